Background: an optimization exercise with open tools, aiming at small area. Do not read the settings as production practice. RTL that was checked went through simulation tests only; none was proved equivalent to the original. The runs stand in the order in which they began. Some may have run side by side, so a run need not build on the results above it, and the first need not be the original design. The series may have gaps, and a smaller design here may also do less where the tests do not look. No functional check of the RTL was part of runs 3, 4, 10, 12 to 14, 19 and 20. Power figures rest on the tool's default switching activity, not on a simulated workload.

===== flow/run.sh =====
#!/bin/bash
# synth_recipe.tcl (not shown) runs the flow's synth.tcl, then flattens the netlist and writes it again
# the make line also repeats each setting of config.mk as NAME=value (left out here)
make -C /OpenROAD-flow-scripts/flow DESIGN_CONFIG=/design/flow/config.mk WORK_HOME=/design/flow/orfs CLKGATE_MAP_FILE= SYNTH_SCRIPT=/design/flow/synth_recipe.tcl finish

===== flow/design.v =====
`default_nettype none
package cpu_pkg;
    localparam int WORD_W    = 32;
    localparam int REG_IDX_W = 5;
    typedef logic [WORD_W-1:0]    word_t;
    typedef logic [REG_IDX_W-1:0] reg_idx_t;
    typedef logic [4:0]           alu_op_t;
    typedef logic [4:0]           shamt_t;
    typedef logic [16:0]          imm_t;
    localparam logic [4:0] OP_RTYPE = 5'd0;
    localparam logic [4:0] OP_J     = 5'd1;
    localparam logic [4:0] OP_BNE   = 5'd2;
    localparam logic [4:0] OP_JAL   = 5'd3;
    localparam logic [4:0] OP_JR    = 5'd4;
    localparam logic [4:0] OP_ADDI  = 5'd5;
    localparam logic [4:0] OP_BLT   = 5'd6;
    localparam logic [4:0] OP_SW    = 5'd7;
    localparam logic [4:0] OP_LW    = 5'd8;
    localparam alu_op_t ALU_ADD = 5'd0;
    localparam alu_op_t ALU_SUB = 5'd1;
    localparam alu_op_t ALU_AND = 5'd2;
    localparam alu_op_t ALU_OR  = 5'd3;
    localparam alu_op_t ALU_SLL = 5'd4;
    localparam alu_op_t ALU_SRA = 5'd5;
    localparam reg_idx_t REG_ZERO = 5'd0;
    localparam reg_idx_t REG_LINK = 5'd31;
    typedef struct packed {
        logic    reg_write;
        logic    mem_read;
        logic    mem_write;
        logic    use_imm;
        logic    is_bne;
        logic    is_blt;
        logic    is_jump;
        logic    is_jal;
        logic    is_jr;
        alu_op_t alu_op;
    } ctrl_t;
    typedef struct packed {
        logic  valid;
        word_t pc_next;
        word_t insn;
    } fd_t;
    typedef struct packed {
        logic        valid;
        ctrl_t       ctrl;
        reg_idx_t    dest;
        reg_idx_t    src_a;
        reg_idx_t    src_b;
        shamt_t      shamt;
        word_t       imm;
        word_t       a;
        word_t       b;
        word_t       c;
        word_t       pc_next;
        logic [26:0] target;
    } dx_t;
    typedef struct packed {
        logic     valid;
        ctrl_t    ctrl;
        reg_idx_t dest;
        word_t    result;
        word_t    store_data;
    } xm_t;
    typedef struct packed {
        logic     valid;
        ctrl_t    ctrl;
        reg_idx_t dest;
        word_t    result;
        word_t    load_data;
    } mw_t;
endpackage
`default_nettype wire
`default_nettype none
module fetch_unit (
    input  logic           clock,
    input  logic           arst_n,
    input  logic           stall,
    input  logic           redirect,
    input  cpu_pkg::word_t redirect_pc,
    input  cpu_pkg::word_t q_imem,
    output cpu_pkg::word_t address_imem,
    output cpu_pkg::fd_t   fd
);
    cpu_pkg::word_t pc;
    cpu_pkg::word_t pc_plus_one;
    assign pc_plus_one  = pc + 32'd1;
    assign address_imem = pc;
    always_ff @(posedge clock or negedge arst_n) begin
        if (!arst_n) begin
            pc <= '0;
            fd <= '0;
        end else if (redirect) begin
            pc <= redirect_pc;
            fd <= '0;
        end else if (!stall) begin
            pc         <= pc_plus_one;
            fd.valid   <= 1'b1;
            fd.pc_next <= pc_plus_one;
            fd.insn    <= q_imem;
        end
    end
endmodule
`default_nettype wire
`default_nettype none
module decode_stage (
    input  logic              clock,
    input  logic              arst_n,
    input  logic              stall,
    input  logic              redirect,
    input  cpu_pkg::fd_t      fd,
    output cpu_pkg::reg_idx_t ctrl_read_reg_a,
    output cpu_pkg::reg_idx_t ctrl_read_reg_b,
    input  cpu_pkg::word_t    data_read_reg_a,
    input  cpu_pkg::word_t    data_read_reg_b,
    output cpu_pkg::dx_t      dx
);
    logic [4:0] opcode;
    cpu_pkg::reg_idx_t   f_dest;
    cpu_pkg::reg_idx_t   f_src_a;
    cpu_pkg::reg_idx_t   f_src_b;
    cpu_pkg::imm_t       f_imm;
    cpu_pkg::ctrl_t      ctrl;
    logic       i_type;
    logic       dest_on_a;
    assign opcode  = fd.insn[31:27];
    assign f_dest  = fd.insn[26:22];
    assign f_src_a = fd.insn[21:17];
    assign f_src_b = fd.insn[16:12];
    assign f_imm   = fd.insn[16:0];
    always_comb begin
        ctrl        = '0;
        ctrl.alu_op = cpu_pkg::ALU_ADD;
        case (opcode)
            cpu_pkg::OP_RTYPE: begin
                ctrl.reg_write = 1'b1;
                ctrl.alu_op    = fd.insn[6:2];
            end
            cpu_pkg::OP_ADDI: begin
                ctrl.reg_write = 1'b1;
                ctrl.use_imm   = 1'b1;
            end
            cpu_pkg::OP_LW: begin
                ctrl.reg_write = 1'b1;
                ctrl.mem_read  = 1'b1;
                ctrl.use_imm   = 1'b1;
            end
            cpu_pkg::OP_SW: begin
                ctrl.mem_write = 1'b1;
                ctrl.use_imm   = 1'b1;
            end
            cpu_pkg::OP_BNE: ctrl.is_bne = 1'b1;
            cpu_pkg::OP_BLT: ctrl.is_blt = 1'b1;
            cpu_pkg::OP_J:   ctrl.is_jump = 1'b1;
            cpu_pkg::OP_JAL: begin
                ctrl.is_jal    = 1'b1;
                ctrl.reg_write = 1'b1;
            end
            cpu_pkg::OP_JR:  ctrl.is_jr = 1'b1;
            default: ctrl = '0;
        endcase
    end
    assign i_type    = ctrl.use_imm | ctrl.is_bne | ctrl.is_blt;
    assign dest_on_a = i_type | ctrl.is_jr;
    assign ctrl_read_reg_a = dest_on_a ? f_dest : f_src_a;
    assign ctrl_read_reg_b = dest_on_a ? f_src_a : f_src_b;
    always_ff @(posedge clock or negedge arst_n) begin
        if (!arst_n) begin
            dx <= '0;
        end else if (stall || redirect || !fd.valid) begin
            dx <= '0;
        end else begin
            dx.valid   <= 1'b1;
            dx.ctrl    <= ctrl;
            dx.dest    <= ctrl.is_jal ? cpu_pkg::REG_LINK : f_dest;
            dx.src_a   <= f_src_a;
            dx.src_b   <= f_src_b;
            dx.shamt   <= fd.insn[11:7];
            dx.imm     <= {{15{f_imm[16]}}, f_imm};
            dx.a       <= dest_on_a ? data_read_reg_b : data_read_reg_a;
            dx.b       <= data_read_reg_b;
            dx.c       <= data_read_reg_a;
            dx.pc_next <= fd.pc_next;
            dx.target  <= fd.insn[26:0];
        end
    end
endmodule
`default_nettype wire
`default_nettype none
module hazard_bypass (
    input  cpu_pkg::dx_t   dx,
    input  cpu_pkg::xm_t   xm,
    input  cpu_pkg::mw_t   mw,
    input  cpu_pkg::fd_t   fd,
    output logic           stall,
    output cpu_pkg::word_t fwd_a,
    output cpu_pkg::word_t fwd_b,
    output cpu_pkg::word_t fwd_c
);
    logic [4:0] fd_op;
    logic       reads_dest;
    logic       reads_a;
    logic       reads_b;
    logic       load_live;
    logic           x_fwd;
    logic           m_fwd;
    cpu_pkg::word_t m_val;
    function automatic cpu_pkg::word_t bypass(input cpu_pkg::reg_idx_t r, input cpu_pkg::word_t dflt,
                                     input logic x_ok, input cpu_pkg::reg_idx_t x_dest,
                                     input cpu_pkg::word_t x_res,
                                     input logic m_ok, input cpu_pkg::reg_idx_t m_dest,
                                     input cpu_pkg::word_t m_res);
        cpu_pkg::word_t v;
        v = dflt;
        if (r != cpu_pkg::REG_ZERO) begin
            if (x_ok && x_dest == r) begin
                v = x_res;
            end else if (m_ok && m_dest == r) begin
                v = m_res;
            end
        end
        bypass = v;
    endfunction
    assign x_fwd = xm.valid && xm.ctrl.reg_write && !xm.ctrl.mem_read;
    assign m_fwd = mw.valid && mw.ctrl.reg_write;
    assign m_val = mw.ctrl.mem_read ? mw.load_data : mw.result;
    assign fwd_a = bypass(dx.src_a, dx.a, x_fwd, xm.dest, xm.result, m_fwd, mw.dest, m_val);
    assign fwd_b = bypass(dx.src_b, dx.b, x_fwd, xm.dest, xm.result, m_fwd, mw.dest, m_val);
    assign fwd_c = bypass(dx.dest, dx.c, x_fwd, xm.dest, xm.result, m_fwd, mw.dest, m_val);
    assign fd_op = fd.insn[31:27];
    always_comb begin
        reads_dest = 1'b0;
        reads_a    = 1'b0;
        reads_b    = 1'b0;
        case (fd_op)
            cpu_pkg::OP_RTYPE: begin
                reads_a = 1'b1;
                reads_b = 1'b1;
            end
            cpu_pkg::OP_ADDI, cpu_pkg::OP_LW: reads_a = 1'b1;
            cpu_pkg::OP_SW, cpu_pkg::OP_BNE, cpu_pkg::OP_BLT: begin
                reads_a    = 1'b1;
                reads_dest = 1'b1;
            end
            cpu_pkg::OP_JR: reads_dest = 1'b1;
            default: reads_a = 1'b0;
        endcase
    end
    assign load_live = dx.valid && dx.ctrl.mem_read && (dx.dest != cpu_pkg::REG_ZERO);
    assign stall = load_live && fd.valid &&
                   ((reads_dest && fd.insn[26:22] == dx.dest) ||
                    (reads_a    && fd.insn[21:17] == dx.dest) ||
                    (reads_b    && fd.insn[16:12] == dx.dest));
endmodule
`default_nettype wire
`default_nettype none
module execute_stage (
    input  logic           clock,
    input  logic           arst_n,
    input  cpu_pkg::dx_t   dx,
    input  cpu_pkg::word_t fwd_a,
    input  cpu_pkg::word_t fwd_b,
    input  cpu_pkg::word_t fwd_c,
    output logic           redirect,
    output cpu_pkg::word_t redirect_pc,
    output cpu_pkg::xm_t   xm
);
    cpu_pkg::word_t op_a;
    cpu_pkg::word_t op_b;
    cpu_pkg::word_t alu_out;
    logic  taken;
    assign op_a = fwd_a;
    assign op_b = dx.ctrl.use_imm ? dx.imm : fwd_b;
    always_comb begin
        case (dx.ctrl.alu_op)
            cpu_pkg::ALU_ADD: alu_out = op_a + op_b;
            cpu_pkg::ALU_SUB: alu_out = op_a - op_b;
            cpu_pkg::ALU_AND: alu_out = op_a & op_b;
            cpu_pkg::ALU_OR:  alu_out = op_a | op_b;
            cpu_pkg::ALU_SLL: alu_out = op_a << dx.shamt;
            cpu_pkg::ALU_SRA: alu_out = cpu_pkg::word_t'($signed(op_a) >>> dx.shamt);
            default: alu_out = '0;
        endcase
    end
    assign taken = (dx.ctrl.is_bne && (fwd_c != fwd_a)) ||
                   (dx.ctrl.is_blt && ($signed(fwd_c) < $signed(fwd_a)));
    assign redirect = dx.valid &&
                      (taken || dx.ctrl.is_jump || dx.ctrl.is_jal || dx.ctrl.is_jr);
    always_comb begin
        if (dx.ctrl.is_jr) begin
            redirect_pc = fwd_c;
        end else if (dx.ctrl.is_jump || dx.ctrl.is_jal) begin
            redirect_pc = {5'd0, dx.target};
        end else begin
            redirect_pc = dx.pc_next + dx.imm;
        end
    end
    always_ff @(posedge clock or negedge arst_n) begin
        if (!arst_n) begin
            xm <= '0;
        end else begin
            xm.valid      <= dx.valid;
            xm.ctrl       <= dx.ctrl;
            xm.dest       <= dx.dest;
            xm.result     <= dx.ctrl.is_jal ? dx.pc_next : alu_out;
            xm.store_data <= fwd_c;
        end
    end
endmodule
`default_nettype wire
`default_nettype none
module mem_wb_stage (
    input  logic              clock,
    input  logic              arst_n,
    input  cpu_pkg::xm_t      xm,
    output cpu_pkg::word_t    address_dmem,
    output cpu_pkg::word_t    data_dmem,
    output logic              wren,
    input  cpu_pkg::word_t    q_dmem,
    output cpu_pkg::mw_t      mw,
    output logic              ctrl_write_enable,
    output cpu_pkg::reg_idx_t ctrl_write_reg,
    output cpu_pkg::word_t    data_write_reg
);
    assign address_dmem = xm.result;
    assign data_dmem    = xm.store_data;
    assign wren         = xm.valid && xm.ctrl.mem_write;
    always_ff @(posedge clock or negedge arst_n) begin
        if (!arst_n) begin
            mw <= '0;
        end else begin
            mw.valid     <= xm.valid;
            mw.ctrl      <= xm.ctrl;
            mw.dest      <= xm.dest;
            mw.result    <= xm.result;
            mw.load_data <= q_dmem;
        end
    end
    assign ctrl_write_reg = mw.dest;
    assign data_write_reg = mw.ctrl.mem_read ? mw.load_data : mw.result;
    assign ctrl_write_enable = mw.valid && mw.ctrl.reg_write &&
                               (ctrl_write_reg != cpu_pkg::REG_ZERO);
endmodule
`default_nettype wire
`default_nettype none
module pipeline_cpu (
    input  logic              clock,
    input  logic              arst_n,
    output cpu_pkg::word_t    address_imem,
    input  cpu_pkg::word_t    q_imem,
    output cpu_pkg::word_t    address_dmem,
    output cpu_pkg::word_t    data_dmem,
    output logic              wren,
    input  cpu_pkg::word_t    q_dmem,
    output logic              ctrl_write_enable,
    output cpu_pkg::reg_idx_t ctrl_write_reg,
    output cpu_pkg::reg_idx_t ctrl_read_reg_a,
    output cpu_pkg::reg_idx_t ctrl_read_reg_b,
    output cpu_pkg::word_t    data_write_reg,
    input  cpu_pkg::word_t    data_read_reg_a,
    input  cpu_pkg::word_t    data_read_reg_b
);
    cpu_pkg::fd_t   fd;
    cpu_pkg::dx_t   dx;
    cpu_pkg::xm_t   xm;
    cpu_pkg::mw_t   mw;
    logic  stall;
    logic  redirect;
    cpu_pkg::word_t redirect_pc;
    cpu_pkg::word_t fwd_a;
    cpu_pkg::word_t fwd_b;
    cpu_pkg::word_t fwd_c;
    fetch_unit u_fetch (
        .clock        (clock),
        .arst_n       (arst_n),
        .stall        (stall),
        .redirect     (redirect),
        .redirect_pc  (redirect_pc),
        .q_imem       (q_imem),
        .address_imem (address_imem),
        .fd           (fd)
    );
    decode_stage u_decode (
        .clock           (clock),
        .arst_n          (arst_n),
        .stall           (stall),
        .redirect        (redirect),
        .fd              (fd),
        .ctrl_read_reg_a (ctrl_read_reg_a),
        .ctrl_read_reg_b (ctrl_read_reg_b),
        .data_read_reg_a (data_read_reg_a),
        .data_read_reg_b (data_read_reg_b),
        .dx              (dx)
    );
    hazard_bypass u_hazard (
        .dx    (dx),
        .xm    (xm),
        .mw    (mw),
        .fd    (fd),
        .stall (stall),
        .fwd_a (fwd_a),
        .fwd_b (fwd_b),
        .fwd_c (fwd_c)
    );
    execute_stage u_execute (
        .clock       (clock),
        .arst_n      (arst_n),
        .dx          (dx),
        .fwd_a       (fwd_a),
        .fwd_b       (fwd_b),
        .fwd_c       (fwd_c),
        .redirect    (redirect),
        .redirect_pc (redirect_pc),
        .xm          (xm)
    );
    mem_wb_stage u_mem_wb (
        .clock             (clock),
        .arst_n            (arst_n),
        .xm                (xm),
        .address_dmem      (address_dmem),
        .data_dmem         (data_dmem),
        .wren              (wren),
        .q_dmem            (q_dmem),
        .mw                (mw),
        .ctrl_write_enable (ctrl_write_enable),
        .ctrl_write_reg    (ctrl_write_reg),
        .data_write_reg    (data_write_reg)
    );
endmodule
`default_nettype wire

===== flow/constraint.sdc =====
create_clock -name core_clock -period 6.5 [get_ports {clock}]
set_input_delay 1.3000 -clock core_clock [delete_from_list [all_inputs] [get_ports {clock}]]
set_output_delay 1.3000 -clock core_clock [all_outputs]
set_load 0.01 [all_outputs]

===== flow/config.mk =====
export PLATFORM = sky130hd
export DESIGN_NAME = pipeline_cpu
export DESIGN_NICKNAME = pipeline_cpu
export VERILOG_FILES = /design/flow/design.v
export SDC_FILE = /design/flow/constraint.sdc
export NUM_CORES = 4
export LEC_CHECK = 0
export CAP_MARGIN = 20
export CORE_MARGIN = 2
export CORE_UTILIZATION = 40
export SLEW_MARGIN = 20

==> results of run 1 <==
## critical path, cell delays in order (launching register included)
cell	delay, ns
dfrtp_1	0.56
xnor2_1	0.16
nand4_1	0.10
nor3_1	0.50
nor2b_2	0.66
buf_4	0.32
a22oi_1	0.11
o21ai_0	0.20
buf_4	0.25
ha_1	0.38
and3_1	0.23
nand3_1	0.10
nor3_1	0.18
buf_4	0.18
nand2_1	0.09
a21o_1	0.23
and2_1	0.16
or3_1	0.51
inv_2	0.14
nand2_1	0.38
o311ai_0	0.52
## power groups by stage
| stage | registers [mW] | clock network, mW | logic (mW) |
|---|---|---|---|
| global placement | 5.05 | 0 | 15.0 |
| floorplan | 4.33 | 0 | 9.26 |
| global route | 5.14 | 2.97 | 16.3 |
| CTS | 5.03 | 2.85 | 15.1 |
| detailed placement | 5.07 | 0 | 15.0 |
| finish | 5.08 | 2.82 | 15.5 |
## routing by layer
metal | track usage (%) | routed length [um]
met5 | 0 | 37
met1 | 47.2 | 55400
met4 | 24.7 | 11100
met2 | 61.5 | 65700
met3 | 8.13 | 11800
## through the flow
stage | utilization (%) | setup slack, ns | instances | hold slack [ns]
finish | 48.4 | 0.381 | 4358 | 0.349
global route | 48.4 | 0.00599 | 4351 | 0.358
CTS | 48.4 | 0.481 | 4351 | 0.348
detailed placement | 46.0 | 0.562 | 4266 | 0.335
global placement | 46.0 | 0.654 | 4265 | 0.339
floorplan | - | 1.18 | 3178 | 0.331
## final cells by class
cell class                 count  area, sq um  share of cell area, %
antenna                        7         17.5                 0.0516
clock buffer                  61         1340                   3.95
clock inverter                24          287                  0.844
inverter                      80          300                  0.884
multi-input combinational   2397        16400                   48.2
sequential                   417        10400                   30.7
tap                          940         1180                   3.46
timing repair buffer         432         4020                   11.8
## state kept, by name, indices dropped and copies added (netlist names)
register,flops
u_fetch.pc,32
u_execute.xm,73
u_decode.dx,175
u_mem_wb.mw,72
u_fetch.fd,65
## cell usage after synthesis (all sizes together) (37+ instances only)
cell type,n
a31oi,46
and2,150
nor3,66
xnor2,98
nor2,227
a22o,37
buf,110
mux2,58
mux2i,100
xor2,60
o22ai,52
o211ai,47
ha,98
o21ai,210
clkbuf,174
dfrtp,417
a22oi,51
nand4,37
a21o,64
a21oi,207
inv,78
nand2,285
nand3,52
## worst max path at each step
stage | endpoint | cells after the start | slack [ns] | start
2_1_floorplan | u_decode.dx[155] | 23 | 1.18 | u_decode.dx[203]
3_3_place_gp | u_execute.xm[59] | 19 | 0.65 | u_decode.dx[193]
3_5_place_dp | u_execute.xm[53] | 20 | 0.56 | u_decode.dx[193]
4_1_cts | u_execute.xm[53] | 20 | 0.48 | u_decode.dx[193]
5_1_grt | u_execute.xm[53] | 21 | 0.006 | u_decode.dx[195]
6_report | u_fetch.pc[23] | 20 | 0.38 | u_decode.dx[206]
## logic make-up after synthesis
logic type	synth area share, %
AO/OA/AOI/OAI	22.9
AND/OR/NAND/NOR	16.7
flip-flops	36.7
buffers and inverters	5.86
multiplexers	7.57
XOR/XNOR	4.87
adder cells (fa/ha/maj)	5.37
==> flow_summary.json, run 1 <==
{
  "slew_viol_final": 0,
  "start_kind": "flop",
  "cts_root_buf": "clkbuf_16",
  "maxCapViolCount": 0,
  "grt_pass1_wl_um": 203000,
  "cts_tree": "done",
  "avgViaCountPerCell": 6.40,
  "synth_edf_count": 0,
  "status": "timing/DRC/antenna clean",
  "slew_headroom_pct": 22.5,
  "synth-main-ff-cell": "dfrtp_1",
  "vdd_drop_max_mv": 0.336,
  "yosysWarningCount": 5,
  "worstPathArrival_ns": 6.61,
  "ctsResizeCount": 0,
  "first_global_vias": 27400,
  "power.total_mw": 23.4,
  "cts_setup_buffers": 0,
  "die_area_sq_mm": 0.0732,
  "p_seq_share_pct": 21.7,
  "numCtsBuffers": 48,
  "p_int_mw": 11.2,
  "finalHoldViolCount": 0,
  "p_sw_mw": 12.2,
  "cellLeakagePower_nw": 14.2,
  "rr_worst_depth": 20,
  "setup_violations": 0,
  "htree_num_levels": 2,
  "dpl_cell_area_sq_mm": 0.0323,
  "syn-mean-instance-area_sq_um": 8.94,
  "async_flop_share_pct": 100,
  "drt-total-wl_um": 144000,
  "die_x_um": 270,
  "nets": 3606,
  "clockBufferDepth": 3,
  "tightest_slew_ns": 1.15,
  "worstSetupPathType": "flop to flop",
  "final_common_cell": "dfrtp_1",
  "drive_above_1_share_pct": 11.2,
  "combPwrFrac_pct": 66.2,
  "hpwl_um": 113000,
  "ios": 275,
  "gr-usage-all-layers_pct": 38.5,
  "end_kind": "flop",
  "start_util_pct": 40.5,
  "ant_nets": 0,
  "ys_seq_area_share_pct": 36.7,
  "r2r_start": "u_decode.dx[206]",
  "finalSetupTns_ns": 0,
  "insertion_delay_ns": 0.62,
  "grt_max_degree": 136,
  "synthToLayoutAreaGrowth_pct": 19.5,
  "drtIter0Drc": 3248,
  "rows": 97,
  "drt_first_pass_iters": 8,
  "clock-sinks": 417,
  "yosysTopAreaCellShare_pct": 36.7,
  "hp-start": "u_decode.dx[218]",
  "die_h_um": 270,
  "netlist_area_sq_mm": 0.0284,
  "ys_ff_latch": 417,
  "rsz0062_at_grt": "no",
  "synthTopCellsByArea": "dfrtp_1 (37%), ha_1 (4.3%), nand2_1 (3.8%), a21oi_1 (3.6%), o21ai_0 (3.5%)",
  "clk_transition_reported_paths_ns": 0.06,
  "antenna_found_initial": 8,
  "wl_per_cell_um": 33.1,
  "io_buffers": 274,
  "gp_congestion": 1.05,
  "drc_errors": 0,
  "hold-path-cell-count": 0,
  "power_density_mw_per_mm2": 690,
  "syn_inst": 3178,
  "hold_end": "u_execute.xm[80]",
  "finalClockSkew_ns": 0.0505,
  "synth_cell_types": 93,
  "period_share_pct": 94.1,
  "rrSetupSlack_ns": 0.38,
  "fill_cells": 6779,
  "r2r-end": "u_fetch.pc[23]",
  "postCtsHoldBufs": 0,
  "power_frac_clock_pct": 12.1,
  "final_cell_mix": "dfrtp_1 (413), nand2_1 (284), clkdlybuf4s50_1 (273), nor2_1 (223), a21oi_1 (207)",
  "switching_share_pct": 52.2,
  "placeableCoreArea_sq_mm": 0.0701,
  "hp-class": "flop to flop",
  "synth_top_area_cell": "dfrtp_1",
  "cp_max_fo": 15,
  "num_vias": 27900,
  "cp.required_ns": 6.99,
  "overflow": 0,
  "final_cell_area_sq_mm": 0.0340,
  "fin_crit_ns": 6.12,
  "synth_nets": 3408,
  "fmaxAchievable_mhz": 163
}
==> run 2: changes to the inputs <==
==> flow/design.v (replaced) <==
`default_nettype none
package cpu_pkg;
    localparam logic [4:0] OP_RTYPE = 5'd0;
    localparam logic [4:0] OP_J     = 5'd1;
    localparam logic [4:0] OP_BNE   = 5'd2;
    localparam logic [4:0] OP_JAL   = 5'd3;
    localparam logic [4:0] OP_JR    = 5'd4;
    localparam logic [4:0] OP_ADDI  = 5'd5;
    localparam logic [4:0] OP_BLT   = 5'd6;
    localparam logic [4:0] OP_SW    = 5'd7;
    localparam logic [4:0] OP_LW    = 5'd8;
    localparam logic [4:0] ALU_ADD = 5'd0;
    localparam logic [4:0] ALU_SUB = 5'd1;
    localparam logic [4:0] ALU_AND = 5'd2;
    localparam logic [4:0] ALU_OR  = 5'd3;
    localparam logic [4:0] ALU_SLL = 5'd4;
    localparam logic [4:0] ALU_SRA = 5'd5;
endpackage
`default_nettype wire
`default_nettype none
module pipeline_cpu (
    input  logic        clock,
    input  logic        arst_n,
    output logic [31:0] address_imem,
    input  logic [31:0] q_imem,
    output logic [31:0] address_dmem,
    output logic [31:0] data_dmem,
    output logic        wren,
    input  logic [31:0] q_dmem,
    output logic        ctrl_write_enable,
    output logic [4:0]  ctrl_write_reg,
    output logic [4:0]  ctrl_read_reg_a,
    output logic [4:0]  ctrl_read_reg_b,
    output logic [31:0] data_write_reg,
    input  logic [31:0] data_read_reg_a,
    input  logic [31:0] data_read_reg_b
);
    localparam int SEG_W = 8;
    localparam int NSEG  = 32 / SEG_W;
    localparam logic [1:0] S_EX = 2'd0;
    localparam logic [1:0] S_SH = 2'd1;
    localparam logic [1:0] S_PC = 2'd2;
    logic [1:0]  st;
    logic [4:0]  cnt;
    logic [31:0] pc;
    logic [31:0] res;
    logic        taken;
    logic [NSEG-1:1] cy_q;
    logic [4:0] op, rd, rs, rt, shamt, func;
    assign op    = q_imem[31:27];
    assign rd    = q_imem[26:22];
    assign rs    = q_imem[21:17];
    assign rt    = q_imem[16:12];
    assign shamt = q_imem[11:7];
    assign func  = q_imem[6:2];
    logic rtype, i_j, i_bne, i_jal, i_jr, i_addi, i_blt, i_sw, i_lw;
    assign rtype  = (op == cpu_pkg::OP_RTYPE);
    assign i_j    = (op == cpu_pkg::OP_J);
    assign i_bne  = (op == cpu_pkg::OP_BNE);
    assign i_jal  = (op == cpu_pkg::OP_JAL);
    assign i_jr   = (op == cpu_pkg::OP_JR);
    assign i_addi = (op == cpu_pkg::OP_ADDI);
    assign i_blt  = (op == cpu_pkg::OP_BLT);
    assign i_sw   = (op == cpu_pkg::OP_SW);
    assign i_lw   = (op == cpu_pkg::OP_LW);
    logic f_add, f_sub, f_and, f_or, f_shift;
    assign f_add   = rtype && (func == cpu_pkg::ALU_ADD);
    assign f_sub   = rtype && (func == cpu_pkg::ALU_SUB);
    assign f_and   = rtype && (func == cpu_pkg::ALU_AND);
    assign f_or    = rtype && (func == cpu_pkg::ALU_OR);
    assign f_shift = rtype && (func == cpu_pkg::ALU_SLL || func == cpu_pkg::ALU_SRA);
    logic is_branch, uses_adder, writes_reg;
    assign is_branch  = i_bne | i_blt;
    assign uses_adder = f_add | f_sub | i_addi | i_lw | i_sw | is_branch | i_jal;
    assign writes_reg = rtype | i_addi | i_lw | i_jal;
    assign ctrl_read_reg_a = rs;
    assign ctrl_read_reg_b = rtype ? rt : rd;
    logic [31:0] pa, pb;
    assign pa = data_read_reg_a;
    assign pb = data_read_reg_b;
    logic last;
    assign last = (cnt[1:0] == 2'(NSEG - 1));
    assign address_imem      = pc;
    assign address_dmem      = res;
    assign data_dmem         = pb;
    assign data_write_reg    = res;
    assign ctrl_write_reg    = i_jal ? 5'd31 : rd;
    assign ctrl_write_enable = (st == S_PC) && last && writes_reg && (i_jal || rd != 5'd0);
    assign wren              = (st == S_PC) && last && i_sw;
    logic a_pa, a_pc, b_pb, b_inv, b_imm, b_tgt, cin;
    always_comb begin
        a_pa  = 1'b0;
        a_pc  = 1'b0;
        b_pb  = 1'b0;
        b_inv = 1'b0;
        b_imm = 1'b0;
        b_tgt = 1'b0;
        cin   = 1'b0;
        if (st == S_EX) begin
            if (i_jal) begin
                a_pc = 1'b1;
                cin  = 1'b1;
            end else begin
                a_pa = 1'b1;
            end
            if (f_add || f_sub || is_branch) b_pb = 1'b1;
            if (f_sub || is_branch) begin
                b_inv = 1'b1;
                cin   = 1'b1;
            end
            if (i_addi || i_lw || i_sw) b_imm = 1'b1;
        end else begin
            if (i_jr) begin
                b_pb = 1'b1;
            end else if (i_j || i_jal) begin
                b_tgt = 1'b1;
            end else begin
                a_pc = 1'b1;
                cin  = 1'b1;
                if (is_branch && taken) b_imm = 1'b1;
            end
        end
    end
    logic [31:0] imm_s, tgt, opa, opb;
    assign imm_s = {{15{q_imem[16]}}, q_imem[16:0]};
    assign tgt   = {5'd0, q_imem[26:0]};
    assign opa   = ({32{a_pa}} & pa) | ({32{a_pc}} & pc);
    assign opb   = ({32{b_pb}} & (pb ^ {32{b_inv}})) | ({32{b_imm}} & imm_s) | ({32{b_tgt}} & tgt);
    logic [32:0] c;
    logic [31:0] sum;
    genvar i;
    generate
        for (i = 0; i < 32; i = i + 1) begin : g_add
            logic ci;
            if (i == 0) begin : g_c0
                assign ci = cin;
            end else if (i % SEG_W == 0) begin : g_cs
                assign ci = cy_q[i / SEG_W];
            end else begin : g_cr
                assign ci = c[i];
            end
            assign sum[i]  = opa[i] ^ opb[i] ^ ci;
            assign c[i+1]  = (opa[i] & opb[i]) | (ci & (opa[i] ^ opb[i]));
        end
    endgenerate
    assign c[0] = cin;
    always_ff @(posedge clock) begin
        for (int k = 1; k < NSEG; k++) cy_q[k] <= c[k * SEG_W];
    end
    logic eq, lt_rs_rd, br_taken;
    assign eq       = (sum == 32'd0);
    assign lt_rs_rd = (pa[31] != pb[31]) ? pa[31] : sum[31];
    assign br_taken = i_bne ? !eq : (!lt_rs_rd && !eq);
    logic [31:0] lgc;
    assign lgc = f_and   ? (pa & pb) :
                 f_or    ? (pa | pb) :
                 f_shift ? pa : 32'd0;
    logic        sh4;
    logic [31:0] shv;
    assign sh4 = (cnt[4:2] != 3'd0);
    always_comb begin
        if (!func[0]) shv = sh4 ? {res[27:0], 4'd0} : {res[30:0], 1'b0};
        else          shv = sh4 ? {{4{res[31]}}, res[31:4]} : {res[31], res[31:1]};
    end
    always_ff @(posedge clock or negedge arst_n) begin
        if (!arst_n) begin
            st  <= S_EX;
            cnt <= 5'd0;
            pc  <= 32'd0;
        end else begin
            case (st)
                S_EX: begin
                    if (uses_adder) begin
                        if (last) begin
                            st  <= S_PC;
                            cnt <= 5'd0;
                        end else begin
                            cnt[1:0] <= cnt[1:0] + 2'd1;
                        end
                    end else if (f_shift && shamt != 5'd0) begin
                        st  <= S_SH;
                        cnt <= shamt;
                    end else begin
                        st  <= S_PC;
                        cnt <= 5'd0;
                    end
                end
                S_SH: begin
                    if (cnt == 5'd4 || cnt == 5'd1) begin
                        st  <= S_PC;
                        cnt <= 5'd0;
                    end else if (sh4) begin
                        cnt[4:2] <= cnt[4:2] - 3'd1;
                    end else begin
                        cnt[1:0] <= cnt[1:0] - 2'd1;
                    end
                end
                default: begin
                    if (last) begin
                        st  <= S_EX;
                        cnt <= 5'd0;
                        pc  <= sum;
                    end else begin
                        cnt[1:0] <= cnt[1:0] + 2'd1;
                    end
                end
            endcase
        end
    end
    always_ff @(posedge clock) begin
        if (st == S_EX) begin
            if (uses_adder) begin
                if (last) begin
                    res   <= sum;
                    taken <= br_taken;
                end
            end else begin
                res <= lgc;
            end
        end else if (st == S_SH) begin
            res <= shv;
        end else if (i_lw && cnt[1:0] == 2'd0) begin
            res <= q_dmem;
        end
    end
endmodule
`default_nettype wire
==> flow_summary.json, run 2 <==
{
  "pre_cts_ws_ns": -0.695,
  "gr-usage-all-layers_pct": 32.0,
  "multi_input_area_sq_mm": 0.00460,
  "whs_ns": 0.524,
  "syn_inst": 858,
  "fill_cells": 1661,
  "rr_worst_depth": 22,
  "yosysWarningCount": 1,
  "htree_num_levels": 3,
  "stdcell_count": 1331,
  "p_int_mw": 2.39,
  "ys_ff_latch": 75,
  "nets": 1267,
  "synth-main-ff-cell": "dfrtp_1",
  "synth_edf_count": 33,
  "io_buffers": 274,
  "cp_max_fo": 6,
  "p_sw_mw": 1.85,
  "postCtsHoldBufs": 0,
  "combPwrFrac_pct": 64.0,
  "clock-sinks": 75,
  "hp-start": "pc[2]",
  "clockBufferDepth": 2,
  "antenna_found_initial": 0,
  "start_kind": "primary input",
  "netlist_top_cells_count": "o21ai_0 (111), a21oi_1 (98), nand2_1 (97)",
  "rsz0062_at_grt": "no",
  "rrSetupSlack_ns": 0.90,
  "rows": 49,
  "first_global_vias": 7651,
  "drt_first_pass_iters": 7,
  "hold-path-cell-count": 2,
  "reg.largest.list": "pc (32), res (32), cnt (5)",
  "gp_congestion": 0.913,
  "finalSetupTns_ns": 0,
  "placeableCoreArea_sq_mm": 0.0180,
  "ys_seq_area_share_pct": 27.7,
  "final_common_cell": "clkdlybuf4s50_1",
  "overflow": 0,
  "p_seq_share_pct": 22.2,
  "drive_above_1_share_pct": 15.9,
  "numCtsBuffers": 9,
  "switching_share_pct": 43.7,
  "dpl.cell_count": 1313,
  "power_density_mw_per_mm2": 396,
  "cellLeakagePower_nw": 4.31,
  "final_cell_mix": "clkdlybuf4s50_1 (263), o21ai_0 (110), nand2_1 (97), a21oi_1 (97), buf_4 (79)",
  "grt_max_degree": 49,
  "hold_end": "pc[2]",
  "tightest_slew_ns": 1.02,
  "finalClockSkew_ns": 0.00777,
  "worstSetupPathType": "primary input to flop",
  "cp.required_ns": 6.58,
  "drt-total-wl_um": 31400,
  "start_util_pct": 40.7,
  "finalHoldViolCount": 0,
  "syn-mean-instance-area_sq_um": 8.52,
  "hp-class": "flop to flop",
  "die_area_sq_mm": 0.0194,
  "die_x_um": 139,
  "synthToLayoutAreaGrowth_pct": 46.5,
  "yosysMostFrequentCell": "o21ai_0",
  "num_vias": 7845,
  "ios": 275,
  "drtIter0Drc": 859,
  "synth_top_area_cell": "edfxtp_1",
  "clk_transition_reported_paths_ns": 0.06,
  "status": "timing/DRC/antenna clean",
  "hpwl_um": 24800,
  "fin_crit_ns": 6.22,
  "antennaDiodeCount": 0,
  "slew_viol_final": 0,
  "seq_area_sq_mm": 0.00203,
  "avgViaCountPerCell": 5.89,
  "grt_pass1_wl_um": 47200,
  "maxCapViolCount": 0,
  "cts_tree": "done",
  "netlist_area_sq_mm": 0.00731,
  "r2r-end": "taken",
  "synth_cell_types": 66,
  "drc_errors": 0,
  "power_frac_clock_pct": 13.8,
  "end_kind": "flop",
  "async_flop_share_pct": 52.0,
  "cts_root_buf": "clkbuf_16",
  "setup_violations": 0,
  "yosysTopAreaCellShare_pct": 13.6,
  "die_h_um": 139,
  "r2r_start": "st[1]",
  "fmaxAchievable_mhz": 161,
  "ant_nets": 0,
  "synth_nets": 1027,
  "period_share_pct": 95.8,
  "synthTopCellsByArea": "edfxtp_1 (14%), dfrtp_1 (13%), fa_1 (8.5%), o21ai_0 (7.6%), buf_4 (7.2%)",
  "wl_per_cell_um": 23.6,
  "slew_headroom_pct": 32.0,
  "vdd_drop_max_mv": 0.175,
  "insertion_delay_ns": 0.35,
  "utilization_pct": 59.6,
  "worstPathArrival_ns": 6.31,
  "fin_ws_ns": 0.276
}
-- run 2: changes by cell type after synthesis, moves of 47 or more --
cell / delta
o21ai_0: -90
mux2i_1: -100
dfrtp_1: -378
and2_1: -146
a21oi_1: -109
nor2_1: -193
o22ai_1: -47
clkbuf_1: -138
nand3_1: -50
nor3_1: -56
nand2_1: -187
a21o_1: -52
ha_1: -90
xnor2_1: -76
-- run 2: per-layer routing --
metal / global-route usage, % / part of all wire, % / up-vias
met4: 8.93 / 1.9 / 0
met5: 0 / 0 / -
li1: - / - / 3548
met2: 49.1 / 45 / 492
met1: 45.4 / 43 / 3764
met3: 7.25 / 9.6 / 41
-- run 2: kinds of logic after synthesis --
logic type / count (synthesis) / share of synthesized area, %
XOR/XNOR: 36 / 4.32
flip-flops: 75 / 27.7
adder cells (fa/ha/maj): 39 / 9.86
multiplexers: 29 / 5.09
buffers and inverters: 153 / 11.7
AND/OR/NAND/NOR: 193 / 12.7
AO/OA/AOI/OAI: 333 / 28.6
-- run 2: worst max-delay path, cell delays in order --
cell and delay [ns]:
dlymetal6s2s_1 0.20, buf_4 0.18, nand2_1 0.18, nor2_8 0.07
nor2_2 0.25, buf_4 0.22, a22o_1 0.17, fa_1 0.17
inv_1 0.06, fa_1 0.45, fa_2 0.41, fa_1 0.44
inv_1 0.09, fa_1 0.16, inv_1 0.05, fa_1 0.44
inv_2 0.08, fa_2 0.21, fa_1 0.43, nor4_2 0.29
nand4_1 0.15, nor4_2 0.24, a32oi_1 0.08
-- run 2: worst max path at each step --
| stage | start | endpoint | slack, ns | depth (start not counted) |
|---|---|---|---|---|
| after floorplan | q_imem[31] | taken | 0.02 | 21 |
| after global placement | q_imem[29] | taken | -0.53 | 24 |
| after detailed placement | q_imem[30] | taken | -0.70 | 24 |
| after CTS | q_imem[3] | taken | -0.04 | 21 |
| after global routing | q_imem[30] | taken | 0.01 | 24 |
| final | q_imem[28] | taken | 0.28 | 23 |
-- run 2: timing repair --
item | in CTS | in global routing
resized for setup | 17 | 29
pin swaps | 3 | 13
setup buffers | 1 | 2
endpoints found under the setup margin | 3 | 9
-- run 2: power by group through the flow --
stage               clock, mW  combinational [mW]  sequential (mW)
global route            0.609                2.87            0.971
finish                  0.583                2.71            0.943
floorplan                   0                1.29            0.953
CTS                     0.588                2.66            0.941
global placement            0                2.61            0.945
detailed placement          0                2.61            0.945
-- run 2: layout make-up --
class,instances,share of cell area (%)
tap,229,2.68
sequential,75,18.9
clock inverter,5,0.970
clock buffer,10,2.14
timing repair buffer,353,31.3
multi-input combinational,630,43.0
inverter,29,1.02
-- run 2: through the flow --
stage / power [mW] / cell area (sq um)
after floorplan: 2.25 / 7320
after global placement: 3.56 / 10200
after detailed placement: 3.55 / 10200
after CTS: 4.19 / 10600
after global routing: 4.45 / 10700
final: 4.24 / 10700
==> run 3: changes to the inputs <==
--- a/flow/design.v
+++ b/flow/design.v
@@ -87,4 +87,5 @@
     assign ctrl_write_reg    = i_jal ? 5'd31 : rd;
-    assign ctrl_write_enable = (st == S_PC) && last && writes_reg && (i_jal || rd != 5'd0);
-    assign wren              = (st == S_PC) && last && i_sw;
+    assign ctrl_write_enable = (st == S_PC) && (cnt[1:0] == {1'b0, i_lw}) && writes_reg &&
+                               (i_jal || rd != 5'd0);
+    assign wren              = (st == S_PC) && (cnt[1:0] == 2'd0) && i_sw;
     logic a_pa, a_pc, b_pb, b_inv, b_imm, b_tgt, cin;
@@ -210,16 +211,7 @@
     always_ff @(posedge clock) begin
-        if (st == S_EX) begin
-            if (uses_adder) begin
-                if (last) begin
-                    res   <= sum;
-                    taken <= br_taken;
-                end
-            end else begin
-                res <= lgc;
-            end
-        end else if (st == S_SH) begin
-            res <= shv;
-        end else if (i_lw && cnt[1:0] == 2'd0) begin
-            res <= q_dmem;
-        end
+        if (st == S_SH)                           res <= shv;
+        else if (st == S_EX && !uses_adder)       res <= lgc;
+        else if (st == S_PC && i_lw && cnt[1:0] == 2'd0) res <= q_dmem;
+        else                                      res <= sum;
+        if (st == S_EX && last) taken <= br_taken;
     end
==> flow/flow/run.sh (new file) <==
#!/bin/bash
# The standard layout, with every port buffered by the smallest buffer,
# no dummy loads in the clock tree, and non-critical gates downsized.
set -euo pipefail
bash standard.sh \
  "BUFFER_PORTS_ARGS=-buffer_cell sky130_fd_sc_hd__buf_1" \
  "CTS_ARGS=-sink_clustering_enable -repair_clock_nets -dont_use_dummy_load" \
  RECOVER_POWER=100 \
  finish > standard.log 2>&1
==> flow/standard.sh (new file) <==
#!/bin/bash
# synth_recipe.tcl (not shown) runs the flow's synth.tcl, then flattens the netlist and writes it again
# the make line also repeats each setting of config.mk as NAME=value (left out here)
make -C /OpenROAD-flow-scripts/flow DESIGN_CONFIG=/design/flow/config.mk WORK_HOME=/design/flow/orfs CLKGATE_MAP_FILE= SYNTH_SCRIPT=/design/flow/synth_recipe.tcl "${@:-finish}"
removed: flow/run.sh
==> flow_summary.json, run 3 <==
{
  "yosysWarningCount": 1,
  "synth_edf_count": 2,
  "final_common_cell": "buf_1",
  "synth_nets": 985,
  "antennaDiodeCount": 0,
  "die_h_um": 141,
  "yosysMostFrequentCell": "buf_4",
  "first_global_vias": 7000,
  "power_frac_clock_pct": 10.9,
  "combPwrFrac_pct": 65.2,
  "syn-mean-instance-area_sq_um": 9.22,
  "insertion_delay_ns": 0.35,
  "netlist_top_cells_count": "buf_4 (70), nand2_1 (65), a22oi_1 (57)",
  "drive_above_1_share_pct": 15.4,
  "drc_errors": 0,
  "failed_checks": "max-capacitance violations, max-slew violations",
  "overflow": 0,
  "rr_worst_depth": 21,
  "numCtsBuffers": 9,
  "fin_crit_ns": 6.27,
  "setup_violations": 0,
  "worstPathArrival_ns": 6.34,
  "cts_tree": "done",
  "cp.required_ns": 6.57,
  "p_int_mw": 2.12,
  "drtIter0Drc": 691,
  "tightest_slew_ns": 2.54,
  "power.total_mw": 4.02,
  "finalHoldViolCount": 0,
  "rrSetupSlack_ns": 0.86,
  "maxCapViolCount": 1,
  "slew_viol_final": 40,
  "cp_max_fo": 10,
  "synth-main-ff-cell": "dfrtp_1",
  "hold_end": "pc[3]",
  "ys_seq_area_share_pct": 22.8,
  "synth_top_area_cell": "dfrtp_1",
  "synth_cell_types": 70,
  "end_kind": "flop",
  "hpwl_um": 21900,
  "finalClockSkew_ns": 0.0214,
  "async_flop_share_pct": 52.0,
  "whs_ns": 0.515,
  "drt-total-wl_um": 28900,
  "r2r_start": "st[1]",
  "rsz0062_at_grt": "no",
  "gr-usage-all-layers_pct": 28.7,
  "antenna_found_initial": 0,
  "cts_root_buf": "clkbuf_16",
  "wl_per_cell_um": 23.0,
  "drt_first_pass_iters": 5,
  "period_share_pct": 96.5,
  "num_vias": 7411,
  "status": "complete, but fails checks",
  "start_util_pct": 40.5,
  "ant_nets": 0,
  "switching_share_pct": 47.3,
  "netlist_area_sq_mm": 0.00752,
  "gp_congestion": 0.904,
  "clock-sinks": 75,
  "worstSetupPathType": "primary input to flop",
  "hp-start": "pc[3]",
  "ys_ff_latch": 75,
  "placeableCoreArea_sq_mm": 0.0186,
  "io_buffers": 274,
  "die_area_sq_mm": 0.0199,
  "hold-path-cell-count": 2,
  "avgViaCountPerCell": 5.91,
  "final_cell_mix": "buf_1 (264), nand2_1 (64), a22oi_1 (55), buf_4 (44), dfrtp_1 (39)",
  "fmaxAchievable_mhz": 159,
  "start_kind": "primary input",
  "die_x_um": 141,
  "syn_inst": 816,
  "reg.largest.list": "pc (32), res (32), cnt (5)",
  "synthToLayoutAreaGrowth_pct": 16.7,
  "p_seq_share_pct": 23.9,
  "grt_pass1_wl_um": 43000,
  "clk_transition_reported_paths_ns": 0.05,
  "vdd_drop_max_mv": 0.206,
  "nets": 1190,
  "power_density_mw_per_mm2": 458,
  "synthTopCellsByArea": "dfrtp_1 (13%), dfxtp_1 (9.0%), fa_1 (8.3%), mux4_2 (7.8%), buf_4 (7.0%)",
  "yosysTopAreaCellShare_pct": 13.0,
  "r2r-end": "taken",
  "cellLeakagePower_nw": 3.46,
  "ios": 275,
  "final_cell_area_sq_mm": 0.00878,
  "dpl_cell_area_sq_mm": 0.00853,
  "p_sw_mw": 1.90,
  "hp-class": "flop to flop",
  "slew_headroom_pct": -69.6,
  "rows": 50,
  "postCtsHoldBufs": 0,
  "grt_max_degree": 66,
  "clockBufferDepth": 2,
  "htree_num_levels": 3
}
==> run 3: changes by cell type after synthesis, moves of 14 or more <==
cell / delta
o21a_1: +29
edfxtp_1: -31
a21o_1: +18
a21oi_1: -66
a221o_1: -14
mux4_2: +22
dfxtp_1: +31
nand2_1: -32
o21ai_0: -85
o221ai_1: +24
mux2i_1: +20
a22oi_1: +34
==> run 3: routing by layer <==
metal | share of wire [%] | vias to the layer above | GRT usage (%)
met5 | 0 | - | 0
met4 | 3.2 | 0 | 10.8
met3 | 7.2 | 45 | 4.28
met2 | 48 | 391 | 46.8
met1 | 42 | 3616 | 38.6
li1 | - | 3359 | -
==> run 3: critical path, cell delays in order <==
cell and delay (ns):
buf_1 0.13, buf_4 0.21, nor3_1 0.24, a21oi_2 0.10, o32ai_1 0.62, a22oi_2 0.15
fa_2 0.42, fa_1 0.38, fa_2 0.36, fa_2 0.33, inv_1 0.07, fa_1 0.18
inv_2 0.04, fa_2 0.32, inv_2 0.06, fa_1 0.42, or4_4 0.56, nor4_4 0.16
and4_1 0.22, a311oi_1 0.05
==> run 3: logic make-up after synthesis <==
group | synth area share (%)
AND/OR/NAND/NOR | 11.6
XOR/XNOR | 3.96
AO/OA/AOI/OAI | 26.4
buffers and inverters | 12.6
flip-flops | 22.8
multiplexers | 13.1
adder cells (fa/ha/maj) | 9.58
==> run 3: worst max-delay path by stage <==
| stage | startpoint | endpoint | slack [ns] | cells after the start |
|---|---|---|---|---|
| 6_report | q_imem[29] | taken | 0.23 | 20 |
| 2_1_floorplan | q_imem[31] | taken | -0.08 | 22 |
| 5_1_grt | q_imem[29] | taken | 0.01 | 23 |
| 3_5_place_dp | q_imem[30] | taken | -0.24 | 22 |
| 4_1_cts | q_imem[30] | taken | 0.09 | 22 |
| 3_3_place_gp | q_imem[27] | taken | -0.14 | 23 |
==> run 3: area by class of cell <==
class                   count  area (sq um)
flip-flops and latches     75          1720
clock buffers               9           225
fillers                  1863          9800
inverters                  32           120
repair buffers            330          1440
multi-input cells         573          4990
well taps                 234           293
==> run 3: timing repair <==
item	4_1_cts	5_1_grt
endpoints found under the hold margin	0	0
setup buffers	0	1
setup endpoints to repair	0	2
gates resized for setup	0	11
==> run 3: power groups by stage <==
stage	combinational [mW]	sequential (mW)	clock [mW]
6_report	2.62	0.962	0.439
3_5_place_dp	2.58	0.964	0
2_1_floorplan	1.74	0.954	0
5_1_grt	2.83	0.993	0.467
3_3_place_gp	2.58	0.960	0
4_1_cts	2.60	0.957	0.440
==> run 3: per-stage QoR <==
stage                     setup TNS (ns)  setup slack (ns)  std cells  utilization [%]
after CTS                              0            0.0928       1251             47.1
final                                  0             0.229       1253             47.3
after detailed placement          -0.375            -0.237       1242             45.9
after floorplan                  -0.0789           -0.0789        816                -
after global placement            -0.245            -0.139       1242             45.9
after global routing                   0            0.0112       1253             47.3
==> run 4: changes to the inputs <==
==> flow/flow/run.sh (replaced) <==
#!/bin/bash
# The standard layout, with every port buffered by the smallest buffer and
# no dummy loads in the clock tree.
set -euo pipefail
bash standard.sh \
  "BUFFER_PORTS_ARGS=-buffer_cell sky130_fd_sc_hd__buf_1" \
  "CTS_ARGS=-sink_clustering_enable -repair_clock_nets -dont_use_dummy_load" \
  finish > standard.log 2>&1
==> flow_summary.json, run 4 <==
{
  "syn_inst": 816,
  "netlist_area_sq_mm": 0.00752,
  "p_int_mw": 2.15,
  "synth_nets": 985,
  "synth_cell_types": 70,
  "yosysWarningCount": 1,
  "r2r_start": "st[1]",
  "numCtsBuffers": 9,
  "rrSetupSlack_ns": 0.74,
  "overflow": 0,
  "die_area_sq_mm": 0.0199,
  "finalHoldViolCount": 0,
  "antennaDiodeCount": 0,
  "drc_errors": 0,
  "combPwrFrac_pct": 65.4,
  "slew_viol_final": 0,
  "cellLeakagePower_nw": 3.49,
  "hold_end": "pc[11]",
  "fill_cells": 1848,
  "cts_tree": "done",
  "gp_congestion": 0.904,
  "drt_first_pass_iters": 5,
  "cp_max_fo": 21,
  "hold-path-cell-count": 2,
  "synthToLayoutAreaGrowth_pct": 17.4,
  "wl_per_cell_um": 23.0,
  "postCtsHoldBufs": 0,
  "clock-sinks": 75,
  "end_kind": "flop",
  "utilization_pct": 47.5,
  "gr-usage-all-layers_pct": 28.7,
  "ys_seq_area_share_pct": 22.8,
  "clk_transition_reported_paths_ns": 0.05,
  "worstSetupPathType": "primary input to flop",
  "avgViaCountPerCell": 5.96,
  "hpwl_um": 21900,
  "ant_nets": 0,
  "htree_num_levels": 3,
  "clockBufferDepth": 2,
  "fmaxAchievable_mhz": 160,
  "grt_max_degree": 66,
  "netlist_top_cells_count": "buf_4 (70), nand2_1 (65), a22oi_1 (57)",
  "cts_root_buf": "clkbuf_16",
  "rows": 50,
  "start_util_pct": 40.5,
  "power_frac_clock_pct": 10.8,
  "drive_above_1_share_pct": 17.0,
  "tightest_slew_ns": 0.944,
  "finalClockSkew_ns": 0.0211,
  "synthTopCellsByArea": "dfrtp_1 (13%), dfxtp_1 (9.0%), fa_1 (8.3%), mux4_2 (7.8%), buf_4 (7.0%)",
  "antenna_found_initial": 0,
  "p_seq_share_pct": 23.8,
  "setup_violations": 0,
  "ios": 275,
  "syn-mean-instance-area_sq_um": 9.22,
  "fin_crit_ns": 6.27,
  "finalSetupTns_ns": 0,
  "num_vias": 7462,
  "async_flop_share_pct": 52.0,
  "switching_share_pct": 46.9,
  "die_h_um": 141,
  "hp-class": "flop to flop",
  "yosysMostFrequentCell": "buf_4",
  "rsz0062_at_grt": "no",
  "period_share_pct": 96.4,
  "power.total_mw": 4.05,
  "hp-start": "pc[11]",
  "insertion_delay_ns": 0.35,
  "nets": 1190,
  "io_buffers": 274,
  "p_sw_mw": 1.90,
  "start_kind": "primary input",
  "cp.required_ns": 6.64,
  "final_cell_mix": "buf_1 (272), nand2_1 (64), a22oi_1 (55), buf_4 (54), dfrtp_1 (39)",
  "synth_edf_count": 2,
  "power_density_mw_per_mm2": 459,
  "vdd_drop_max_mv": 0.206,
  "synth-main-ff-cell": "dfrtp_1",
  "status": "timing/DRC/antenna clean",
  "yosysTopAreaCellShare_pct": 13.0,
  "die_x_um": 141,
  "synth_top_area_cell": "dfrtp_1",
  "placeableCoreArea_sq_mm": 0.0186,
  "r2r-end": "taken",
  "drtIter0Drc": 684,
  "maxCapViolCount": 0,
  "reg.largest.list": "pc (32), res (32), cnt (5)",
  "final_common_cell": "buf_1",
  "grt_pass1_wl_um": 43000,
  "rr_worst_depth": 21,
  "ys_ff_latch": 75,
  "slew_headroom_pct": 36.5,
  "drt-total-wl_um": 28800,
  "worstPathArrival_ns": 6.40,
  "first_global_vias": 7000
}
-- run 4: area by class of cell --
type                    count  area (sq um)  share of cell area, %
inverters                  32           120                   1.36
flip-flops and latches     75          1720                   19.4
repair buffers            330          1470                   16.6
clock buffers               9           225                   2.55
multi-input cells         573          5010                   56.7
well taps                 234           293                   3.32
-- run 4: how the worst max path moves through the flow --
stage | slack [ns] | end | from
finish | 0.23 | taken | q_imem[28]
detailed placement | -0.24 | taken | q_imem[30]
global placement | -0.14 | taken | q_imem[27]
CTS | 0.09 | taken | q_imem[30]
global route | 0.02 | taken | q_imem[30]
floorplan | -0.08 | taken | q_imem[31]
-- run 4: what timing repair did --
action,4_1_cts,5_1_grt
resized for setup,0,11
endpoints found under the setup margin,0,2
setup buffers,0,1
-- run 4: cell families after synthesis --
kind of cell / Yosys count / synth area share (%)
and+or+nand+nor: 165 / 11.6
xor gates and xnor gates: 34 / 3.96
DFF: 75 / 22.8
AOI/OAI and AO/OA: 271 / 26.4
muxes: 64 / 13.1
adders and majority gates: 39 / 9.58
buffers and inverters: 168 / 12.6
-- run 4: power by group through the flow --
| stage | combinational [mW] | sequential (mW) | clock, mW |
|---|---|---|---|
| after floorplan | 1.74 | 0.954 | 0 |
| after global placement | 2.58 | 0.960 | 0 |
| after detailed placement | 2.58 | 0.964 | 0 |
| after CTS | 2.60 | 0.957 | 0.440 |
| after global routing | 2.86 | 0.993 | 0.467 |
| final | 2.65 | 0.962 | 0.438 |
-- run 4: metal layers --
metal  up-vias  track usage, %  wire length (um)
li1       3359               -                 -
met1      3647            38.6             12000
met2       409            46.8             13800
met3        47            4.28              2130
met4         0            10.8               911
met5         -               0                 0
-- run 4: worst max-delay path, cell delays in order --
cell,delay [ns]
buf_1,0.09
buf_4,0.16
buf_4,0.14
o21ai_0,0.31
a31oi_2,0.21
buf_6,0.23
a22oi_1,0.21
fa_2,0.23
inv_1,0.05
fa_2,0.38
fa_2,0.35
fa_1,0.42
inv_1,0.11
fa_1,0.17
inv_1,0.05
fa_2,0.34
fa_1,0.44
inv_1,0.08
fa_1,0.46
nand4_1,0.13
nor4_2,0.06
and4_1,0.20
a311oi_1,0.26
-- run 4: metrics by stage --
step | setup WS (ns) | instances | hold slack [ns] | cell area (sq um)
global placement | -0.139 | 1242 | 0.494 | 8530
floorplan | -0.0789 | 816 | 0.528 | 7580
detailed placement | -0.237 | 1242 | 0.498 | 8530
finish | 0.232 | 1253 | 0.513 | 8830
global route | 0.0184 | 1253 | 0.554 | 8830
CTS | 0.0928 | 1251 | 0.509 | 8750
==> run 5: changes to the inputs <==
--- a/flow/design.v
+++ b/flow/design.v
@@ -65,3 +65,3 @@
     assign i_lw   = (op == cpu_pkg::OP_LW);
-    logic f_add, f_sub, f_and, f_or, f_shift;
+    logic f_add, f_sub, f_and, f_or, f_shift, f_zero;
     assign f_add   = rtype && (func == cpu_pkg::ALU_ADD);
@@ -71,5 +71,6 @@
     assign f_shift = rtype && (func == cpu_pkg::ALU_SLL || func == cpu_pkg::ALU_SRA);
+    assign f_zero  = rtype && (func > cpu_pkg::ALU_SRA);
     logic is_branch, uses_adder, writes_reg;
     assign is_branch  = i_bne | i_blt;
-    assign uses_adder = f_add | f_sub | i_addi | i_lw | i_sw | is_branch | i_jal;
+    assign uses_adder = rtype | i_addi | i_lw | i_sw | is_branch | i_jal;
     assign writes_reg = rtype | i_addi | i_lw | i_jal;
@@ -90,3 +91,3 @@
     assign wren              = (st == S_PC) && (cnt[1:0] == 2'd0) && i_sw;
-    logic a_pa, a_pc, b_pb, b_inv, b_imm, b_tgt, cin;
+    logic a_pa, a_pc, a_res, b_pb, b_and, b_or, b_inv, b_imm, b_tgt, cin;
     always_comb begin
@@ -94,3 +95,6 @@
         a_pc  = 1'b0;
+        a_res = 1'b0;
         b_pb  = 1'b0;
+        b_and = 1'b0;
+        b_or  = 1'b0;
         b_inv = 1'b0;
@@ -103,3 +107,3 @@
                 cin  = 1'b1;
-            end else begin
+            end else if (!f_and && !f_zero) begin
                 a_pa = 1'b1;
@@ -111,3 +115,7 @@
             end
+            if (f_and) b_and = 1'b1;
+            if (f_or)  b_or  = 1'b1;
             if (i_addi || i_lw || i_sw) b_imm = 1'b1;
+        end else if (st == S_SH) begin
+            a_res = 1'b1;
         end else begin
@@ -124,7 +132,8 @@
     end
-    logic [31:0] imm_s, tgt, opa, opb;
-    assign imm_s = {{15{q_imem[16]}}, q_imem[16:0]};
-    assign tgt   = {5'd0, q_imem[26:0]};
-    assign opa   = ({32{a_pa}} & pa) | ({32{a_pc}} & pc);
-    assign opb   = ({32{b_pb}} & (pb ^ {32{b_inv}})) | ({32{b_imm}} & imm_s) | ({32{b_tgt}} & tgt);
+    logic [31:0] imm_s, tgt, opa, opb, pb_keep;
+    assign imm_s   = {{15{q_imem[16]}}, q_imem[16:0]};
+    assign tgt     = {5'd0, q_imem[26:0]};
+    assign pb_keep = {32{b_pb}} | ({32{b_and}} & pa) | ({32{b_or}} & ~pa);
+    assign opa     = ({32{a_pa}} & pa) | ({32{a_pc}} & pc) | ({32{a_res}} & res);
+    assign opb     = (pb_keep & (pb ^ {32{b_inv}})) | ({32{b_imm}} & imm_s) | ({32{b_tgt}} & tgt);
     logic [32:0] c;
@@ -154,13 +163,14 @@
     assign br_taken = i_bne ? !eq : (!lt_rs_rd && !eq);
-    logic [31:0] lgc;
-    assign lgc = f_and   ? (pa & pb) :
-                 f_or    ? (pa | pb) :
-                 f_shift ? pa : 32'd0;
-    logic        sh4;
+    logic [4:0]  sh_left, sh_next;
+    logic        sh5;
     logic [31:0] shv;
-    assign sh4 = (cnt[4:2] != 3'd0);
+    assign sh_left = (st == S_EX) ? shamt : cnt;
+    assign sh5     = (sh_left >= 5'd5);
+    assign sh_next = sh_left - (sh5 ? 5'd5 : 5'd1);
     always_comb begin
-        if (!func[0]) shv = sh4 ? {res[27:0], 4'd0} : {res[30:0], 1'b0};
-        else          shv = sh4 ? {{4{res[31]}}, res[31:4]} : {res[31], res[31:1]};
-    end
+        if (!func[0]) shv = sh5 ? {sum[26:0], 5'd0} : {sum[30:0], 1'b0};
+        else          shv = sh5 ? {{5{sum[31]}}, sum[31:5]} : {sum[31], sum[31:1]};
+    end
+    logic sh_go;
+    assign sh_go = (st == S_SH) || (st == S_EX && last && f_shift && shamt != 5'd0);
     always_ff @(posedge clock or negedge arst_n) begin
@@ -173,15 +183,12 @@
                 S_EX: begin
-                    if (uses_adder) begin
-                        if (last) begin
+                    if (!uses_adder || last) begin
+                        if (sh_go && sh_next != 5'd0) begin
+                            st  <= S_SH;
+                            cnt <= sh_next;
+                        end else begin
                             st  <= S_PC;
                             cnt <= 5'd0;
-                        end else begin
-                            cnt[1:0] <= cnt[1:0] + 2'd1;
                         end
-                    end else if (f_shift && shamt != 5'd0) begin
-                        st  <= S_SH;
-                        cnt <= shamt;
                     end else begin
-                        st  <= S_PC;
-                        cnt <= 5'd0;
+                        cnt[1:0] <= cnt[1:0] + 2'd1;
                     end
@@ -189,9 +196,7 @@
                 S_SH: begin
-                    if (cnt == 5'd4 || cnt == 5'd1) begin
+                    if (sh_next == 5'd0) begin
                         st  <= S_PC;
                         cnt <= 5'd0;
-                    end else if (sh4) begin
-                        cnt[4:2] <= cnt[4:2] - 3'd1;
                     end else begin
-                        cnt[1:0] <= cnt[1:0] - 2'd1;
+                        cnt <= sh_next;
                     end
@@ -211,6 +216,5 @@
     always_ff @(posedge clock) begin
-        if (st == S_SH)                           res <= shv;
-        else if (st == S_EX && !uses_adder)       res <= lgc;
+        if (sh_go)                                        res <= shv;
         else if (st == S_PC && i_lw && cnt[1:0] == 2'd0) res <= q_dmem;
-        else                                      res <= sum;
+        else                                              res <= sum;
         if (st == S_EX && last) taken <= br_taken;
==> flow/flow/run.sh (replaced) <==
#!/bin/bash
# The standard layout, with every port buffered by the smallest buffer and
# a clock tree of small buffers without dummy loads.
set -euo pipefail
bash standard.sh \
  "BUFFER_PORTS_ARGS=-buffer_cell sky130_fd_sc_hd__buf_1" \
  "CTS_ARGS=-sink_clustering_enable -repair_clock_nets -dont_use_dummy_load -buf_list {sky130_fd_sc_hd__clkbuf_4 sky130_fd_sc_hd__clkbuf_8}" \
  finish > standard.log 2>&1
==> flow_summary.json, run 5 <==
{
  "grt_pass1_wl_um": 42500,
  "drt-total-wl_um": 29400,
  "worstPathArrival_ns": 6.41,
  "numCtsBuffers": 9,
  "syn_inst": 836,
  "ios": 275,
  "synth_nets": 1003,
  "clock-sinks": 75,
  "vdd_drop_max_mv": 0.223,
  "synth-main-ff-cell": "dfrtp_1",
  "synth_edf_count": 1,
  "synthTopCellsByArea": "dfrtp_1 (14%), dfxtp_1 (10%), fa_1 (8.9%), buf_4 (7.5%), o21ai_0 (6.4%)",
  "drive_above_1_share_pct": 13.9,
  "fill_cells": 1786,
  "worstSetupPathType": "primary input to flop",
  "synth_top_area_cell": "dfrtp_1",
  "synthToLayoutAreaGrowth_pct": 19.3,
  "htree_num_levels": 3,
  "maxCapViolCount": 0,
  "final_cell_mix": "buf_1 (272), nand2_1 (88), o21ai_0 (87), buf_4 (68)",
  "end_kind": "flop",
  "power_density_mw_per_mm2": 469,
  "cts_root_buf": "clkbuf_8",
  "num_vias": 7636,
  "clk_transition_reported_paths_ns": 0.09,
  "cts_setup_buffers": 0,
  "cellLeakagePower_nw": 3.19,
  "status": "timing/DRC/antenna clean",
  "die_area_sq_mm": 0.0184,
  "r2r_start": "st[0]",
  "startpoint": "q_imem[4]",
  "io_buffers": 274,
  "ant_nets": 0,
  "cp_max_fo": 8,
  "slew_headroom_pct": 19.2,
  "clockBufferDepth": 2,
  "reg.largest.list": "pc (32), res (32), cnt (5)",
  "insertion_delay_ns": 0.39,
  "synth_cell_types": 66,
  "ctsResizeCount": 0,
  "netlist_top_cells_count": "nand2_1 (89), o21ai_0 (89), buf_4 (69)",
  "ys_ff_latch": 75,
  "yosysTopAreaCellShare_pct": 14.0,
  "placeableCoreArea_sq_mm": 0.0171,
  "cp_common_cell": "fa_2",
  "grt_max_degree": 55,
  "hp-start": "pc[17]",
  "setup_violations": 0,
  "overflow": 0,
  "async_flop_share_pct": 52.0,
  "tightest_slew_ns": 1.21,
  "rows": 48,
  "start_kind": "primary input",
  "ys_seq_area_share_pct": 24.6,
  "first_global_vias": 7046,
  "wl_per_cell_um": 22.9,
  "fmaxAchievable_mhz": 159,
  "yosysWarningCount": 1,
  "crit_chain": "buf_1 -> or4_1 -> nor4_2 -> o21a_2 -> xor2_1 -> a22oi_2 -> fa_2 -> fa_2 -> fa_2 -> fa_2 -> fa_2 -> inv_2 -> fa_2 -> fa_1 -> fa_1 -> nor4b_2 -> nand3_1 -> o32ai_1 -> mux2i_1",
  "fin_crit_ns": 6.28,
  "fin_ws_ns": 0.224,
  "period_share_pct": 96.6,
  "syn-mean-instance-area_sq_um": 8.31,
  "finalHoldViolCount": 0,
  "cts_tree": "done",
  "avgViaCountPerCell": 5.94,
  "netlist_area_sq_mm": 0.00695,
  "gr-usage-all-layers_pct": 31.3,
  "critPathSlowestCell": "or4_1",
  "drt_first_pass_iters": 9,
  "utilization_pct": 48.4,
  "final_common_cell": "buf_1",
  "hpwl_um": 23100,
  "die_h_um": 136,
  "finalClockSkew_ns": 0.0333,
  "drtIter0Drc": 1080,
  "postCtsHoldBufs": 0,
  "die_x_um": 136,
  "slew_viol_final": 0,
  "pre_cts_ws_ns": -0.160,
  "cp.required_ns": 6.64,
  "antenna_found_initial": 1,
  "drc_errors": 0,
  "start_util_pct": 40.6,
  "slowest_delay_ns": 0.55,
  "finalSetupTns_ns": 0,
  "whs_ns": 0.517,
  "nets": 1229,
  "hp-class": "flop to flop",
  "gp_congestion": 0.960,
  "rsz0062_at_grt": "no"
}
run 5: cell types whose count changed in the layout (fill, tap and decap cells not counted), sizes merged, moves of 17 or more:
cell    change
a22o       -17
a222oi     +29
o21ai      +54
mux4       -26
a22oi      -46
o21a       -27
xor2       +21
a21o       -26
nand2      +24
run 5: kinds of logic (layout without fill, tap and decap cells):
logic type	Yosys count	count (layout)	share of synthesized area, %
other	0	1	0
muxes	33	33	5.08
xor gates and xnor gates	70	70	8.93
AOI/OAI and AO/OA	255	255	24.7
buffers and inverters	163	387	12.7
and+or+nand+nor	203	203	14.0
DFF	75	75	24.6
adders and majority gates	37	37	10.0
run 5: final timing paths:
check | to | slack [ns] | depth (start not counted)
worst min-delay path | pc[17] | 0.52 | 2
max in group asynchronous | pc[10] | 5.06 | 2
min in group asynchronous | pc[28] | 1.01 | 2
worst max register to register | taken | 0.96 | 20
worst min register to register | pc[17] | 0.52 | 2
worst max-delay path | taken | 0.22 | 19
run 5: per-layer routing:
layer  vias up  GRT usage, %  routed length [um]  part of all wire (%)
met2       541          51.0               13900                    47
met4         0          10.1                 862                   2.9
li1       3405             -                   -                     -
met1      3625          41.2               11400                    39
met5         -             0                   0                     0
met3        65          7.07                3300                    11
run 5: area by class of cell:
cell class | count | area [sq um] | share of cell area (%)
Timing Repair Buffer | 344 | 1580 | 19.1
Inverter | 34 | 128 | 1.54
Sequential cell | 75 | 1710 | 20.6
Tap cell | 225 | 282 | 3.40
Antenna cell | 1 | 2.50 | 0.0302
Multi-Input combinational cell | 598 | 4470 | 53.9
Clock buffer | 9 | 124 | 1.49
run 5: metrics by stage:
stage | cells | cell area [sq um] | total power, mW
after floorplan | 836 | 7090 | 2.60
final | 1286 | 8290 | 3.89
after CTS | 1285 | 8280 | 3.84
after global routing | 1286 | 8290 | 4.15
after global placement | 1276 | 8160 | 3.51
after detailed placement | 1276 | 8160 | 3.53
run 5: worst max-delay path: cells and delay by family:
| family | cells | cell delay [ns] |
|---|---|---|
| AO/OA/AOI/OAI | 3 | 0.54 |
| XOR/XNOR | 1 | 0.23 |
| adder cells (fa/ha/maj) | 8 | 2.79 |
| AND/OR/NAND/NOR | 4 | 1.23 |
| buffers and inverters | 2 | 0.22 |
| multiplexers | 1 | 0.10 |
run 5: report_power, final:
part           switching [mW]  internal, mW  total, mW  leakage (nW)
logic                    1.66          1.05       2.72          2.33
clock network           0.179         0.124      0.303        0.0647
registers               0.195         0.671      0.866         0.799
total                    2.04          1.85       3.89          3.19
==> run 6: changes to the inputs <==
--- a/flow/config.mk
+++ b/flow/config.mk
@@ -9,3 +9,4 @@
 export CORE_MARGIN = 2
-export CORE_UTILIZATION = 40
+export CORE_UTILIZATION = 60
+export GPL_TIMING_DRIVEN = 0
 export SLEW_MARGIN = 20
==> flow_summary.json, run 6 <==
{
  "dpl_cell_area_sq_mm": 0.00831,
  "reg.largest.list": "pc (32), res (32), cnt (5)",
  "synth-main-ff-cell": "dfrtp_1",
  "maxCapViolCount": 0,
  "final_cell_area_sq_mm": 0.00880,
  "die_h_um": 112,
  "slew_headroom_pct": 34.6,
  "die_x_um": 112,
  "fill_cells": 866,
  "cellLeakagePower_nw": 3.46,
  "rsz0062_at_grt": "yes",
  "nets": 1302,
  "wl_per_cell_um": 23.1,
  "rrSetupSlack_ns": 0.27,
  "synth_top_area_cell": "dfrtp_1",
  "drc_errors": 0,
  "drt_first_pass_iters": 7,
  "yosysTopAreaCellShare_pct": 14.0,
  "worstSetupPathType": "primary input to flop",
  "drtIter0Drc": 1468,
  "yosysWarningCount": 1,
  "rr_worst_depth": 21,
  "status": "complete, but fails checks",
  "synthToLayoutAreaGrowth_pct": 26.7,
  "synth_nets": 1003,
  "htree_num_levels": 3,
  "clock-sinks": 75,
  "netlist_area_sq_mm": 0.00695,
  "cts_root_buf": "clkbuf_8",
  "synth_edf_count": 1,
  "end_kind": "flop",
  "hpwl_um": 22500,
  "die_area_sq_mm": 0.0125,
  "grt_max_degree": 30,
  "slew_viol_final": 0,
  "syn-mean-instance-area_sq_um": 8.31,
  "cp.required_ns": 6.61,
  "ys_seq_area_share_pct": 24.6,
  "fin_ws_ns": -0.0377,
  "clk_transition_reported_paths_ns": 0.08,
  "antenna_found_initial": 2,
  "ant_nets": 0,
  "start_kind": "primary input",
  "start_util_pct": 61.1,
  "clockBufferDepth": 2,
  "drive_above_1_share_pct": 18.4,
  "hp-class": "flop to flop",
  "final_cell_mix": "buf_1 (271), nand2_1 (89), buf_4 (89), o21ai_0 (87), nor2_1 (43)",
  "period_share_pct": 101,
  "vdd_drop_max_mv": 0.315,
  "whs_ns": 0.514,
  "ys_ff_latch": 75,
  "finalSetupTns_ns": -0.0377,
  "num_vias": 8381,
  "seq_area_sq_mm": 0.00171,
  "overflow": 0,
  "cp_max_fo": 9,
  "final_common_cell": "buf_1",
  "grt_pass1_wl_um": 43700,
  "rows": 39,
  "placeableCoreArea_sq_mm": 0.0114,
  "first_global_vias": 7641,
  "gr-usage-all-layers_pct": 45.8,
  "finalHoldViolCount": 0,
  "ios": 275,
  "synth_cell_types": 66,
  "finalClockSkew_ns": 0.0272,
  "netlist_top_cells_count": "nand2_1 (89), o21ai_0 (89), buf_4 (69)",
  "failed_checks": "negative setup slack",
  "power_density_mw_per_mm2": 468,
  "fmaxAchievable_mhz": 153,
  "drt-total-wl_um": 29500,
  "numCtsBuffers": 9,
  "io_buffers": 272,
  "gp_congestion": 1.04,
  "worstPathArrival_ns": 6.64,
  "fin_crit_ns": 6.54,
  "setup_violations": 1,
  "cts_tree": "done",
  "async_flop_share_pct": 52.0,
  "tightest_slew_ns": 0.973,
  "hold-path-cell-count": 2,
  "syn_inst": 836,
  "avgViaCountPerCell": 6.56,
  "insertion_delay_ns": 0.38,
  "multi_input_area_sq_mm": 0.00462,
  "power.total_mw": 4.12,
  "synthTopCellsByArea": "dfrtp_1 (14%), dfxtp_1 (10%), fa_1 (8.9%), buf_4 (7.5%), o21ai_0 (6.4%)"
}
run 6: cell count changes in the layout (fill, tap and decap cells not counted), moves of 5 or more:
cell,delta
clkbuf_2,+5
clkbuf_1,+33
buf_4,+21
fa_1,-6
fa_2,+6
buf_2,+6
run 6: stage by stage:
stage / std cells / utilization, % / setup WS, ns
6_report: 1277 / 77.4 / -0.0377
5_1_grt: 1276 / 77.4 / -0.191
2_1_floorplan: 836 / - / -0.0160
4_1_cts: 1276 / 76.8 / -0.0330
3_3_place_gp: 1251 / 72.9 / -1.09
3_5_place_dp: 1252 / 73.1 / -1.17
run 6: final timing paths:
path                            endpoint       start
worst max-delay path               taken  q_imem[27]
worst min-delay path              pc[17]      pc[17]
worst max register to register     taken       st[0]
worst min register to register    pc[17]      pc[17]
max in group asynchronous         pc[28]      arst_n
min in group asynchronous         pc[22]      arst_n
run 6: where the power goes:
part	internal, mW	switching (mW)	total (mW)
logic	1.16	1.79	2.95
clock network	0.124	0.170	0.293
registers	0.671	0.206	0.877
total	1.95	2.16	4.12
run 6: repair_timing:
item	4_1_cts	5_1_grt
gates resized for setup	52	13
setup buffers	17	0
setup endpoints to repair	29	13
pin swaps	28	4
hold buffers	0	0
run 6: layout make-up:
class	instances	area share, %
Antenna cell	1	0.0284
Buffer	127	9.68
Clock buffer	9	1.41
Inverter	34	1.49
Multi-Input combinational cell	598	52.5
Sequential cell	75	19.4
Tap cell	143	2.03
Timing Repair Buffer	290	13.5
run 6: cells by family after synthesis:
kind of cell,count (synthesis),share of synthesized area (%)
AO/OA/AOI/OAI,255,24.7
XOR/XNOR,70,8.93
adder cells (fa/ha/maj),37,10.0
buffers and inverters,163,12.7
flip-flops,75,24.6
multiplexers,33,5.08
AND/OR/NAND/NOR,203,14.0
run 6: worst max-delay path, stage by stage:
cell      delay, ns
buf_4          0.15
or4_4          0.56
nor4_4         0.22
o21a_1         0.16
clkbuf_8       0.16
buf_12         0.11
xor2_2         0.15
a22oi_2        0.09
fa_2           0.39
fa_2           0.40
fa_2           0.40
fa_2           0.37
inv_2          0.09
fa_2           0.19
inv_2          0.04
fa_2           0.35
inv_2          0.08
fa_2           0.21
fa_2           0.49
nor4b_4        0.28
nand3_2        0.19
o32ai_2        0.14
mux2i_1        0.11
run 6: metal layers:
layer	track usage, %	vias up	wire length [um]
met3	12.7	159	4170
met5	0	-	8
met2	72.5	812	13200
li1	-	3549	-
met1	58.1	3859	10300
met4	22.3	2	1860
==> run 7: changes to the inputs <==
--- a/flow/config.mk
+++ b/flow/config.mk
@@ -7,6 +7,5 @@
 export LEC_CHECK = 0
-export CAP_MARGIN = 20
+export CAP_MARGIN = 0
 export CORE_MARGIN = 2
-export CORE_UTILIZATION = 60
-export GPL_TIMING_DRIVEN = 0
-export SLEW_MARGIN = 20
+export CORE_UTILIZATION = 40
+export SLEW_MARGIN = 0
==> flow_summary.json, run 7 <==
{
  "period_share_pct": 96.6,
  "clockBufferDepth": 2,
  "cts_root_buf": "clkbuf_8",
  "finalHoldViolCount": 0,
  "critPathSlowestCell": "or4_1",
  "seq_area_sq_mm": 0.00171,
  "finalClockSkew_ns": 0.0333,
  "worstPathArrival_ns": 6.41,
  "synth_cell_types": 66,
  "start_kind": "primary input",
  "setup_violations": 0,
  "netlist_area_sq_mm": 0.00695,
  "ant_nets": 0,
  "final_common_cell": "buf_1",
  "power_density_mw_per_mm2": 469,
  "async_flop_share_pct": 52.0,
  "power.total_mw": 3.89,
  "cp_common_cell": "fa_2",
  "die_area_sq_mm": 0.0184,
  "fill_cells": 1786,
  "synth_nets": 1003,
  "antenna_found_initial": 1,
  "slowest_delay_ns": 0.55,
  "wl_met2_um": 13900,
  "finalSetupTns_ns": 0,
  "drt_first_pass_iters": 9,
  "rsz0062_at_grt": "no",
  "hp-class": "flop to flop",
  "fin_crit_ns": 6.28,
  "utilization_pct": 48.4,
  "rows": 48,
  "drtIter0Drc": 1080,
  "cp_max_fo": 8,
  "die_x_um": 136,
  "start_util_pct": 40.6,
  "drive_above_1_share_pct": 13.9,
  "ios": 275,
  "die_h_um": 136,
  "placeableCoreArea_sq_mm": 0.0171,
  "end_kind": "flop",
  "gp_congestion": 0.960,
  "final_cell_mix": "buf_1 (272), nand2_1 (88), o21ai_0 (87), buf_4 (68)",
  "postCtsHoldBufs": 0,
  "crit_chain": "buf_1 -> or4_1 -> nor4_2 -> o21a_2 -> xor2_1 -> a22oi_2 -> fa_2 -> fa_2 -> fa_2 -> fa_2 -> fa_2 -> inv_2 -> fa_2 -> fa_1 -> fa_1 -> nor4b_2 -> nand3_1 -> o32ai_1 -> mux2i_1",
  "syn-mean-instance-area_sq_um": 8.31,
  "vdd_drop_max_mv": 0.223,
  "cellLeakagePower_nw": 3.19,
  "reg.largest.list": "pc (32), res (32), cnt (5)",
  "synth-main-ff-cell": "dfrtp_1",
  "multi_input_area_sq_mm": 0.00447,
  "num_vias": 7636,
  "insertion_delay_ns": 0.39,
  "slew_viol_final": 0,
  "syn_inst": 836,
  "status": "timing/DRC/antenna clean",
  "grt_max_degree": 55,
  "overflow": 0,
  "ys_ff_latch": 75,
  "slew_headroom_pct": 19.2,
  "maxCapViolCount": 0,
  "drc_errors": 0,
  "cp.required_ns": 6.64,
  "first_global_vias": 7046,
  "tightest_slew_ns": 1.21,
  "hpwl_um": 23100,
  "grt_pass1_wl_um": 42500,
  "yosysWarningCount": 1,
  "htree_num_levels": 3,
  "cts_setup_buffers": 0,
  "top_layer_used": "met4",
  "avgViaCountPerCell": 5.94,
  "worstSetupPathType": "primary input to flop",
  "synth_top_area_cell": "dfrtp_1",
  "crit_family": "adder cells",
  "synthToLayoutAreaGrowth_pct": 19.3,
  "cts_tree": "done",
  "io_buffers": 274,
  "met1_length_um": 11400,
  "met3WireLength_um": 3300,
  "wl_per_cell_um": 22.9,
  "yosysTopAreaCellShare_pct": 14.0,
  "cp_num_buf_inv": 2,
  "synth_edf_count": 1,
  "clk_transition_reported_paths_ns": 0.09,
  "clock-sinks": 75,
  "numCtsBuffers": 9,
  "synthTopCellsByArea": "dfrtp_1 (14%), dfxtp_1 (10%), fa_1 (8.9%), buf_4 (7.5%), o21ai_0 (6.4%)",
  "ys_seq_area_share_pct": 24.6,
  "ctsResizeCount": 0,
  "nets": 1229,
  "gr-usage-all-layers_pct": 31.3,
  "netlist_top_cells_count": "nand2_1 (89), o21ai_0 (89), buf_4 (69)",
  "drt-total-wl_um": 29400,
  "fmaxAchievable_mhz": 159
}
-- run 7: layout make-up --
cell class              count  share of cell area, %
diodes                      1                 0.0302
clock buffers               9                   1.49
inverters                  34                   1.54
multi-input cells         598                   53.9
flip-flops and latches     75                   20.6
well taps                 225                   3.40
repair buffers            344                   19.1
-- run 7: through the flow --
step                      worst slack (ns)  cell area, sq um  hold slack [ns]  cells
after CTS                            0.234              8280            0.518   1285
after global placement             -0.0460              8160            0.489   1276
final                                0.224              8290            0.517   1286
after global routing                0.0100              8290            0.556   1286
after floorplan                    -0.0160              7090            0.481    836
after detailed placement            -0.160              8160            0.491   1276
-- run 7: power breakdown --
group	internal (mW)	total, mW	switching, mW
combinational	1.05	2.72	1.66
clock	0.124	0.303	0.179
sequential	0.671	0.866	0.195
total	1.85	3.89	2.04
-- run 7: kinds of logic after synthesis --
| logic type | share of synthesized area (%) |
|---|---|
| mux | 5.08 |
| xor+xnor | 8.93 |
| compound gates | 24.7 |
| simple gates | 14.0 |
| fa+ha+maj | 10.0 |
| flops | 24.6 |
| buf+inv | 12.7 |
-- run 7: layer usage --
| layer | vias to the layer above | track usage [%] |
|---|---|---|
| met2 | 541 | 51.0 |
| met1 | 3625 | 41.2 |
| met3 | 65 | 7.07 |
| met4 | 0 | 10.1 |
| met5 | - | 0 |
| li1 | 3405 | - |
-- run 7: worst min-delay path, stage by stage (launching register included) --
cell and delay, ns:
dfrtp_1 0.37, nand2_1 0.05, o21ai_0 0.06
-- run 7: path summary, 6_finish.rpt --
check	startpoint	endpoint	slack, ns	depth (start not counted)
worst max-delay path	q_imem[4]	taken	0.22	19
worst min-delay path	pc[17]	pc[17]	0.52	2
worst max register to register	st[0]	taken	0.96	20
worst min register to register	pc[17]	pc[17]	0.52	2
max in group asynchronous	arst_n	pc[10]	5.06	2
min in group asynchronous	arst_n	pc[28]	1.01	2
==> run 8: changes to the inputs <==
--- a/flow/design.v
+++ b/flow/design.v
@@ -42,2 +42,3 @@
     localparam logic [1:0] S_PC = 2'd2;
+    localparam logic [1:0] S_BR = 2'd3;
     logic [1:0]  st;
@@ -91,3 +92,3 @@
     assign wren              = (st == S_PC) && (cnt[1:0] == 2'd0) && i_sw;
-    logic a_pa, a_pc, a_res, b_pb, b_and, b_or, b_inv, b_imm, b_tgt, cin;
+    logic a_pa, a_pc, b_pb, b_and, b_or, b_inv, b_imm, b_tgt, cin;
     always_comb begin
@@ -95,3 +96,2 @@
         a_pc  = 1'b0;
-        a_res = 1'b0;
         b_pb  = 1'b0;
@@ -118,4 +118,2 @@
             if (i_addi || i_lw || i_sw) b_imm = 1'b1;
-        end else if (st == S_SH) begin
-            a_res = 1'b1;
         end else begin
@@ -136,3 +134,3 @@
     assign pb_keep = {32{b_pb}} | ({32{b_and}} & pa) | ({32{b_or}} & ~pa);
-    assign opa     = ({32{a_pa}} & pa) | ({32{a_pc}} & pc) | ({32{a_res}} & res);
+    assign opa     = ({32{a_pa}} & pa) | ({32{a_pc}} & pc);
     assign opb     = (pb_keep & (pb ^ {32{b_inv}})) | ({32{b_imm}} & imm_s) | ({32{b_tgt}} & tgt);
@@ -156,21 +154,24 @@
     assign c[0] = cin;
-    always_ff @(posedge clock) begin
-        for (int k = 1; k < NSEG; k++) cy_q[k] <= c[k * SEG_W];
+    logic new_insn;
+    assign new_insn = (st == S_PC) && last;
+    always_ff @(posedge clock or negedge arst_n) begin
+        if (!arst_n) begin
+            cy_q <= '0;
+        end else begin
+            for (int k = 1; k < NSEG; k++) cy_q[k] <= c[k * SEG_W] && !new_insn;
+        end
     end
     logic eq, lt_rs_rd, br_taken;
-    assign eq       = (sum == 32'd0);
-    assign lt_rs_rd = (pa[31] != pb[31]) ? pa[31] : sum[31];
+    assign eq       = (res == 32'd0);
+    assign lt_rs_rd = (pa[31] != pb[31]) ? pa[31] : res[31];
     assign br_taken = i_bne ? !eq : (!lt_rs_rd && !eq);
-    logic [4:0]  sh_left, sh_next;
-    logic        sh5;
+    logic [4:0]  sh_next;
+    logic        sh4;
     logic [31:0] shv;
-    assign sh_left = (st == S_EX) ? shamt : cnt;
-    assign sh5     = (sh_left >= 5'd5);
-    assign sh_next = sh_left - (sh5 ? 5'd5 : 5'd1);
+    assign sh4     = (cnt[4:2] != 3'd0);
+    assign sh_next = sh4 ? {cnt[4:2] - 3'd1, cnt[1:0]} : {3'd0, cnt[1:0] - 2'd1};
     always_comb begin
-        if (!func[0]) shv = sh5 ? {sum[26:0], 5'd0} : {sum[30:0], 1'b0};
-        else          shv = sh5 ? {{5{sum[31]}}, sum[31:5]} : {sum[31], sum[31:1]};
-    end
-    logic sh_go;
-    assign sh_go = (st == S_SH) || (st == S_EX && last && f_shift && shamt != 5'd0);
+        if (!func[0]) shv = sh4 ? {res[27:0], 4'd0} : {res[30:0], 1'b0};
+        else          shv = sh4 ? {{4{res[31]}}, res[31:4]} : {res[31], res[31:1]};
+    end
     always_ff @(posedge clock or negedge arst_n) begin
@@ -183,10 +184,8 @@
                 S_EX: begin
-                    if (!uses_adder || last) begin
-                        if (sh_go && sh_next != 5'd0) begin
-                            st  <= S_SH;
-                            cnt <= sh_next;
-                        end else begin
-                            st  <= S_PC;
-                            cnt <= 5'd0;
-                        end
+                    if (f_shift && shamt != 5'd0) begin
+                        st  <= S_SH;
+                        cnt <= shamt;
+                    end else if (f_shift || !uses_adder || last) begin
+                        st  <= is_branch ? S_BR : S_PC;
+                        cnt <= 5'd0;
                     end else begin
@@ -202,2 +201,5 @@
                     end
+                end
+                S_BR: begin
+                    st <= S_PC;
                 end
@@ -216,6 +218,6 @@
     always_ff @(posedge clock) begin
-        if (sh_go)                                        res <= shv;
+        if (st == S_SH)                                   res <= shv;
         else if (st == S_PC && i_lw && cnt[1:0] == 2'd0) res <= q_dmem;
         else                                              res <= sum;
-        if (st == S_EX && last) taken <= br_taken;
+        if (st == S_BR) taken <= br_taken;
     end
--- a/flow/config.mk
+++ b/flow/config.mk
@@ -7,5 +7,5 @@
 export LEC_CHECK = 0
-export CAP_MARGIN = 0
+export CAP_MARGIN = 20
 export CORE_MARGIN = 2
 export CORE_UTILIZATION = 40
-export SLEW_MARGIN = 0
+export SLEW_MARGIN = 20
==> flow_summary.json, run 8 <==
{
  "status": "timing/DRC/antenna clean",
  "synth-main-ff-cell": "dfrtp_1",
  "tightest_slew_ns": 1.03,
  "worstSetupPathType": "primary input to flop",
  "muxShareOfSynthArea_pct": 12.6,
  "netlist_area_sq_mm": 0.00684,
  "gr-usage-all-layers_pct": 27.3,
  "first_global_vias": 6193,
  "whs_ns": 0.517,
  "drt-total-wl_um": 25100,
  "yosysMostFrequentCell": "nand2_1",
  "syn_inst": 785,
  "cp.required_ns": 6.76,
  "cp_max_fo": 9,
  "synthAdderAreaFrac_pct": 9.81,
  "rsz0062_at_grt": "no",
  "drtIter0Drc": 574,
  "grt_pass1_wl_um": 37300,
  "gp_congestion": 0.875,
  "slew_viol_final": 0,
  "placeableCoreArea_sq_mm": 0.0166,
  "rows": 47,
  "yosysWarningCount": 1,
  "met1_length_um": 11000,
  "die_x_um": 135,
  "synth_edf_count": 2,
  "start_kind": "primary input",
  "period_share_pct": 91.2,
  "synth_compound_area_share_pct": 20.4,
  "antenna_found_initial": 1,
  "synthTopCellsByArea": "dfrtp_1 (15%), dfxtp_1 (9.1%), fa_1 (9.1%), mux4_2 (8.6%), buf_4 (7.8%)",
  "yosysTopAreaCellShare_pct": 15.4,
  "overflow": 0,
  "power.total_mw": 3.17,
  "postCtsHoldBufs": 0,
  "wl_met2_um": 11500,
  "clock-sinks": 75,
  "cellLeakagePower_nw": 2.98,
  "end_kind": "flop",
  "synthToLayoutAreaGrowth_pct": 13.5,
  "synth_xor_xnor_area_share_pct": 4.72,
  "maxCapViolCount": 0,
  "hp-class": "flop to flop",
  "cts_setup_buffers": 0,
  "syn-mean-instance-area_sq_um": 8.71,
  "met3WireLength_um": 2040,
  "ys_ff_latch": 75,
  "nets": 1136,
  "clk_transition_reported_paths_ns": 0.07,
  "wl_per_cell_um": 21.1,
  "synthSimpleGateAreaFrac_pct": 14.3,
  "clockBufferDepth": 2,
  "top_layer_used": "met5",
  "synth_nets": 950,
  "synth_comb_area_leader": "compound AO/OA/AOI/OAI gates",
  "final_common_cell": "buf_1",
  "htree_num_levels": 3,
  "die_area_sq_mm": 0.0182,
  "cts_tree": "done",
  "num_vias": 6772,
  "multi_input_area_sq_mm": 0.00428,
  "finalHoldViolCount": 0,
  "power_density_mw_per_mm2": 408,
  "ios": 275,
  "reg.largest.list": "pc (32), res (32), cnt (5)",
  "synth_top_area_cell": "dfrtp_1",
  "async_flop_share_pct": 56.0,
  "drc_errors": 0,
  "avgViaCountPerCell": 5.70,
  "finalSetupTns_ns": 0,
  "fill_cells": 1713,
  "utilization_pct": 46.7,
  "netlist_top_cells_count": "nand2_1 (85), nor2_1 (74), o21ai_0 (73)",
  "drive_above_1_share_pct": 10.7,
  "synth_cell_types": 59,
  "antennaDiodeCount": 0,
  "cts_root_buf": "clkbuf_8",
  "insertion_delay_ns": 0.38,
  "seq_area_sq_mm": 0.00173,
  "slew_headroom_pct": 31.1,
  "hpwl_um": 19300,
  "fmaxAchievable_mhz": 169,
  "vdd_drop_max_mv": 0.162,
  "drt_first_pass_iters": 8,
  "die_h_um": 135,
  "numCtsBuffers": 9,
  "final_cell_mix": "buf_1 (272), nand2_1 (84), nor2_1 (74), o21ai_0 (73), dfrtp_1 (42)",
  "io_buffers": 274,
  "setup_violations": 0,
  "ant_nets": 0,
  "grt_max_degree": 71,
  "finalClockSkew_ns": 0.0238,
  "start_util_pct": 41.1,
  "ys_seq_area_share_pct": 25.3,
  "worstPathArrival_ns": 6.18,
  "ctsResizeCount": 0,
  "fin_crit_ns": 5.93
}
==> run 8: cell types whose count changed in the layout (fill, tap and decap cells not counted), sizes merged, moves of 13 or more <==
cell and delta:
a222oi -31, xor2 -33, o211ai -19, nor2 +30
a31oi +13, mux4 +26, a22o +14, buf -42
==> run 8: logic make-up (layout without fill, tap and decap cells) <==
kind of cell / count (synthesis) / count (layout)
buffers and inverters: 152 / 336
AOI/OAI and AO/OA: 215 / 215
xor gates and xnor gates: 36 / 36
DFF: 75 / 75
and+or+nand+nor: 221 / 221
muxes: 51 / 51
adders and majority gates: 35 / 35
==> run 8: final timing paths <==
kind,cells after the start,to,start,slack (ns)
max,20,pc[7],q_imem[4],0.57
min,2,pc[25],pc[25],0.52
max reg2reg,19,pc[7],st[1],1.08
min reg2reg,2,pc[25],pc[25],0.52
max in group asynchronous,2,pc[10],arst_n,5.06
min in group asynchronous,2,pc[4],arst_n,1.01
==> run 8: worst max-delay path, stage by stage <==
cell and delay (ns):
buf_1 0.08, nor3_1 0.33, a32o_1 0.23, nand3_1 0.28
buf_4 0.29, o21ai_0 0.08, a221o_1 0.19, fa_1 0.17
inv_1 0.06, fa_1 0.46, fa_1 0.46, fa_1 0.42
inv_1 0.09, fa_1 0.17, inv_1 0.06, fa_1 0.40
inv_1 0.09, fa_1 0.20, fa_1 0.50, mux2_2 0.30
==> run 8: per-stage QoR <==
step	cells	area [sq um]	setup slack (ns)
2_1_floorplan	785	6840	0.407
3_3_place_gp	1180	7630	0.215
3_5_place_dp	1180	7630	0.191
4_1_cts	1189	7750	0.574
5_1_grt	1189	7760	0.254
6_report	1189	7760	0.575
==> run 8: layer usage <==
layer / up-vias / global-route usage [%]
met3: 29 / 4.73
met1: 3279 / 38.8
met5: - / 0
met2: 355 / 43.3
met4: 2 / 7.19
li1: 3107 / -
==> run 8: area by class of cell <==
cell class	instances	share of cell area (%)
multi-input cells	558	55.2
flip-flops and latches	75	22.3
repair buffers	302	16.2
well taps	220	3.55
clock buffers	9	1.60
inverters	25	1.21
==> run 8: power breakdown <==
group	total, mW	internal (mW)	leakage (nW)	switching [mW]
Clock	0.306	0.124	0.0647	0.182
Combinational	1.87	0.816	2.11	1.05
Sequential	0.993	0.682	0.810	0.310
==> run 9: changes to the inputs <==
--- a/flow/design.v
+++ b/flow/design.v
@@ -42,3 +42,3 @@
     localparam logic [1:0] S_PC = 2'd2;
-    localparam logic [1:0] S_BR = 2'd3;
+    localparam logic [1:0] S_X2 = 2'd3;
     logic [1:0]  st;
@@ -89,6 +89,6 @@
     assign ctrl_write_reg    = i_jal ? 5'd31 : rd;
-    assign ctrl_write_enable = (st == S_PC) && (cnt[1:0] == {1'b0, i_lw}) && writes_reg &&
+    assign ctrl_write_enable = (st == S_PC) && (cnt[1:0] == 2'd0) && writes_reg &&
                                (i_jal || rd != 5'd0);
     assign wren              = (st == S_PC) && (cnt[1:0] == 2'd0) && i_sw;
-    logic a_pa, a_pc, b_pb, b_and, b_or, b_inv, b_imm, b_tgt, cin;
+    logic a_pa, a_pc, b_pb, b_and, b_or, b_inv, b_imm, b_tgt, b_ld, cin;
     always_comb begin
@@ -102,2 +102,3 @@
         b_tgt = 1'b0;
+        b_ld  = 1'b0;
         cin   = 1'b0;
@@ -118,2 +119,4 @@
             if (i_addi || i_lw || i_sw) b_imm = 1'b1;
+        end else if (st == S_X2 && i_lw) begin
+            b_ld = 1'b1;
         end else begin
@@ -135,3 +138,4 @@
     assign opa     = ({32{a_pa}} & pa) | ({32{a_pc}} & pc);
-    assign opb     = (pb_keep & (pb ^ {32{b_inv}})) | ({32{b_imm}} & imm_s) | ({32{b_tgt}} & tgt);
+    assign opb     = (pb_keep & (pb ^ {32{b_inv}})) | ({32{b_imm}} & imm_s) | ({32{b_tgt}} & tgt) |
+                     ({32{b_ld}} & q_dmem);
     logic [32:0] c;
@@ -154,4 +158,5 @@
     assign c[0] = cin;
-    logic new_insn;
+    logic new_insn, cy_clr;
     assign new_insn = (st == S_PC) && last;
+    assign cy_clr   = new_insn || (st == S_EX && last);
     always_ff @(posedge clock or negedge arst_n) begin
@@ -160,3 +165,3 @@
         end else begin
-            for (int k = 1; k < NSEG; k++) cy_q[k] <= c[k * SEG_W] && !new_insn;
+            for (int k = 1; k < NSEG; k++) cy_q[k] <= c[k * SEG_W] && !cy_clr;
         end
@@ -188,3 +193,3 @@
                     end else if (f_shift || !uses_adder || last) begin
-                        st  <= is_branch ? S_BR : S_PC;
+                        st  <= (is_branch || i_lw) ? S_X2 : S_PC;
                         cnt <= 5'd0;
@@ -202,3 +207,3 @@
                 end
-                S_BR: begin
+                S_X2: begin
                     st <= S_PC;
@@ -218,6 +223,5 @@
     always_ff @(posedge clock) begin
-        if (st == S_SH)                                   res <= shv;
-        else if (st == S_PC && i_lw && cnt[1:0] == 2'd0) res <= q_dmem;
-        else                                              res <= sum;
-        if (st == S_BR) taken <= br_taken;
+        if (st == S_SH) res <= shv;
+        else            res <= sum;
+        if (st == S_X2) taken <= br_taken;
     end
==> flow_summary.json, run 9 <==
{
  "hp-class": "flop to flop",
  "die_area_sq_mm": 0.0178,
  "finalSetupTns_ns": 0,
  "slew_viol_final": 0,
  "num_vias": 6778,
  "first_global_vias": 6160,
  "finalClockSkew_ns": 0.0164,
  "netlist_area_sq_mm": 0.00672,
  "cts_tree": "done",
  "slew_headroom_pct": 31.7,
  "final_common_cell": "buf_1",
  "cellLeakagePower_nw": 3.00,
  "utilization_pct": 46.5,
  "syn_inst": 786,
  "rrSetupSlack_ns": 1.06,
  "drc_errors": 0,
  "r2r_start": "st[1]",
  "overflow": 0,
  "power_density_mw_per_mm2": 384,
  "stdcell_count": 1191,
  "fin_crit_ns": 6.02,
  "drtIter0Drc": 588,
  "hp-start": "pc[14]",
  "cp_max_fo": 16,
  "gp_congestion": 0.894,
  "multi_input_area_sq_mm": 0.00420,
  "rr_worst_depth": 19,
  "final_cell_mix": "buf_1 (272), nand2_1 (143), o21ai_0 (58), nor2_1 (47), dfrtp_1 (42)",
  "synth_cell_types": 63,
  "reg.largest.list": "pc (32), res (32), cnt (5)",
  "synthToLayoutAreaGrowth_pct": 14.3,
  "ys_seq_area_share_pct": 25.8,
  "netlist_top_cells_count": "nand2_1 (143), buf_4 (69), o21ai_0 (58)",
  "ant_nets": 0,
  "synthTopCellsByArea": "dfrtp_1 (16%), dfxtp_1 (9.2%), fa_1 (9.2%), mux4_2 (8.7%), nand2_1 (8.0%)",
  "rows": 47,
  "wl_per_cell_um": 21.2,
  "yosysWarningCount": 1,
  "placeableCoreArea_sq_mm": 0.0165,
  "finalHoldViolCount": 0,
  "drt_first_pass_iters": 5,
  "synth_top_area_cell": "dfrtp_1",
  "dpl.cell_count": 1182,
  "clk_transition_reported_paths_ns": 0.08,
  "tightest_slew_ns": 1.02,
  "end_kind": "flop",
  "insertion_delay_ns": 0.39,
  "antenna_found_initial": 1,
  "nets": 1136,
  "status": "timing/DRC/antenna clean",
  "drt-total-wl_um": 25300,
  "start_kind": "primary input",
  "async_flop_share_pct": 56.0,
  "grt_pass1_wl_um": 37900,
  "antennaDiodeCount": 0,
  "fill_cells": 1684,
  "fmaxAchievable_mhz": 166,
  "cp.required_ns": 6.77,
  "ios": 275,
  "numCtsBuffers": 9,
  "hold-path-cell-count": 2,
  "cts_root_buf": "clkbuf_8",
  "yosysTopAreaCellShare_pct": 15.7,
  "synth_edf_count": 2,
  "setup_violations": 0,
  "die_x_um": 134,
  "startpoint": "q_imem[31]",
  "maxCapViolCount": 0,
  "io_buffers": 274,
  "clock-sinks": 75,
  "seq_area_sq_mm": 0.00173,
  "cts_setup_buffers": 0,
  "die_h_um": 134,
  "avgViaCountPerCell": 5.69,
  "htree_num_levels": 3,
  "clockBufferDepth": 2,
  "synth-main-ff-cell": "dfrtp_1",
  "worstSetupPathType": "primary input to flop",
  "yosysMostFrequentCell": "nand2_1",
  "period_share_pct": 92.6,
  "synth_nets": 949,
  "gr-usage-all-layers_pct": 28.2,
  "start_util_pct": 40.6,
  "vdd_drop_max_mv": 0.140,
  "syn-mean-instance-area_sq_um": 8.54,
  "drive_above_1_share_pct": 8.55,
  "worstPathArrival_ns": 6.29,
  "ys_ff_latch": 75,
  "grt_max_degree": 55,
  "rsz0062_at_grt": "no",
  "postCtsHoldBufs": 0,
  "hpwl_um": 19500,
  "ctsResizeCount": 0
}
run 9: stage by stage:
step | hold slack (ns) | total power, mW | worst slack, ns | instance area [sq um]
after floorplan | 0.532 | 2.05 | 0.192 | 6720
after global placement | 0.492 | 2.61 | 0.181 | 7550
after detailed placement | 0.505 | 2.62 | 0.0688 | 7550
after CTS | 0.520 | 2.92 | 0.473 | 7670
after global routing | 0.555 | 3.16 | 0.192 | 7680
final | 0.516 | 2.95 | 0.483 | 7680
run 9: report_power, final:
part           switching (mW)  internal [mW]
clock                   0.176          0.124
sequential              0.334          0.681
combinational           0.945          0.687
total                    1.45           1.49
run 9: per-layer routing:
metal  share of wire [%]  up-vias  track usage (%)
met5               0.051        -                0
met4                 1.7        2             7.57
met3                 7.7       29             4.95
met2                  47      369             44.8
met1                  43     3283             40.0
li1                    -     3095                -
run 9: area by class of cell:
cell class | count | area share (%)
Multi-Input combinational cell | 566 | 54.7
Sequential cell | 75 | 22.6
Timing Repair Buffer | 303 | 16.6
Tap cell | 220 | 3.59
Clock buffer | 9 | 1.61
Inverter | 18 | 0.880
run 9: path summary, 6_finish.rpt:
path | to
worst max-delay path | res[7]
worst min-delay path | pc[14]
worst max register to register | res[23]
worst min register to register | pc[14]
max in group asynchronous | pc[19]
min in group asynchronous | cnt[0]
run 9: cell families after synthesis:
kind of cell               after synthesis  share of synthesized area [%]
and+or+nand+nor                        260                           17.6
muxes                                   32                           9.71
xor gates and xnor gates                34                           4.43
adders and majority gates               33                           9.61
buffers and inverters                  145                           12.3
AOI/OAI and AO/OA                      207                           20.6
DFF                                     75                           25.8
run 9: worst max-delay path: stages:
cell and delay, ns:
buf_1 0.14, or4b_1 0.62, or3b_1 0.40, nand2_1 0.09
or2_1 0.19, buf_12 0.17, a22oi_1 0.11, o211ai_1 0.13
fa_1 0.21, inv_1 0.06, fa_1 0.45, fa_1 0.46
fa_1 0.46, fa_1 0.44, inv_1 0.09, fa_1 0.21
fa_1 0.22, fa_1 0.42, nand2_1 0.07, nand2_1 0.06
==> run 10: changes to the inputs <==
--- a/flow/design.v
+++ b/flow/design.v
@@ -47,3 +47,3 @@
     logic [31:0] res;
-    logic        taken;
+    logic        taken;      
     logic [NSEG-1:1] cy_q;
@@ -172,2 +172,3 @@
     assign br_taken = i_bne ? !eq : (!lt_rs_rd && !eq);
+    assign taken    = cnt[2];
     logic [4:0]  sh_next;
@@ -208,3 +209,4 @@
                 S_X2: begin
-                    st <= S_PC;
+                    st     <= S_PC;
+                    cnt[2] <= br_taken;
                 end
@@ -225,3 +227,2 @@
         else            res <= sum;
-        if (st == S_X2) taken <= br_taken;
     end
==> flow_summary.json, run 10 <==
{
  "status": "timing/DRC/antenna clean",
  "grt_max_degree": 52,
  "startpoint": "q_imem[28]",
  "finalClockSkew_ns": 0.0161,
  "start_util_pct": 40.6,
  "final_cell_mix": "buf_1 (272), nand2_1 (86), a21oi_1 (60), buf_4 (50), dfrtp_1 (42)",
  "cp_max_fo": 7,
  "nets": 1114,
  "maxCapViolCount": 0,
  "worstPathArrival_ns": 6.38,
  "cts_tree": "done",
  "pre_cts_ws_ns": -0.0829,
  "die_x_um": 133,
  "ios": 275,
  "final_common_cell": "buf_1",
  "drt-total-wl_um": 23700,
  "insertion_delay_ns": 0.36,
  "avgViaCountPerCell": 5.56,
  "whs_ns": 0.524,
  "die_h_um": 133,
  "ys_seq_area_share_pct": 25.5,
  "ys_ff_latch": 74,
  "async_flop_share_pct": 56.8,
  "placeableCoreArea_sq_mm": 0.0165,
  "clock-sinks": 74,
  "setup_violations": 0,
  "synthTopCellsByArea": "dfrtp_1 (16%), dfxtp_1 (9.3%), fa_1 (9.3%), mux4_2 (8.8%), buf_4 (7.8%)",
  "dpl.cell_count": 1160,
  "switching_share_pct": 48.1,
  "die_area_sq_mm": 0.0177,
  "yosysMostFrequentCell": "nand2_1",
  "postCtsHoldBufs": 0,
  "cts_setup_buffers": 0,
  "drc_errors": 0,
  "p_int_mw": 1.61,
  "start_kind": "primary input",
  "synth_edf_count": 1,
  "numCtsBuffers": 9,
  "finalHoldViolCount": 0,
  "power_frac_clock_pct": 9.1,
  "fmaxAchievable_mhz": 159,
  "htree_num_levels": 3,
  "power_density_mw_per_mm2": 398,
  "rr_worst_depth": 17,
  "synth_cell_types": 59,
  "netlist_area_sq_mm": 0.00668,
  "clockBufferDepth": 2,
  "dpl_cell_area_sq_mm": 0.00768,
  "fin_crit_ns": 6.28,
  "synth_xor_xnor_area_share_pct": 8.53,
  "cp_common_cell": "fa_1",
  "p_sw_mw": 1.49,
  "netlist_top_cells_count": "nand2_1 (87), buf_4 (69), a21oi_1 (60)",
  "utilization_pct": 47.4,
  "num_vias": 6497,
  "vdd_drop_max_mv": 0.168,
  "rows": 47,
  "crit_end": "res[31]",
  "clk_transition_reported_paths_ns": 0.06,
  "worstSetupPathType": "primary input to flop",
  "cp.required_ns": 6.60,
  "combPwrFrac_pct": 59.2,
  "ant_nets": 0,
  "muxShareOfSynthArea_pct": 12.0,
  "synthSimpleGateAreaFrac_pct": 12.6,
  "synthAdderAreaFrac_pct": 9.82,
  "gr-usage-all-layers_pct": 26.2,
  "cts_root_buf": "clkbuf_8",
  "synth-main-ff-cell": "dfrtp_1",
  "drive_above_1_share_pct": 12.3,
  "r2r-end": "res[31]",
  "tightest_slew_ns": 1.00,
  "gp_congestion": 0.902,
  "io_buffers": 274,
  "hold-path-cell-count": 2,
  "synth_top_area_cell": "dfrtp_1",
  "seq_area_sq_mm": 0.00170,
  "drtIter0Drc": 420,
  "fin_ws_ns": 0.217,
  "hp-class": "flop to flop",
  "synthToLayoutAreaGrowth_pct": 16.8,
  "ctsResizeCount": 0,
  "slowest_delay_ns": 0.50,
  "slew_viol_final": 0,
  "synth_nets": 902,
  "crit_chain": "buf_1 -> buf_4 -> nor4_1 -> a41oi_1 -> nor2_4 -> buf_12 -> xnor2_1 -> o211a_1 -> fa_1 -> fa_1 -> fa_1 -> inv_1 -> fa_1 -> fa_1 -> fa_1 -> fa_1 -> and2_1 -> a32o_1 -> a311oi_1 -> o31ai_1",
  "final_cell_area_sq_mm": 0.00780,
  "reg.largest.list": "pc (32), res (32), cnt (5)",
  "synth_compound_area_share_pct": 19.8,
  "rsz0062_at_grt": "no",
  "r2r_start": "st[0]",
  "overflow": 0,
  "power.total_mw": 3.10,
  "cellLeakagePower_nw": 2.90,
  "end_kind": "flop",
  "antennaDiodeCount": 0,
  "multi_input_area_sq_mm": 0.00421,
  "finalSetupTns_ns": 0,
  "hpwl_um": 19200,
  "wl_per_cell_um": 20.2,
  "synth_comb_area_leader": "compound AO/OA/AOI/OAI gates",
  "drt_first_pass_iters": 5,
  "rrSetupSlack_ns": 1.01,
  "stdcell_count": 1169,
  "yosysTopAreaCellShare_pct": 15.7,
  "critPathSlowestCell": "fa_1",
  "period_share_pct": 96.7,
  "slew_headroom_pct": 33.2,
  "grt_pass1_wl_um": 35400,
  "syn-mean-instance-area_sq_um": 9.04,
  "p_seq_share_pct": 31.7,
  "antenna_found_initial": 1,
  "yosysWarningCount": 1,
  "syn_inst": 739,
  "first_global_vias": 6058,
  "fill_cells": 1688
}
[run 10: kinds of logic (layout without fill, tap and decap cells)]
family,count (synthesis),after routing
AND/OR/NAND/NOR,184,184
multiplexers,45,45
AO/OA/AOI/OAI,198,198
adder cells (fa/ha/maj),34,34
buffers and inverters,139,349
XOR/XNOR,65,65
flip-flops,74,74
[run 10: worst max-delay path: cells and delay by family]
kind | cells | cell delay (ns)
AOI/OAI and AO/OA | 5 | 1.14
adders and majority gates | 7 | 2.57
xor gates and xnor gates | 1 | 0.12
and+or+nand+nor | 3 | 0.73
buffers and inverters | 4 | 0.53
[run 10: layout make-up]
cell class                 instances  share of cell area, %
sequential                        74                   21.8
tap                              220                   3.53
multi-input combinational        526                   54.0
timing repair buffer             325                   18.3
clock buffer                       9                   1.59
inverter                          15                  0.722
[run 10: worst min path at each step]
stage,end,slack (ns),start
floorplan,cnt[0],0.50,cnt[0]
global placement,pc[21],0.50,pc[21]
detailed placement,pc[21],0.51,pc[21]
CTS,pc[24],0.52,pc[24]
global route,pc[25],0.56,pc[25]
finish,pc[24],0.52,pc[24]
[run 10: power by group through the flow]
stage	clock, mW	sequential, mW	combinational [mW]
6_report	0.281	0.984	1.84
5_1_grt	0.303	1.02	2.01
4_1_cts	0.292	0.982	1.84
3_5_place_dp	0	0.991	1.83
3_3_place_gp	0	0.989	1.81
2_1_floorplan	0	0.968	1.20
[run 10: routing by layer]
layer | vias up | GRT usage (%) | routed length, um
met5 | - | 0 | 11
li1 | 2993 | - | -
met2 | 333 | 43.3 | 11400
met3 | 29 | 5.40 | 1840
met4 | 2 | 8.16 | 519
met1 | 3140 | 34.8 | 9930
==> run 11: changes to the inputs <==
--- a/flow/design.v
+++ b/flow/design.v
@@ -47,3 +47,3 @@
     logic [31:0] res;
-    logic        taken;      
+    logic        taken;
     logic [NSEG-1:1] cy_q;
@@ -172,3 +172,2 @@
     assign br_taken = i_bne ? !eq : (!lt_rs_rd && !eq);
-    assign taken    = cnt[2];
     logic [4:0]  sh_next;
@@ -209,4 +208,3 @@
                 S_X2: begin
-                    st     <= S_PC;
-                    cnt[2] <= br_taken;
+                    st <= S_PC;
                 end
@@ -227,2 +225,3 @@
         else            res <= sum;
+        if (st == S_X2) taken <= br_taken;
     end
--- a/flow/flow/run.sh
+++ b/flow/flow/run.sh
@@ -7,2 +7,3 @@
   "CTS_ARGS=-sink_clustering_enable -repair_clock_nets -dont_use_dummy_load -buf_list {sky130_fd_sc_hd__clkbuf_4 sky130_fd_sc_hd__clkbuf_8}" \
+  GPL_KEEP_OVERFLOW=0 \
   finish > standard.log 2>&1
==> flow_summary.json, run 11 <==
{
  "status": "timing/DRC/antenna clean",
  "drt-total-wl_um": 25000,
  "synth_top_area_cell": "dfrtp_1",
  "synthTopCellsByArea": "dfrtp_1 (16%), dfxtp_1 (9.2%), fa_1 (9.2%), mux4_2 (8.7%), nand2_1 (8.0%)",
  "grt_max_degree": 35,
  "fill_cells": 1683,
  "yosysMostFrequentCell": "nand2_1",
  "critPathSlowestCell": "nor3_4",
  "drc_errors": 0,
  "reg.largest.list": "pc (32), res (32), cnt (5)",
  "end_kind": "flop",
  "final_cell_mix": "buf_1 (271), nand2_1 (142), o21ai_0 (58), nor2_1 (47), dfrtp_1 (42)",
  "cp.required_ns": 6.74,
  "grt_pass1_wl_um": 37600,
  "fmaxAchievable_mhz": 161,
  "syn-mean-instance-area_sq_um": 8.54,
  "ant_nets": 0,
  "synth_cell_types": 63,
  "cp_common_cell": "fa_1",
  "htree_num_levels": 3,
  "synth_comb_area_leader": "compound AO/OA/AOI/OAI gates",
  "first_global_vias": 6242,
  "ys_seq_area_share_pct": 25.8,
  "rows": 47,
  "insertion_delay_ns": 0.37,
  "hp-class": "flop to flop",
  "netlist_area_sq_mm": 0.00672,
  "drtIter0Drc": 578,
  "synthSimpleGateAreaFrac_pct": 17.6,
  "ios": 275,
  "yosysWarningCount": 1,
  "slowest_delay_ns": 0.54,
  "synthToLayoutAreaGrowth_pct": 15.4,
  "die_area_sq_mm": 0.0178,
  "yosysTopAreaCellShare_pct": 15.7,
  "multi_input_area_sq_mm": 0.00423,
  "finalClockSkew_ns": 0.0158,
  "vdd_drop_max_mv": 0.143,
  "start_util_pct": 40.6,
  "numCtsBuffers": 9,
  "avgViaCountPerCell": 5.69,
  "synth_edf_count": 2,
  "overflow": 0,
  "slew_headroom_pct": 30.1,
  "antennaDiodeCount": 0,
  "slew_viol_final": 0,
  "clockBufferDepth": 2,
  "power.total_mw": 2.96,
  "cp_max_fo": 12,
  "cts_root_buf": "clkbuf_8",
  "muxShareOfSynthArea_pct": 9.71,
  "wl_per_cell_um": 21.1,
  "power_density_mw_per_mm2": 382,
  "gp_congestion": 0.862,
  "utilization_pct": 46.9,
  "io_buffers": 274,
  "synth_nets": 949,
  "ys_ff_latch": 75,
  "crit_chain": "buf_1 -> nor4b_2 -> a21oi_1 -> nor3_4 -> buf_6 -> a22oi_1 -> fa_1 -> fa_1 -> fa_1 -> fa_1 -> inv_1 -> fa_1 -> fa_1 -> fa_1 -> a221oi_1 -> or4_1 -> nand3_1",
  "nets": 1126,
  "clk_transition_reported_paths_ns": 0.08,
  "worstSetupPathType": "primary input to flop",
  "cts_tree": "done",
  "clock-sinks": 75,
  "syn_inst": 786,
  "drive_above_1_share_pct": 8.12,
  "postCtsHoldBufs": 0,
  "synthAdderAreaFrac_pct": 9.61,
  "worstPathArrival_ns": 6.45,
  "fin_ws_ns": 0.291,
  "hpwl_um": 19400,
  "start_kind": "primary input",
  "synth_xor_xnor_area_share_pct": 4.43,
  "tightest_slew_ns": 1.05,
  "final_common_cell": "buf_1",
  "maxCapViolCount": 0,
  "gr-usage-all-layers_pct": 27.9,
  "num_vias": 6721,
  "drt_first_pass_iters": 5,
  "setup_violations": 0,
  "die_h_um": 134,
  "synth_compound_area_share_pct": 20.6,
  "synth-main-ff-cell": "dfrtp_1",
  "netlist_top_cells_count": "nand2_1 (143), buf_4 (69), o21ai_0 (58)",
  "placeableCoreArea_sq_mm": 0.0165,
  "fin_crit_ns": 6.21,
  "pre_cts_ws_ns": -0.676,
  "antenna_found_initial": 0,
  "finalHoldViolCount": 0,
  "dpl.cell_count": 1166,
  "stdcell_count": 1181,
  "seq_area_sq_mm": 0.00173,
  "cellLeakagePower_nw": 3.00,
  "period_share_pct": 95.5,
  "async_flop_share_pct": 56.0,
  "die_x_um": 134
}
-- run 11: cell types whose count changed after synthesis, moves of 5 or more --
| cell | before | now |
|---|---|---|
| a21o_1 | 1 | 10 |
| nor2_1 | 41 | 48 |
| o2111ai_1 | 0 | 7 |
| o211ai_1 | 6 | 11 |
| o21ai_0 | 22 | 58 |
| o21ai_1 | 10 | 0 |
| nand2_1 | 87 | 143 |
| o21a_1 | 5 | 0 |
| mux2_2 | 18 | 5 |
| xor2_1 | 32 | 0 |
| a21oi_1 | 60 | 35 |
| o211a_1 | 8 | 0 |
| and3_1 | 1 | 9 |
-- run 11: cell families after synthesis --
kind of cell,after synthesis
AO/OA/AOI/OAI,207
XOR/XNOR,34
adder cells (fa/ha/maj),33
buffers and inverters,145
flip-flops,75
multiplexers,32
AND/OR/NAND/NOR,260
-- run 11: final timing paths --
path	start	to	slack [ns]	depth (start not counted)
worst max-delay path	q_imem[27]	res[31]	0.29	17
worst min-delay path	pc[16]	pc[16]	0.51	2
worst max register to register	st[1]	res[31]	0.82	18
worst min register to register	pc[16]	pc[16]	0.51	2
max in group asynchronous	arst_n	pc[12]	5.07	2
min in group asynchronous	arst_n	cnt[1]	0.90	1
-- run 11: metrics by stage --
step | instance area, sq um | hold slack, ns | TNS (ns)
finish | 7750 | 0.512 | 0
global route | 7750 | 0.536 | -0.0270
CTS | 7670 | 0.514 | 0
detailed placement | 7550 | 0.496 | -6.96
global placement | 7260 | 0.494 | -280.24
floorplan | 6720 | 0.532 | 0
-- run 11: cell type report --
type | instances | share of cell area (%)
inverter | 18 | 0.872
sequential | 75 | 22.4
tap | 220 | 3.55
timing repair buffer | 293 | 17.0
multi-input combinational | 566 | 54.7
clock buffer | 9 | 1.60
-- run 11: report_power, final --
part / total, mW / internal (mW) / switching, mW
Combinational: 1.65 / 0.700 / 0.951
Sequential: 1.01 / 0.681 / 0.330
Clock: 0.295 / 0.124 / 0.171
Total: 2.96 / 1.50 / 1.45
-- run 11: worst max-delay path: cells and delay by family --
kind / cells / cell delay, ns
simple gates: 4 / 1.56
compound gates: 3 / 0.43
buf+inv: 3 / 0.71
fa+ha+maj: 7 / 2.46
-- run 11: layer usage --
layer / GRT usage [%] / wire length [um]
met5: 0 / 0
met4: 6.68 / 330
met3: 5.02 / 2080
met2: 45.7 / 11900
met1: 38.4 / 10600
-- run 11: timing repair --
item | 4_1_cts | 5_1_grt
pin swaps | 0 | 2
setup buffers | 0 | 6
endpoints found under the setup margin | 8 | 10
gates resized for setup | 2 | 7
endpoints found under the hold margin | 0 | 0
==> run 12: changes to the inputs <==
--- a/flow/design.v
+++ b/flow/design.v
@@ -47,3 +47,3 @@
     logic [31:0] res;
-    logic        taken;
+    logic        taken;      
     logic [NSEG-1:1] cy_q;
@@ -172,2 +172,3 @@
     assign br_taken = i_bne ? !eq : (!lt_rs_rd && !eq);
+    assign taken    = cnt[2];
     logic [4:0]  sh_next;
@@ -208,3 +209,4 @@
                 S_X2: begin
-                    st <= S_PC;
+                    st     <= S_PC;
+                    cnt[2] <= br_taken;
                 end
@@ -225,3 +227,2 @@
         else            res <= sum;
-        if (st == S_X2) taken <= br_taken;
     end
==> flow_summary.json, run 12 <==
{
  "maxCapViolCount": 0,
  "syn-mean-instance-area_sq_um": 9.04,
  "netlist_top_cells_count": "nand2_1 (87), buf_4 (69), a21oi_1 (60)",
  "hold-path-cell-count": 2,
  "grt_max_degree": 34,
  "antenna_found_initial": 1,
  "final_cell_mix": "buf_1 (269), nand2_1 (84), a21oi_1 (60), dfrtp_1 (42), nor2_1 (40)",
  "syn_inst": 739,
  "ios": 275,
  "die_x_um": 133,
  "wl_per_cell_um": 21.2,
  "hp-start": "pc[26]",
  "p_int_mw": 1.62,
  "cts_root_buf": "clkbuf_8",
  "first_global_vias": 6051,
  "finalClockSkew_ns": 0.0174,
  "rows": 47,
  "start_util_pct": 40.6,
  "ys_seq_area_share_pct": 25.5,
  "whs_ns": 0.531,
  "worstPathArrival_ns": 6.50,
  "drt_first_pass_iters": 5,
  "hpwl_um": 18700,
  "insertion_delay_ns": 0.37,
  "die_area_sq_mm": 0.0177,
  "async_flop_share_pct": 56.8,
  "rrSetupSlack_ns": 0.69,
  "io_buffers": 274,
  "period_share_pct": 97.0,
  "power.total_mw": 3.14,
  "placeableCoreArea_sq_mm": 0.0165,
  "avgViaCountPerCell": 5.63,
  "ant_nets": 0,
  "hp-class": "flop to flop",
  "yosysWarningCount": 1,
  "power_density_mw_per_mm2": 403,
  "yosysMostFrequentCell": "nand2_1",
  "clock-sinks": 74,
  "final_common_cell": "buf_1",
  "drtIter0Drc": 522,
  "utilization_pct": 47.2,
  "grt_pass1_wl_um": 35700,
  "worstSetupPathType": "primary input to flop",
  "r2r-end": "pc[15]",
  "start_kind": "primary input",
  "cts_tree": "done",
  "numCtsBuffers": 9,
  "clockBufferDepth": 2,
  "cellLeakagePower_nw": 2.83,
  "drive_above_1_share_pct": 11.4,
  "p_sw_mw": 1.52,
  "gp_congestion": 0.861,
  "rr_worst_depth": 16,
  "combPwrFrac_pct": 58.4,
  "vdd_drop_max_mv": 0.126,
  "synth_cell_types": 59,
  "slew_viol_final": 0,
  "synth_edf_count": 1,
  "end_kind": "flop",
  "postCtsHoldBufs": 0,
  "switching_share_pct": 48.3,
  "clk_transition_reported_paths_ns": 0.07,
  "fin_crit_ns": 6.30,
  "p_seq_share_pct": 32.3,
  "drc_errors": 0,
  "fmaxAchievable_mhz": 159,
  "htree_num_levels": 3,
  "antennaDiodeCount": 0,
  "status": "timing/DRC/antenna clean",
  "slew_headroom_pct": 44.4,
  "power_frac_clock_pct": 9.2,
  "synth_nets": 902,
  "synth-main-ff-cell": "dfrtp_1",
  "hold_end": "pc[26]",
  "overflow": 0,
  "synth_top_area_cell": "dfrtp_1",
  "tightest_slew_ns": 0.830,
  "drt-total-wl_um": 24100,
  "cp.required_ns": 6.70,
  "r2r_start": "st[0]",
  "synthToLayoutAreaGrowth_pct": 16.5,
  "finalHoldViolCount": 0,
  "cp_max_fo": 14,
  "num_vias": 6403,
  "die_h_um": 133,
  "yosysTopAreaCellShare_pct": 15.7,
  "nets": 1083,
  "ys_ff_latch": 74,
  "netlist_area_sq_mm": 0.00668,
  "setup_violations": 0,
  "gr-usage-all-layers_pct": 26.6,
  "synthTopCellsByArea": "dfrtp_1 (16%), dfxtp_1 (9.3%), fa_1 (9.3%), mux4_2 (8.8%), buf_4 (7.8%)",
  "reg.largest.list": "pc (32), res (32), cnt (5)"
}
run 12: changes by cell type after synthesis, moves of 7 or more:
| cell | delta |
|---|---|
| a21o_1 | -9 |
| a21oi_1 | +25 |
| and3_1 | -8 |
| mux2_2 | +13 |
| nand2_1 | -56 |
| nor2_1 | -7 |
| o2111ai_1 | -7 |
| o211a_1 | +8 |
| o21ai_0 | -36 |
| o21ai_1 | +10 |
| xor2_1 | +32 |
run 12: worst max-delay path: stages:
cell      delay [ns]
buf_2           0.37
nor2b_1         0.25
a41oi_1         0.26
nor2_4          0.28
buf_16          0.19
xnor2_1         0.14
o211a_1         0.21
fa_2            0.22
fa_1            0.21
fa_1            0.19
inv_1           0.08
fa_1            0.48
fa_1            0.47
fa_1            0.46
fa_1            0.48
and2_1          0.16
a32o_1          0.23
o2111a_1        0.28
o31ai_1         0.22
run 12: per-layer routing:
| metal | global-route usage, % | vias to the layer above | part of all wire [%] | wire length (um) |
|---|---|---|---|---|
| met1 | 35.5 | 3094 | 41 | 9960 |
| met2 | 43.5 | 338 | 48 | 11600 |
| met4 | 7.57 | 2 | 2.5 | 606 |
| met3 | 5.97 | 36 | 7.8 | 1880 |
| li1 | - | 2933 | - | - |
| met5 | 0 | - | 0.042 | 10 |
run 12: layout make-up:
type                            instances  area [sq um]
Clock buffer                            9           124
Multi-Input combinational cell        527          4310
Tap cell                              220           275
Timing Repair Buffer                  293          1310
Fill cell                            1695          8690
Sequential cell                        74          1700
Inverter                               15          56.3
run 12: kinds of logic (layout without fill, tap and decap cells):
| family | count (synthesis) | after routing | share of synthesized area, % |
|---|---|---|---|
| AO/OA/AOI/OAI | 198 | 199 | 19.8 |
| AND/OR/NAND/NOR | 184 | 184 | 12.6 |
| buffers and inverters | 139 | 317 | 11.8 |
| flip-flops | 74 | 74 | 25.5 |
| XOR/XNOR | 65 | 65 | 8.53 |
| multiplexers | 45 | 45 | 12.0 |
| adder cells (fa/ha/maj) | 34 | 34 | 9.82 |
run 12: power by group through the flow:
stage | logic [mW] | registers (mW) | clock network [mW]
after floorplan | 1.20 | 0.968 | 0
after global placement | 1.71 | 1.02 | 0
after detailed placement | 1.79 | 1.02 | 0
after CTS | 1.80 | 1.01 | 0.294
after global routing | 2.00 | 1.04 | 0.313
final | 1.83 | 1.01 | 0.290
run 12: what timing repair did:
| item | in CTS | in global routing |
|---|---|---|
| hold endpoints to repair | 0 | 0 |
| cloned | 0 | 1 |
| pin swaps | 3 | 1 |
| setup buffers | 5 | 0 |
| endpoints found under the setup margin | 16 | 9 |
| gates resized for setup | 4 | 16 |
run 12: through the flow:
stage,setup TNS (ns),setup WS [ns],cell area [sq um],std cells
CTS,0,0.0234,7700,1137
floorplan,-0.0525,-0.0525,6680,739
detailed placement,-13.04,-0.963,7520,1123
global placement,-188.32,-4.26,7250,1109
global route,-0.0527,-0.0474,7780,1138
finish,0,0.196,7780,1138
run 12: how the worst max path moves through the flow:
stage                    start      end  slack (ns)  cells after the start
floorplan           q_imem[31]   pc[15]       -0.05                     18
global placement     q_imem[2]   pc[15]       -4.26                     17
detailed placement  q_imem[28]  res[31]       -0.96                     19
CTS                  q_imem[6]   pc[15]        0.02                     17
global route        q_imem[29]   pc[15]       -0.05                     17
finish               q_imem[2]  res[31]        0.20                     19
==> run 13: changes to the inputs <==
--- a/flow/design.v
+++ b/flow/design.v
@@ -47,3 +47,3 @@
     logic [31:0] res;
-    logic        taken;      
+    logic        taken;
     logic [NSEG-1:1] cy_q;
@@ -92,3 +92,12 @@
     assign wren              = (st == S_PC) && (cnt[1:0] == 2'd0) && i_sw;
-    logic a_pa, a_pc, b_pb, b_and, b_or, b_inv, b_imm, b_tgt, b_ld, cin;
+    logic [4:0]  sh_next;
+    logic        sh4;
+    logic [31:0] shv;
+    assign sh4     = (cnt[4:2] != 3'd0);
+    assign sh_next = sh4 ? {cnt[4:2] - 3'd1, cnt[1:0]} : {3'd0, cnt[1:0] - 2'd1};
+    always_comb begin
+        if (!func[0]) shv = sh4 ? {res[27:0], 4'd0} : {res[30:0], 1'b0};
+        else          shv = sh4 ? {{4{res[31]}}, res[31:4]} : {res[31], res[31:1]};
+    end
+    logic a_pa, a_pc, b_pb, b_and, b_or, b_inv, b_imm, b_tgt, b_ld, b_sh, cin;
     always_comb begin
@@ -103,2 +112,3 @@
         b_ld  = 1'b0;
+        b_sh  = 1'b0;
         cin   = 1'b0;
@@ -121,2 +131,4 @@
             b_ld = 1'b1;
+        end else if (st == S_SH) begin
+            b_sh = 1'b1;
         end else begin
@@ -139,3 +151,3 @@
     assign opb     = (pb_keep & (pb ^ {32{b_inv}})) | ({32{b_imm}} & imm_s) | ({32{b_tgt}} & tgt) |
-                     ({32{b_ld}} & q_dmem);
+                     ({32{b_ld}} & q_dmem) | ({32{b_sh}} & shv);
     logic [32:0] c;
@@ -172,12 +184,2 @@
     assign br_taken = i_bne ? !eq : (!lt_rs_rd && !eq);
-    assign taken    = cnt[2];
-    logic [4:0]  sh_next;
-    logic        sh4;
-    logic [31:0] shv;
-    assign sh4     = (cnt[4:2] != 3'd0);
-    assign sh_next = sh4 ? {cnt[4:2] - 3'd1, cnt[1:0]} : {3'd0, cnt[1:0] - 2'd1};
-    always_comb begin
-        if (!func[0]) shv = sh4 ? {res[27:0], 4'd0} : {res[30:0], 1'b0};
-        else          shv = sh4 ? {{4{res[31]}}, res[31:4]} : {res[31], res[31:1]};
-    end
     always_ff @(posedge clock or negedge arst_n) begin
@@ -209,4 +211,3 @@
                 S_X2: begin
-                    st     <= S_PC;
-                    cnt[2] <= br_taken;
+                    st <= S_PC;
                 end
@@ -225,4 +226,4 @@
     always_ff @(posedge clock) begin
-        if (st == S_SH) res <= shv;
-        else            res <= sum;
+        res <= sum;
+        if (st == S_X2) taken <= br_taken;
     end
--- a/flow/flow/run.sh
+++ b/flow/flow/run.sh
@@ -7,3 +7,2 @@
   "CTS_ARGS=-sink_clustering_enable -repair_clock_nets -dont_use_dummy_load -buf_list {sky130_fd_sc_hd__clkbuf_4 sky130_fd_sc_hd__clkbuf_8}" \
-  GPL_KEEP_OVERFLOW=0 \
   finish > standard.log 2>&1
==> flow_summary.json, run 13 <==
{
  "synth-main-ff-cell": "dfrtp_1",
  "ios": 275,
  "stdcell_count": 1174,
  "die_x_um": 134,
  "clockBufferDepth": 2,
  "synth_cell_types": 63,
  "vdd_drop_max_mv": 0.169,
  "ant_nets": 0,
  "netlist_top_cells_count": "buf_4 (70), nand2_1 (56), o21ai_0 (49)",
  "critPathSlowestCell": "or4b_1",
  "rows": 47,
  "rsz0062_at_grt": "no",
  "hp-class": "flop to flop",
  "hpwl_um": 20100,
  "io_buffers": 274,
  "dpl.cell_count": 1165,
  "gr-usage-all-layers_pct": 28.2,
  "synth_top_area_cell": "dfrtp_1",
  "period_share_pct": 95.3,
  "drt-total-wl_um": 25600,
  "finalHoldViolCount": 0,
  "tightest_slew_ns": 1.10,
  "slew_headroom_pct": 26.9,
  "die_h_um": 134,
  "synthTopCellsByArea": "dfrtp_1 (15%), dfxtp_1 (9.4%), fa_1 (9.1%), buf_4 (7.7%), mux4_2 (7.6%)",
  "ys_ff_latch": 75,
  "drive_above_1_share_pct": 13.4,
  "grt_pass1_wl_um": 38100,
  "avgViaCountPerCell": 5.71,
  "htree_num_levels": 3,
  "whs_ns": 0.521,
  "die_area_sq_mm": 0.0181,
  "netlist_area_sq_mm": 0.00681,
  "status": "timing/DRC/antenna clean",
  "num_vias": 6699,
  "cellLeakagePower_nw": 3.18,
  "gp_congestion": 0.892,
  "nets": 1121,
  "first_global_vias": 6400,
  "overflow": 0,
  "cp.required_ns": 6.75,
  "drt_first_pass_iters": 5,
  "placeableCoreArea_sq_mm": 0.0166,
  "fin_crit_ns": 6.20,
  "dpl_cell_area_sq_mm": 0.00781,
  "power_density_mw_per_mm2": 375,
  "yosysWarningCount": 1,
  "syn-mean-instance-area_sq_um": 9.20,
  "cts_tree": "done",
  "grt_max_degree": 53,
  "grt_use_met2_pct": 45.0,
  "p_sw_mw": 1.44,
  "cts_root_buf": "clkbuf_8",
  "slowest_delay_ns": 0.62,
  "synthToLayoutAreaGrowth_pct": 16.6,
  "start_util_pct": 41.1,
  "synth_edf_count": 1,
  "yosysMostFrequentCell": "buf_4",
  "fill_cells": 1711,
  "worstSetupPathType": "primary input to flop",
  "grtUsageMet3_pct": 5.86,
  "clock-sinks": 75,
  "syn_inst": 740,
  "end_kind": "flop",
  "finalClockSkew_ns": 0.0291,
  "power_frac_clock_pct": 10.0,
  "numCtsBuffers": 9,
  "p_int_mw": 1.54,
  "worstPathArrival_ns": 6.45,
  "setup_violations": 0,
  "busiest_layer": "met2",
  "crit_chain": "buf_1 -> or4b_1 -> a21oi_4 -> xor2_1 -> a21boi_0 -> fa_1 -> fa_1 -> fa_1 -> fa_1 -> fa_1 -> inv_1 -> fa_1 -> inv_1 -> fa_1 -> inv_1 -> fa_1 -> mux2_2",
  "final_cell_mix": "buf_1 (272), nand2_1 (56), buf_4 (55), o21ai_0 (48)",
  "antenna_found_initial": 1,
  "insertion_delay_ns": 0.39,
  "seq_area_sq_mm": 0.00172,
  "multi_input_area_sq_mm": 0.00420,
  "postCtsHoldBufs": 0,
  "cts_setup_buffers": 0,
  "cp_max_fo": 7,
  "synth_nets": 905,
  "final_cell_area_sq_mm": 0.00794,
  "cp_common_cell": "fa_1",
  "start_kind": "primary input",
  "final_common_cell": "buf_1",
  "slew_viol_final": 0,
  "async_flop_share_pct": 56.0,
  "antennaDiodeCount": 0,
  "fmaxAchievable_mhz": 161,
  "clk_transition_reported_paths_ns": 0.10,
  "ys_seq_area_share_pct": 25.3,
  "maxCapViolCount": 0,
  "wl_per_cell_um": 21.8,
  "combPwrFrac_pct": 54.6,
  "grt_util_met1_pct": 38.0,
  "drc_errors": 0,
  "switching_share_pct": 48.4,
  "p_seq_share_pct": 35.5,
  "reg.largest.list": "pc (32), res (32), cnt (5)",
  "yosysTopAreaCellShare_pct": 15.4,
  "drtIter0Drc": 754
}
-- run 13: changes by cell type after synthesis, moves of 8 or more --
cell	delta
a21oi_1	-24
a221oi_1	-9
a222oi_1	+15
buf_2	+9
inv_1	+27
mux2i_1	+8
nand2_1	-31
nand3_1	+8
nor2_1	-20
o2111ai_1	+9
o211a_1	-8
o21ai_0	+27
-- run 13: final timing paths --
kind                            startpoint  endpoint  slack, ns  depth (start not counted)
min in group asynchronous           arst_n     pc[4]       1.01                          2
worst max register to register      cnt[2]     pc[7]       0.91                         19
worst max-delay path            q_imem[30]    pc[23]       0.30                         17
max in group asynchronous           arst_n    pc[25]       5.02                          2
worst min-delay path                 pc[4]     pc[4]       0.52                          2
worst min register to register       pc[4]     pc[4]       0.52                          2
-- run 13: kinds of logic (layout without fill, tap and decap cells) --
kind of cell,Yosys count,after routing,synth area share (%)
AO/OA/AOI/OAI,197,197,19.6
buffers and inverters,167,381,13.3
AND/OR/NAND/NOR,148,148,11.0
flip-flops,75,75,25.3
XOR/XNOR,66,66,8.60
multiplexers,52,52,12.2
adder cells (fa/ha/maj),35,35,9.85
-- run 13: power groups by stage --
| stage | combinational [mW] | sequential, mW | clock, mW |
|---|---|---|---|
| 2_1_floorplan | 1.13 | 0.989 | 0 |
| 3_3_place_gp | 1.61 | 1.06 | 0 |
| 3_5_place_dp | 1.62 | 1.06 | 0 |
| 4_1_cts | 1.63 | 1.05 | 0.304 |
| 5_1_grt | 1.79 | 1.09 | 0.317 |
| 6_report | 1.63 | 1.06 | 0.296 |
-- run 13: per-layer routing --
| metal | routed length (um) | up-vias |
|---|---|---|
| met1 | 10400 | 3244 |
| li1 | - | 3018 |
| met4 | 727 | 2 |
| met5 | 13 | - |
| met3 | 2320 | 48 |
| met2 | 12200 | 387 |
-- run 13: repair_timing --
item	4_1_cts	5_1_grt
endpoints found under the hold margin	0	0
gates resized for setup	0	1
setup endpoints to repair	0	1
-- run 13: stage by stage --
step | TNS, ns | total power [mW] | worst slack, ns | utilization, %
2_1_floorplan | 0 | 2.12 | 0.0394 | -
3_3_place_gp | -0.0192 | 2.66 | -0.0192 | 47.1
3_5_place_dp | -0.229 | 2.68 | -0.0929 | 47.1
4_1_cts | 0 | 2.98 | 0.298 | 47.9
5_1_grt | 0 | 3.19 | 0.00939 | 47.9
6_report | 0 | 2.98 | 0.303 | 47.9
-- run 13: final cells by class --
class | count | share of cell area (%)
Multi-Input combinational cell | 498 | 52.9
Sequential cell | 75 | 21.7
Timing Repair Buffer | 330 | 18.5
Tap cell | 220 | 3.47
Inverter | 42 | 1.98
Clock buffer | 9 | 1.56
-- run 13: critical path: cells and delay by family --
kind | cells | cell delay, ns
AO/OA/AOI/OAI | 2 | 0.43
XOR/XNOR | 1 | 0.17
adder cells (fa/ha/maj) | 8 | 3.24
buffers and inverters | 4 | 0.41
multiplexers | 1 | 0.27
AND/OR/NAND/NOR | 1 | 0.62
==> run 14: changes to the inputs <==
--- a/flow/design.v
+++ b/flow/design.v
@@ -47,3 +47,3 @@
     logic [31:0] res;
-    logic        taken;
+    logic        taken;      
     logic [NSEG-1:1] cy_q;
@@ -92,12 +92,3 @@
     assign wren              = (st == S_PC) && (cnt[1:0] == 2'd0) && i_sw;
-    logic [4:0]  sh_next;
-    logic        sh4;
-    logic [31:0] shv;
-    assign sh4     = (cnt[4:2] != 3'd0);
-    assign sh_next = sh4 ? {cnt[4:2] - 3'd1, cnt[1:0]} : {3'd0, cnt[1:0] - 2'd1};
-    always_comb begin
-        if (!func[0]) shv = sh4 ? {res[27:0], 4'd0} : {res[30:0], 1'b0};
-        else          shv = sh4 ? {{4{res[31]}}, res[31:4]} : {res[31], res[31:1]};
-    end
-    logic a_pa, a_pc, b_pb, b_and, b_or, b_inv, b_imm, b_tgt, b_ld, b_sh, cin;
+    logic a_pa, a_pc, b_pb, b_and, b_or, b_inv, b_imm, b_tgt, b_ld, cin;
     always_comb begin
@@ -112,3 +103,2 @@
         b_ld  = 1'b0;
-        b_sh  = 1'b0;
         cin   = 1'b0;
@@ -131,4 +121,2 @@
             b_ld = 1'b1;
-        end else if (st == S_SH) begin
-            b_sh = 1'b1;
         end else begin
@@ -151,3 +139,3 @@
     assign opb     = (pb_keep & (pb ^ {32{b_inv}})) | ({32{b_imm}} & imm_s) | ({32{b_tgt}} & tgt) |
-                     ({32{b_ld}} & q_dmem) | ({32{b_sh}} & shv);
+                     ({32{b_ld}} & q_dmem);
     logic [32:0] c;
@@ -184,2 +172,12 @@
     assign br_taken = i_bne ? !eq : (!lt_rs_rd && !eq);
+    assign taken    = cnt[2];
+    logic [4:0]  sh_next;
+    logic        sh4;
+    logic [31:0] shv;
+    assign sh4     = (cnt[4:2] != 3'd0);
+    assign sh_next = sh4 ? {cnt[4:2] - 3'd1, cnt[1:0]} : {3'd0, cnt[1:0] - 2'd1};
+    always_comb begin
+        if (!func[0]) shv = sh4 ? {res[27:0], 4'd0} : {res[30:0], 1'b0};
+        else          shv = sh4 ? {{4{res[31]}}, res[31:4]} : {res[31], res[31:1]};
+    end
     always_ff @(posedge clock or negedge arst_n) begin
@@ -211,3 +209,4 @@
                 S_X2: begin
-                    st <= S_PC;
+                    st     <= S_PC;
+                    cnt[2] <= br_taken;
                 end
@@ -226,4 +225,4 @@
     always_ff @(posedge clock) begin
-        res <= sum;
-        if (st == S_X2) taken <= br_taken;
+        if (st == S_SH) res <= shv;
+        else            res <= sum;
     end
--- a/flow/config.mk
+++ b/flow/config.mk
@@ -10,2 +10,3 @@
 export CORE_UTILIZATION = 40
+export PLACE_DENSITY = 0.8
 export SLEW_MARGIN = 20
==> flow_summary.json, run 14 <==
{
  "status": "timing/DRC/antenna clean",
  "cts_root_buf": "clkbuf_8",
  "grt_max_degree": 69,
  "cellLeakagePower_nw": 2.82,
  "insertion_delay_ns": 0.36,
  "slew_headroom_pct": 32.1,
  "ctsResizeCount": 0,
  "htree_num_levels": 3,
  "netlist_area_sq_mm": 0.00668,
  "maxCapViolCount": 0,
  "fmaxAchievable_mhz": 160,
  "num_vias": 6691,
  "postCtsHoldBufs": 0,
  "seq_area_sq_mm": 0.00170,
  "io_buffers": 274,
  "p_sw_mw": 1.51,
  "yosysTopAreaCellShare_pct": 15.7,
  "netlist_top_cells_count": "nand2_1 (87), buf_4 (69), a21oi_1 (60)",
  "ant_nets": 0,
  "worstSetupPathType": "primary input to flop",
  "p_seq_share_pct": 32.4,
  "yosysMostFrequentCell": "nand2_1",
  "multi_input_area_sq_mm": 0.00421,
  "gp_congestion": 0.969,
  "start_kind": "primary input",
  "power.total_mw": 3.10,
  "reg.largest.list": "pc (32), res (32), cnt (5)",
  "die_x_um": 133,
  "syn-mean-instance-area_sq_um": 9.04,
  "hp-class": "flop to flop",
  "antenna_found_initial": 0,
  "fill_cells": 1624,
  "async_flop_share_pct": 56.8,
  "drive_above_1_share_pct": 10.5,
  "slew_viol_final": 0,
  "finalHoldViolCount": 0,
  "synth_nets": 902,
  "overflow": 0,
  "pre_cts_ws_ns": -0.0686,
  "tightest_slew_ns": 1.02,
  "avgViaCountPerCell": 5.81,
  "synth_edf_count": 1,
  "fin_ws_ns": 0.261,
  "drc_errors": 0,
  "ys_ff_latch": 74,
  "combPwrFrac_pct": 58.2,
  "final_cell_mix": "buf_1 (272), nand2_1 (87), a21oi_1 (60), dfrtp_1 (42), nor2_1 (41)",
  "drtIter0Drc": 665,
  "synth_top_area_cell": "dfrtp_1",
  "period_share_pct": 96.0,
  "cp.required_ns": 6.73,
  "rows": 47,
  "start_util_pct": 40.6,
  "ios": 275,
  "drt-total-wl_um": 25000,
  "hpwl_um": 19700,
  "final_common_cell": "buf_1",
  "synthTopCellsByArea": "dfrtp_1 (16%), dfxtp_1 (9.3%), fa_1 (9.3%), mux4_2 (8.8%), buf_4 (7.8%)",
  "synth-main-ff-cell": "dfrtp_1",
  "die_area_sq_mm": 0.0177,
  "power_frac_clock_pct": 9.4,
  "clk_transition_reported_paths_ns": 0.07,
  "gr-usage-all-layers_pct": 27.8,
  "fin_crit_ns": 6.24,
  "finalClockSkew_ns": 0.0214,
  "syn_inst": 739,
  "worstPathArrival_ns": 6.47,
  "ys_seq_area_share_pct": 25.5,
  "die_h_um": 133,
  "cts_tree": "done",
  "p_int_mw": 1.59,
  "nets": 1096,
  "switching_share_pct": 48.7,
  "first_global_vias": 6370,
  "vdd_drop_max_mv": 0.153,
  "grt_pass1_wl_um": 37500,
  "numCtsBuffers": 9,
  "synth_cell_types": 59,
  "setup_violations": 0,
  "end_kind": "flop",
  "synthToLayoutAreaGrowth_pct": 15.3,
  "cts_setup_buffers": 0,
  "yosysWarningCount": 1,
  "cp_max_fo": 8,
  "finalSetupTns_ns": 0,
  "placeableCoreArea_sq_mm": 0.0165,
  "antennaDiodeCount": 0,
  "rsz0062_at_grt": "no",
  "final_cell_area_sq_mm": 0.00770,
  "dpl_cell_area_sq_mm": 0.00758,
  "wl_per_cell_um": 21.7,
  "clockBufferDepth": 2,
  "drt_first_pass_iters": 5,
  "clock-sinks": 74,
  "power_density_mw_per_mm2": 402
}
run 14: worst max-delay path, stage by stage:
cell and delay [ns]:
buf_1 0.10, buf_4 0.16, nor3_1 0.32, nand2_1 0.19
nor3_2 0.29, a21oi_1 0.12, nor2_1 0.14, a221oi_1 0.10
fa_1 0.45, fa_1 0.46, fa_1 0.46, fa_1 0.47
fa_1 0.47, fa_1 0.44, inv_1 0.09, fa_1 0.21
fa_1 0.42, mux2_2 0.27
run 14: power by group through the flow:
stage               clock, mW  combinational [mW]  sequential (mW)
floorplan                   0                1.20            0.968
global placement            0                1.74            0.996
detailed placement          0                1.78             1.01
CTS                     0.289                1.79            0.998
global route            0.309                1.96             1.04
finish                  0.290                1.80             1.00
run 14: path summary, 6_finish.rpt:
path	startpoint	to	slack, ns	depth (start not counted)
setup / recovery	q_imem[27]	pc[15]	0.26	18
hold / removal	pc[19]	pc[19]	0.52	2
setup reg to reg	st[0]	pc[23]	0.68	16
hold reg to reg	pc[19]	pc[19]	0.52	2
max in group asynchronous	arst_n	pc[15]	5.13	1
min in group asynchronous	arst_n	pc[14]	0.95	1
run 14: kinds of logic (layout without fill, tap and decap cells):
logic type | Yosys count | after routing | synth area share [%]
compound gates | 198 | 198 | 19.8
xor+xnor | 65 | 65 | 8.53
fa+ha+maj | 34 | 34 | 9.82
buf+inv | 139 | 331 | 11.8
flops | 74 | 74 | 25.5
mux | 45 | 45 | 12.0
simple gates | 184 | 184 | 12.6
run 14: layout make-up:
| class | count | share of cell area (%) |
|---|---|---|
| flip-flops and latches | 74 | 22.1 |
| repair buffers | 307 | 17.3 |
| multi-input cells | 526 | 54.7 |
| inverters | 15 | 0.731 |
| well taps | 220 | 3.57 |
| clock buffers | 9 | 1.61 |
run 14: metal layers:
| layer | wire [um] | track usage (%) |
|---|---|---|
| met1 | 9930 | 36.8 |
| met2 | 11900 | 45.8 |
| met3 | 2280 | 5.14 |
| met4 | 894 | 10.3 |
| met5 | 0 | 0 |
run 14: metrics by stage:
step / hold WS (ns) / cells / util (%)
6_report: 0.518 / 1151 / 46.8
5_1_grt: 0.542 / 1151 / 46.8
4_1_cts: 0.516 / 1151 / 46.8
3_5_place_dp: 0.501 / 1142 / 46.0
3_3_place_gp: 0.491 / 1142 / 46.0
2_1_floorplan: 0.503 / 739 / -
==> run 15: changes to the inputs <==
--- a/flow/design.v
+++ b/flow/design.v
@@ -47,3 +47,3 @@
     logic [31:0] res;
-    logic        taken;      
+    logic        taken;
     logic [NSEG-1:1] cy_q;
@@ -172,3 +172,2 @@
     assign br_taken = i_bne ? !eq : (!lt_rs_rd && !eq);
-    assign taken    = cnt[2];
     logic [4:0]  sh_next;
@@ -209,4 +208,3 @@
                 S_X2: begin
-                    st     <= S_PC;
-                    cnt[2] <= br_taken;
+                    st <= S_PC;
                 end
@@ -227,2 +225,3 @@
         else            res <= sum;
+        if (st == S_X2) taken <= br_taken;
     end
==> flow_summary.json, run 15 <==
{
  "status": "timing/DRC/antenna clean",
  "hpwl_um": 19600,
  "cts_tree": "done",
  "drt_first_pass_iters": 5,
  "r2r-end": "res[31]",
  "utilization_pct": 46.6,
  "antenna_found_initial": 2,
  "clock-sinks": 75,
  "io_buffers": 274,
  "final_cell_mix": "buf_1 (272), nand2_1 (143), o21ai_0 (58), nor2_1 (48), dfrtp_1 (42)",
  "synth-main-ff-cell": "dfrtp_1",
  "crit_end": "res[7]",
  "die_x_um": 134,
  "rsz0062_at_grt": "no",
  "syn-mean-instance-area_sq_um": 8.54,
  "crit_cells": 20,
  "ios": 275,
  "gr-usage-all-layers_pct": 27.9,
  "cts_root_buf": "clkbuf_8",
  "ys_ff_latch": 75,
  "fin_crit_ns": 5.97,
  "start_util_pct": 40.6,
  "die_area_sq_mm": 0.0178,
  "grt_max_degree": 55,
  "cp_num_buf_inv": 4,
  "wl_per_cell_um": 21.2,
  "synthTopCellsByArea": "dfrtp_1 (16%), dfxtp_1 (9.2%), fa_1 (9.2%), mux4_2 (8.7%), nand2_1 (8.0%)",
  "syn_inst": 786,
  "final_common_cell": "buf_1",
  "overflow": 0,
  "drt-total-wl_um": 25300,
  "rrSetupSlack_ns": 1.02,
  "startpoint": "q_imem[28]",
  "cp.required_ns": 6.75,
  "netlist_area_sq_mm": 0.00672,
  "placeableCoreArea_sq_mm": 0.0165,
  "postCtsHoldBufs": 0,
  "setup_violations": 0,
  "gp_congestion": 0.964,
  "worstSetupPathType": "primary input to flop",
  "cts_setup_buffers": 0,
  "maxCapViolCount": 0,
  "async_flop_share_pct": 56.0,
  "slew_headroom_pct": 24.7,
  "synth_edf_count": 2,
  "cp_max_fo": 9,
  "synth_top_area_cell": "dfrtp_1",
  "clk_transition_reported_paths_ns": 0.07,
  "synth_cell_types": 63,
  "yosysTopAreaCellShare_pct": 15.7,
  "end_kind": "flop",
  "ys_seq_area_share_pct": 25.8,
  "ant_nets": 0,
  "cp_common_cell": "fa_1",
  "avgViaCountPerCell": 5.84,
  "tightest_slew_ns": 1.13,
  "crit_family": "adder cells",
  "crit_chain": "buf_1 -> or4b_1 -> or3b_1 -> nand2_1 -> or2_1 -> buf_4 -> a22oi_1 -> o211ai_1 -> fa_1 -> inv_1 -> fa_1 -> fa_1 -> fa_1 -> fa_1 -> inv_1 -> fa_1 -> fa_1 -> fa_1 -> nand2_1 -> nand2_1",
  "nets": 1138,
  "power_density_mw_per_mm2": 380,
  "hp-class": "flop to flop",
  "yosysMostFrequentCell": "nand2_1",
  "finalHoldViolCount": 0,
  "grt_pass1_wl_um": 37800,
  "htree_num_levels": 3,
  "rr_worst_depth": 18,
  "die_h_um": 134,
  "slowest_delay_ns": 0.55,
  "reg.largest.list": "pc (32), res (32), cnt (5)",
  "cellLeakagePower_nw": 3.01,
  "fmaxAchievable_mhz": 168,
  "worstPathArrival_ns": 6.22,
  "num_vias": 6973,
  "first_global_vias": 6488,
  "vdd_drop_max_mv": 0.114,
  "r2r_start": "st[1]",
  "slew_viol_final": 0,
  "rows": 47,
  "netlist_top_cells_count": "nand2_1 (143), buf_4 (69), o21ai_0 (58)",
  "numCtsBuffers": 9,
  "drtIter0Drc": 729,
  "insertion_delay_ns": 0.38,
  "clockBufferDepth": 2,
  "drc_errors": 0,
  "finalClockSkew_ns": 0.0254,
  "ctsResizeCount": 0,
  "yosysWarningCount": 1,
  "finalSetupTns_ns": 0,
  "synthToLayoutAreaGrowth_pct": 14.7,
  "start_kind": "primary input",
  "drive_above_1_share_pct": 8.63,
  "critPathSlowestCell": "or4b_1",
  "period_share_pct": 91.8,
  "synth_nets": 949
}
-- run 15: cell count changes in the layout (fill, tap and decap cells not counted), sizes merged, moves of 9 or more --
| cell | previous run | this run |
|---|---|---|
| a21oi | 60 | 35 |
| xor2 | 32 | 0 |
| mux2 | 18 | 5 |
| nand2 | 87 | 143 |
| a21o | 1 | 10 |
| o21ai | 32 | 58 |
-- run 15: stage by stage --
stage          instance area, sq um  hold WS [ns]  std cells  setup slack [ns]  power, mW
6_report                       7700         0.519       1195             0.531       2.93
5_1_grt                        7700         0.537       1194             0.234       3.15
4_1_cts                        7700         0.517       1193             0.557       2.90
3_5_place_dp                   7570         0.495       1184             0.186       2.62
3_3_place_gp                   7570         0.487       1184             0.288       2.58
2_1_floorplan                  6720         0.532        786             0.192       2.05
-- run 15: worst min path at each step --
stage	slack, ns	to	start	cells after the start
6_report	0.52	pc[5]	pc[5]	2
4_1_cts	0.52	pc[6]	pc[6]	2
3_5_place_dp	0.49	pc[20]	pc[20]	2
5_1_grt	0.54	pc[6]	pc[6]	2
2_1_floorplan	0.53	pc[0]	pc[0]	2
3_3_place_gp	0.49	pc[25]	pc[25]	2
-- run 15: layout make-up --
type / count / area, sq um
Inverter: 18 / 67.6
Antenna cell: 2 / 5.00
Fill cell: 1642 / 8820
Clock buffer: 9 / 124
Timing Repair Buffer: 305 / 1300
Multi-Input combinational cell: 566 / 4200
Sequential cell: 75 / 1730
Tap cell: 220 / 275
-- run 15: cells by family after synthesis --
family | count (synthesis) | synth area share, %
AO/OA/AOI/OAI | 207 | 20.6
XOR/XNOR | 34 | 4.43
adder cells (fa/ha/maj) | 33 | 9.61
buffers and inverters | 145 | 12.3
flip-flops | 75 | 25.8
multiplexers | 32 | 9.71
AND/OR/NAND/NOR | 260 | 17.6
-- run 15: metal layers --
| metal | vias up | track usage (%) | share of wire [%] |
|---|---|---|---|
| li1 | 3098 | - | - |
| met1 | 3345 | 35.7 | 40 |
| met4 | 0 | 12.2 | 3.7 |
| met5 | - | 0 | 0 |
| met3 | 66 | 6.32 | 9.7 |
| met2 | 464 | 45.4 | 47 |
-- run 15: report_power, final --
part | internal (mW) | total (mW) | leakage [nW] | switching, mW
Clock | 0.124 | 0.289 | 0.0647 | 0.165
Combinational | 0.689 | 1.63 | 2.13 | 0.945
Sequential | 0.681 | 1.01 | 0.817 | 0.326
Total | 1.49 | 2.93 | 3.01 | 1.44
-- run 15: tightest hold or removal path, delay by kind of cell, from the launching register on --
kind	cells	cell delay, ns
flip-flops	1	0.37
AND/OR/NAND/NOR	2	0.12
==> run 16: changes to the inputs <==
--- a/flow/config.mk
+++ b/flow/config.mk
@@ -9,4 +9,3 @@
 export CORE_MARGIN = 2
-export CORE_UTILIZATION = 40
-export PLACE_DENSITY = 0.8
+export CORE_UTILIZATION = 60
 export SLEW_MARGIN = 20
==> flow_summary.json, run 16 <==
{
  "yosysWarningCount": 1,
  "critPathSlowestCell": "or4_1",
  "cp.required_ns": 6.73,
  "crit_chain": "buf_1 -> buf_4 -> nor4_2 -> nor2b_1 -> buf_4 -> a21boi_2 -> buf_12 -> a22oi_1 -> fa_1 -> fa_1 -> fa_1 -> inv_1 -> fa_1 -> fa_1 -> fa_1 -> and2_1 -> a32o_1 -> or4_1 -> nand3_1",
  "worstSetupPathType": "primary input to flop",
  "yosysTopAreaCellShare_pct": 15.7,
  "synth-main-ff-cell": "dfrtp_1",
  "tightest_slew_ns": 1.10,
  "power.total_mw": 2.97,
  "cellLeakagePower_nw": 3.01,
  "cp_common_cell": "fa_1",
  "rows": 38,
  "grt_pass1_wl_um": 36000,
  "drive_above_1_share_pct": 8.63,
  "die_area_sq_mm": 0.0121,
  "cts_root_buf": "clkbuf_8",
  "vdd_drop_max_mv": 0.378,
  "synth_nets": 949,
  "nets": 1138,
  "slew_headroom_pct": 26.8,
  "multi_input_area_sq_mm": 0.00420,
  "postCtsHoldBufs": 0,
  "synthToLayoutAreaGrowth_pct": 13.0,
  "finalHoldViolCount": 0,
  "power_density_mw_per_mm2": 391,
  "start_util_pct": 61.7,
  "die_h_um": 110,
  "synth_cell_types": 63,
  "first_global_vias": 6531,
  "fill_cells": 931,
  "ctsResizeCount": 0,
  "clock-sinks": 75,
  "setup_violations": 0,
  "wl_per_cell_um": 21.8,
  "final_common_cell": "buf_1",
  "clk_transition_reported_paths_ns": 0.08,
  "drtIter0Drc": 1053,
  "drt-total-wl_um": 24300,
  "overflow": 0,
  "gr-usage-all-layers_pct": 40.3,
  "finalSetupTns_ns": 0,
  "seq_area_sq_mm": 0.00173,
  "placeableCoreArea_sq_mm": 0.0109,
  "rsz0062_at_grt": "no",
  "fmaxAchievable_mhz": 165,
  "numCtsBuffers": 9,
  "worstPathArrival_ns": 6.27,
  "gp_congestion": 1.02,
  "antenna_found_initial": 1,
  "netlist_area_sq_mm": 0.00672,
  "maxCapViolCount": 0,
  "clockBufferDepth": 2,
  "slew_viol_final": 0,
  "cts_setup_buffers": 0,
  "start_kind": "primary input",
  "syn-mean-instance-area_sq_um": 8.54,
  "period_share_pct": 93.0,
  "cp_max_fo": 23,
  "drc_errors": 0,
  "synthTopCellsByArea": "dfrtp_1 (16%), dfxtp_1 (9.2%), fa_1 (9.2%), mux4_2 (8.7%), nand2_1 (8.0%)",
  "netlist_top_cells_count": "nand2_1 (143), buf_4 (69), o21ai_0 (58)",
  "hpwl_um": 18800,
  "die_x_um": 110,
  "drt_first_pass_iters": 7,
  "reg.largest.list": "pc (32), res (32), cnt (5)",
  "io_buffers": 274,
  "yosysMostFrequentCell": "nand2_1",
  "status": "timing/DRC/antenna clean",
  "slowest_delay_ns": 0.51,
  "synth_edf_count": 2,
  "ios": 275,
  "synth_top_area_cell": "dfrtp_1",
  "hp-class": "flop to flop",
  "fin_crit_ns": 6.04,
  "num_vias": 7110,
  "ys_seq_area_share_pct": 25.8,
  "final_cell_mix": "buf_1 (272), nand2_1 (143), o21ai_0 (58), nor2_1 (48), dfrtp_1 (42)",
  "insertion_delay_ns": 0.37,
  "avgViaCountPerCell": 6.38,
  "ys_ff_latch": 75,
  "grt_max_degree": 55,
  "whs_ns": 0.510,
  "cts_tree": "done",
  "end_kind": "flop",
  "htree_num_levels": 3,
  "syn_inst": 786,
  "async_flop_share_pct": 56.0,
  "ant_nets": 0,
  "finalClockSkew_ns": 0.0263
}
run 16: routing by layer:
layer	global-route usage (%)	share of wire, %	up-vias
met4	16.1	3.4	0
met2	64.4	47	542
li1	-	-	3103
met3	9.66	11	72
met1	52.7	39	3393
met5	0	0	-
run 16: logic make-up (layout without fill, tap and decap cells):
group	count (synthesis)	count (layout)	synth area share, %
AND/OR/NAND/NOR	260	260	17.6
AO/OA/AOI/OAI	207	207	20.6
buffers and inverters	145	332	12.3
flip-flops	75	75	25.8
XOR/XNOR	34	34	4.43
adder cells (fa/ha/maj)	33	33	9.61
multiplexers	32	32	9.71
other	0	1	0
run 16: report_power, final:
group          internal, mW  switching (mW)  total (mW)  leakage [nW]
Sequential            0.682           0.313       0.994         0.817
Clock                 0.124           0.164       0.287        0.0647
Combinational         0.703           0.984        1.69          2.13
run 16: final cells by class:
| cell class | instances | share of cell area, % |
|---|---|---|
| multi-input cells | 566 | 55.3 |
| flip-flops and latches | 75 | 22.8 |
| inverters | 18 | 0.891 |
| well taps | 140 | 2.31 |
| repair buffers | 305 | 17.0 |
| clock buffers | 9 | 1.63 |
| diodes | 1 | 0.0330 |
run 16: through the flow:
| step | worst slack [ns] | cells | area (sq um) | utilization [%] |
|---|---|---|---|---|
| 2_1_floorplan | 0.192 | 786 | 6720 | - |
| 3_3_place_gp | 0.235 | 1104 | 7460 | 68.5 |
| 3_5_place_dp | 0.115 | 1104 | 7460 | 68.5 |
| 4_1_cts | 0.488 | 1113 | 7580 | 69.7 |
| 5_1_grt | 0.167 | 1113 | 7580 | 69.7 |
| 6_report | 0.457 | 1114 | 7590 | 69.7 |
run 16: final timing paths:
path,start,endpoint,slack [ns],cells after the start
worst max register to register,st[0],res[31],0.88,18
min in group asynchronous,arst_n,pc[9],1.01,2
worst min-delay path,pc[23],pc[23],0.51,2
worst min register to register,pc[23],pc[23],0.51,2
worst max-delay path,q_imem[28],res[31],0.46,19
max in group asynchronous,arst_n,pc[24],5.04,2
run 16: critical path: cells and delay by family:
family | cells | cell delay, ns
AO/OA/AOI/OAI | 3 | 0.57
buffers and inverters | 5 | 0.77
AND/OR/NAND/NOR | 5 | 1.55
adder cells (fa/ha/maj) | 6 | 2.08
==> run 17: changes to the inputs <==
--- a/flow/config.mk
+++ b/flow/config.mk
@@ -9,3 +9,3 @@
 export CORE_MARGIN = 2
-export CORE_UTILIZATION = 60
+export CORE_UTILIZATION = 50
 export SLEW_MARGIN = 20
==> flow_summary.json, run 17 <==
{
  "start_util_pct": 50.9,
  "dpl.cell_count": 1143,
  "power_density_mw_per_mm2": 385,
  "seq_area_sq_mm": 0.00173,
  "yosysTopAreaCellShare_pct": 15.7,
  "fill_cells": 1279,
  "wl_per_cell_um": 20.6,
  "die_x_um": 120,
  "tightest_slew_ns": 1.14,
  "utilization_pct": 58.0,
  "hp-start": "pc[28]",
  "drtIter0Drc": 677,
  "cts_root_buf": "clkbuf_8",
  "placeableCoreArea_sq_mm": 0.0132,
  "end_kind": "flop",
  "drive_above_1_share_pct": 8.91,
  "hp-class": "flop to flop",
  "postCtsHoldBufs": 0,
  "busiest_layer": "met2",
  "rrSetupSlack_ns": 1.05,
  "grt_use_met2_pct": 53.1,
  "yosysMostFrequentCell": "nand2_1",
  "avgViaCountPerCell": 5.87,
  "dpl_cell_area_sq_mm": 0.00752,
  "num_vias": 6766,
  "synthToLayoutAreaGrowth_pct": 13.9,
  "finalSetupTns_ns": 0,
  "synth_nets": 949,
  "async_flop_share_pct": 56.0,
  "cts_tree": "done",
  "setup_violations": 0,
  "synth_top_area_cell": "dfrtp_1",
  "antenna_found_initial": 1,
  "ys_seq_area_share_pct": 25.8,
  "first_global_vias": 6420,
  "start_kind": "primary input",
  "insertion_delay_ns": 0.36,
  "gr-usage-all-layers_pct": 32.9,
  "drt-total-wl_um": 23700,
  "overflow": 0,
  "cts_setup_buffers": 0,
  "worstPathArrival_ns": 6.16,
  "whs_ns": 0.511,
  "die_h_um": 120,
  "reg.largest.list": "pc (32), res (32), cnt (5)",
  "final_common_cell": "buf_1",
  "grtUsageMet3_pct": 10.2,
  "drt_first_pass_iters": 5,
  "slew_headroom_pct": 23.8,
  "hpwl_um": 18900,
  "synth_cell_types": 63,
  "ant_nets": 0,
  "final_cell_mix": "buf_1 (272), nand2_1 (143), o21ai_0 (58), nor2_1 (48), dfrtp_1 (42)",
  "slew_viol_final": 0,
  "ios": 275,
  "pre_cts_ws_ns": 0.164,
  "fmaxAchievable_mhz": 168,
  "synthTopCellsByArea": "dfrtp_1 (16%), dfxtp_1 (9.2%), fa_1 (9.2%), mux4_2 (8.7%), nand2_1 (8.0%)",
  "cellLeakagePower_nw": 3.02,
  "hold_end": "pc[28]",
  "synth-main-ff-cell": "dfrtp_1",
  "final_cell_area_sq_mm": 0.00765,
  "cp_max_fo": 22,
  "yosysWarningCount": 1,
  "syn_inst": 786,
  "synth_edf_count": 2,
  "maxCapViolCount": 0,
  "stdcell_count": 1152,
  "clock-sinks": 75,
  "clockBufferDepth": 2,
  "htree_num_levels": 3,
  "gp_congestion": 0.977,
  "ys_ff_latch": 75,
  "fin_ws_ns": 0.553,
  "status": "timing/DRC/antenna clean",
  "finalHoldViolCount": 0,
  "io_buffers": 274,
  "rr_worst_depth": 20,
  "fin_crit_ns": 5.95,
  "period_share_pct": 91.5,
  "hold-path-cell-count": 2,
  "vdd_drop_max_mv": 0.155,
  "grt_pass1_wl_um": 36000,
  "rows": 42,
  "r2r_start": "st[0]",
  "ctsResizeCount": 0,
  "cp.required_ns": 6.72,
  "drc_errors": 0,
  "clk_transition_reported_paths_ns": 0.07,
  "finalClockSkew_ns": 0.0312,
  "grt_max_degree": 55,
  "rsz0062_at_grt": "no",
  "r2r-end": "pc[7]",
  "syn-mean-instance-area_sq_um": 8.54,
  "multi_input_area_sq_mm": 0.00420,
  "numCtsBuffers": 9,
  "netlist_top_cells_count": "nand2_1 (143), buf_4 (69), o21ai_0 (58)",
  "die_area_sq_mm": 0.0144,
  "power.total_mw": 2.94,
  "netlist_area_sq_mm": 0.00672,
  "grt_util_met1_pct": 41.7,
  "antennaDiodeCount": 0,
  "worstSetupPathType": "primary input to flop",
  "nets": 1141
}
## run 17: cell counts after synthesis
Identical to the previous run, type by type.
## run 17: logic make-up after synthesis
logic type               Yosys count  share of synthesized area (%)
flip-flops                        75                           25.8
AND/OR/NAND/NOR                  260                           17.6
XOR/XNOR                          34                           4.43
adder cells (fa/ha/maj)           33                           9.61
buffers and inverters            145                           12.3
multiplexers                      32                           9.71
AO/OA/AOI/OAI                    207                           20.6
## run 17: worst max-delay path by stage
stage / cells past startpoint / start / end
5_1_grt: 21 / q_imem[29] / res[23]
3_3_place_gp: 17 / q_imem[27] / res[15]
4_1_cts: 21 / q_imem[29] / res[23]
6_report: 19 / q_imem[27] / res[31]
3_5_place_dp: 17 / q_imem[27] / res[15]
2_1_floorplan: 19 / q_imem[27] / pc[15]
## run 17: report_power, final
group	total [mW]	switching, mW	internal (mW)
Sequential	0.985	0.304	0.682
Combinational	1.67	0.973	0.697
Clock	0.285	0.161	0.124
Total	2.94	1.44	1.50
## run 17: layout make-up
| class | count | area share, % |
|---|---|---|
| inverter | 18 | 0.884 |
| clock buffer | 9 | 1.62 |
| sequential | 75 | 22.6 |
| multi-input combinational | 566 | 54.9 |
| timing repair buffer | 308 | 17.1 |
| tap | 176 | 2.88 |
## run 17: worst max-delay path, stage by stage
cell and delay, ns:
buf_1 0.08, buf_4 0.16, nor4_2 0.47, nor2b_1 0.31, buf_4 0.23, a21boi_2 0.11
buf_4 0.23, a22oi_1 0.20, fa_1 0.24, fa_1 0.22, fa_1 0.18, inv_1 0.06
fa_1 0.45, fa_1 0.46, fa_1 0.46, and2_1 0.15, a32o_1 0.24, or4_1 0.50
nand3_1 0.09
## run 17: layer usage
metal | part of all wire [%] | vias up
li1 | - | 3109
met1 | 39 | 3215
met2 | 47 | 394
met3 | 9.9 | 46
met4 | 3.1 | 2
met5 | 0.055 | -
==> run 18: changes to the inputs <==
==> flow/flow/run.sh (replaced) <==
#!/bin/bash
# The standard layout, with every port buffered by the smallest buffer and
# a clock tree of small buffers without dummy loads.
set -euo pipefail
bash standard.sh \
  "BUFFER_PORTS_ARGS=-buffer_cell sky130_fd_sc_hd__buf_1" \
  "CTS_ARGS=-sink_clustering_enable -repair_clock_nets -dont_use_dummy_load -sink_clustering_size 20 -sink_clustering_max_diameter 100 -buf_list {sky130_fd_sc_hd__clkbuf_8}" \
  finish > standard.log 2>&1
--- a/flow/config.mk
+++ b/flow/config.mk
@@ -9,3 +9,3 @@
 export CORE_MARGIN = 2
-export CORE_UTILIZATION = 50
+export CORE_UTILIZATION = 40
 export SLEW_MARGIN = 20
==> flow_summary.json, run 18 <==
{
  "synth_top_area_cell": "dfrtp_1",
  "drive_above_1_share_pct": 8.55,
  "ctsResizeCount": 0,
  "drtIter0Drc": 588,
  "ys_seq_area_share_pct": 25.8,
  "syn-mean-instance-area_sq_um": 8.54,
  "syn_inst": 786,
  "insertion_delay_ns": 0.39,
  "die_h_um": 134,
  "gp_congestion": 0.894,
  "yosysMostFrequentCell": "nand2_1",
  "start_kind": "primary input",
  "power.total_mw": 2.95,
  "synth_nets": 949,
  "first_global_vias": 6160,
  "synth_cell_types": 63,
  "die_area_sq_mm": 0.0178,
  "fin_ws_ns": 0.483,
  "vdd_drop_max_mv": 0.140,
  "netlist_top_cells_count": "nand2_1 (143), buf_4 (69), o21ai_0 (58)",
  "start_util_pct": 40.6,
  "rsz0062_at_grt": "no",
  "synthTopCellsByArea": "dfrtp_1 (16%), dfxtp_1 (9.2%), fa_1 (9.2%), mux4_2 (8.7%), nand2_1 (8.0%)",
  "grt_max_degree": 55,
  "whs_ns": 0.516,
  "power_density_mw_per_mm2": 384,
  "fmaxAchievable_mhz": 166,
  "synth-main-ff-cell": "dfrtp_1",
  "pre_cts_ws_ns": 0.0688,
  "finalClockSkew_ns": 0.0164,
  "antennaDiodeCount": 0,
  "io_buffers": 274,
  "die_x_um": 134,
  "drt-total-wl_um": 25300,
  "hp-start": "pc[14]",
  "ys_ff_latch": 75,
  "slew_viol_final": 0,
  "setup_violations": 0,
  "antenna_found_initial": 1,
  "drc_errors": 0,
  "hpwl_um": 19500,
  "cellLeakagePower_nw": 3.00,
  "rows": 47,
  "worstSetupPathType": "primary input to flop",
  "end_kind": "flop",
  "hold-path-cell-count": 2,
  "cts_root_buf": "clkbuf_8",
  "finalHoldViolCount": 0,
  "htree_num_levels": 3,
  "wl_per_cell_um": 21.2,
  "stdcell_count": 1191,
  "hp-class": "flop to flop",
  "slew_headroom_pct": 31.7,
  "fill_cells": 1684,
  "cp_max_fo": 16,
  "final_cell_mix": "buf_1 (272), nand2_1 (143), o21ai_0 (58), nor2_1 (47), dfrtp_1 (42)",
  "placeableCoreArea_sq_mm": 0.0165,
  "async_flop_share_pct": 56.0,
  "fin_crit_ns": 6.02,
  "netlist_area_sq_mm": 0.00672,
  "yosysTopAreaCellShare_pct": 15.7,
  "synth_edf_count": 2,
  "numCtsBuffers": 9,
  "num_vias": 6778,
  "rrSetupSlack_ns": 1.06,
  "rr_worst_depth": 19,
  "clk_transition_reported_paths_ns": 0.08,
  "reg.largest.list": "pc (32), res (32), cnt (5)",
  "gr-usage-all-layers_pct": 28.2,
  "final_common_cell": "buf_1",
  "status": "timing/DRC/antenna clean",
  "grt_pass1_wl_um": 37900,
  "hold_end": "pc[14]",
  "cp.required_ns": 6.77,
  "r2r_start": "st[1]",
  "clock-sinks": 75,
  "finalSetupTns_ns": 0,
  "synthToLayoutAreaGrowth_pct": 14.3,
  "period_share_pct": 92.6,
  "overflow": 0,
  "avgViaCountPerCell": 5.69,
  "yosysWarningCount": 1,
  "cts_tree": "done",
  "maxCapViolCount": 0,
  "worstPathArrival_ns": 6.29,
  "nets": 1136,
  "clockBufferDepth": 2,
  "dpl.cell_count": 1182,
  "drt_first_pass_iters": 5,
  "r2r-end": "res[23]",
  "ios": 275,
  "postCtsHoldBufs": 0,
  "tightest_slew_ns": 1.02,
  "ant_nets": 0,
  "cts_setup_buffers": 0
}
-- run 18: stage by stage --
step | area, sq um | utilization (%)
2_1_floorplan | 6720 | -
3_3_place_gp | 7550 | 45.7
3_5_place_dp | 7550 | 45.7
4_1_cts | 7670 | 46.4
5_1_grt | 7680 | 46.5
6_report | 7680 | 46.5
-- run 18: worst max path at each step --
| stage | from | endpoint |
|---|---|---|
| after detailed placement | q_imem[31] | pc[15] |
| after global routing | q_imem[31] | pc[7] |
| after CTS | q_imem[31] | pc[15] |
| after global placement | q_imem[31] | res[15] |
| final | q_imem[31] | res[7] |
| after floorplan | q_imem[27] | pc[15] |
-- run 18: power breakdown --
group | internal [mW] | switching, mW | total (mW)
logic | 0.687 | 0.945 | 1.63
clock network | 0.124 | 0.176 | 0.300
registers | 0.681 | 0.334 | 1.01
-- run 18: worst max-delay path, cell delays in order --
cell,delay (ns)
buf_1,0.14
or4b_1,0.62
or3b_1,0.40
nand2_1,0.09
or2_1,0.19
buf_12,0.17
a22oi_1,0.11
o211ai_1,0.13
fa_1,0.21
inv_1,0.06
fa_1,0.45
fa_1,0.46
fa_1,0.46
fa_1,0.44
inv_1,0.09
fa_1,0.21
fa_1,0.22
fa_1,0.42
nand2_1,0.07
nand2_1,0.06
-- run 18: layout make-up --
| class | instances | area, sq um | share of cell area [%] |
|---|---|---|---|
| Multi-Input combinational cell | 566 | 4200 | 54.7 |
| Tap cell | 220 | 275 | 3.59 |
| Clock buffer | 9 | 124 | 1.61 |
| Inverter | 18 | 67.6 | 0.880 |
| Timing Repair Buffer | 303 | 1280 | 16.6 |
| Sequential cell | 75 | 1730 | 22.6 |
-- run 18: layer usage --
metal	wire (um)	share of wire [%]	global-route usage, %	vias up
li1	-	-	-	3095
met1	10900	43	40.0	3283
met2	12000	47	44.8	369
met3	1950	7.7	4.95	29
met4	436	1.7	7.57	2
met5	13	0.051	0	-
-- run 18: cell families after synthesis --
| group | after synthesis | synth area share (%) |
|---|---|---|
| adder cells (fa/ha/maj) | 33 | 9.61 |
| buffers and inverters | 145 | 12.3 |
| multiplexers | 32 | 9.71 |
| AO/OA/AOI/OAI | 207 | 20.6 |
| AND/OR/NAND/NOR | 260 | 17.6 |
| XOR/XNOR | 34 | 4.43 |
| flip-flops | 75 | 25.8 |
==> run 19: changes to the inputs <==
--- a/flow/design.v
+++ b/flow/design.v
@@ -92,3 +92,3 @@
     assign wren              = (st == S_PC) && (cnt[1:0] == 2'd0) && i_sw;
-    logic a_pa, a_pc, b_pb, b_and, b_or, b_inv, b_imm, b_tgt, b_ld, cin;
+    logic a_pa, a_pc, a_and, a_or, b_pb, b_inv, b_imm, b_tgt, b_ld, cin;
     always_comb begin
@@ -96,5 +96,5 @@
         a_pc  = 1'b0;
+        a_and = 1'b0;
+        a_or  = 1'b0;
         b_pb  = 1'b0;
-        b_and = 1'b0;
-        b_or  = 1'b0;
         b_inv = 1'b0;
@@ -108,3 +108,7 @@
                 cin  = 1'b1;
-            end else if (!f_and && !f_zero) begin
+            end else if (f_and) begin
+                a_and = 1'b1;
+            end else if (f_or) begin
+                a_or = 1'b1;
+            end else if (!f_zero) begin
                 a_pa = 1'b1;
@@ -116,4 +120,2 @@
             end
-            if (f_and) b_and = 1'b1;
-            if (f_or)  b_or  = 1'b1;
             if (i_addi || i_lw || i_sw) b_imm = 1'b1;
@@ -133,8 +135,8 @@
     end
-    logic [31:0] imm_s, tgt, opa, opb, pb_keep;
+    logic [31:0] imm_s, tgt, opa, opb;
     assign imm_s   = {{15{q_imem[16]}}, q_imem[16:0]};
     assign tgt     = {5'd0, q_imem[26:0]};
-    assign pb_keep = {32{b_pb}} | ({32{b_and}} & pa) | ({32{b_or}} & ~pa);
-    assign opa     = ({32{a_pa}} & pa) | ({32{a_pc}} & pc);
-    assign opb     = (pb_keep & (pb ^ {32{b_inv}})) | ({32{b_imm}} & imm_s) | ({32{b_tgt}} & tgt) |
+    assign opa     = ({32{a_pa}} & pa) | ({32{a_pc}} & pc) | ({32{a_and}} & pa & pb) |
+                     ({32{a_or}} & (pa | pb));
+    assign opb     = ({32{b_pb}} & (pb ^ {32{b_inv}})) | ({32{b_imm}} & imm_s) | ({32{b_tgt}} & tgt) |
                      ({32{b_ld}} & q_dmem);
==> flow/flow/run.sh (replaced) <==
#!/bin/bash
# The standard layout, with every port buffered by the smallest buffer and
# a clock tree of small buffers without dummy loads.
set -euo pipefail
bash standard.sh \
  "BUFFER_PORTS_ARGS=-buffer_cell sky130_fd_sc_hd__buf_1" \
  "CTS_ARGS=-sink_clustering_enable -repair_clock_nets -dont_use_dummy_load -buf_list {sky130_fd_sc_hd__clkbuf_4 sky130_fd_sc_hd__clkbuf_8}" \
  finish > standard.log 2>&1
==> flow_summary.json, run 19 <==
{
  "status": "timing/DRC/antenna clean",
  "final_common_cell": "buf_1",
  "yosysTopAreaCellShare_pct": 15.7,
  "die_x_um": 133,
  "reg.largest.list": "pc (32), res (32), cnt (5)",
  "period_share_pct": 95.3,
  "drive_above_1_share_pct": 13.6,
  "rsz0062_at_grt": "no",
  "ys_seq_area_share_pct": 25.8,
  "num_vias": 6945,
  "yosysMostFrequentCell": "nand2_1",
  "end_kind": "flop",
  "wl_per_cell_um": 21.5,
  "cp_max_fo": 7,
  "io_buffers": 274,
  "async_flop_share_pct": 56.0,
  "synth_cell_types": 61,
  "combPwrFrac_pct": 57.6,
  "cellLeakagePower_nw": 3.02,
  "fill_cells": 1721,
  "netlist_top_cells_count": "nand2_1 (119), buf_4 (72), o21ai_0 (49)",
  "ys_ff_latch": 75,
  "ant_nets": 0,
  "final_cell_mix": "buf_1 (272), nand2_1 (119), buf_4 (62), o21ai_0 (49), nor2_1 (48)",
  "clk_transition_reported_paths_ns": 0.07,
  "pre_cts_ws_ns": -0.123,
  "first_global_vias": 6502,
  "switching_share_pct": 48.5,
  "p_sw_mw": 1.44,
  "clockBufferDepth": 2,
  "netlist_area_sq_mm": 0.00671,
  "gp_congestion": 0.950,
  "slowest_delay_ns": 0.48,
  "die_area_sq_mm": 0.0178,
  "nets": 1150,
  "syn-mean-instance-area_sq_um": 8.84,
  "die_h_um": 133,
  "antennaDiodeCount": 0,
  "hp-start": "cnt[3]",
  "gr-usage-all-layers_pct": 29.0,
  "slew_viol_final": 0,
  "grt_max_degree": 58,
  "drt-total-wl_um": 25800,
  "start_util_pct": 40.7,
  "cp_common_cell": "fa_1",
  "synth-main-ff-cell": "dfrtp_1",
  "fin_crit_ns": 6.19,
  "seq_area_sq_mm": 0.00173,
  "fin_ws_ns": 0.307,
  "finalHoldViolCount": 0,
  "ios": 275,
  "r2r_start": "st[0]",
  "synth_top_area_cell": "dfrtp_1",
  "finalSetupTns_ns": 0,
  "synth_nets": 925,
  "finalClockSkew_ns": 0.0250,
  "grt_pass1_wl_um": 38900,
  "syn_inst": 759,
  "vdd_drop_max_mv": 0.154,
  "hp-class": "flop to flop",
  "postCtsHoldBufs": 0,
  "htree_num_levels": 3,
  "p_seq_share_pct": 32.4,
  "tightest_slew_ns": 0.997,
  "numCtsBuffers": 9,
  "drtIter0Drc": 650,
  "crit_chain": "buf_1 -> or3b_1 -> or2_2 -> nand2_1 -> nand2_1 -> o21ai_0 -> a221oi_1 -> fa_1 -> fa_1 -> fa_1 -> fa_1 -> fa_1 -> fa_1 -> inv_1 -> fa_1 -> fa_1 -> mux2_2",
  "cts_tree": "done",
  "critPathSlowestCell": "fa_1",
  "synthToLayoutAreaGrowth_pct": 18.0,
  "setup_violations": 0,
  "antenna_found_initial": 1,
  "maxCapViolCount": 0,
  "avgViaCountPerCell": 5.78,
  "worstSetupPathType": "primary input to flop",
  "power_density_mw_per_mm2": 375,
  "worstPathArrival_ns": 6.45,
  "startpoint": "q_imem[30]",
  "drc_errors": 0,
  "drt_first_pass_iters": 5,
  "cts_root_buf": "clkbuf_8",
  "p_int_mw": 1.53,
  "clock-sinks": 75,
  "fmaxAchievable_mhz": 161,
  "insertion_delay_ns": 0.38,
  "slew_headroom_pct": 33.5,
  "power_frac_clock_pct": 10.0,
  "hpwl_um": 20500,
  "overflow": 0,
  "yosysWarningCount": 1,
  "rows": 47,
  "synth_edf_count": 2,
  "synthTopCellsByArea": "dfrtp_1 (16%), dfxtp_1 (9.3%), fa_1 (9.3%), mux4_2 (8.7%), buf_4 (8.1%)",
  "multi_input_area_sq_mm": 0.00420,
  "cp.required_ns": 6.76,
  "start_kind": "primary input",
  "placeableCoreArea_sq_mm": 0.0165
}
## run 19: routing by layer
layer	share of wire (%)	vias up	track usage [%]	wire, um
li1	-	3174	-	-
met2	46	369	44.9	11900
met4	2.1	0	9.10	539
met1	43	3372	41.0	11100
met5	0	-	0	0
met3	8.7	30	5.90	2260
## run 19: path summary, 6_finish.rpt
path,endpoint,slack [ns],cells past startpoint
worst max-delay path,res[15],0.31,17
worst min-delay path,cnt[3],0.51,2
worst max register to register,res[31],0.66,18
worst min register to register,cnt[3],0.51,2
max in group asynchronous,pc[7],5.06,2
min in group asynchronous,pc[3],1.00,2
## run 19: repair_timing
action | CTS | global route
setup buffers | 0 | 2
hold endpoints to repair | 0 | 0
endpoints found under the setup margin | 0 | 3
resized for setup | 0 | 1
## run 19: kinds of logic after synthesis
logic type | share of synthesized area, %
AOI/OAI and AO/OA | 23.0
xor gates and xnor gates | 0.131
adders and majority gates | 10.2
buffers and inverters | 12.2
DFF | 25.8
muxes | 11.8
and+or+nand+nor | 16.8
## run 19: worst max-delay path: cells and delay by family
family / cells / cell delay, ns
compound gates: 2 / 0.32
buf+inv: 2 / 0.22
fa+ha+maj: 8 / 3.39
mux: 1 / 0.27
simple gates: 4 / 0.93
## run 19: power by group through the flow
stage / Clock [mW] / Sequential, mW / Combinational, mW
finish: 0.297 / 0.960 / 1.71
global route: 0.326 / 0.985 / 1.86
CTS: 0.304 / 0.955 / 1.68
detailed placement: 0 / 0.965 / 1.67
global placement: 0 / 0.963 / 1.66
floorplan: 0 / 0.922 / 1.07
## run 19: cell type report
class,count,area share (%)
well taps,220,3.48
multi-input cells,542,53.0
inverters,19,0.901
flip-flops and latches,75,21.9
repair buffers,337,19.2
clock buffers,9,1.56
## run 19: through the flow
step | std cells | cell area, sq um | power, mW | hold WS (ns) | utilization (%)
2_1_floorplan | 759 | 6710 | 1.99 | 0.461 | -
5_1_grt | 1202 | 7920 | 3.17 | 0.549 | 48.1
6_report | 1202 | 7920 | 2.96 | 0.508 | 48.1
3_3_place_gp | 1190 | 7750 | 2.62 | 0.492 | 47.1
3_5_place_dp | 1190 | 7750 | 2.64 | 0.494 | 47.1
4_1_cts | 1199 | 7870 | 2.94 | 0.510 | 47.8
==> run 20: changes to the inputs <==
--- a/flow/design.v
+++ b/flow/design.v
@@ -92,3 +92,3 @@
     assign wren              = (st == S_PC) && (cnt[1:0] == 2'd0) && i_sw;
-    logic a_pa, a_pc, a_and, a_or, b_pb, b_inv, b_imm, b_tgt, b_ld, cin;
+    logic a_pa, a_pc, b_pb, b_and, b_or, b_inv, b_imm, b_tgt, b_ld, cin;
     always_comb begin
@@ -96,5 +96,5 @@
         a_pc  = 1'b0;
-        a_and = 1'b0;
-        a_or  = 1'b0;
         b_pb  = 1'b0;
+        b_and = 1'b0;
+        b_or  = 1'b0;
         b_inv = 1'b0;
@@ -108,7 +108,3 @@
                 cin  = 1'b1;
-            end else if (f_and) begin
-                a_and = 1'b1;
-            end else if (f_or) begin
-                a_or = 1'b1;
-            end else if (!f_zero) begin
+            end else if (!f_and && !f_zero) begin
                 a_pa = 1'b1;
@@ -120,2 +116,4 @@
             end
+            if (f_and) b_and = 1'b1;
+            if (f_or)  b_or  = 1'b1;
             if (i_addi || i_lw || i_sw) b_imm = 1'b1;
@@ -135,8 +133,8 @@
     end
-    logic [31:0] imm_s, tgt, opa, opb;
+    logic [31:0] imm_s, tgt, opa, opb, pb_keep;
     assign imm_s   = {{15{q_imem[16]}}, q_imem[16:0]};
     assign tgt     = {5'd0, q_imem[26:0]};
-    assign opa     = ({32{a_pa}} & pa) | ({32{a_pc}} & pc) | ({32{a_and}} & pa & pb) |
-                     ({32{a_or}} & (pa | pb));
-    assign opb     = ({32{b_pb}} & (pb ^ {32{b_inv}})) | ({32{b_imm}} & imm_s) | ({32{b_tgt}} & tgt) |
+    assign pb_keep = {32{b_pb}} | ({32{b_and}} & pa) | ({32{b_or}} & ~pa);
+    assign opa     = ({32{a_pa}} & pa) | ({32{a_pc}} & pc);
+    assign opb     = (pb_keep & (pb ^ {32{b_inv}})) | ({32{b_imm}} & imm_s) | ({32{b_tgt}} & tgt) |
                      ({32{b_ld}} & q_dmem);
@@ -175,10 +173,9 @@
     logic [4:0]  sh_next;
-    logic        sh4;
-    logic [31:0] shv;
-    assign sh4     = (cnt[4:2] != 3'd0);
-    assign sh_next = sh4 ? {cnt[4:2] - 3'd1, cnt[1:0]} : {3'd0, cnt[1:0] - 2'd1};
-    always_comb begin
-        if (!func[0]) shv = sh4 ? {res[27:0], 4'd0} : {res[30:0], 1'b0};
-        else          shv = sh4 ? {{4{res[31]}}, res[31:4]} : {res[31], res[31:1]};
-    end
+    logic        sh5, fill;
+    logic [31:0] shv, res_r;
+    assign sh5     = (cnt >= 5'd5);
+    assign sh_next = cnt - (sh5 ? 5'd5 : 5'd1);
+    assign fill    = func[0] & res[31];
+    assign shv     = sh5 ? {{5{fill}}, res[31:5]} : {fill, res[31:1]};
+    always_comb for (int k = 0; k < 32; k++) res_r[k] = res[31-k];
     always_ff @(posedge clock or negedge arst_n) begin
@@ -192,3 +189,3 @@
                     if (f_shift && shamt != 5'd0) begin
-                        st  <= S_SH;
+                        st  <= func[0] ? S_SH : S_X2;
                         cnt <= shamt;
@@ -203,3 +200,3 @@
                     if (sh_next == 5'd0) begin
-                        st  <= S_PC;
+                        st  <= func[0] ? S_PC : S_X2;
                         cnt <= 5'd0;
@@ -210,3 +207,3 @@
                 S_X2: begin
-                    st <= S_PC;
+                    st <= (f_shift && cnt != 5'd0) ? S_SH : S_PC;
                 end
@@ -225,4 +222,5 @@
     always_ff @(posedge clock) begin
-        if (st == S_SH) res <= shv;
-        else            res <= sum;
+        if (st == S_SH)                 res <= shv;
+        else if (st == S_X2 && f_shift) res <= res_r;
+        else                            res <= sum;
         if (st == S_X2) taken <= br_taken;
==> flow_summary.json, run 20 <==
{
  "avgViaCountPerCell": 5.71,
  "slew_headroom_pct": 45.7,
  "finalClockSkew_ns": 0.0274,
  "fill_cells": 1755,
  "syn_inst": 813,
  "drc_errors": 0,
  "nets": 1175,
  "worstPathArrival_ns": 6.33,
  "stdcell_count": 1227,
  "seq_area_sq_mm": 0.00172,
  "ys_ff_latch": 75,
  "muxShareOfSynthArea_pct": 5.27,
  "reg.largest.list": "pc (32), res (32), cnt (5)",
  "clock-sinks": 75,
  "drive_above_1_share_pct": 7.85,
  "fin_crit_ns": 6.09,
  "tightest_slew_ns": 0.813,
  "cp_max_fo": 4,
  "finalHoldViolCount": 0,
  "synth_edf_count": 1,
  "hpwl_um": 20700,
  "crit_chain": "buf_1 -> or3b_1 -> nor3_1 -> a31oi_1 -> o31ai_2 -> a221oi_1 -> fa_1 -> fa_1 -> fa_1 -> fa_1 -> inv_1 -> fa_1 -> inv_1 -> fa_1 -> inv_1 -> fa_1 -> fa_1 -> mux2_2",
  "rows": 47,
  "insertion_delay_ns": 0.38,
  "dpl.cell_count": 1217,
  "gr-usage-all-layers_pct": 29.0,
  "synthAdderAreaFrac_pct": 10.4,
  "clk_transition_reported_paths_ns": 0.07,
  "syn-mean-instance-area_sq_um": 8.23,
  "end_kind": "flop",
  "synth_cell_types": 63,
  "gp_congestion": 0.926,
  "multi_input_area_sq_mm": 0.00412,
  "yosysTopAreaCellShare_pct": 15.7,
  "num_vias": 7012,
  "power_density_mw_per_mm2": 411,
  "cts_tree": "done",
  "grt_pass1_wl_um": 39500,
  "htree_num_levels": 3,
  "synth_compound_area_share_pct": 24.4,
  "clockBufferDepth": 2,
  "cp.required_ns": 6.75,
  "synthTopCellsByArea": "dfrtp_1 (16%), dfxtp_1 (9.6%), fa_1 (9.3%), buf_4 (7.7%), o21ai_0 (7.1%)",
  "die_h_um": 133,
  "finalSetupTns_ns": 0,
  "drtIter0Drc": 673,
  "cts_root_buf": "clkbuf_8",
  "utilization_pct": 46.6,
  "synth_nets": 980,
  "yosysWarningCount": 1,
  "start_kind": "primary input",
  "ant_nets": 0,
  "async_flop_share_pct": 56.0,
  "wl_per_cell_um": 21.5,
  "antenna_found_initial": 1,
  "synth_top_area_cell": "dfrtp_1",
  "final_common_cell": "buf_1",
  "pre_cts_ws_ns": 0.0639,
  "hp-class": "flop to flop",
  "cp_num_buf_inv": 4,
  "status": "timing/DRC/antenna clean",
  "fmaxAchievable_mhz": 164,
  "synth_xor_xnor_area_share_pct": 4.58,
  "placeableCoreArea_sq_mm": 0.0165,
  "drt-total-wl_um": 26400,
  "netlist_top_cells_count": "o21ai_0 (95), nand2_1 (94), buf_4 (69)",
  "synth_comb_area_leader": "compound AO/OA/AOI/OAI gates",
  "synthSimpleGateAreaFrac_pct": 16.7,
  "maxCapViolCount": 0,
  "vdd_drop_max_mv": 0.178,
  "worstSetupPathType": "primary input to flop",
  "period_share_pct": 93.6,
  "postCtsHoldBufs": 0,
  "setup_violations": 0,
  "io_buffers": 274,
  "grt_max_degree": 52,
  "netlist_area_sq_mm": 0.00669,
  "cellLeakagePower_nw": 2.90,
  "synthToLayoutAreaGrowth_pct": 14.7,
  "cp_common_cell": "fa_1",
  "numCtsBuffers": 9,
  "ctsResizeCount": 0,
  "drt_first_pass_iters": 5,
  "final_cell_mix": "buf_1 (272), o21ai_0 (95), nand2_1 (94), nor2_1 (52), dfrtp_1 (42)",
  "overflow": 0,
  "crit_family": "adder cells",
  "ys_seq_area_share_pct": 25.7,
  "rsz0062_at_grt": "no",
  "slew_viol_final": 0,
  "slowest_delay_ns": 0.46,
  "start_util_pct": 40.6,
  "first_global_vias": 6442,
  "fin_ws_ns": 0.414,
  "cts_setup_buffers": 0,
  "die_area_sq_mm": 0.0178,
  "yosysMostFrequentCell": "o21ai_0",
  "critPathSlowestCell": "fa_1",
  "synth-main-ff-cell": "dfrtp_1",
  "die_x_um": 133,
  "ios": 275
}
==> run 20: layout make-up <==
class	instances	area share, %
Multi-Input combinational cell	584	53.7
Sequential cell	75	22.4
Timing Repair Buffer	311	17.4
Tap cell	220	3.58
Clock buffer	9	1.61
Inverter	27	1.32
Antenna cell	1	0.0326
==> run 20: worst register-to-register path, cell delays in order, from the launching register on <==
cell and delay, ns:
dfrtp_1 0.57, nor2_1 0.55, o21ai_1 0.21, a21oi_2 0.41
a22oi_1 0.15, fa_1 0.43, fa_1 0.46, fa_1 0.46
fa_1 0.43, inv_1 0.10, fa_1 0.18, inv_1 0.06
fa_1 0.40, inv_1 0.10, fa_1 0.21, fa_1 0.45
mux2_2 0.29
==> run 20: final timing paths <==
kind,start,end,slack (ns),cells past startpoint
setup / recovery,q_imem[27],pc[15],0.41,18
hold / removal,pc[1],pc[1],0.53,2
setup reg to reg,st[1],pc[15],0.93,16
hold reg to reg,pc[1],pc[1],0.53,2
max in group asynchronous,arst_n,cnt[0],5.03,2
min in group asynchronous,arst_n,pc[18],1.03,2
==> run 20: kinds of logic (layout without fill, tap and decap cells) <==
group | count (synthesis) | after routing
AND/OR/NAND/NOR | 230 | 230
buffers and inverters | 154 | 347
multiplexers | 33 | 33
adder cells (fa/ha/maj) | 37 | 37
flip-flops | 75 | 75
XOR/XNOR | 35 | 35
AO/OA/AOI/OAI | 249 | 249
other | 0 | 1
==> run 20: where the power goes <==
| group | switching (mW) | internal, mW |
|---|---|---|
| clock network | 0.172 | 0.124 |
| logic | 1.09 | 0.744 |
| registers | 0.340 | 0.683 |
==> run 20: metal layers <==
metal | vias to the layer above | share of wire, % | track usage (%)
met3 | 29 | 7.7 | 4.07
met1 | 3369 | 44 | 40.8
li1 | 3237 | - | -
met2 | 377 | 47 | 47.1
met4 | 0 | 1.9 | 7.62
met5 | - | 0 | 0
==> run 20: per-stage QoR <==
step / hold WS, ns / area, sq um / total power, mW
floorplan: 0.527 / 6690 / 2.18
finish: 0.525 / 7680 / 3.16
global placement: 0.500 / 7550 / 2.83
global route: 0.564 / 7680 / 3.36
detailed placement: 0.505 / 7550 / 2.83
CTS: 0.522 / 7680 / 3.12

==> afterwards: timing with drivers on the ports <==
No port has a modelled driver above. Below, the same layouts with a new extraction and two added sets of constraints.
Step 1 (the two cells are an assumption about what drives the block):
set clk [get_ports {clock}]
set_driving_cell -lib_cell sky130_fd_sc_hd__clkbuf_16 $clk
set_driving_cell -lib_cell sky130_fd_sc_hd__buf_2 [delete_from_list [all_inputs] $clk]
Step 2 times the ports against the registers' clock, not the clock port: input delays grow and output delays shrink by t, the midpoint of the rising clock arrivals with the driver on.
Three values: no drivers, after step 1, after step 2; two values: the first two.
run | t (ns) | setup WS [ns] | hold WS [ns] | slew at the worst register clock pin (ns) | worst slew at a driven data input, ns
run 1 | 0.668 | 0.381 / 0.381 / 0.381 | 0.349 / 0.349 / 0.349 | 0.07 / 0.07 | 0.09
run 2 | 0.391 | 0.276 / 0.300 / -0.091 | 0.524 / 0.524 / 0.524 | 0.06 / 0.06 | 0.08
run 3 | 0.388 | 0.229 / 0.253 / -0.135 | 0.515 / 0.515 / 0.515 | 0.07 / 0.07 | 0.06
run 4 | 0.386 | 0.232 / 0.253 / -0.133 | 0.513 / 0.513 / 0.513 | 0.07 / 0.07 | 0.06
run 5 | 0.407 | 0.224 / 0.243 / -0.165 | 0.517 / 0.517 / 0.517 | 0.09 / 0.09 | 0.07
run 6 | 0.407 | -0.038 / -0.054 / -0.461 | 0.514 / 0.514 / 0.514 | 0.09 / 0.09 | 0.08
run 7 | 0.407 | 0.224 / 0.243 / -0.165 | 0.517 / 0.517 / 0.517 | 0.09 / 0.09 | 0.07
run 8 | 0.409 | 0.575 / 0.593 / 0.184 | 0.517 / 0.517 / 0.517 | 0.09 / 0.09 | 0.08
run 9 | 0.419 | 0.483 / 0.500 / 0.081 | 0.516 / 0.516 / 0.516 | 0.08 / 0.08 | 0.06
run 10 | 0.393 | 0.217 / 0.233 / -0.160 | 0.524 / 0.524 / 0.524 | 0.08 / 0.08 | 0.07
run 11 | 0.402 | 0.291 / 0.298 / -0.104 | 0.512 / 0.512 / 0.512 | 0.08 / 0.08 | 0.06
run 12 | 0.395 | 0.196 / 0.211 / -0.184 | 0.531 / 0.531 / 0.531 | 0.08 / 0.08 | 0.07
run 13 | 0.417 | 0.303 / 0.325 / -0.092 | 0.521 / 0.521 / 0.521 | 0.10 / 0.10 | 0.06
run 14 | 0.391 | 0.261 / 0.279 / -0.112 | 0.518 / 0.518 / 0.518 | 0.09 / 0.09 | 0.07
run 15 | 0.401 | 0.531 / 0.542 / 0.141 | 0.519 / 0.519 / 0.519 | 0.09 / 0.09 | 0.07
run 16 | 0.397 | 0.457 / 0.473 / 0.075 | 0.510 / 0.510 / 0.510 | 0.08 / 0.08 | 0.05
run 17 | 0.386 | 0.553 / 0.570 / 0.184 | 0.511 / 0.511 / 0.511 | 0.09 / 0.09 | 0.08
run 18 | 0.419 | 0.483 / 0.500 / 0.081 | 0.516 / 0.516 / 0.516 | 0.08 / 0.08 | 0.06
run 19 | 0.407 | 0.307 / 0.326 / -0.081 | 0.508 / 0.508 / 0.508 | 0.09 / 0.09 | 0.04
run 20 | 0.403 | 0.414 / 0.430 / 0.027 | 0.525 / 0.525 / 0.525 | 0.09 / 0.09 | 0.08
The setup slack of run 6, which loses most, moves by -0.016 ns with the drivers and by -0.423 ns with both steps.
